From an optimization exercise on the open Yosys and OpenROAD flow, aimed at small area, a short achievable clock period and few clock cycles per item; shortcuts taken in it are not production practice.
RTL that was checked went through simulation tests only; none was proved equivalent to the original.
Order is by start time. A run may have started before the one above it ended, and the first run may already hold edits.
Some runs may be left out. An edit can pass the tests and still lose a function that they never use.
Only the layout flow was run in runs 5, 13, 14 and 16; the RTL was not checked for function there.
No activity file was given, so power comes from the tool's default toggle rates.

==> flow/config.mk <==
export PLATFORM = sky130hd
export DESIGN_NAME = stack_mem_responder
export DESIGN_NICKNAME = stack_mem_responder
export VERILOG_FILES = /design/flow/design.v
export SDC_FILE = /design/flow/constraint.sdc
export NUM_CORES = 4
export LEC_CHECK = 0
export CAP_MARGIN = 20
export CORE_MARGIN = 2
export CORE_UTILIZATION = 40
export SLEW_MARGIN = 20
==> flow/constraint.sdc <==
create_clock -name core_clock -period 6.0 [get_ports {clk}]
set_input_delay 1.2000 -clock core_clock [delete_from_list [all_inputs] [get_ports {clk}]]
set_output_delay 1.2000 -clock core_clock [all_outputs]
set_load 0.01 [all_outputs]
==> flow/design.v <==
module stack_mem_responder #(
  parameter int unsigned             WIDTH     = 32,
  parameter int unsigned             DEPTH     = 64,
  parameter int unsigned             AW        = 6,
  parameter logic [WIDTH-1:0]        STACK_TOP = 32'd64
) (
  input  logic             clk,
  input  logic             rst,
  input  logic             req_valid,
  output logic             req_ready,
  input  logic [2:0]       req_op,
  input  logic [WIDTH-1:0] req_addr,
  input  logic [WIDTH-1:0] req_wdata,
  output logic             resp_valid,
  input  logic             resp_ready,
  output logic [WIDTH-1:0] resp_rdata,
  output logic             resp_is_ret,
  output logic [1:0]       resp_err,
  output logic [AW:0]      occupancy
);
  typedef enum logic [1:0] {IDLE, ACCESS, RESP} state_e;
  localparam logic [2:0]       OP_PUSH = 3'b001;
  localparam logic [2:0]       OP_POP  = 3'b010;
  localparam logic [2:0]       OP_CALL = 3'b011;
  localparam logic [2:0]       OP_RET  = 3'b100;
  localparam logic [WIDTH-1:0] BASE    = STACK_TOP - WIDTH'(DEPTH);
  localparam logic [AW:0]      FULL    = (AW+1)'(DEPTH);
  state_e           state_q, state_d;
  logic [2:0]       op_q, op_d;
  logic [WIDTH-1:0] addr_q, addr_d;
  logic [WIDTH-1:0] wdata_q, wdata_d;
  logic [WIDTH-1:0] rdata_q, rdata_d;
  logic             is_ret_q, is_ret_d;
  logic [1:0]       err_q, err_d;
  logic [AW:0]      occ_q, occ_d;
  logic [WIDTH-1:0] mem [DEPTH];
  logic             mem_we;
  logic [WIDTH-1:0] offset;
  logic [AW-1:0]    idx;
  logic             in_range;
  logic             is_wr;
  logic             is_rd;
  assign offset   = addr_q - BASE;
  assign idx      = offset[AW-1:0];
  assign in_range = (offset < WIDTH'(DEPTH));
  assign is_wr    = (op_q == OP_PUSH) || (op_q == OP_CALL);
  assign is_rd    = (op_q == OP_POP)  || (op_q == OP_RET);
  always_comb begin
    state_d  = state_q;
    op_d     = op_q;
    addr_d   = addr_q;
    wdata_d  = wdata_q;
    rdata_d  = rdata_q;
    is_ret_d = is_ret_q;
    err_d    = err_q;
    occ_d    = occ_q;
    mem_we   = 1'b0;
    case (state_q)
      IDLE: begin
        if (req_valid) begin
          op_d    = req_op;
          addr_d  = req_addr;
          wdata_d = req_wdata;
          state_d = ACCESS;
        end
      end
      ACCESS: begin
        is_ret_d = (op_q == OP_RET);
        rdata_d  = '0;
        state_d  = RESP;
        if (!(is_wr || is_rd) || !in_range) begin
          err_d = 2'b11;
        end else if (is_wr && (occ_q == FULL)) begin
          err_d = 2'b01;
        end else if (is_rd && (occ_q == '0)) begin
          err_d = 2'b10;
        end else begin
          err_d = 2'b00;
          if (is_wr) begin
            mem_we = 1'b1;
            occ_d  = occ_q + 1'b1;
          end else begin
            rdata_d = mem[idx];
            occ_d   = occ_q - 1'b1;
          end
        end
      end
      RESP: begin
        if (resp_ready) state_d = IDLE;
      end
      default: state_d = IDLE;
    endcase
  end
  always_ff @(posedge clk or negedge rst) begin
    if (!rst) begin
      state_q  <= IDLE;
      op_q     <= '0;
      addr_q   <= '0;
      wdata_q  <= '0;
      rdata_q  <= '0;
      is_ret_q <= 1'b0;
      err_q    <= '0;
      occ_q    <= '0;
    end else begin
      state_q  <= state_d;
      op_q     <= op_d;
      addr_q   <= addr_d;
      wdata_q  <= wdata_d;
      rdata_q  <= rdata_d;
      is_ret_q <= is_ret_d;
      err_q    <= err_d;
      occ_q    <= occ_d;
    end
  end
  always_ff @(posedge clk) begin
    if (mem_we) mem[idx] <= wdata_q;
  end
  assign req_ready   = (state_q == IDLE);
  assign resp_valid  = (state_q == RESP);
  assign resp_rdata  = rdata_q;
  assign resp_is_ret = is_ret_q;
  assign resp_err    = err_q;
  assign occupancy   = occ_q;
endmodule
==> flow/run.sh <==
#!/bin/bash
# synth_recipe.tcl (not shown) runs the flow's synth.tcl, then flattens the netlist and writes it again
# the make line also repeats each setting of config.mk as NAME=value (left out here)
make -C /OpenROAD-flow-scripts/flow DESIGN_CONFIG=/design/flow/config.mk WORK_HOME=/design/flow/orfs CLKGATE_MAP_FILE= SYNTH_SCRIPT=/design/flow/synth_recipe.tcl finish
==> results of run 1 <==
==> critical path, delay by kind of cell, from the launching register on <==
kind / cells / cell delay [ns]
buffers and inverters: 2 / 1.06
AOI/OAI and AO/OA: 2 / 0.84
and+or+nand+nor: 2 / 0.69
DFF: 1 / 0.78
muxes: 1 / 0.60
==> cell type report <==
type | instances | share of cell area
diodes | 8 | 0.000209
clock buffers | 278 | 0.0598
clock inverters | 127 | 0.0153
inverters | 8 | 0.000314
multi-input cells | 1964 | 0.189
flip-flops and latches | 2159 | 0.673
well taps | 2704 | 0.0354
repair buffers | 279 | 0.0276
==> cell families (layout without fill, tap and decap cells) <==
group,after synthesis,after routing
AOI/OAI and AO/OA,757,757
buffers and inverters,315,692
other,0,8
DFF,2159,2159
adders and majority gates,6,6
muxes,587,587
and+or+nand+nor,607,607
xor gates and xnor gates,7,7
==> per-stage QoR <==
stage / area [um2] / worst slack, ns / std cells / hold slack, ns
after global routing: 95600 / 1.58 / 7520 / 0.477
after CTS: 95500 / 1.68 / 7514 / 0.431
after floorplan: 83200 / 2.64 / 4438 / 0.481
final: 95600 / 1.73 / 7527 / 0.434
after detailed placement: 88300 / 1.73 / 7109 / 0.483
after global placement: 88200 / 0.786 / 7104 / 0.477
==> layer usage <==
| metal | wire length [um] | share of wire | vias to the layer above |
|---|---|---|---|
| met3 | 21100 | 0.090 | 312 |
| met5 | 49 | 0.00021 | - |
| met1 | 98300 | 0.42 | 23600 |
| li1 | - | - | 18700 |
| met4 | 7470 | 0.032 | 8 |
| met2 | 107000 | 0.46 | 2249 |
==> power by group through the flow <==
stage          Combinational [W]  Clock [W]  Sequential (W)
6_report                  0.0139     0.0136          0.0194
3_3_place_gp              0.0137          0          0.0197
4_1_cts                   0.0139     0.0138          0.0194
2_1_floorplan            0.00710          0          0.0204
5_1_grt                   0.0145     0.0143          0.0195
3_5_place_dp              0.0139          0          0.0198
==> Yosys cell counts (all sizes together), types with 2 or more instances <==
cell	n	share of area
o21a	31	0.0028
clkbuf	137	0.0062
a41oi	2	0.00021
nor4	7	0.00053
buf	170	0.011
o21ai	48	0.0029
a211oi	2	0.00018
mux2i	320	0.039
dfrtp	111	0.033
a221oi	161	0.017
o22ai	157	0.012
nand4	59	0.0044
and2	4	0.00030
or2	2	0.00015
or3b	58	0.0061
ha	5	0.00075
nor3b	2	0.00018
a2111oi	29	0.0034
a22oi	125	0.011
edfxtp	2048	0.74
nand2b	5	0.00038
mux2	73	0.0099
inv	8	0.00036
mux4	194	0.053
nand3b	117	0.011
o221ai	2	0.00021
nand2	87	0.0039
o22a	2	0.00021
xnor2	6	0.00063
a21oi	125	0.0075
nor2b	6	0.00045
nor2	128	0.0058
and3	7	0.00053
a21o	2	0.00018
or3	29	0.0022
a22o	59	0.0062
a221o	7	0.00084
nand3	60	0.0036
nand4b	2	0.00021
nor3	29	0.0017
==> sequential cells by signal, indices dropped and copies added, names as in the netlist <==
name / count
occ_q: 7
rdata_q: 32
state_q: 2
wdata_q: 32
is_ret_q: 1
op_q: 3
err_q: 2
mem: 2048
addr_q: 32
==> worst max path at each step <==
stage | start | end | depth (start not counted)
final | addr_q[0]$_DFFE_PN0P_ | rdata_q[9]$_DFFE_PN0N_ | 7
after global routing | addr_q[0]$_DFFE_PN0P_ | rdata_q[9]$_DFFE_PN0N_ | 7
after CTS | addr_q[0]$_DFFE_PN0P_ | rdata_q[9]$_DFFE_PN0N_ | 7
after detailed placement | addr_q[0]$_DFFE_PN0P_ | rdata_q[9]$_DFFE_PN0N_ | 7
after global placement | addr_q[2]$_DFFE_PN0P_ | rdata_q[19]$_DFFE_PN0N_ | 8
after floorplan | addr_q[2]$_DFFE_PN0P_ | mem[31][0]$_DFFE_PP_ | 7
==> summary.md, run 1 <==
| Metric | Value |
|---|---|
| Reg2reg setup slack | `1.73 ns` |
| Max Clock Skew | `between 0.07 and 0.08 ns` |
| R2R Path Start | `addr_q[0]$_DFFE_PN0P_` |
| Net Count, Synth | `4515` |
| PortBufs | `114` |
| # IOs | `approximately 120` |
| Vias in the first global route | `~43000` |
| Drt initial violations | `6333` |
| Clk pwr share | `0.290` |
| Highest clock rate | `234 MHz` |
| Standard-cell rows | `167` |
| Fin nets | `4702` |
| Post-Synthesis Cells | `4438` |
| Synth Register Bits | `approximately 2200` |
| CTS tree | `done` |
| GR peak layer | `met2` |
| Met3 Use GR | `0.0379` |
| Simple-gate share of the synthesized area | `0.0417` |
| HP Class | `in -> async` |
| Die Span Y | `460 um` |
| Combinational Power Share | `0.296` |
| Clock root buffer | `clkbuf_16` |
| Die width | `460 um` |
| Post CTS Setup Buffer Count | `0` |
| Max Slew Vio Count | `0` |
| Most common cell after layout, fill and taps aside | `edfxtp_1` |
| Power per cell area | `just under 500 nW/um2` |
| Setup crit end kind | `flop` |
| Area Growth Syn to Fin | `14.9%` |
| Htree depth | `4` |
| Adder-cell share of the synthesized area | `0.000993` |
| Core Util, Final | `0.462` |
| Complex-gate fraction of the synthesized area | `0.0653` |
| Mux cell area share after synthesis | `0.101` |
| Synth Area per Inst | `18.7 um2` |
| Final WL | `234000 um` |
| Max clock buf depth | `3` |
| DRC violation count after routing | `0` |
| Post-CTS sizing | `0` |
| RSZ-0062 raised after global routing | `false` |
| Sequential share of the synthesized area | `0.773` |
| Largest family of logic cells by synthesized area | `multiplexers` |
| VDD IR max | `863 uV` |
| Primary FF master, synth | `edfxtp_1` |
| Largest net degree at the start of global routing | `approximately 220` |
| Register share of total power | `0.414` |
| Reg2reg path depth | `7` |
| Half-perimeter wire length after placement | `around 140000 um` |
| Clk latency of the worst-skew pair | `~0.87 ns` |
| Met1 Use GR | `0.322` |
| Via Count | `between 40000 and 50000` |
| DRT antenna net count | `0` |
| Max-slew headroom at the worst pin | `0.189` |
| Count of hold-fix buffers inserted at cts | `0` |
| Sink Count | `2159` |
| Synth unique cells | `60` |
| Multi-input gate area | `18000 um2` |
| Routed len/inst | `31.1 um` |
| First-pass GRT wire length | `330000 um` |
| Kind of critical path | `reg -> reg` |
| CP arrival | `between 4 and 5 ns` |
| Core area | `between 200000 and 250000 um2` |
| Antenna violations before repair | `16` |
| Starting density of the core | `0.402` |
| Met2 usage | `0.331` |
| # setup viols final | `0` |
| Startpoint types | `flop` |
| Most frequent cells in the layout | `edfxtp_1 (2048), mux2i_1 (320), clkbuf_16 (213)` |
| Total GRT Usage | `0.218` |
| Post-DR vias/cell | `5.96` |
| Total CTS buffers | `213` |
| Worst R2R End | `rdata_q[9]$_DFFE_PN0N_` |
| Final Critical Period | `4.27 ns` |
| Drt first pass iters | `6` |
| CP peak stage delay | `0.78 ns` |
| Worst-Margin Slew | `1.22 ns` |
| CP max-delay cell | `dfrtp_4` |
| Sw power | `0.0162 W` |
| Post-synth EDFFs | `2048` |
| Asr flop ratio synth | `0.0514` |
| YS warnings | `1` |
| Routability-driven placement congestion ratio | `0.833` |
| Die area | `212000 um2` |
| Leak | `29.9 nW` |
| Status | `finished clean` |
| Switching Fraction | `0.344` |
| Max Cap Violations | `0` |
| CTS clk-pin slew, worst paths | `0.07 ns` |
| Layout cell share with drive strength beyond 1 | `0.195` |
| CP max FO | `58` |
| Int Pwr | `~0.031 W` |
| Critical Path RT | `6.68 ns` |
| CP Cell Sequence | `buf_4 -> buf_12 -> mux4_2 -> a22oi_1 -> nand4_1 -> nor3_1 -> o21ai_1` |
| Total power | `0.0469 W` |
| Final Hold Viols | `0` |
| Cell Area, Synth | `83200 um2` |
| Total negative slack | `0 ns` |
| GRT overflow | `0` |
| Reg area | `around 64000 um2` |
| FILL cells | `17300` |
| Post-synthesis xor/xnor area fraction | `0.000737` |
| Final worst path period share | `0.712` |
Testbench counts, summed over its fixed seeds: cycles 36,000, items 12,000.
==> inputs of run 2 (changes only) <==
==> flow/design.v (replaced) <==
module stack_mem_responder #(
  parameter int unsigned             WIDTH     = 32,
  parameter int unsigned             DEPTH     = 64,
  parameter int unsigned             AW        = 6,
  parameter logic [WIDTH-1:0]        STACK_TOP = 32'd64
) (
  input  logic             clk,
  input  logic             rst,
  input  logic             req_valid,
  output logic             req_ready,
  input  logic [2:0]       req_op,
  input  logic [WIDTH-1:0] req_addr,
  input  logic [WIDTH-1:0] req_wdata,
  output logic             resp_valid,
  input  logic             resp_ready,
  output logic [WIDTH-1:0] resp_rdata,
  output logic             resp_is_ret,
  output logic [1:0]       resp_err,
  output logic [AW:0]      occupancy
);
  localparam logic [2:0]       OP_PUSH = 3'b001;
  localparam logic [2:0]       OP_POP  = 3'b010;
  localparam logic [2:0]       OP_CALL = 3'b011;
  localparam logic [2:0]       OP_RET  = 3'b100;
  localparam logic [WIDTH-1:0] BASE    = STACK_TOP - WIDTH'(DEPTH);
  localparam logic [AW:0]      FULL    = (AW+1)'(DEPTH);
  localparam int unsigned      LW      = AW / 2;        
  localparam int unsigned      HW      = AW - LW;       
  localparam int unsigned      NL      = 1 << LW;
  localparam int unsigned      NH      = 1 << HW;
  logic             accept;
  logic [WIDTH-1:0] offset;
  logic             in_range, is_wr, is_rd, ok, wr_ok, rd_ok;
  logic [1:0]       err_n;
  logic [AW:0]      occ_q, occ_n;
  assign accept   = req_valid && req_ready;
  assign offset   = req_addr - BASE;
  assign in_range = (offset < WIDTH'(DEPTH));
  assign is_wr    = (req_op == OP_PUSH) || (req_op == OP_CALL);
  assign is_rd    = (req_op == OP_POP)  || (req_op == OP_RET);
  always_comb begin
    if (!(is_wr || is_rd) || !in_range) err_n = 2'b11;
    else if (is_wr && (occ_q == FULL))  err_n = 2'b01;
    else if (is_rd && (occ_q == '0))    err_n = 2'b10;
    else                                err_n = 2'b00;
  end
  assign ok    = (err_n == 2'b00);
  assign wr_ok = ok && is_wr;
  assign rd_ok = ok && is_rd;
  always_comb begin
    occ_n = occ_q;
    if (accept && wr_ok)      occ_n = occ_q + 1'b1;
    else if (accept && rd_ok) occ_n = occ_q - 1'b1;
  end
  logic             v1_q, wr1_q, rd1_q, ret1_q;
  logic [1:0]       err1_q;
  logic [NL-1:0]    lsel1_q;
  logic [NH-1:0]    hsel1_q;
  logic [WIDTH-1:0] wdata1_q;
  logic [NL-1:0]    lsel_n;
  logic [NH-1:0]    hsel_n;
  always_comb begin
    lsel_n = '0;
    hsel_n = '0;
    lsel_n[offset[LW-1:0]]  = 1'b1;
    hsel_n[offset[AW-1:LW]] = 1'b1;
  end
  logic             out_v_q, sk_v_q, rdy_q;
  logic [WIDTH-1:0] out_rdata_q, sk_rdata_q;
  logic [1:0]       out_err_q, sk_err_q;
  logic             out_ret_q, sk_ret_q;
  logic [AW:0]      out_occ_q, sk_occ_q;
  logic             out_load, sk_load, s1_hold;
  logic             out_v_n, sk_v_n, v1_n;
  assign out_load = !out_v_q || resp_ready;
  assign sk_load  = out_load || !sk_v_q;
  assign s1_hold  = v1_q && !sk_load;
  assign v1_n     = s1_hold || accept;
  assign out_v_n  = out_load ? (sk_v_q || v1_q) : 1'b1;
  assign sk_v_n   = sk_load ? (v1_q && (sk_v_q || !out_load)) : 1'b1;
  logic [WIDTH-1:0] mem [DEPTH];
  logic [WIDTH-1:0] rd_word;
  always_comb begin
    rd_word = '0;
    for (int k = 0; k < DEPTH; k++)
      if (hsel1_q[k / NL] && lsel1_q[k % NL]) rd_word = rd_word | mem[k];
  end
  logic [WIDTH-1:0] s1_rdata;
  assign s1_rdata = rd1_q ? rd_word : '0;
  always_ff @(posedge clk) begin
    for (int k = 0; k < DEPTH; k++)
      if (wr1_q && hsel1_q[k / NL] && lsel1_q[k % NL]) mem[k] <= wdata1_q;
  end
  always_ff @(posedge clk or negedge rst) begin
    if (!rst) begin
      occ_q   <= '0;
      v1_q    <= 1'b0;
      wr1_q   <= 1'b0;
      out_v_q <= 1'b0;
      sk_v_q  <= 1'b0;
      rdy_q   <= 1'b1;
    end else begin
      occ_q   <= occ_n;
      v1_q    <= v1_n;
      if (!s1_hold) wr1_q <= accept && wr_ok;
      out_v_q <= out_v_n;
      sk_v_q  <= sk_v_n;
      rdy_q   <= !(v1_n && sk_v_n && out_v_n);
    end
  end
  always_ff @(posedge clk) begin
    if (!s1_hold) begin
      rd1_q    <= rd_ok;
      ret1_q   <= (req_op == OP_RET);
      err1_q   <= err_n;
      lsel1_q  <= lsel_n;
      hsel1_q  <= hsel_n;
      wdata1_q <= req_wdata;
    end
    if (sk_load) begin
      sk_rdata_q <= s1_rdata;
      sk_err_q   <= err1_q;
      sk_ret_q   <= ret1_q;
      sk_occ_q   <= occ_q;
    end
    if (out_load) begin
      out_rdata_q <= sk_v_q ? sk_rdata_q : s1_rdata;
      out_err_q   <= sk_v_q ? sk_err_q   : err1_q;
      out_ret_q   <= sk_v_q ? sk_ret_q   : ret1_q;
      out_occ_q   <= sk_v_q ? sk_occ_q   : occ_q;
    end
  end
  assign req_ready   = rdy_q;
  assign resp_valid  = out_v_q;
  assign resp_rdata  = out_rdata_q;
  assign resp_is_ret = out_ret_q;
  assign resp_err    = out_err_q;
  assign occupancy   = out_occ_q;
endmodule
==> run 2 against run 1 <==
Sequential power shrank 9%. First-iteration DRC count grew 66%. Count of clock-buffer cells in the layout shrank 10. Setup slack gained 0.29 ns. Largest power group unchanged. Non-clock buffer count grew 114. Maximum frequency grew 7.3%. Via count grew 17%.
==> summary.md, run 2 <==
| Metric | Value |
|---|---|
| Synth unique cells | `69 (+15%)` |
| Sequential share of the synthesized area | `0.812 (+0.0389)` |
| Primary FF master, synth | `edfxtp_1` |
| GRT overflow | `0 (unchanged)` |
| Asr flop ratio synth | `0.00546 (-0.0459)` |
| Worst setup margin | `2.02 ns (+0.292 ns)` |
| Final WL | `314000 um (+34%)` |
| Worst R2R End | `out_rdata_q[24]$_DFFE_PN_` |
| YS warnings | `2 (+1)` |
| Multi-input gate area | `14100 um2 (-22%)` |
| Routed len/inst | `41.0 um (+32%)` |
| Max FFs per register | `2048 (unchanged)` |
| Worst-Margin Slew | `1.15 ns (-0.0669 ns)` |
| Core area | `202000 um2 (-2.4%)` |
| GR peak layer | `met2` |
| PortBufs | `114 (unchanged)` |
| Fin nets | `4898 (+4.2%)` |
| Drt initial violations | `10500 (+66%)` |
| CP arrival | `4.60 ns (-0.35 ns)` |
| Total GRT Usage | `0.298 (+0.0793)` |
| Max Clock Skew | `0.0744 ns (-0.000178 ns)` |
| Met3 Use GR | `0.106 (+0.0684)` |
| RSZ-0062 raised after global routing | `false` |
| CTS clk-pin slew, worst paths | `0.06 ns (about the same)` |
| Via Count | `52500 (+17%)` |
| DRT antenna net count | `0 (unchanged)` |
| CTS tree | `done` |
| Synth Area per Inst | `17.8 um2 (-4.8%)` |
| Half-perimeter wire length after placement | `167000 um (+24%)` |
| Synth top area cells | `edfxtp_1 (81%), a22oi_1 (6.9%), a21oi_1 (1.2%), o22ai_1 (1.1%), a22o_1 (1.0%)` |
| Cell Area, Synth | `81200 um2 (-2.4%)` |
| Sink Count | `2196 (+1.7%)` |
| Most common cell after layout, fill and taps aside | `edfxtp_1` |
| Met1 Use GR | `0.405 (+0.0833)` |
| Post-DR vias/cell | `6.85 (+15%)` |
| Power per cell area | `378 nW/um2 (-23%)` |
| Total negative slack | `0 ns (unchanged)` |
| Total CTS buffers | `211 (-0.94%)` |
| Highest clock rate | `251 MHz (+7.3%)` |
| Max Cap Violations | `0 (unchanged)` |
| Count leader, synth | `edfxtp_1` |
| Count of hold-fix buffers inserted at cts | `0 (unchanged)` |
| Post CTS Setup Buffer Count | `0 (unchanged)` |
| HP Class | `reg -> reg` |
| Area Growth Syn to Fin | `15.4%` |
| Synth cell count leaders | `edfxtp_1 (2184), a22oi_1 (747), a21oi_1 (194)` |
| R2R Path Start | `lsel1_q[6]$_DFFE_PN_` |
| FILL cells | `17000 (-1.7%)` |
| Synth area leader | `edfxtp_1` |
| Final Hold Viols | `0 (unchanged)` |
| Net Count, Synth | `4633 (+2.6%)` |
| Die width | `455 um (-1.2%)` |
| Most flop-heavy register | `mem` |
| Reg area | `65900 um2 (+2.4%)` |
| Largest net degree at the start of global routing | `95 (-57%)` |
| First-pass GRT wire length | `420000 um (+27%)` |
| Antenna violations before repair | `17 (+1)` |
| Starting density of the core | `0.402 (about the same)` |
| Final worst path period share | `0.664 (-0.0486)` |
| Max clock buf depth | `3 (unchanged)` |
| Vias in the first global route | `48500 (+12%)` |
| Leak | `28.5 nW (-4.7%)` |
| DRC violation count after routing | `0 (unchanged)` |
| Post-synth EDFFs | `2184 (+6.6%)` |
| Die area | `207000 um2 (-2.4%)` |
| Hold path cells | `0` |
| Routability-driven placement congestion ratio | `0.856 (+2.8%)` |
| Worst hold slack | `0.449 ns (+0.0148 ns)` |
| Clock root buffer | `clkbuf_16` |
| Hold_sp | `ret1_q$_DFFE_PN_` |
| Standard-cell rows | `165 (-1.2%)` |
| Clk latency of the worst-skew pair | `0.88 ns (about the same)` |
| Max-slew headroom at the worst pin | `0.233 (+0.0446)` |
| Total power | `0.0354 W (-25%)` |
| Startpoint types | `flop` |
| Reg2reg setup slack | `2.02 ns (+0.29 ns)` |
| # setup viols final | `0 (unchanged)` |
| Most frequent cells in the layout | `edfxtp_1 (2184), a22oi_1 (747), buf_4 (256)` |
| Max Slew Vio Count | `0 (unchanged)` |
| Setup crit end kind | `flop` |
| Kind of critical path | `reg -> reg` |
| Post-Synthesis Cells | `4549 (+2.5%)` |
| Post-CTS sizing | `0 (unchanged)` |
| VDD IR max | `308 uV (-64%)` |
| Synth Register Bits | `2196 (+1.7%)` |
| Die Span Y | `455 um (-1.2%)` |
| CP max FO | `19 (-67%)` |
| Drt first pass iters | `9 (+3)` |
| # IOs | `115 (unchanged)` |
| Htree depth | `4 (unchanged)` |
| Post-synth top area share | `0.808 (+0.0686)` |
| Reg2reg path depth | `7 (unchanged)` |
| Final Critical Period | `3.98 ns (-0.292 ns)` |
| Met2 usage | `0.428 (+0.0974)` |
| Status | `finished clean` |
| Setup Slack @ Placement | `1.71 ns (-0.0182 ns)` |
| Critical Path RT | `6.62 ns (-0.06 ns)` |
| Layout cell share with drive strength beyond 1 | `0.138 (-0.0571)` |
| Worst Hold Path EP | `sk_ret_q$_DFFE_PP_` |
-- run 2: cell types whose count changed after synthesis, sizes merged, moves of 69 or more --
cell,previous run,this run
nor2,128,57
edfxtp,2048,2184
mux4,194,0
dfrtp,111,11
mux2i,320,1
a221oi,161,33
nand3b,117,3
a21oi,125,194
a22oi,125,747
-- run 2: layout make-up --
cell class	instances	share of cell area
clock buffers	268	0.0594
clock inverters	120	0.0131
diodes	3	0.0000801
repair buffers	393	0.0376
flip-flops and latches	2196	0.703
inverters	26	0.00105
well taps	2672	0.0357
multi-input cells	1986	0.150
-- run 2: report_power, final --
group	switching, W	internal [W]
Sequential	0.000199	0.0174
Clock	0.00588	0.00743
Combinational	0.00336	0.00116
-- run 2: per-layer routing --
layer	vias up	wire, um
met1	26800	111000
met2	5037	132000
met4	14	17900
li1	19700	-
met5	-	100
met3	978	53500
-- run 2: how the worst max path moves through the flow --
stage / startpoint / end / slack, ns
floorplan: lsel1_q[6]$_DFFE_PN_ / mem[62][0]$_DFFE_PP_ / 2.08
global placement: req_addr[28] / occ_q[6]$_DFFE_PN0P_ / 1.70
detailed placement: req_addr[28] / occ_q[6]$_DFFE_PN0P_ / 1.71
CTS: lsel1_q[6]$_DFFE_PN_ / out_rdata_q[24]$_DFFE_PN_ / 2.25
global route: lsel1_q[6]$_DFFE_PN_ / out_rdata_q[24]$_DFFE_PN_ / 2.12
finish: lsel1_q[6]$_DFFE_PN_ / out_rdata_q[24]$_DFFE_PN_ / 2.02
-- run 2: critical path, stage by stage (launching register included) --
cell and delay, ns:
edfxtp_1 0.46, inv_2 0.77, buf_4 0.65, o22ai_1 0.35, or4_1 0.63, nor4_1 0.19
or3b_1 0.39, a22o_1 0.20
-- run 2: per-stage QoR --
step           cell area (um2)  std cells  utilization
6_report                 93700       7664        0.464
5_1_grt                  93700       7661        0.464
4_1_cts                  93700       7661        0.464
3_5_place_dp             86900       7273        0.430
3_3_place_gp             86900       7273        0.430
2_1_floorplan            81200       4549            -
-- run 2: logic make-up (layout without fill, tap and decap cells) --
kind of cell	after synthesis	in the layout	share of synthesized area
fa+ha+maj	14	14	0.00222
xor+xnor	12	12	0.00129
compound gates	1432	1432	0.129
other cells	0	3	0
simple gates	507	507	0.0334
buf+inv	367	807	0.0196
flops	2196	2196	0.812
mux	21	21	0.00290
Testbench counts for the RTL of run 2, summed over its fixed seeds: cycles 12,016, items 12,000.
==> inputs of run 3 (changes only) <==
--- a/flow/config.mk
+++ b/flow/config.mk
@@ -6,6 +6,8 @@
 export NUM_CORES = 4
 export LEC_CHECK = 0
+export ABC_CLOCK_PERIOD_IN_PS = 2500
 export CAP_MARGIN = 20
 export CORE_MARGIN = 2
-export CORE_UTILIZATION = 40
+export CORE_UTILIZATION = 65
+export SETUP_SLACK_MARGIN = 3.5
 export SLEW_MARGIN = 20
==> run 3 against run 2 <==
Die area down 38%. Power rose by 6.1%. Critical path depth increased by 2. Register-to-register slack improved by 0.72 ns. Largest power group unchanged. Clock skew fell by 0.028 ns. Critical path type unchanged. Design area grew 6.4%. Still clean. Synthesized cell count stayed put. Flip-flop and latch count unchanged. Combinational power up 53%. Maximum frequency up 22%. Global-route usage up 25 points.
==> summary.md, run 3 <==
| Metric | Value |
|---|---|
| Multi-input gate area | `16100 um2 (+14%)` |
| Drt first pass iters | `14 (+5)` |
| FILL cells | `6261 (-63%)` |
| Final worst path period share | `0.543 (-0.121)` |
| Setup crit end kind | `flop` |
| Final Critical Period | `3.26 ns (-0.723 ns)` |
| CTS tree | `done` |
| # IOs | `115 (unchanged)` |
| Synth area leader | `edfxtp_1` |
| Die width | `357 um (-21%)` |
| Antenna violations before repair | `26 (+9)` |
| Cell Area, Synth | `81200 um2 (unchanged)` |
| Leak | `32.4 nW (+14%)` |
| GRT overflow | `0 (unchanged)` |
| Largest net degree at the start of global routing | `72 (-24%)` |
| PortBufs | `114 (unchanged)` |
| Power per cell area | `376 nW/um2 (-0.34%)` |
| DRT antenna net count | `0 (unchanged)` |
| Worst setup margin | `2.74 ns (+0.723 ns)` |
| Synth top area cells | `edfxtp_1 (81%), a22oi_1 (6.9%), a21oi_1 (1.2%), o22ai_1 (1.1%), a22o_1 (1.0%)` |
| VDD IR max | `351 uV (+14%)` |
| Total negative slack | `0 ns (unchanged)` |
| Half-perimeter wire length after placement | `161000 um (-3.8%)` |
| Post-Synthesis Cells | `4549 (unchanged)` |
| Synth Area per Inst | `17.8 um2 (unchanged)` |
| Asr flop ratio synth | `0.00546 (unchanged)` |
| Layout cell share with drive strength beyond 1 | `0.247 (+0.109)` |
| Int Pwr | `0.0269 W (+3.7%)` |
| Hold_sp | `err1_q[1]$_DFFE_PN_` |
| Vias in the first global route | `52900 (+9.1%)` |
| Post-synth top area share | `0.808 (unchanged)` |
| Max Cap Violations | `0 (unchanged)` |
| CP arrival | `3.86 ns (-0.74 ns)` |
| Clock root buffer | `clkbuf_16` |
| Count of hold-fix buffers inserted at cts | `0 (unchanged)` |
| Worst R2R End | `out_rdata_q[30]$_DFFE_PN_` |
| Max clock buf depth | `3 (unchanged)` |
| Reg2reg setup slack | `2.74 ns (+0.72 ns)` |
| Critical Path RT | `6.60 ns (-0.02 ns)` |
| Status | `finished clean` |
| Htree depth | `4 (unchanged)` |
| Most flop-heavy register | `mem` |
| Routed len/inst | `51.8 um (+26%)` |
| DRC violation count after routing | `0 (unchanged)` |
| Hold path cells | `0 (unchanged)` |
| Reg2reg path depth | `9 (+2)` |
| # setup viols final | `0 (unchanged)` |
| Worst-Margin Slew | `1.09 ns (-0.0563 ns)` |
| Worst Hold Path EP | `sk_err_q[1]$_DFFE_PP_` |
| Post-DR vias/cell | `8.59 (+25%)` |
| Starting density of the core | `0.656 (+0.254)` |
| Routability-driven placement congestion ratio | `0.870 (+1.7%)` |
| Switching Fraction | `0.283 (+0.0161)` |
| Synth Register Bits | `2196 (unchanged)` |
| Via Count | `59700 (+14%)` |
| Combinational Power Share | `0.184 (+0.057)` |
| First-pass GRT wire length | `460000 um (+9.6%)` |
| Sw power | `0.0106 W (+12%)` |
| HP Class | `reg -> reg` |
| Startpoint types | `flop` |
| YS warnings | `2 (unchanged)` |
| CTS clk-pin slew, worst paths | `0.07 ns (about the same)` |
| R2R Path Start | `lsel1_q[1]$_DFFE_PN_` |
| Max Slew Vio Count | `0 (unchanged)` |
| Die area | `128000 um2 (-38%)` |
| Final WL | `360000 um (+15%)` |
| Sink Count | `2196 (unchanged)` |
| Reg area | `65900 um2 (unchanged)` |
| Total CTS buffers | `210 (-0.47%)` |
| Count leader, synth | `edfxtp_1` |
| Synth cell count leaders | `edfxtp_1 (2184), a22oi_1 (747), a21oi_1 (194)` |
| Sequential share of the synthesized area | `0.812 (unchanged)` |
| Net Count, Synth | `4633 (unchanged)` |
| Register share of total power | `0.467 (-0.029)` |
| Max FFs per register | `2048 (unchanged)` |
| Max-slew headroom at the worst pin | `0.271 (+0.0375)` |
| Setup Slack @ Placement | `1.86 ns (+0.151 ns)` |
| Kind of critical path | `reg -> reg` |
| Core area | `124000 um2 (-39%)` |
| Clk latency of the worst-skew pair | `0.87 ns (about the same)` |
| Final Hold Viols | `0 (unchanged)` |
| RSZ-0062 raised after global routing | `true` |
| Primary FF master, synth | `edfxtp_1` |
| CP max FO | `17 (-2)` |
| Area Growth Syn to Fin | `22.9%` |
| Synth unique cells | `69 (unchanged)` |
| Most common cell after layout, fill and taps aside | `edfxtp_1` |
| Total GRT Usage | `0.550 (+0.253)` |
| Clk pwr share | `0.349 (-0.027)` |
| Max Clock Skew | `0.0465 ns (-0.0280 ns)` |
| Standard-cell rows | `129 (-22%)` |
| Drt initial violations | `15200 (+45%)` |
| Fin nets | `5191 (+6.0%)` |
| Post-synth EDFFs | `2184 (unchanged)` |
| Highest clock rate | `307 MHz (+22%)` |
| Die Span Y | `357 um (-21%)` |
| Most frequent cells in the layout | `edfxtp_1 (2184), a22oi_1 (668), buf_4 (315)` |
==> run 3: cell counts after synthesis <==
Identical to the previous run, type by type.
==> run 3: through the flow <==
step                utilization  instance area (um2)  total power (W)  hold slack [ns]  instances
floorplan                     -                82000           0.0200            0.422       4549
global placement          0.694                85900           0.0222            0.433       6202
detailed placement        0.695                86000           0.0222            0.443       6205
CTS                       0.789                97700           0.0362            0.457       6839
global route              0.805                99700           0.0377            0.470       6919
finish                    0.806                99700           0.0375            0.453       6945
==> run 3: cell families after synthesis <==
| family | synth area share |
|---|---|
| buffers and inverters | 0.0196 |
| muxes | 0.00290 |
| AOI/OAI and AO/OA | 0.129 |
| xor gates and xnor gates | 0.00129 |
| adders and majority gates | 0.00222 |
| DFF | 0.812 |
| and+or+nand+nor | 0.0334 |
==> run 3: power by group through the flow <==
stage | Combinational (W) | Clock [W] | Sequential, W
2_1_floorplan | 0.00204 | 0 | 0.0180
3_3_place_gp | 0.00429 | 0 | 0.0179
3_5_place_dp | 0.00434 | 0 | 0.0179
4_1_cts | 0.00582 | 0.0129 | 0.0175
5_1_grt | 0.00665 | 0.0135 | 0.0175
6_report | 0.00690 | 0.0131 | 0.0175
==> run 3: final cells by class <==
class / count / share of cell area
Clock buffer: 264 / 0.0560
Clock inverter: 120 / 0.0103
Antenna cell: 29 / 0.000728
Multi-Input combinational cell: 1986 / 0.161
Inverter: 26 / 0.00256
Tap cell: 1637 / 0.0205
Timing Repair Buffer: 687 / 0.0881
Sequential cell: 2196 / 0.661
==> run 3: routing by layer <==
| layer | GRT usage | part of all wire |
|---|---|---|
| met5 | 0.0263 | 0.0037 |
| met4 | 0.403 | 0.11 |
| met3 | 0.315 | 0.22 |
| met2 | 0.710 | 0.38 |
| met1 | 0.688 | 0.29 |
==> run 3: worst max path at each step <==
stage                               from                         to  slack [ns]  cells past startpoint
5_1_grt             hsel1_q[6]$_DFFE_PN_  out_rdata_q[17]$_DFFE_PN_        2.89                      9
6_report            lsel1_q[1]$_DFFE_PN_  out_rdata_q[30]$_DFFE_PN_        2.74                      9
4_1_cts        out_rdata_q[23]$_DFFE_PN_             resp_rdata[23]        3.15                      1
2_1_floorplan               req_addr[13]       occ_q[6]$_DFFE_PN0P_        2.72                     11
3_5_place_dp                req_addr[17]       occ_q[6]$_DFFE_PN0P_        1.86                     12
3_3_place_gp                req_addr[28]       occ_q[6]$_DFFE_PN0P_        1.84                     12
==> run 3: critical path, stage by stage (launching register included) <==
cell	delay, ns
edfxtp_1	0.45
buf_6	0.21
buf_16	0.21
and2_4	0.22
buf_4	0.20
a32oi_2	0.16
nand4_1	0.55
nor4b_2	0.48
a31oi_1	0.21
mux2_4	0.31
==> run 3: what timing repair did <==
item                                    4_1_cts  5_1_grt
gates cloned                                 57       19
endpoints found under the setup margin     1947      315
pin swaps                                   160      144
resized for setup                           702      234
setup buffers                               193       58
==> inputs of run 4 (changes only) <==
==> flow/design.v (replaced) <==
module stack_mem_responder #(
  parameter int unsigned             WIDTH     = 32,
  parameter int unsigned             DEPTH     = 64,
  parameter int unsigned             AW        = 6,
  parameter logic [WIDTH-1:0]        STACK_TOP = 32'd64
) (
  input  logic             clk,
  input  logic             rst,
  input  logic             req_valid,
  output logic             req_ready,
  input  logic [2:0]       req_op,
  input  logic [WIDTH-1:0] req_addr,
  input  logic [WIDTH-1:0] req_wdata,
  output logic             resp_valid,
  input  logic             resp_ready,
  output logic [WIDTH-1:0] resp_rdata,
  output logic             resp_is_ret,
  output logic [1:0]       resp_err,
  output logic [AW:0]      occupancy
);
  localparam logic [2:0]       OP_PUSH = 3'b001;
  localparam logic [2:0]       OP_POP  = 3'b010;
  localparam logic [2:0]       OP_CALL = 3'b011;
  localparam logic [2:0]       OP_RET  = 3'b100;
  localparam logic [WIDTH-1:0] BASE    = STACK_TOP - WIDTH'(DEPTH);
  localparam logic [AW:0]      FULL    = (AW+1)'(DEPTH);
  localparam int unsigned      NG      = DEPTH / 3;     
  localparam int unsigned      NP      = 3;             
  localparam int unsigned      GPP     = (NG + NP - 1) / NP;   
  localparam int unsigned      RW      = WIDTH + AW + 4;       
  logic             accept;
  logic [WIDTH-1:0] offset;
  logic [AW-1:0]    idx;
  logic             in_range, is_wr, is_rd, is_ret, wr_ok, rd_ok;
  logic [1:0]       err_n;
  logic [AW:0]      occ_q, occ_n;
  logic             full_q, empty_q, full_n, empty_n;
  assign accept   = req_valid && req_ready;
  assign offset   = req_addr - BASE;
  assign idx      = offset[AW-1:0];
  assign in_range = (offset < WIDTH'(DEPTH));
  assign is_wr    = (req_op == OP_PUSH) || (req_op == OP_CALL);
  assign is_rd    = (req_op == OP_POP)  || (req_op == OP_RET);
  assign is_ret   = (req_op == OP_RET);
  always_comb begin
    if (!(is_wr || is_rd) || !in_range) err_n = 2'b11;
    else if (is_wr && full_q)           err_n = 2'b01;
    else if (is_rd && empty_q)          err_n = 2'b10;
    else                                err_n = 2'b00;
  end
  assign wr_ok = in_range && is_wr && !full_q;
  assign rd_ok = in_range && is_rd && !empty_q;
  always_comb begin
    occ_n   = occ_q;
    full_n  = full_q;
    empty_n = empty_q;
    if (accept && wr_ok) begin
      occ_n   = occ_q + 1'b1;
      full_n  = (occ_q == FULL - 1'b1);
      empty_n = 1'b0;
    end else if (accept && rd_ok) begin
      occ_n   = occ_q - 1'b1;
      full_n  = 1'b0;
      empty_n = (occ_q == (AW+1)'(1));
    end
  end
  logic [DEPTH-1:0] row;
  always_comb begin
    row = '0;
    row[idx] = 1'b1;
  end
  logic             v1_q, rd1_q, wr1_q, ret1_q;
  logic [1:0]       err1_q;
  logic [DEPTH-1:0] rrow_q;             
  logic [WIDTH-1:0] wdata1_q;
  logic [DEPTH-1:0][WIDTH-1:0] mem_q, mem_d;
  logic [DEPTH-1:0] we_row, keep_row;
  assign we_row   = rrow_q & {DEPTH{wr1_q}};
  assign keep_row = ~we_row;
  for (genvar k = 0; k < DEPTH; k++) begin : g_word
    for (genvar b = 0; b < WIDTH; b++) begin : g_bit
      stack_wbit u_w (
        .q(mem_q[k][b]), .keep(keep_row[k]), .we(we_row[k]),
        .d(wdata1_q[b]), .y(mem_d[k][b])
      );
    end
  end
  always_ff @(posedge clk) mem_q <= mem_d;
  logic [NG-1:0][WIDTH-1:0] grp_n;              
  logic [NP-1:0][WIDTH-1:0] part_n;
  for (genvar g = 0; g < NG; g++) begin : g_grp
    for (genvar b = 0; b < WIDTH; b++) begin : g_bit
      stack_rd3 u_r (
        .s0(rrow_q[3*g]),   .d0(mem_q[3*g][b]),
        .s1(rrow_q[3*g+1]), .d1(mem_q[3*g+1][b]),
        .s2(rrow_q[3*g+2]), .d2(mem_q[3*g+2][b]),
        .y_n(grp_n[g][b])
      );
    end
  end
  always_comb begin
    part_n = '0;
    for (int g = 0; g < NG; g++) part_n[g / GPP] = part_n[g / GPP] | ~grp_n[g];
    for (int k = 3 * NG; k < DEPTH; k++)
      if (rrow_q[k]) part_n[NP-1] = part_n[NP-1] | mem_q[k];
  end
  logic                     v2_q, rd2_q, ret2_q;
  logic [1:0]               err2_q;
  logic [AW:0]              occ2_q;
  logic [NP-1:0][WIDTH-1:0] part_q;
  logic [WIDTH-1:0]         s2_rdata;
  always_comb begin
    s2_rdata = '0;
    for (int p = 0; p < NP; p++) s2_rdata = s2_rdata | part_q[p];
    if (!rd2_q) s2_rdata = '0;
  end
  logic          out_v_q, busy_q;
  logic [1:0]    sk_n_q, sk_n_n;        
  logic [RW-1:0] s2_resp, sk0_q, sk1_q, out_q;
  logic [RW-1:0] sk0_d, sk1_d, out_d;
  logic          out_load, s1_move, s1_hold, v1_n, v2_n, out_v_n;
  assign s2_resp  = {s2_rdata, err2_q, ret2_q, occ2_q};
  assign out_load = !out_v_q || resp_ready;
  logic out_from_s2, out_from_sk0, out_keep;
  assign out_from_s2  = out_load && (sk_n_q == 2'd0);
  assign out_from_sk0 = out_load && (sk_n_q != 2'd0);
  assign out_keep     = !out_load;
  assign out_d = ({RW{out_from_s2}}  & s2_resp)
               | ({RW{out_from_sk0}} & sk0_q)
               | ({RW{out_keep}}     & out_q);
  always_comb begin
    out_v_n = out_v_q;
    sk0_d   = sk0_q;
    sk1_d   = sk1_q;
    sk_n_n  = sk_n_q;
    if (out_load) begin
      out_v_n = (sk_n_q != 2'd0) || v2_q;
      case (sk_n_q)
        2'd0: ;
        2'd1: begin
          sk0_d  = s2_resp;
          sk_n_n = v2_q ? 2'd1 : 2'd0;
        end
        default: begin
          sk0_d  = sk1_q;
          sk1_d  = s2_resp;
          sk_n_n = v2_q ? 2'd2 : 2'd1;
        end
      endcase
    end else if (v2_q) begin
      if (sk_n_q == 2'd0) sk0_d = s2_resp;
      else                sk1_d = s2_resp;
      sk_n_n = sk_n_q + 2'd1;
    end
  end
  assign s1_move = v1_q && (sk_n_n != 2'd2);
  assign s1_hold = v1_q && !s1_move;
  assign v2_n    = s1_move;
  assign v1_n    = s1_hold || accept;
  always_ff @(posedge clk or negedge rst) begin
    if (!rst) begin
      occ_q   <= '0;
      full_q  <= 1'b0;
      empty_q <= 1'b1;
      v1_q    <= 1'b0;
      v2_q    <= 1'b0;
      out_v_q <= 1'b0;
      sk_n_q  <= 2'd0;
      wr1_q   <= 1'b0;
      busy_q  <= 1'b0;
    end else begin
      occ_q   <= occ_n;
      full_q  <= full_n;
      empty_q <= empty_n;
      v1_q    <= v1_n;
      v2_q    <= v2_n;
      out_v_q <= out_v_n;
      sk_n_q  <= sk_n_n;
      wr1_q   <= accept && wr_ok;
      busy_q  <= v1_n && ((sk_n_n == 2'd2) || ((sk_n_n == 2'd1) && v2_n));
    end
  end
  always_ff @(posedge clk) begin
    if (!s1_hold) begin
      rrow_q <= row;
      rd1_q  <= accept && rd_ok;
      ret1_q <= is_ret;
      err1_q <= err_n;
    end
    wdata1_q <= req_wdata;
    part_q <= part_n;
    rd2_q  <= rd1_q;
    ret2_q <= ret1_q;
    err2_q <= err1_q;
    occ2_q <= occ_q;
    sk0_q  <= sk0_d;
    sk1_q  <= sk1_d;
    out_q  <= out_d;
  end
  assign req_ready = !busy_q;
  assign resp_valid = out_v_q;
  assign {resp_rdata, resp_err, resp_is_ret, occupancy} = out_q;
endmodule
module stack_wbit (
  input  logic q,
  input  logic keep,
  input  logic we,
  input  logic d,
  output logic y
);
  assign y = (q & keep) | (d & we);
endmodule
module stack_rd3 (
  input  logic s0, d0,
  input  logic s1, d1,
  input  logic s2, d2,
  output logic y_n
);
  assign y_n = ~((s0 & d0) | (s1 & d1) | (s2 & d2));
endmodule
==> flow/flow/run.sh (new file) <==
#!/bin/bash
set -o pipefail
cp standard.sh standard_sh.txt 2>/dev/null
export BUFFER_PORTS_ARGS="-buffer_cell sky130_fd_sc_hd__buf_4"
bash standard.sh > standard.log 2>&1
==> flow/standard.sh (new file) <==
#!/bin/bash
# synth_recipe.tcl (not shown) runs the flow's synth.tcl, then flattens the netlist and writes it again
# the make line also repeats each setting of config.mk as NAME=value (left out here)
make -C /OpenROAD-flow-scripts/flow DESIGN_CONFIG=/design/flow/config.mk WORK_HOME=/design/flow/orfs CLKGATE_MAP_FILE= SYNTH_SCRIPT=/design/flow/synth_recipe.tcl "${@:-finish}"
--- a/flow/config.mk
+++ b/flow/config.mk
@@ -6,8 +6,11 @@
 export NUM_CORES = 4
 export LEC_CHECK = 0
-export ABC_CLOCK_PERIOD_IN_PS = 2500
 export CAP_MARGIN = 20
 export CORE_MARGIN = 2
-export CORE_UTILIZATION = 65
-export SETUP_SLACK_MARGIN = 3.5
+export CORE_UTILIZATION = 50
+export CTS_CLUSTER_DIAMETER = 80
+export CTS_CLUSTER_SIZE = 20
+export SETUP_SLACK_MARGIN = 3.6
 export SLEW_MARGIN = 20
+export SYNTH_HIERARCHICAL = 1
+export SYNTH_MINIMUM_KEEP_SIZE = 0
removed: flow/run.sh
==> run 4 against run 3 <==
Synthesized cell count increased by 29%. Largest cell class unchanged. Area after synthesis fell by 2.8%. Critical path type unchanged. Core utilization down 23 points. Largest power group unchanged. Still clean on timing, DRC and antenna. Wire length fell by 21%. Combinational power decreased by 39%.
==> summary.md, run 4 <==
| Metric | Value |
|---|---|
| Max Clock Skew | `0.0241 ns (-0.0224 ns)` |
| Die width | `401 um (+12%)` |
| Sink Count | `2397 (+9.2%)` |
| CP Cell Sequence | `buf_6 -> buf_4 -> buf_12 -> buf_16 -> a222oi_1 -> nand4_1 -> a21oi_2 -> nand4_1` |
| Post-synth top area share | `0.565 (-0.243)` |
| Worst-Margin Slew | `1.23 ns (+0.133 ns)` |
| Final Critical Period | `2.95 ns (-0.305 ns)` |
| Synth Register Bits | `2397 (+9.2%)` |
| Half-perimeter wire length after placement | `161000 um (about the same)` |
| GRT overflow | `0 (unchanged)` |
| Post-DR vias/cell | `7.26 (-15%)` |
| Max FFs per register | `2048 (unchanged)` |
| Critical Path RT | `6.46 ns (-0.14 ns)` |
| CTS tree | `done` |
| Synth cell count leaders | `dfxtp_1 (2229), a22o_1 (2049), a222oi_1 (714)` |
| DR WL met3 | `33900 um (-57%)` |
| Routed len/inst | `33.3 um (-36%)` |
| Primary FF master, synth | `dfxtp_1` |
| # IOs | `115 (unchanged)` |
| CP arrival | `3.41 ns (-0.45 ns)` |
| VDD IR max | `324 uV (-7.5%)` |
| CP peak stage delay | `0.66 ns (+0.11 ns)` |
| Final cell count without fillers | `8501 (+22%)` |
| Startpoint types | `flop` |
| HP Class | `in -> async` |
| Count leader, synth | `dfxtp_1` |
| Standard-cell rows | `145 (+12%)` |
| Crit path launch | `rrow_q[60]$_DFFE_PN_` |
| Antenna violations before repair | `24 (-7.7%)` |
| Final WL | `283000 um (-21%)` |
| Drt initial violations | `10600 (-30%)` |
| Core area | `157000 um2 (+26%)` |
| Sequential share of the synthesized area | `0.628 (-0.183)` |
| Max Slew Vio Count | `0 (unchanged)` |
| Routed wl met2 | `117000 um (-15%)` |
| Htree depth | `4 (unchanged)` |
| Most common cell after layout, fill and taps aside | `dfxtp_1` |
| DRT antenna net count | `0 (unchanged)` |
| Synth unique cells | `44 (-36%)` |
| Kind of critical path | `reg -> reg` |
| Total negative slack | `0 ns (unchanged)` |
| Largest regs | `mem_q: 2048 flops, part_q: 96 flops, rrow_q: 64 flops` |
| Most flop-heavy register | `mem_q` |
| Cell Area, Synth | `78900 um2 (-2.8%)` |
| Layout cell share with drive strength beyond 1 | `0.116 (-0.131)` |
| Synth area leader | `dfxtp_1` |
| Most frequent cells in the layout | `dfxtp_1 (2155), a22o_1 (2049), a222oi_1 (714)` |
| FILL cells | `12800 (+110%)` |
| Setup crit end kind | `flop` |
| Routability-driven placement congestion ratio | `0.907 (+4.2%)` |
| Final worst path period share | `0.492 (-0.0508)` |
| Via Count | `61700 (+3.4%)` |
| RSZ-0062 raised after global routing | `true` |
| Reg area | `49800 um2 (-24%)` |
| Net Count, Synth | `5966 (+29%)` |
| Die area | `161000 um2 (+26%)` |
| Power per cell area | `349 nW/um2 (-7.3%)` |
| YS warnings | `7 (+5)` |
| Total GRT Usage | `0.335 (-0.216)` |
| Highest clock rate | `339 MHz (+10%)` |
| Placed cells | `8204 (+32%)` |
| Largest net degree at the start of global routing | `65 (-9.7%)` |
| Total power | `0.0312 W (-17%)` |
| Synth Area per Inst | `13.4 um2 (-25%)` |
| Die Span Y | `401 um (+12%)` |
| Post-synth EDFFs | `152 (-93%)` |
| Total CTS buffers | `139 (-34%)` |
| Synth top area cells | `dfxtp_1 (57%), a22o_1 (23%), a222oi_1 (9.1%), edfxtp_1 (5.8%), nand4_1 (1.0%)` |
| Vias in the first global route | `56900 (+7.5%)` |
| # setup viols final | `0 (unchanged)` |
| Asr flop ratio synth | `0.00668 (+0.00121)` |
| CP max-delay cell | `a222oi_1` |
| Met1 wire length | `124000 um (+19%)` |
| Clk latency of the worst-skew pair | `0.78 ns (-0.09 ns)` |
| CP max FO | `6 (-11)` |
| Drt first pass iters | `8 (-6)` |
| Post-Synthesis Cells | `5883 (+29%)` |
| PortBufs | `114 (unchanged)` |
| Max-slew headroom at the worst pin | `0.182 (-0.0886)` |
| DRC violation count after routing | `0 (unchanged)` |
| Multi-input gate area | `29100 um2 (+81%)` |
| Starting density of the core | `0.504 (-0.152)` |
| Max Cap Violations | `0 (unchanged)` |
| Uppermost routed layer | `met5` |
| Count of hold-fix buffers inserted at cts | `0 (unchanged)` |
| Status | `finished clean` |
| Crit path top cell by count | `nand4_1` |
| Clock root buffer | `clkbuf_16` |
| CTS clk-pin slew, worst paths | `0.09 ns (+0.02 ns)` |
| Fin nets | `6475 (+25%)` |
| Final Hold Viols | `0 (unchanged)` |
| Leak | `33.5 nW (+3.5%)` |
| Max clock buf depth | `3 (unchanged)` |
| Area Growth Syn to Fin | `13.4%` |
| R2R Path Start | `rrow_q[60]$_DFFE_PN_` |
| First-pass GRT wire length | `406000 um (-12%)` |
==> run 4: worst paths after layout <==
kind / cells past startpoint / endpoint / slack, ns
max: 8 / part_q[89]$_DFF_P_ / 3.05
min: 1 / occ_q[0]$_DFFE_PN0P_ / 0.28
max reg2reg: 8 / part_q[89]$_DFF_P_ / 3.05
min reg2reg: 0 / err2_q[0]$_DFF_P_ / 0.35
max in group asynchronous: 1 / empty_q$_DFFE_PN1P_ / 5.46
min in group core_clock: 0 / err2_q[0]$_DFF_P_ / 0.35
==> run 4: power by group <==
| part | internal [W] | switching (W) |
|---|---|---|
| Sequential | 0.0168 | 0.000556 |
| Clock | 0.00441 | 0.00525 |
| Combinational | 0.00107 | 0.00315 |
| Total | 0.0223 | 0.00896 |
==> run 4: final cells by class <==
type | count | share of cell area
inverter | 118 | 0.00625
antenna | 4 | 0.000112
tap | 2058 | 0.0288
clock inverter | 9 | 0.000993
timing repair inverter | 15 | 0.00126
multi-input combinational | 3329 | 0.326
clock buffer | 179 | 0.0416
timing repair buffer | 392 | 0.0394
sequential | 2397 | 0.556
==> run 4: modules after synthesis (local to each module, per instance) <==
module / area, um2 / cells inside / times used
stack_mem_responder: 54300 / 3163 / 1
stack_rd3: 10.0 / 1 / 672
stack_wbit: 8.76 / 1 / 2048
==> run 4: through the flow <==
step	utilization	instance area (um2)	hold WS [ns]	setup WS (ns)
after floorplan	-	79300	0.323	2.99
after global placement	0.536	84000	0.324	2.43
after detailed placement	0.536	84000	0.332	2.40
after CTS	0.569	89000	0.242	3.33
after global routing	0.572	89500	0.256	3.16
final	0.572	89500	0.284	3.05
==> run 4: layer usage <==
| metal | vias to the layer above | global-route usage |
|---|---|---|
| met2 | 3448 | 0.460 |
| li1 | 26500 | - |
| met5 | - | 0 |
| met4 | 20 | 0.0982 |
| met3 | 358 | 0.0854 |
| met1 | 31400 | 0.510 |
==> run 4: worst max-delay path, delay by kind of cell, from the launching register on <==
family                 cells  cell delay (ns)
flip-flops                 1             0.38
buffers and inverters      4             0.56
AO/OA/AOI/OAI              2             0.95
AND/OR/NAND/NOR            2             0.73
==> run 4: kinds of logic (layout without fill, tap and decap cells) <==
logic type               Yosys count  in the layout  synth area share
adder cells (fa/ha/maj)           12             12           0.00190
AO/OA/AOI/OAI                   2852           2852             0.326
multiplexers                      44             44           0.00624
buffers and inverters            159            713           0.00769
other                              0              4                 0
XOR/XNOR                          13             13           0.00144
AND/OR/NAND/NOR                  406            408            0.0289
flip-flops                      2397           2397             0.628
==> run 4: timing repair <==
action | in CTS | in global routing
pin swaps | 63 | 43
setup buffers | 55 | 22
gates cloned | 22 | 2
gates resized for setup | 173 | 53
endpoints found under the setup margin | 1245 | 323
Testbench counts for the RTL of run 4, summed over its fixed seeds: cycles 12,024, items 12,000.
==> inputs of run 5 (changes only) <==
--- a/flow/design.v
+++ b/flow/design.v
@@ -25,6 +25,10 @@
   localparam logic [WIDTH-1:0] BASE    = STACK_TOP - WIDTH'(DEPTH);
   localparam logic [AW:0]      FULL    = (AW+1)'(DEPTH);
+  localparam int unsigned      LW      = AW / 2;        
+  localparam int unsigned      HW      = AW - LW;       
+  localparam int unsigned      NL      = 1 << LW;
+  localparam int unsigned      NH      = 1 << HW;
   localparam int unsigned      NG      = DEPTH / 3;     
-  localparam int unsigned      NP      = 3;             
+  localparam int unsigned      NP      = 4;             
   localparam int unsigned      GPP     = (NG + NP - 1) / NP;   
   localparam int unsigned      RW      = WIDTH + AW + 4;       
@@ -65,16 +69,24 @@
     end
   end
-  logic [DEPTH-1:0] row;
-  always_comb begin
-    row = '0;
-    row[idx] = 1'b1;
+  logic [NL-1:0] lsel_n;
+  logic [NH-1:0] hsel_n;
+  always_comb begin
+    lsel_n = '0;
+    hsel_n = '0;
+    lsel_n[idx[LW-1:0]]  = 1'b1;
+    hsel_n[idx[AW-1:LW]] = 1'b1;
   end
   logic             v1_q, rd1_q, wr1_q, ret1_q;
   logic [1:0]       err1_q;
-  logic [DEPTH-1:0] rrow_q;             
+  logic [NL-1:0]    lsel1_q;            
+  logic [NH-1:0]    hsel1_q;
+  logic [DEPTH-1:0] rrow;               
+  always_comb begin
+    for (int k = 0; k < DEPTH; k++) rrow[k] = hsel1_q[k / NL] && lsel1_q[k % NL];
+  end
   logic [WIDTH-1:0] wdata1_q;
   logic [DEPTH-1:0][WIDTH-1:0] mem_q, mem_d;
   logic [DEPTH-1:0] we_row, keep_row;
-  assign we_row   = rrow_q & {DEPTH{wr1_q}};
+  assign we_row   = rrow & {DEPTH{wr1_q}};
   assign keep_row = ~we_row;
   for (genvar k = 0; k < DEPTH; k++) begin : g_word
@@ -92,7 +104,7 @@
     for (genvar b = 0; b < WIDTH; b++) begin : g_bit
       stack_rd3 u_r (
-        .s0(rrow_q[3*g]),   .d0(mem_q[3*g][b]),
-        .s1(rrow_q[3*g+1]), .d1(mem_q[3*g+1][b]),
-        .s2(rrow_q[3*g+2]), .d2(mem_q[3*g+2][b]),
+        .s0(rrow[3*g]),   .d0(mem_q[3*g][b]),
+        .s1(rrow[3*g+1]), .d1(mem_q[3*g+1][b]),
+        .s2(rrow[3*g+2]), .d2(mem_q[3*g+2][b]),
         .y_n(grp_n[g][b])
       );
@@ -103,5 +115,5 @@
     for (int g = 0; g < NG; g++) part_n[g / GPP] = part_n[g / GPP] | ~grp_n[g];
     for (int k = 3 * NG; k < DEPTH; k++)
-      if (rrow_q[k]) part_n[NP-1] = part_n[NP-1] | mem_q[k];
+      if (rrow[k]) part_n[NP-1] = part_n[NP-1] | mem_q[k];
   end
   logic                     v2_q, rd2_q, ret2_q;
@@ -183,5 +195,6 @@
   always_ff @(posedge clk) begin
     if (!s1_hold) begin
-      rrow_q <= row;
+      lsel1_q <= lsel_n;
+      hsel1_q <= hsel_n;
       rd1_q  <= accept && rd_ok;
       ret1_q <= is_ret;
--- a/flow/config.mk
+++ b/flow/config.mk
@@ -11,5 +11,5 @@
 export CTS_CLUSTER_DIAMETER = 80
 export CTS_CLUSTER_SIZE = 20
-export SETUP_SLACK_MARGIN = 3.6
+export SETUP_SLACK_MARGIN = 3.5
 export SLEW_MARGIN = 20
 export SYNTH_HIERARCHICAL = 1
==> run 5 against run 4 <==
Combinational power decreased by about 50%. Hold slack got worse by 0.015 ns. Still clean on timing, DRC and antenna. Non-clock buffer count decreased by 43. Highest routed layer unchanged. Design area decreased by 1.3%. Area after synthesis decreased by 0.49%. First-iteration DRC count decreased by 8.3%. Wire length decreased by 1.3%. Count of clock-buffer cells in the layout decreased by 14. Critical endpoint is now part_q[60]$_DFF_P_. Cell count decreased by 0.53%.
==> summary.md, run 5 <==
| Metric | Value |
|---|---|
| DRT antenna net count | `0 (unchanged)` |
| Die width | `400 um (-0.24%)` |
| Sequential share of the synthesized area | `0.621 (-0.00707)` |
| Post-synthesis xor/xnor area fraction | `0.00112 (-0.000327)` |
| Max Clock Skew | `0.0282 ns (+0.00412 ns)` |
| Count of hold-fix buffers inserted at cts | `0 (unchanged)` |
| Standard-cell rows | `145 (unchanged)` |
| First-pass GRT wire length | `405000 um (-0.12%)` |
| GRT overflow | `0 (unchanged)` |
| YS warnings | `7 (unchanged)` |
| Core area | `156000 um2 (-0.23%)` |
| Half-perimeter wire length after placement | `158000 um (-1.8%)` |
| Drt first pass iters | `10 (+2)` |
| Drt initial violations | `9725 (-8.3%)` |
| CP max FO | `7 (+1)` |
| Max Cap Violations | `0 (unchanged)` |
| Post-synth top area share | `0.576 (+0.0110)` |
| CTS clk-pin slew, worst paths | `0.08 ns (about the same)` |
| Setup crit end kind | `flop` |
| Total GRT Usage | `0.331 (-0.00313)` |
| Cell Area, Synth | `78600 um2 (-0.49%)` |
| CTS tree | `done` |
| Max-slew headroom at the worst pin | `0.217 (+0.0346)` |
| HP Class | `in -> async` |
| VDD IR max | `311 uV (-4.1%)` |
| Sink Count | `2381 (-0.67%)` |
| Worst hold slack | `0.268 ns (-0.0152 ns)` |
| Post-DR vias/cell | `7.23 (-0.38%)` |
| Adder-cell share of the synthesized area | `0.00223 (+0.000328)` |
| Synth Register Bits | `2381 (-0.67%)` |
| Post-Synthesis Cells | `5909 (+0.44%)` |
| Simple-gate share of the synthesized area | `0.0352 (+0.00631)` |
| Max clock buf depth | `3 (unchanged)` |
| Final WL | `280000 um (-1.3%)` |
| Int Pwr | `0.0216 W (-2.8%)` |
| Worst-Margin Slew | `1.17 ns (-0.0520 ns)` |
| Synth top area cells | `dfxtp_1 (58%), a22o_1 (23%), a222oi_1 (9.1%), edfxtp_1 (4.0%), and4_1 (1.1%)` |
| Synth cell count leaders | `dfxtp_1 (2261), a22o_1 (2048), a222oi_1 (714)` |
| Final Critical Period | `2.67 ns (-0.287 ns)` |
| Mux cell area share after synthesis | `0.00615 (-0.0000964)` |
| Count leader, synth | `dfxtp_1` |
| Startpoint types | `flop` |
| Largest regs | `mem_q: 2048 flops, part_q: 128 flops` |
| Synth area leader | `dfxtp_1` |
| Asr flop ratio synth | `0.00672 (+0.0000449)` |
| # setup viols final | `0 (unchanged)` |
| Highest clock rate | `375 MHz (+11%)` |
| Register share of total power | `0.592 (+0.037)` |
| Most frequent cells in the layout | `dfxtp_1 (2190), a22o_1 (2048), a222oi_1 (714)` |
| Layout cell share with drive strength beyond 1 | `0.111 (-0.00478)` |
| Largest family of logic cells by synthesized area | `compound AO/OA/AOI/OAI gates` |
| Synth Area per Inst | `13.3 um2 (-0.93%)` |
| Vias in the first global route | `57600 (+1.2%)` |
| Net Count, Synth | `5994 (+0.47%)` |
| Fin nets | `6437 (-0.59%)` |
| RSZ-0062 raised after global routing | `true` |
| Final worst path period share | `0.444 (-0.0479)` |
| Area Growth Syn to Fin | `12.5%` |
| Die Span Y | `400 um (-0.24%)` |
| Power per cell area | `326 nW/um2 (-6.4%)` |
| Htree depth | `4 (unchanged)` |
| Combinational Power Share | `0.072 (-0.063)` |
| Leak | `33.4 nW (-0.41%)` |
| Total negative slack | `0 ns (unchanged)` |
| Total CTS buffers | `138 (-0.72%)` |
| Max Slew Vio Count | `0 (unchanged)` |
| Routability-driven placement congestion ratio | `0.861 (-5.1%)` |
| Complex-gate fraction of the synthesized area | `0.326 (+0.000472)` |
| # IOs | `115 (unchanged)` |
| DRC violation count after routing | `0 (unchanged)` |
| Status | `finished clean` |
| Synth unique cells | `45 (+2.3%)` |
| Clk latency of the worst-skew pair | `0.80 ns (+0.02 ns)` |
| Most flop-heavy register | `mem_q` |
| CP arrival | `3.29 ns (-0.12 ns)` |
| Final Hold Viols | `0 (unchanged)` |
| PortBufs | `114 (unchanged)` |
| Kind of critical path | `reg -> reg` |
| Critical Path RT | `6.62 ns (+0.16 ns)` |
| Via Count | `61200 (-0.90%)` |
| Antenna violations before repair | `5 (-79%)` |
| Most common cell after layout, fill and taps aside | `dfxtp_1` |
| Post-synth EDFFs | `104 (-32%)` |
| Primary FF master, synth | `dfxtp_1` |
| Largest net degree at the start of global routing | `65 (unchanged)` |
| Die area | `160000 um2 (-0.49%)` |
| Routed len/inst | `33.1 um (-0.75%)` |
| Clock root buffer | `clkbuf_16` |
| Sw power | `0.00722 W (-19%)` |
| Reg2reg path depth | `7 (-1)` |
| Starting density of the core | `0.503 (-0.00133)` |
| Switching Fraction | `0.250 (-0.0369)` |
| Max FFs per register | `2048 (unchanged)` |
| Clk pwr share | `0.336 (+0.027)` |
## run 5: cell count changes in the layout (fill, tap and decap cells not counted), sizes merged, moves of 30 or more
cell      before   now
and2           0    80
and4          65    97
buf          390   344
clkinvlp      45    15
dfxtp       2229  2261
edfxtp       152   104
nand3         10    98
nand4        132    35
nor2          75    15
o31a          32     0
o41a           0    32
## run 5: worst paths after layout
check	from	end	slack, ns
setup / recovery	lsel1_q[0]$_DFFE_PN_	part_q[60]$_DFF_P_	3.33
hold / removal	rst	sk_n_q[0]$_DFF_PN0_	0.27
setup reg to reg	lsel1_q[0]$_DFFE_PN_	part_q[60]$_DFF_P_	3.33
hold reg to reg	ret1_q$_DFFE_PN_	ret2_q$_DFF_P_	0.35
max in group asynchronous	rst	empty_q$_DFFE_PN1P_	5.47
min in group core_clock	ret1_q$_DFFE_PN_	ret2_q$_DFF_P_	0.35
## run 5: cells by family after synthesis
family / count (synthesis)
DFF: 2381
and+or+nand+nor: 473
AOI/OAI and AO/OA: 2821
adders and majority gates: 14
xor gates and xnor gates: 10
muxes: 43
buffers and inverters: 167
## run 5: per-module statistics from Yosys, one instance, submodules excluded
module | times used | flip-flops and latches | cells inside
stack_mem_responder | 1 | 2381 | 3189
stack_rd3 | 672 | 0 | 1
stack_wbit | 2048 | 0 | 1
## run 5: through the flow
step	setup slack (ns)	cell area [um2]	utilization	power (W)	std cells
2_1_floorplan	3.06	78700	-	0.0181	5909
3_3_place_gp	2.31	83300	0.533	0.0192	8205
3_5_place_dp	2.27	83300	0.533	0.0192	8205
4_1_cts	3.38	87800	0.562	0.0289	8428
5_1_grt	3.38	88300	0.565	0.0297	8450
6_report	3.33	88300	0.566	0.0288	8456
## run 5: repair_timing
action	CTS	global route
setup buffers	43	18
resized for setup	141	80
gates cloned	0	4
pin swaps	29	45
setup endpoints to repair	1888	297
## run 5: power by group through the flow
stage                     clock network (W)  registers, W  logic, W
final                               0.00968        0.0171   0.00209
after global routing                 0.0104        0.0171   0.00219
after CTS                           0.00982        0.0171   0.00198
after detailed placement                  0        0.0175   0.00172
after global placement                    0        0.0175   0.00170
after floorplan                           0        0.0172  0.000930
## run 5: layout make-up
class / instances / area, um2
clock buffer: 165 / 3670
inverter: 121 / 518
sequential: 2381 / 49000
timing repair buffer: 349 / 2920
fill: 13000 / 67900
tap: 2058 / 2570
multi-input combinational: 3361 / 29500
antenna: 6 / 15.0
clock inverter: 15 / 174
## run 5: critical path, cell delays in order (launching register included)
cell and delay, ns:
edfxtp_1 0.41, buf_6 0.16, and2_4 0.17, buf_4 0.15
clkbuf_16 0.16, a222oi_1 0.86, and4_2 0.47, nand3_2 0.12
## run 5: metal layers
| layer | wire (um) | up-vias | global-route usage |
|---|---|---|---|
| met5 | 29 | - | 0 |
| met4 | 8670 | 4 | 0.0955 |
| met3 | 26600 | 371 | 0.0559 |
| met2 | 121000 | 3267 | 0.494 |
| met1 | 123000 | 31200 | 0.493 |
| li1 | - | 26300 | - |
==> inputs of run 6 (changes only) <==
--- a/flow/design.v
+++ b/flow/design.v
@@ -25,8 +25,4 @@
   localparam logic [WIDTH-1:0] BASE    = STACK_TOP - WIDTH'(DEPTH);
   localparam logic [AW:0]      FULL    = (AW+1)'(DEPTH);
-  localparam int unsigned      LW      = AW / 2;        
-  localparam int unsigned      HW      = AW - LW;       
-  localparam int unsigned      NL      = 1 << LW;
-  localparam int unsigned      NH      = 1 << HW;
   localparam int unsigned      NG      = DEPTH / 3;     
   localparam int unsigned      NP      = 4;             
@@ -69,24 +65,16 @@
     end
   end
-  logic [NL-1:0] lsel_n;
-  logic [NH-1:0] hsel_n;
-  always_comb begin
-    lsel_n = '0;
-    hsel_n = '0;
-    lsel_n[idx[LW-1:0]]  = 1'b1;
-    hsel_n[idx[AW-1:LW]] = 1'b1;
+  logic [DEPTH-1:0] row;
+  always_comb begin
+    row = '0;
+    row[idx] = 1'b1;
   end
   logic             v1_q, rd1_q, wr1_q, ret1_q;
   logic [1:0]       err1_q;
-  logic [NL-1:0]    lsel1_q;            
-  logic [NH-1:0]    hsel1_q;
-  logic [DEPTH-1:0] rrow;               
-  always_comb begin
-    for (int k = 0; k < DEPTH; k++) rrow[k] = hsel1_q[k / NL] && lsel1_q[k % NL];
-  end
+  logic [DEPTH-1:0] rrow_q;             
   logic [WIDTH-1:0] wdata1_q;
   logic [DEPTH-1:0][WIDTH-1:0] mem_q, mem_d;
   logic [DEPTH-1:0] we_row, keep_row;
-  assign we_row   = rrow & {DEPTH{wr1_q}};
+  assign we_row   = rrow_q & {DEPTH{wr1_q}};
   assign keep_row = ~we_row;
   for (genvar k = 0; k < DEPTH; k++) begin : g_word
@@ -104,7 +92,7 @@
     for (genvar b = 0; b < WIDTH; b++) begin : g_bit
       stack_rd3 u_r (
-        .s0(rrow[3*g]),   .d0(mem_q[3*g][b]),
-        .s1(rrow[3*g+1]), .d1(mem_q[3*g+1][b]),
-        .s2(rrow[3*g+2]), .d2(mem_q[3*g+2][b]),
+        .s0(rrow_q[3*g]),   .d0(mem_q[3*g][b]),
+        .s1(rrow_q[3*g+1]), .d1(mem_q[3*g+1][b]),
+        .s2(rrow_q[3*g+2]), .d2(mem_q[3*g+2][b]),
         .y_n(grp_n[g][b])
       );
@@ -115,5 +103,5 @@
     for (int g = 0; g < NG; g++) part_n[g / GPP] = part_n[g / GPP] | ~grp_n[g];
     for (int k = 3 * NG; k < DEPTH; k++)
-      if (rrow[k]) part_n[NP-1] = part_n[NP-1] | mem_q[k];
+      if (rrow_q[k]) part_n[NP-1] = part_n[NP-1] | mem_q[k];
   end
   logic                     v2_q, rd2_q, ret2_q;
@@ -195,6 +183,5 @@
   always_ff @(posedge clk) begin
     if (!s1_hold) begin
-      lsel1_q <= lsel_n;
-      hsel1_q <= hsel_n;
+      rrow_q <= row;
       rd1_q  <= accept && rd_ok;
       ret1_q <= is_ret;
==> run 6 against run 5 <==
Design area up 1.6%. Largest cell class unchanged. Clock skew down 0.00052 ns. Still clean on timing, DRC and antenna. Flip-flop and latch count grew 48. Synthesized cell count up 0.64%. Core utilization rose by 0.14 points. Maximum frequency increased by 2.8%. Critical path type unchanged.
==> summary.md, run 6 <==
| Metric | Value |
|---|---|
| Status | `finished clean` |
| Total GRT Usage | `0.328 (-0.00360)` |
| Most common cell after layout, fill and taps aside | `dfxtp_1` |
| Max clock buf depth | `3 (unchanged)` |
| CP max FO | `33 (+26)` |
| Largest net degree at the start of global routing | `69 (+6.2%)` |
| Area Growth Syn to Fin | `12.5% (about the same)` |
| Worst-Margin Slew | `1.16 ns (-0.00980 ns)` |
| Routability-driven placement congestion ratio | `0.820 (-4.7%)` |
| Core Util, Final | `0.567 (+0.00142)` |
| DRC violation count after routing | `0 (unchanged)` |
| Largest family of logic cells by synthesized area | `compound AO/OA/AOI/OAI gates` |
| Sequential share of the synthesized area | `0.630 (+0.00848)` |
| Antenna violations before repair | `9 (+4)` |
| Simple-gate share of the synthesized area | `0.0322 (-0.00299)` |
| Standard-cell rows | `146 (+0.69%)` |
| Largest regs | `mem_q: 2048 flops, part_q: 128 flops, rrow_q: 64 flops` |
| Critical Path RT | `6.59 ns (-0.03 ns)` |
| CTS tree | `done` |
| Layout cell share with drive strength beyond 1 | `0.112 (+0.00105)` |
| Synth Area per Inst | `13.4 um2 (+0.92%)` |
| R2R Path Start | `rrow_q[24]$_DFFE_PN_` |
| Highest clock rate | `386 MHz (+2.8%)` |
| Vias in the first global route | `57800 (+0.43%)` |
| HP Class | `in -> async` |
| Via Count | `61400 (+0.37%)` |
| PortBufs | `114 (unchanged)` |
| Die area | `163000 um2 (+1.6%)` |
| # setup viols final | `0 (unchanged)` |
| Leak | `33.8 nW (+1.2%)` |
| Reg2reg path depth | `4 (-3)` |
| Max Cap Violations | `0 (unchanged)` |
| Post-synthesis xor/xnor area fraction | `0.00143 (+0.000312)` |
| Synth area leader | `dfxtp_1` |
| Htree depth | `4 (unchanged)` |
| Final Critical Period | `2.59 ns (-0.0724 ns)` |
| Most flop-heavy register | `mem_q` |
| Max-slew headroom at the worst pin | `0.223 (+0.00653)` |
| Final worst path period share | `0.432 (-0.0121)` |
| Clk latency of the worst-skew pair | `0.80 ns (about the same)` |
| Mux cell area share after synthesis | `0.00619 (+0.0000463)` |
| Post-Synthesis Cells | `5947 (+0.64%)` |
| Kind of critical path | `reg -> reg` |
| DRT antenna net count | `0 (unchanged)` |
| Complex-gate fraction of the synthesized area | `0.321 (-0.00489)` |
| Final Hold Viols | `0 (unchanged)` |
| Adder-cell share of the synthesized area | `0.00188 (-0.000348)` |
| Die width | `403 um (+0.77%)` |
| RSZ-0062 raised after global routing | `true` |
| GRT overflow | `0 (unchanged)` |
| Power per cell area | `353 nW/um2 (+8.2%)` |
| Max FFs per register | `2048 (unchanged)` |
| VDD IR max | `422 uV (+36%)` |
| Drt initial violations | `9425 (-3.1%)` |
| Max Clock Skew | `0.0277 ns (-0.000521 ns)` |
| Synth top area cells | `dfxtp_1 (57%), a22o_1 (22%), a222oi_1 (9.0%), edfxtp_1 (5.7%), and4_1 (1.1%)` |
| Net Count, Synth | `6030 (+0.60%)` |
| Fin nets | `6499 (+0.96%)` |
| Asr flop ratio synth | `0.00659 (-0.000133)` |
| Setup crit end kind | `flop` |
| Post-synth top area share | `0.567 (-0.00889)` |
| Synth cell count leaders | `dfxtp_1 (2261), a22o_1 (2048), a222oi_1 (714)` |
| Count leader, synth | `dfxtp_1` |
| Clock root buffer | `clkbuf_16` |
| CP arrival | `3.19 ns (-0.10 ns)` |
| Total negative slack | `0 ns (unchanged)` |
| Cell Area, Synth | `79800 um2 (+1.6%)` |
| Startpoint types | `flop` |
| Post-DR vias/cell | `7.18 (-0.74%)` |
| Core area | `158000 um2 (+1.4%)` |
| Final WL | `278000 um (-0.45%)` |
| Half-perimeter wire length after placement | `158000 um (about the same)` |
| First-pass GRT wire length | `404000 um (-0.43%)` |
| Worst hold slack | `0.273 ns (+0.00425 ns)` |
| Crit path launch | `rrow_q[24]$_DFFE_PN_` |
| Routed len/inst | `32.6 um (-1.6%)` |
| # IOs | `115 (unchanged)` |
| Most frequent cells in the layout | `dfxtp_1 (2190), a22o_1 (2048), a222oi_1 (714)` |
| YS warnings | `7 (unchanged)` |
| Drt first pass iters | `10 (unchanged)` |
| CTS clk-pin slew, worst paths | `0.09 ns (about the same)` |
| Primary FF master, synth | `dfxtp_1` |
| Die Span Y | `403 um (+0.77%)` |
| Sink Count | `2429 (+2.0%)` |
| Total CTS buffers | `140 (+1.4%)` |
| Starting density of the core | `0.504 (+0.000873)` |
| Post-synth EDFFs | `152 (+46%)` |
| Synth Register Bits | `2429 (+2.0%)` |
| Max Slew Vio Count | `0 (unchanged)` |
| Synth unique cells | `48 (+6.7%)` |
run 6: cell types whose count changed after synthesis, moves of 4 or more:
cell      before  now
buf_1          1    5
clkbuf_1      39   33
mux2_2         0   43
edfxtp_1     104  152
a21oi_1       10    4
xnor2_1        3    7
nand2_1      111  123
mux2_1        42    0
nand3_1       98  106
nor2_1        15   77
and2_1        80    0
buf_2          6    2
run 6: critical path, stage by stage, from the launching register on:
cell and delay [ns]:
edfxtp_1 0.37, buf_4 0.27, a222oi_1 1.06, and4_1 0.44, nand3_1 0.23
run 6: cells by family (layout without fill, tap and decap cells):
family / after synthesis / count (layout)
compound gates: 2820 / 2821
xor+xnor: 13 / 13
fa+ha+maj: 12 / 12
buf+inv: 158 / 684
flops: 2429 / 2429
mux: 44 / 44
other cells: 0 / 4
simple gates: 471 / 472
run 6: routing by layer:
metal	track usage	wire [um]
met2	0.492	122000
met4	0.120	10500
met3	0.0644	26100
met5	0	46
met1	0.468	120000
run 6: report_power, final:
part	total, W	leakage [nW]	switching, W	internal [W]
clock network	0.0100	1.97	0.00537	0.00464
registers	0.0176	20.0	0.000608	0.0170
logic	0.00408	11.8	0.00314	0.000932
run 6: what timing repair did:
action | in CTS | in global routing
resized for setup | 114 | 29
setup buffers | 31 | 20
pin swaps | 5 | 5
hold buffers | 0 | 0
gates cloned | 1 | 1
hold endpoints to repair | 0 | 0
endpoints found under the setup margin | 1500 | 330
run 6: worst paths after layout:
path | to | slack (ns)
min in group core_clock | err2_q[1]$_DFF_P_ | 0.34
min reg2reg | err2_q[1]$_DFF_P_ | 0.34
min | sk_n_q[1]$_DFF_PN0_ | 0.27
max reg2reg | part_q[62]$_DFF_P_ | 3.41
max | part_q[62]$_DFF_P_ | 3.41
max in group asynchronous | empty_q$_DFFE_PN1P_ | 5.45
run 6: final cells by class:
type | count | area (um2)
multi-input combinational | 3362 | 29200
sequential | 2429 | 50400
clock inverter | 9 | 68.8
tap | 2072 | 2590
fill | 13000 | 68600
antenna | 4 | 10.0
inverter | 118 | 544
clock buffer | 192 | 3970
timing repair buffer | 365 | 2980
run 6: stage by stage:
step | std cells | worst slack [ns] | instance area [um2] | total power (W)
floorplan | 5947 | 3.00 | 80000 | 0.0195
finish | 8551 | 3.41 | 89800 | 0.0317
detailed placement | 8293 | 2.06 | 84900 | 0.0217
CTS | 8526 | 3.42 | 89500 | 0.0317
global route | 8548 | 3.41 | 89800 | 0.0326
global placement | 8291 | 2.08 | 84800 | 0.0216
run 6: Yosys stat by module (local to each module, per instance):
module               flip-flops and latches  cells inside  area (um2)
stack_wbit                                0             1        8.76
stack_rd3                                 0             1        10.0
stack_mem_responder                    2429          3227       55100
Testbench counts for the RTL of run 6, summed over its fixed seeds: cycles 12,024, items 12,000.
==> inputs of run 7 (changes only) <==
--- a/flow/design.v
+++ b/flow/design.v
@@ -25,6 +25,10 @@
   localparam logic [WIDTH-1:0] BASE    = STACK_TOP - WIDTH'(DEPTH);
   localparam logic [AW:0]      FULL    = (AW+1)'(DEPTH);
+  localparam int unsigned      LW      = AW / 2;        
+  localparam int unsigned      HW      = AW - LW;       
+  localparam int unsigned      NL      = 1 << LW;
+  localparam int unsigned      NH      = 1 << HW;
   localparam int unsigned      NG      = DEPTH / 3;     
-  localparam int unsigned      NP      = 4;             
+  localparam int unsigned      NP      = 6;             
   localparam int unsigned      GPP     = (NG + NP - 1) / NP;   
   localparam int unsigned      RW      = WIDTH + AW + 4;       
@@ -65,16 +69,24 @@
     end
   end
-  logic [DEPTH-1:0] row;
-  always_comb begin
-    row = '0;
-    row[idx] = 1'b1;
+  logic [NL-1:0] lsel_n;
+  logic [NH-1:0] hsel_n;
+  always_comb begin
+    lsel_n = '0;
+    hsel_n = '0;
+    lsel_n[idx[LW-1:0]]  = 1'b1;
+    hsel_n[idx[AW-1:LW]] = 1'b1;
   end
   logic             v1_q, rd1_q, wr1_q, ret1_q;
   logic [1:0]       err1_q;
-  logic [DEPTH-1:0] rrow_q;             
+  logic [NL-1:0]    lsel1_q;            
+  logic [NH-1:0]    hsel1_q;
+  logic [DEPTH-1:0] rrow;               
+  always_comb begin
+    for (int k = 0; k < DEPTH; k++) rrow[k] = hsel1_q[k / NL] && lsel1_q[k % NL];
+  end
   logic [WIDTH-1:0] wdata1_q;
   logic [DEPTH-1:0][WIDTH-1:0] mem_q, mem_d;
   logic [DEPTH-1:0] we_row, keep_row;
-  assign we_row   = rrow_q & {DEPTH{wr1_q}};
+  assign we_row   = rrow & {DEPTH{wr1_q}};
   assign keep_row = ~we_row;
   for (genvar k = 0; k < DEPTH; k++) begin : g_word
@@ -92,7 +104,7 @@
     for (genvar b = 0; b < WIDTH; b++) begin : g_bit
       stack_rd3 u_r (
-        .s0(rrow_q[3*g]),   .d0(mem_q[3*g][b]),
-        .s1(rrow_q[3*g+1]), .d1(mem_q[3*g+1][b]),
-        .s2(rrow_q[3*g+2]), .d2(mem_q[3*g+2][b]),
+        .s0(rrow[3*g]),   .d0(mem_q[3*g][b]),
+        .s1(rrow[3*g+1]), .d1(mem_q[3*g+1][b]),
+        .s2(rrow[3*g+2]), .d2(mem_q[3*g+2][b]),
         .y_n(grp_n[g][b])
       );
@@ -103,5 +115,5 @@
     for (int g = 0; g < NG; g++) part_n[g / GPP] = part_n[g / GPP] | ~grp_n[g];
     for (int k = 3 * NG; k < DEPTH; k++)
-      if (rrow_q[k]) part_n[NP-1] = part_n[NP-1] | mem_q[k];
+      if (rrow[k]) part_n[NP-1] = part_n[NP-1] | mem_q[k];
   end
   logic                     v2_q, rd2_q, ret2_q;
@@ -183,5 +195,6 @@
   always_ff @(posedge clk) begin
     if (!s1_hold) begin
-      rrow_q <= row;
+      lsel1_q <= lsel_n;
+      hsel1_q <= hsel_n;
       rd1_q  <= accept && rd_ok;
       ret1_q <= is_ret;
--- a/flow/config.mk
+++ b/flow/config.mk
@@ -8,5 +8,5 @@
 export CAP_MARGIN = 20
 export CORE_MARGIN = 2
-export CORE_UTILIZATION = 50
+export CORE_UTILIZATION = 58
 export CTS_CLUSTER_DIAMETER = 80
 export CTS_CLUSTER_SIZE = 20
==> run 7 against run 6 <==
Flip-flop and latch count up 16. Cell count down 2.7%. Hold slack worse by 0.0049 ns. Wire length up 1.3%. Critical endpoint is now part_q[107]$_DFF_P_. Global-route usage up 5.4 points. Count of clock-buffer cells in the layout down 15. Clock power about the same. Design area about the same. Sequential share of layout area down 0.19 points.
==> summary.md, run 7 <==
| Metric | Value |
|---|---|
| Status | `finished clean` |
| HP Class | `in -> async` |
| Most flop-heavy register | `mem_q` |
| DRC violation count after routing | `0 (unchanged)` |
| Worst-Margin Slew | `1.23 ns (+0.0615 ns)` |
| Synth top area cells | `dfxtp_1 (58%), a22o_1 (23%), a222oi_1 (9.0%), edfxtp_1 (3.9%), nand4_1 (1.3%)` |
| RSZ-0062 raised after global routing | `true` |
| Drt first pass iters | `10 (unchanged)` |
| Synth unique cells | `53 (+10%)` |
| CTS clk-pin slew, worst paths | `0.09 ns (about the same)` |
| Synth area leader | `dfxtp_1` |
| Primary FF master, synth | `dfxtp_1` |
| Leak | `34.5 nW (+2.2%)` |
| Setup Slack @ Placement | `2.45 ns (+0.387 ns)` |
| Routability-driven placement congestion ratio | `0.879 (+7.2%)` |
| VDD IR max | `292 uV (-31%)` |
| Critical Path RT | `6.58 ns (about the same)` |
| Post-synth EDFFs | `104 (-32%)` |
| Max-slew headroom at the worst pin | `0.182 (-0.0410)` |
| Count leader, synth | `dfxtp_1` |
| Max Clock Skew | `0.0297 ns (+0.00200 ns)` |
| Net Count, Synth | `6047 (+0.28%)` |
| CTS tree | `done` |
| Final WL | `282000 um (+1.3%)` |
| Max FFs per register | `2048 (unchanged)` |
| Core area | `136000 um2 (-14%)` |
| Worst setup margin | `3.27 ns (-0.138 ns)` |
| Met2 usage | `0.538 (+0.0453)` |
| Post-synth top area share | `0.585 (+0.0175)` |
| # setup viols final | `0 (unchanged)` |
| Final Critical Period | `2.73 ns (+0.138 ns)` |
| Routed len/inst | `33.9 um (+4.2%)` |
| Half-perimeter wire length after placement | `161000 um (+1.4%)` |
| Area Growth Syn to Fin | `12.8%` |
| Drt initial violations | `11700 (+24%)` |
| GR peak layer | `met1` |
| Reg area | `50200 um2 (-0.32%)` |
| DRT antenna net count | `0 (unchanged)` |
| Post-Synthesis Cells | `5963 (+0.27%)` |
| Die width | `374 um (-7.2%)` |
| Most frequent cells in the layout | `dfxtp_1 (2254), a22o_1 (2048), a222oi_1 (714)` |
| Starting density of the core | `0.586 (+0.0823)` |
| Total negative slack | `0 ns (unchanged)` |
| Largest regs | `mem_q: 2048 flops, part_q: 192 flops` |
| Final worst path period share | `0.455 (+0.0231)` |
| First-pass GRT wire length | `405000 um (+0.22%)` |
| Htree depth | `4 (unchanged)` |
| Die Span Y | `374 um (-7.2%)` |
| Post-DR vias/cell | `7.59 (+5.8%)` |
| Met1 Use GR | `0.564 (+0.0956)` |
| Highest clock rate | `366 MHz (-5.1%)` |
| Most common cell after layout, fill and taps aside | `dfxtp_1` |
| Max Cap Violations | `0 (unchanged)` |
| Final cell count without fillers | `8320 (-2.7%)` |
| YS warnings | `7 (unchanged)` |
| Clock root buffer | `clkbuf_16` |
| GRT overflow | `0 (unchanged)` |
| Placed cells | `7991 (-3.6%)` |
| FILL cells | `10400 (-20%)` |
| Via Count | `63200 (+2.9%)` |
| Startpoint types | `flop` |
| Max Slew Vio Count | `0 (unchanged)` |
| Synth Area per Inst | `13.3 um2 (-0.52%)` |
| Multi-input gate area | `29100 um2 (-0.39%)` |
| Antenna violations before repair | `30 (+21)` |
| CP arrival | `3.31 ns (+0.12 ns)` |
| Cell Area, Synth | `79600 um2 (-0.25%)` |
| Clk latency of the worst-skew pair | `0.81 ns (about the same)` |
| Vias in the first global route | `57900 (+0.20%)` |
| Setup crit end kind | `flop` |
| Kind of critical path | `reg -> reg` |
| Final Hold Viols | `0 (unchanged)` |
| # IOs | `115 (unchanged)` |
| Met3 Use GR | `0.0975 (+0.0330)` |
| Standard-cell rows | `135 (-7.5%)` |
| Total CTS buffers | `141 (+0.71%)` |
| Power per cell area | `337 nW/um2 (-4.7%)` |
| Total GRT Usage | `0.381 (+0.0535)` |
| CP max FO | `9 (-73%)` |
| Fin nets | `6558 (+0.91%)` |
| Max clock buf depth | `3 (unchanged)` |
| Asr flop ratio synth | `0.00654 (-0.0000431)` |
| Largest net degree at the start of global routing | `65 (-5.8%)` |
| PortBufs | `114 (unchanged)` |
| Die area | `140000 um2 (-14%)` |
| Sink Count | `2445 (+0.66%)` |
| Synth cell count leaders | `dfxtp_1 (2325), a22o_1 (2048), a222oi_1 (714)` |
| Sequential share of the synthesized area | `0.629 (about the same)` |
| Synth Register Bits | `2445 (+0.66%)` |
| Layout cell share with drive strength beyond 1 | `0.119 (+0.00708)` |
-- run 7: layout make-up --
cell class	count	share of cell area
Sequential cell	2445	0.560
Multi-Input combinational cell	3361	0.324
Clock buffer	177	0.0432
Timing Repair Buffer	396	0.0399
Tap cell	1781	0.0248
Inverter	120	0.00605
Clock inverter	10	0.00121
Timing Repair inverter	9	0.000752
Antenna cell	21	0.000585
-- run 7: through the flow --
step                area (um2)  power (W)  hold slack [ns]   util
global placement         84000     0.0199            0.326  0.618
detailed placement       84100     0.0200            0.328  0.619
finish                   89800     0.0302            0.268  0.661
floorplan                79600     0.0188            0.323      -
global route             89700     0.0310            0.262  0.661
CTS                      89000     0.0299            0.241  0.656
-- run 7: worst max-delay path: stages, from the launching register on --
cell	delay, ns
edfxtp_1	0.56
and2_4	0.24
buf_12	0.14
buf_4	0.14
a222oi_1	1.03
nand4_1	0.36
-- run 7: cells by family after synthesis --
logic type,count (synthesis),share of synthesized area
flip-flops,2445,0.629
buffers and inverters,163,0.00786
XOR/XNOR,7,0.000770
adder cells (fa/ha/maj),13,0.00204
multiplexers,44,0.00619
AND/OR/NAND/NOR,470,0.0329
AO/OA/AOI/OAI,2821,0.321
-- run 7: repair_timing --
| item | in CTS | in global routing |
|---|---|---|
| resized for setup | 121 | 85 |
| setup endpoints to repair | 1831 | 886 |
| setup buffers | 64 | 35 |
| gates cloned | 11 | 11 |
| hold buffers | 0 | 0 |
| pin swaps | 27 | 45 |
-- run 7: where the power goes --
| part | total, W | internal [W] | switching [W] |
|---|---|---|---|
| sequential | 0.0176 | 0.0170 | 0.000617 |
| combinational | 0.00273 | 0.00103 | 0.00170 |
| clock | 0.00992 | 0.00460 | 0.00532 |
-- run 7: modules after synthesis (local to each module, per instance) --
module / cells / flops+latches
stack_wbit: 1 / 0
stack_mem_responder: 3243 / 2445
stack_rd3: 1 / 0
-- run 7: metal layers --
layer,vias to the layer above,wire length [um]
met5,-,186
met4,28,10400
met3,493,36200
met2,4204,118000
met1,31800,117000
li1,26700,-
-- run 7: path summary, 6_finish.rpt --
kind / start / endpoint / slack, ns / depth (start not counted)
max in group asynchronous: rst / empty_q$_DFFE_PN1P_ / 5.47 / 1
max: hsel1_q[5]$_DFFE_PN_ / part_q[107]$_DFF_P_ / 3.27 / 5
min: rst / busy_q$_DFF_PN0_ / 0.27 / 1
min in group core_clock: err1_q[1]$_SDFFCE_PP1N_ / err2_q[1]$_DFF_P_ / 0.35 / 0
min reg2reg: err1_q[1]$_SDFFCE_PP1N_ / err2_q[1]$_DFF_P_ / 0.35 / 0
max reg2reg: hsel1_q[5]$_DFFE_PN_ / part_q[107]$_DFF_P_ / 3.27 / 5
Testbench counts for the RTL of run 7, summed over its fixed seeds: cycles 12,024, items 12,000.
==> inputs of run 8 (changes only) <==
--- a/flow/config.mk
+++ b/flow/config.mk
@@ -8,5 +8,5 @@
 export CAP_MARGIN = 20
 export CORE_MARGIN = 2
-export CORE_UTILIZATION = 58
+export CORE_UTILIZATION = 50
 export CTS_CLUSTER_DIAMETER = 80
 export CTS_CLUSTER_SIZE = 20
==> run 8 against run 7 <==
Sequential share of layout area rose by 0.21 points. Global-route usage fell by 4.9 points. Non-clock buffer count fell by 15. Core utilization fell by 9.6 points. Clock power fell by 3.1%. Power fell by 1.1%. Hold slack got worse by 0.012 ns. Design area fell by 0.35%. First-iteration DRC count fell by 17%. Synthesized cell count did not move. Flip-flop and latch count did not move. Largest cell class unchanged.
==> summary.md, run 8 <==
| Metric | Value |
|---|---|
| Setup crit end kind | `output pin` |
| Setup Slack @ Placement | `2.49 ns (+0.0476 ns)` |
| CP bufs+invs | `2 (unchanged)` |
| # setup viols final | `0 (unchanged)` |
| Max Slew Vio Count | `0 (unchanged)` |
| CP arrival | `1.38 ns (-1.93 ns)` |
| Post-synth EDFFs | `104 (unchanged)` |
| Status | `finished clean` |
| Max Clock Skew | `0.0250 ns (-0.00464 ns)` |
| YS warnings | `7 (unchanged)` |
| First-pass GRT wire length | `407000 um (+0.56%)` |
| Count leader, synth | `dfxtp_1` |
| Final Critical Period | `2.58 ns (-0.156 ns)` |
| Clock root buffer | `clkbuf_16` |
| Die area | `162000 um2 (+16%)` |
| Core area | `158000 um2 (+16%)` |
| Total CTS buffers | `141 (unchanged)` |
| DRT antenna net count | `0 (unchanged)` |
| Max FFs per register | `2048 (unchanged)` |
| Largest net degree at the start of global routing | `65 (unchanged)` |
| Worst R2R End | `part_q[2]$_DFF_P_` |
| Antenna violations before repair | `23 (-23%)` |
| Standard-cell rows | `146 (+8.1%)` |
| Area Growth Syn to Fin | `12.4%` |
| Leak | `34.2 nW (-0.78%)` |
| VDD IR max | `342 uV (+17%)` |
| Primary FF master, synth | `dfxtp_1` |
| Die Span Y | `403 um (+7.6%)` |
| DRC violation count after routing | `0 (unchanged)` |
| Synth top area cells | `dfxtp_1 (58%), a22o_1 (23%), a222oi_1 (9.0%), edfxtp_1 (3.9%), nand4_1 (1.3%)` |
| Asr flop ratio synth | `0.00654 (unchanged)` |
| Routability-driven placement congestion ratio | `0.850 (-3.3%)` |
| Largest regs | `mem_q: 2048 flops, part_q: 192 flops` |
| Power per cell area | `334 nW/um2 (-0.77%)` |
| Vias in the first global route | `57800 (-0.31%)` |
| Worst setup margin | `3.42 ns (+0.156 ns)` |
| HP Class | `in -> async` |
| PortBufs | `114 (unchanged)` |
| Post-Synthesis Cells | `5963 (unchanged)` |
| Sequential share of the synthesized area | `0.629 (unchanged)` |
| CTS tree | `done` |
| Most frequent cells in the layout | `dfxtp_1 (2251), a22o_1 (2048), a222oi_1 (714)` |
| Total negative slack | `0 ns (unchanged)` |
| CP Cell Sequence | `inv_2 -> buf_6` |
| Drt initial violations | `9753 (-17%)` |
| Synth unique cells | `53 (unchanged)` |
| Most flop-heavy register | `mem_q` |
| # IOs | `115 (unchanged)` |
| Clk latency of the worst-skew pair | `0.81 ns (about the same)` |
| Max-slew headroom at the worst pin | `0.192 (+0.0100)` |
| Synth area leader | `dfxtp_1` |
| Half-perimeter wire length after placement | `162000 um (+0.92%)` |
| Post-DR vias/cell | `7.25 (-4.5%)` |
| Routed len/inst | `33.0 um (-2.6%)` |
| Synth Area per Inst | `13.3 um2 (unchanged)` |
| Most common cell after layout, fill and taps aside | `dfxtp_1` |
| Via Count | `62000 (-1.8%)` |
| Die width | `403 um (+7.6%)` |
| Critical Path RT | `4.80 ns (-1.78 ns)` |
| CP max-delay cell | `dfrtp_1` |
| Worst hold slack | `0.256 ns (-0.0120 ns)` |
| Kind of critical path | `reg -> out` |
| CP max FO | `2 (-7)` |
| CTS clk-pin slew, worst paths | `0.09 ns (about the same)` |
| Synth cell count leaders | `dfxtp_1 (2325), a22o_1 (2048), a222oi_1 (714)` |
| GRT overflow | `0 (unchanged)` |
| Reg2reg path depth | `5 (unchanged)` |
| CP peak stage delay | `0.39 ns (-0.64 ns)` |
| Max clock buf depth | `3 (unchanged)` |
| Synth Register Bits | `2445 (unchanged)` |
| RSZ-0062 raised after global routing | `true` |
| Reg2reg setup slack | `3.44 ns (+0.17 ns)` |
| R2R Path Start | `hsel1_q[1]$_DFFE_PN_` |
| Worst-Margin Slew | `1.21 ns (-0.0150 ns)` |
| Critical path's top delay family | `flip-flops` |
| Final worst path period share | `0.429 (-0.0260)` |
| Sink Count | `2445 (unchanged)` |
| Core Util, Final | `0.566 (-0.0956)` |
| Drt first pass iters | `9 (-1)` |
| Final Hold Viols | `0 (unchanged)` |
| Total GRT Usage | `0.332 (-0.0494)` |
| Post-synth top area share | `0.585 (unchanged)` |
| Cell Area, Synth | `79600 um2 (unchanged)` |
| Max Cap Violations | `0 (unchanged)` |
| Layout cell share with drive strength beyond 1 | `0.111 (-0.00815)` |
| Starting density of the core | `0.503 (-0.0829)` |
| Count of hold-fix buffers inserted at cts | `0 (unchanged)` |
| Fin nets | `6530 (-0.43%)` |
| Startpoint types | `flop` |
| Highest clock rate | `388 MHz (+6.1%)` |
| Final WL | `283000 um (+0.15%)` |
| Critical path depth | `2 (-3)` |
| Net Count, Synth | `6047 (unchanged)` |
| Htree depth | `4 (unchanged)` |
## run 8: cell count changes in the layout (fill, tap and decap cells not counted), moves of 3 or more
cell and change:
clkbuf_8 -4, and2_4 -6, inv_1 +3, inv_6 -5, buf_4 -7, dfxtp_1 -3, buf_6 +5, clkbuf_16 -9
buf_12 -7, diode_2 -10, and2_2 -12, and2_1 +13, clkinvlp_4 -11
## run 8: where the power goes
part | total (W) | internal (W) | switching [W]
registers | 0.0175 | 0.0170 | 0.000571
logic | 0.00274 | 0.00104 | 0.00170
clock network | 0.00961 | 0.00432 | 0.00529
total | 0.0299 | 0.0223 | 0.00756
## run 8: layout make-up
class | count | area (um2)
Timing Repair inverter | 1 | 7.51
Antenna cell | 11 | 27.5
Sequential cell | 2445 | 50300
Clock buffer | 167 | 3670
Inverter | 120 | 532
Clock inverter | 4 | 50.0
Tap cell | 2072 | 2590
Fill cell | 13000 | 68700
Timing Repair Buffer | 381 | 3330
Multi-Input combinational cell | 3356 | 29000
## run 8: metal layers
metal | wire (um) | up-vias | GRT usage
met5 | 121 | - | 0
met1 | 123000 | 31600 | 0.488
met3 | 27600 | 480 | 0.0629
met2 | 121000 | 3351 | 0.485
met4 | 10600 | 18 | 0.121
li1 | - | 26600 | -
## run 8: logic make-up after synthesis
logic type      Yosys count  synth area share
compound gates         2821             0.321
simple gates            470            0.0329
flops                  2445             0.629
mux                      44           0.00619
fa+ha+maj                13           0.00204
xor+xnor                  7          0.000770
buf+inv                 163           0.00786
## run 8: worst reg2reg max path: stages, from the launching register on
cell and delay [ns]:
edfxtp_1 0.41, buf_4 0.19, and2_1 0.20, buf_12 0.17
a222oi_1 0.80, nand4_1 0.49
## run 8: repair_timing
action,in CTS,in global routing
pin swaps,10,12
gates resized for setup,136,55
gates cloned,1,4
setup buffers,70,10
endpoints found under the setup margin,1864,649
## run 8: worst max path at each step
| stage | from | to | slack, ns |
|---|---|---|---|
| final | busy_q$_DFF_PN0_ | req_ready | 3.42 |
| after global routing | busy_q$_DFF_PN0_ | req_ready | 3.36 |
| after CTS | busy_q$_DFF_PN0_ | req_ready | 3.37 |
| after detailed placement | lsel1_q[2]$_DFFE_PN_ | mem_q[1630]$_DFF_P_ | 2.49 |
| after global placement | resp_ready | sk0_q[36]$_DFFE_PP_ | 2.20 |
| after floorplan | resp_ready | sk1_q[0]$_DFFE_PP_ | 2.85 |
## run 8: stage by stage
step	area, um2	power (W)	cells
global placement	84400	0.0199	8287
detailed placement	84500	0.0201	8290
finish	89500	0.0299	8557
floorplan	79600	0.0188	5963
CTS	89100	0.0298	8532
global route	89500	0.0308	8547
## run 8: per-module statistics from Yosys, one instance, submodules excluded
module	flip-flops and latches	cells inside
stack_mem_responder	2445	3243
stack_rd3	0	1
stack_wbit	0	1
==> inputs of run 9 (changes only) <==
--- a/flow/config.mk
+++ b/flow/config.mk
@@ -8,5 +8,5 @@
 export CAP_MARGIN = 20
 export CORE_MARGIN = 2
-export CORE_UTILIZATION = 50
+export CORE_UTILIZATION = 44
 export CTS_CLUSTER_DIAMETER = 80
 export CTS_CLUSTER_SIZE = 20
==> run 9 against run 8 <==
Critical path depth increased by 3. Sequential share of layout area is 0.72 points lower. Die area rose by 13%. Non-clock buffer count is 45 higher. Design area increased by 1.3%. Critical path type is now reg -> reg. Critical endpoint is now part_q[46]$_DFF_P_. Largest cell class unchanged.
==> summary.md, run 9 <==
| Metric | Value |
|---|---|
| Status | `finished clean` |
| Max Slew Vio Count | `0 (unchanged)` |
| Leak | `34.7 nW (+1.3%)` |
| Crit path top cell by count | `buf_4` |
| CP max-delay cell | `nand4_1` |
| Setup crit end kind | `flop` |
| Worst setup margin | `3.29 ns (-0.135 ns)` |
| Standard-cell rows | `156 (+6.8%)` |
| Layout cell share with drive strength beyond 1 | `0.121 (+0.00975)` |
| Sink Count | `2445 (unchanged)` |
| # setup viols final | `0 (unchanged)` |
| Setup Slack @ Placement | `2.29 ns (-0.204 ns)` |
| Die width | `429 um (+6.5%)` |
| CP bufs+invs | `2 (unchanged)` |
| First-pass GRT wire length | `407000 um (+0.12%)` |
| Sequential share of the synthesized area | `0.629 (unchanged)` |
| CTS clk-pin slew, worst paths | `0.09 ns (about the same)` |
| Critical Path RT | `6.43 ns (+1.63 ns)` |
| Asr flop ratio synth | `0.00654 (unchanged)` |
| Die area | `184000 um2 (+13%)` |
| Die Span Y | `429 um (+6.5%)` |
| Synth area leader | `dfxtp_1` |
| Final Hold Viols | `0 (unchanged)` |
| Critical path's top delay family | `simple AND/OR/NAND/NOR gates` |
| Synth unique cells | `53 (unchanged)` |
| Cell Area, Synth | `79600 um2 (unchanged)` |
| FILL cells | `15500 (+19%)` |
| Synth Register Bits | `2445 (unchanged)` |
| Htree depth | `4 (unchanged)` |
| Reg2reg setup slack | `3.29 ns (-0.15 ns)` |
| Total GRT Usage | `0.290 (-0.0423)` |
| Drt first pass iters | `10 (+1)` |
| Routed len/inst | `31.6 um (-4.3%)` |
| Net Count, Synth | `6047 (unchanged)` |
| Startpoint types | `flop` |
| Total negative slack | `0 ns (unchanged)` |
| Power per cell area | `335 nW/um2 (+0.32%)` |
| YS warnings | `7 (unchanged)` |
| Max Cap Violations | `0 (unchanged)` |
| Highest clock rate | `369 MHz (-5.0%)` |
| Kind of critical path | `reg -> reg` |
| Post-synth EDFFs | `104 (unchanged)` |
| RSZ-0062 raised after global routing | `true` |
| Worst R2R End | `part_q[46]$_DFF_P_` |
| Vias in the first global route | `58500 (+1.3%)` |
| Synth Area per Inst | `13.3 um2 (unchanged)` |
| GRT overflow | `0 (unchanged)` |
| R2R Path Start | `lsel1_q[3]$_DFFE_PN_` |
| Final cell count without fillers | `8911 (+4.1%)` |
| Reg2reg path depth | `5 (unchanged)` |
| Area Growth Syn to Fin | `13.9%` |
| Largest net degree at the start of global routing | `65 (unchanged)` |
| Max Clock Skew | `0.0303 ns (+0.00525 ns)` |
| Half-perimeter wire length after placement | `163000 um (+0.35%)` |
| Synth cell count leaders | `dfxtp_1 (2325), a22o_1 (2048), a222oi_1 (714)` |
| # IOs | `115 (unchanged)` |
| VDD IR max | `230 uV (-33%)` |
| CP arrival | `3.14 ns (+1.76 ns)` |
| Total CTS buffers | `142 (+0.71%)` |
| Drt initial violations | `10100 (+3.6%)` |
| Max-slew headroom at the worst pin | `0.256 (+0.0634)` |
| Final worst path period share | `0.452 (+0.0225)` |
| Via Count | `62300 (+0.36%)` |
| Post-Synthesis Cells | `5963 (unchanged)` |
| Fin nets | `6580 (+0.77%)` |
| CP Cell Sequence | `buf_4 -> and2_2 -> buf_4 -> a222oi_1 -> nand4_1` |
| Final WL | `282000 um (-0.38%)` |
| Placed cells | `8597 (+3.7%)` |
| Largest regs | `mem_q: 2048 flops, part_q: 192 flops` |
| Clk latency of the worst-skew pair | `0.82 ns (about the same)` |
| CTS tree | `done` |
| Max clock buf depth | `3 (unchanged)` |
| Antenna violations before repair | `15 (-35%)` |
| DRC violation count after routing | `0 (unchanged)` |
| HP Class | `in -> async` |
| Most frequent cells in the layout | `dfxtp_1 (2250), a22o_1 (2048), a222oi_1 (714)` |
| Synth top area cells | `dfxtp_1 (58%), a22o_1 (23%), a222oi_1 (9.0%), edfxtp_1 (3.9%), nand4_1 (1.3%)` |
| Worst-Margin Slew | `1.12 ns (-0.0951 ns)` |
| Final Critical Period | `2.71 ns (+0.135 ns)` |
| CP peak stage delay | `0.69 ns (+0.30 ns)` |
| Most flop-heavy register | `mem_q` |
| DRT antenna net count | `0 (unchanged)` |
| Routability-driven placement congestion ratio | `0.880 (+3.5%)` |
| Clock root buffer | `clkbuf_16` |
| Count of hold-fix buffers inserted at cts | `0 (unchanged)` |
| Most common cell after layout, fill and taps aside | `dfxtp_1` |
| Post-DR vias/cell | `6.99 (-3.6%)` |
| Core area | `180000 um2 (+14%)` |
| Primary FF master, synth | `dfxtp_1` |
| Starting density of the core | `0.442 (-0.0613)` |
| PortBufs | `114 (unchanged)` |
| CP max FO | `21 (+19)` |
| Max FFs per register | `2048 (unchanged)` |
| Count leader, synth | `dfxtp_1` |
| Post-synth top area share | `0.585 (unchanged)` |
## run 9: changes by cell type in the layout (fill, tap and decap cells not counted), sizes merged
| cell | previous run | this run |
|---|---|---|
| diode | 11 | 2 |
| clkinvlp | 18 | 21 |
| inv | 102 | 106 |
| buf | 378 | 418 |
| and2 | 76 | 78 |
| clkbuf | 170 | 177 |
| bufbuf | 0 | 2 |
| nor2 | 13 | 15 |
| clkinv | 5 | 10 |
## run 9: kinds of logic after synthesis
kind of cell | Yosys count | synth area share
flops | 2445 | 0.629
mux | 44 | 0.00619
compound gates | 2821 | 0.321
buf+inv | 163 | 0.00786
xor+xnor | 7 | 0.000770
fa+ha+maj | 13 | 0.00204
simple gates | 470 | 0.0329
## run 9: how the worst max path moves through the flow
stage / start / endpoint / slack, ns / depth (start not counted)
after global placement: resp_ready / sk0_q[21]$_DFFE_PP_ / 2.11 / 6
after detailed placement: resp_ready / sk0_q[21]$_DFFE_PP_ / 2.29 / 7
final: lsel1_q[3]$_DFFE_PN_ / part_q[46]$_DFF_P_ / 3.29 / 5
after CTS: busy_q$_DFF_PN0_ / req_ready / 3.32 / 2
after floorplan: resp_ready / sk1_q[0]$_DFFE_PP_ / 2.85 / 4
after global routing: busy_q$_DFF_PN0_ / req_ready / 3.33 / 2
## run 9: final cells by class
cell class	count	area, um2	share of cell area
antenna	2	5.00	0.0000552
clock buffer	171	3770	0.0416
clock inverter	16	213	0.00235
inverter	120	539	0.00595
multi-input combinational	3360	29100	0.321
sequential	2445	50200	0.554
tap	2370	2970	0.0327
timing repair buffer	426	3810	0.0421
timing repair inverter	1	7.51	0.0000828
## run 9: modules after synthesis (local to each module, per instance)
module               flops+latches  cells inside  cell area, um2  copies in the design
stack_rd3                        0             1            10.0                   672
stack_wbit                       0             1            8.76                  2048
stack_mem_responder           2445          3243           54900                     1
## run 9: power breakdown
part	total (W)	internal, W	leakage, nW	switching, W
Sequential	0.0176	0.0170	20.0	0.000614
Combinational	0.00281	0.00112	12.7	0.00169
Clock	0.00998	0.00449	1.94	0.00549
## run 9: routing by layer
metal	up-vias	global-route usage	routed length (um)
li1	26700	-	-
met1	31800	0.414	120000
met2	3317	0.441	125000
met3	451	0.0471	25100
met4	12	0.105	10700
met5	-	0	79
## run 9: stage by stage
stage	utilization	hold slack, ns	cell area [um2]	power (W)
2_1_floorplan	-	0.323	79600	0.0188
3_3_place_gp	0.471	0.330	84900	0.0199
3_5_place_dp	0.471	0.331	84900	0.0200
4_1_cts	0.500	0.194	90100	0.0303
5_1_grt	0.503	0.218	90600	0.0313
6_report	0.503	0.241	90600	0.0304
## run 9: repair_timing
action	4_1_cts	5_1_grt
gates cloned	5	7
setup endpoints to repair	1638	395
resized for setup	165	54
endpoints found under the hold margin	0	0
pin swaps	29	36
setup buffers	82	31
==> inputs of run 10 (changes only) <==
--- a/flow/config.mk
+++ b/flow/config.mk
@@ -8,8 +8,8 @@
 export CAP_MARGIN = 20
 export CORE_MARGIN = 2
-export CORE_UTILIZATION = 44
+export CORE_UTILIZATION = 50
 export CTS_CLUSTER_DIAMETER = 80
 export CTS_CLUSTER_SIZE = 20
-export SETUP_SLACK_MARGIN = 3.5
+export SETUP_SLACK_MARGIN = 3.8
 export SLEW_MARGIN = 20
 export SYNTH_HIERARCHICAL = 1
==> run 10 against run 9 <==
Still clean. Sequential power about the same. Flip-flop and latch count unchanged. Synthesized cell count unchanged. Maximum frequency decreased by 2.8%.
==> summary.md, run 10 <==
| Metric | Value |
|---|---|
| Setup crit end kind | `flop` |
| Half-perimeter wire length after placement | `164000 um (+0.64%)` |
| Drt initial violations | `9958 (-1.5%)` |
| Reg2reg path depth | `6 (+1)` |
| Htree depth | `4 (unchanged)` |
| HP Class | `in -> async` |
| Status | `finished clean` |
| Clk latency of the worst-skew pair | `0.81 ns (about the same)` |
| Final WL | `295000 um (+4.8%)` |
| Largest net degree at the start of global routing | `65 (unchanged)` |
| Kind of critical path | `reg -> reg` |
| Count leader, synth | `dfxtp_1` |
| Total power | `0.0309 W (+1.6%)` |
| Int Pwr | `0.0230 W (+1.7%)` |
| Die Span Y | `403 um (-6.1%)` |
| Max Clock Skew | `0.0281 ns (-0.00225 ns)` |
| Max Cap Violations | `0 (unchanged)` |
| Cell Area, Synth | `79600 um2 (unchanged)` |
| CP arrival | `3.30 ns (+0.16 ns)` |
| Most flop-heavy register | `mem_q` |
| First-pass GRT wire length | `420000 um (+3.1%)` |
| DRC violation count after routing | `0 (unchanged)` |
| Post-synth top area share | `0.585 (unchanged)` |
| YS warnings | `7 (unchanged)` |
| Most common cell after layout, fill and taps aside | `dfxtp_1` |
| Worst-Margin Slew | `1.18 ns (+0.0588 ns)` |
| Routed len/inst | `33.5 um (+6.0%)` |
| Max-slew headroom at the worst pin | `0.217 (-0.0392)` |
| Final Hold Viols | `0 (unchanged)` |
| VDD IR max | `682 uV (+200%)` |
| Reg2reg setup slack | `3.21 ns (-0.08 ns)` |
| # IOs | `115 (unchanged)` |
| Synth unique cells | `53 (unchanged)` |
| Via Count | `63600 (+2.1%)` |
| Net Count, Synth | `6047 (unchanged)` |
| Count of hold-fix buffers inserted at cts | `0 (unchanged)` |
| Clk pwr share | `0.325 (-0.004)` |
| RSZ-0062 raised after global routing | `true` |
| Vias in the first global route | `58200 (-0.41%)` |
| Worst R2R End | `part_q[114]$_DFF_P_` |
| Synth Register Bits | `2445 (unchanged)` |
| Crit path top cell by count | `buf_12` |
| Final worst path period share | `0.465 (+0.0128)` |
| # setup viols final | `0 (unchanged)` |
| Antenna violations before repair | `17 (+2)` |
| Most frequent cells in the layout | `dfxtp_1 (2251), a22o_1 (2048), a222oi_1 (714)` |
| Post-Synthesis Cells | `5963 (unchanged)` |
| CP Cell Sequence | `buf_12 -> buf_4 -> and2_4 -> buf_12 -> a222oi_1 -> nand4_1` |
| Starting density of the core | `0.503 (+0.0613)` |
| Power per cell area | `330 nW/um2 (-1.4%)` |
| CP max FO | `16 (-24%)` |
| Sequential share of the synthesized area | `0.629 (unchanged)` |
| Post-synth EDFFs | `104 (unchanged)` |
| Synth Area per Inst | `13.3 um2 (unchanged)` |
| Largest regs | `mem_q: 2048 flops, part_q: 192 flops` |
| Core area | `158000 um2 (-12%)` |
| Startpoint types | `flop` |
| Standard-cell rows | `146 (-6.4%)` |
| Sink Count | `2445 (unchanged)` |
| Post-DR vias/cell | `7.22 (+3.3%)` |
| R2R Path Start | `hsel1_q[4]$_DFFE_PN_` |
| CP max-delay cell | `a222oi_1` |
| Worst hold slack | `0.302 ns (+0.0614 ns)` |
| Highest clock rate | `359 MHz (-2.8%)` |
| Total negative slack | `0 ns (unchanged)` |
| FILL cells | `12600 (-19%)` |
| Register share of total power | `0.567 (-0.012)` |
| Fin nets | `6765 (+2.8%)` |
| Critical Path RT | `6.51 ns (+0.08 ns)` |
| Combinational Power Share | `0.108 (+0.016)` |
| Die area | `162000 um2 (-12%)` |
| Layout cell share with drive strength beyond 1 | `0.161 (+0.0401)` |
| GRT overflow | `0 (unchanged)` |
| Max FFs per register | `2048 (unchanged)` |
| Max clock buf depth | `3 (unchanged)` |
| Max Slew Vio Count | `0 (unchanged)` |
| Die width | `403 um (-6.1%)` |
| CP peak stage delay | `0.85 ns (+0.16 ns)` |
| CTS clk-pin slew, worst paths | `0.09 ns (about the same)` |
| Primary FF master, synth | `dfxtp_1` |
| Sw power | `0.00790 W (+1.4%)` |
| Asr flop ratio synth | `0.00654 (unchanged)` |
| CTS tree | `done` |
| PortBufs | `114 (unchanged)` |
| Synth cell count leaders | `dfxtp_1 (2325), a22o_1 (2048), a222oi_1 (714)` |
| Synth top area cells | `dfxtp_1 (58%), a22o_1 (23%), a222oi_1 (9.0%), edfxtp_1 (3.9%), nand4_1 (1.3%)` |
| Final Critical Period | `2.79 ns (+0.0769 ns)` |
| Total GRT Usage | `0.344 (+0.0543)` |
| Synth area leader | `dfxtp_1` |
| Clock root buffer | `clkbuf_16` |
| Total CTS buffers | `141 (-0.70%)` |
| Area Growth Syn to Fin | `17.4%` |
| Leak | `35.9 nW (+3.6%)` |
| Routability-driven placement congestion ratio | `0.871 (-0.97%)` |
| Switching Fraction | `0.256 (-0.000674)` |
| Drt first pass iters | `10 (unchanged)` |
| DRT antenna net count | `0 (unchanged)` |
run 10: cell type report:
type | instances | area [um2] | share of cell area
clock inverter | 8 | 83.8 | 0.000897
timing repair buffer | 587 | 6220 | 0.0666
sequential | 2445 | 50200 | 0.538
multi-input combinational | 3358 | 29500 | 0.316
inverter | 120 | 633 | 0.00678
antenna | 14 | 35.0 | 0.000375
timing repair inverter | 28 | 210 | 0.00225
clock buffer | 178 | 3910 | 0.0419
tap | 2072 | 2590 | 0.0278
run 10: power by group through the flow:
stage / sequential, W / combinational (W) / clock (W)
2_1_floorplan: 0.0177 / 0.00112 / 0
3_3_place_gp: 0.0179 / 0.00205 / 0
3_5_place_dp: 0.0180 / 0.00207 / 0
4_1_cts: 0.0175 / 0.00307 / 0.0101
5_1_grt: 0.0175 / 0.00347 / 0.0107
6_report: 0.0175 / 0.00334 / 0.0100
run 10: how the worst max path moves through the flow:
stage	startpoint	to	slack, ns	depth (start not counted)
after floorplan	resp_ready	sk1_q[0]$_DFFE_PP_	2.85	4
after global placement	resp_ready	sk0_q[40]$_DFFE_PP_	2.57	7
after detailed placement	resp_ready	sk0_q[40]$_DFFE_PP_	2.56	7
after CTS	busy_q$_DFF_PN0_	req_ready	3.39	2
after global routing	hsel1_q[4]$_DFFE_PN_	part_q[76]$_DFF_P_	3.36	7
final	hsel1_q[4]$_DFFE_PN_	part_q[114]$_DFF_P_	3.21	6
run 10: cell families (layout without fill, tap and decap cells):
group,after synthesis,after routing,share of synthesized area
AND/OR/NAND/NOR,470,473,0.0329
flip-flops,2445,2445,0.629
multiplexers,44,44,0.00619
adder cells (fa/ha/maj),13,13,0.00204
buffers and inverters,163,921,0.00786
XOR/XNOR,7,7,0.000770
AO/OA/AOI/OAI,2821,2821,0.321
other,0,14,0
run 10: worst max-delay path: cells and delay by family (launching register included):
family,cells,cell delay [ns]
AO/OA/AOI/OAI,1,0.85
buffers and inverters,3,0.48
flip-flops,1,0.42
AND/OR/NAND/NOR,2,0.74
run 10: metrics by stage:
stage	setup WS [ns]	utilization	area, um2	std cells
global route	3.36	0.590	93400	8796
detailed placement	2.56	0.535	84700	8281
floorplan	2.85	-	80000	5963
finish	3.21	0.591	93400	8810
global placement	2.57	0.535	84600	8280
CTS	3.39	0.583	92200	8721
run 10: routing by layer:
metal | GRT usage | up-vias | routed length (um)
li1 | - | 27100 | -
met1 | 0.499 | 32400 | 124000
met2 | 0.514 | 3619 | 129000
met3 | 0.0584 | 500 | 28700
met4 | 0.126 | 16 | 12300
met5 | 0 | - | 115
run 10: per-module statistics from Yosys (local to each module, per instance):
module | cell area [um2] | times used | flip-flops and latches | cells
stack_rd3 | 10.0 | 672 | 0 | 1
stack_mem_responder | 54900 | 1 | 2445 | 3243
stack_wbit | 8.76 | 2048 | 0 | 1
run 10: repair_timing:
| item | in CTS | in global routing |
|---|---|---|
| setup buffers | 207 | 62 |
| gates resized for setup | 354 | 115 |
| pin swaps | 214 | 116 |
| gates cloned | 47 | 12 |
| endpoints found under the setup margin | 2270 | 1210 |
| endpoints found under the hold margin | 0 | 0 |
==> inputs of run 11 (changes only) <==
--- a/flow/config.mk
+++ b/flow/config.mk
@@ -9,7 +9,7 @@
 export CORE_MARGIN = 2
 export CORE_UTILIZATION = 50
-export CTS_CLUSTER_DIAMETER = 80
-export CTS_CLUSTER_SIZE = 20
-export SETUP_SLACK_MARGIN = 3.8
+export CTS_CLUSTER_DIAMETER = 60
+export CTS_CLUSTER_SIZE = 30
+export SETUP_SLACK_MARGIN = 3.5
 export SLEW_MARGIN = 20
 export SYNTH_HIERARCHICAL = 1
==> run 11 against run 10 <==
Still clean. Clock power grew 18%. Register-to-register slack gained 0.24 ns. Critical path depth shrank 4. Global-route usage shrank 1.3 points. Hold slack lost 0.051 ns. Wire length shrank 4.1%. Cell count shrank 1.8%. Synthesized cell count is the same. Flip-flop and latch count is the same. Critical path type is now reg -> out. Critical endpoint is now req_ready. Largest power group unchanged.
==> summary.md, run 11 <==
| Metric | Value |
|---|---|
| Status | `finished clean` |
| Final worst path period share | `0.430 (-0.0342)` |
| Most flop-heavy register | `mem_q` |
| Clk pwr share | `0.368 (+0.043)` |
| First-pass GRT wire length | `406000 um (-3.2%)` |
| Routability-driven placement congestion ratio | `0.850 (-2.4%)` |
| RSZ-0062 raised after global routing | `true` |
| Synth area leader | `dfxtp_1` |
| Die width | `403 um (unchanged)` |
| Post-Synthesis Cells | `5963 (unchanged)` |
| DRC violation count after routing | `0 (unchanged)` |
| Drt first pass iters | `9 (-1)` |
| Clk latency of the worst-skew pair | `0.82 ns (about the same)` |
| Via Count | `62400 (-1.9%)` |
| GRT overflow | `0 (unchanged)` |
| Largest net degree at the start of global routing | `65 (unchanged)` |
| Clock root buffer | `clkbuf_16` |
| CP max FO | `2 (-14)` |
| Htree depth | `4 (unchanged)` |
| # IOs | `115 (unchanged)` |
| Critical Path RT | `4.80 ns (-1.71 ns)` |
| Asr flop ratio synth | `0.00654 (unchanged)` |
| Sink Count | `2445 (unchanged)` |
| Cell Area, Synth | `79600 um2 (unchanged)` |
| Kind of critical path | `reg -> out` |
| Primary FF master, synth | `dfxtp_1` |
| Core area | `158000 um2 (unchanged)` |
| Total GRT Usage | `0.331 (-0.0126)` |
| Synth cell count leaders | `dfxtp_1 (2325), a22o_1 (2048), a222oi_1 (714)` |
| Count of hold-fix buffers inserted at cts | `0 (unchanged)` |
| Fin nets | `6529 (-3.5%)` |
| Vias in the first global route | `57900 (-0.55%)` |
| Final Hold Viols | `0 (unchanged)` |
| Power per cell area | `351 nW/um2 (+6.3%)` |
| Area Growth Syn to Fin | `14.4%` |
| # setup viols final | `0 (unchanged)` |
| Final Critical Period | `2.58 ns (-0.205 ns)` |
| Reg2reg setup slack | `3.45 ns (+0.24 ns)` |
| Register share of total power | `0.548 (-0.019)` |
| Synth unique cells | `53 (unchanged)` |
| Post-synth EDFFs | `104 (unchanged)` |
| Int Pwr | `0.0235 W (+2.4%)` |
| Sw power | `0.00847 W (+7.2%)` |
| Die area | `162000 um2 (unchanged)` |
| Synth Register Bits | `2445 (unchanged)` |
| Leak | `35.0 nW (-2.6%)` |
| Layout cell share with drive strength beyond 1 | `0.126 (-0.0350)` |
| Antenna violations before repair | `28 (+11)` |
| Sequential share of the synthesized area | `0.629 (unchanged)` |
| DRT antenna net count | `0 (unchanged)` |
| CP arrival | `1.38 ns (-1.92 ns)` |
| Net Count, Synth | `6047 (unchanged)` |
| Drt initial violations | `9944 (-0.14%)` |
| Combinational Power Share | `0.084 (-0.024)` |
| CTS tree | `done` |
| Half-perimeter wire length after placement | `162000 um (-0.99%)` |
| HP Class | `in -> async` |
| PortBufs | `114 (unchanged)` |
| Final WL | `283000 um (-4.1%)` |
| Post-synth top area share | `0.585 (unchanged)` |
| Total negative slack | `0 ns (unchanged)` |
| Die Span Y | `403 um (unchanged)` |
| Starting density of the core | `0.503 (unchanged)` |
| CTS clk-pin slew, worst paths | `0.10 ns (about the same)` |
| Setup Slack @ Placement | `2.49 ns (-0.0637 ns)` |
| Max Cap Violations | `0 (unchanged)` |
| Startpoint types | `flop` |
| Synth top area cells | `dfxtp_1 (58%), a22o_1 (23%), a222oi_1 (9.0%), edfxtp_1 (3.9%), nand4_1 (1.3%)` |
| Post-DR vias/cell | `7.21 (about the same)` |
| Setup crit end kind | `output pin` |
| Total CTS buffers | `146 (+3.5%)` |
| Highest clock rate | `387 MHz (+7.9%)` |
| Max-slew headroom at the worst pin | `0.235 (+0.0181)` |
| Max clock buf depth | `3 (unchanged)` |
| Switching Fraction | `0.265 (+0.00882)` |
| Max Clock Skew | `0.0353 ns (+0.00727 ns)` |
| Most common cell after layout, fill and taps aside | `dfxtp_1` |
| VDD IR max | `369 uV (-46%)` |
| Max FFs per register | `2048 (unchanged)` |
| YS warnings | `7 (unchanged)` |
| Most frequent cells in the layout | `dfxtp_1 (2253), a22o_1 (2048), a222oi_1 (714)` |
| Largest regs | `mem_q: 2048 flops, part_q: 192 flops` |
| Worst setup margin | `3.42 ns (+0.205 ns)` |
| Routed len/inst | `32.7 um (-2.3%)` |
| Count leader, synth | `dfxtp_1` |
| Synth Area per Inst | `13.3 um2 (unchanged)` |
| Standard-cell rows | `146 (unchanged)` |
| Worst-Margin Slew | `1.15 ns (-0.0271 ns)` |
| Max Slew Vio Count | `0 (unchanged)` |
==> run 11: cell counts after synthesis <==
Identical to the previous run, type by type.
==> run 11: Yosys stat by module, one instance, submodules excluded <==
module | times used | flip-flops and latches
stack_rd3 | 672 | 0
stack_mem_responder | 1 | 2445
stack_wbit | 2048 | 0
==> run 11: power groups by stage <==
| stage | sequential [W] | clock, W | combinational, W |
|---|---|---|---|
| final | 0.0175 | 0.0118 | 0.00269 |
| after global routing | 0.0176 | 0.0125 | 0.00281 |
| after CTS | 0.0175 | 0.0119 | 0.00250 |
| after detailed placement | 0.0180 | 0 | 0.00207 |
| after global placement | 0.0180 | 0 | 0.00196 |
| after floorplan | 0.0177 | 0 | 0.00107 |
==> run 11: cell families after synthesis <==
group / Yosys count / synth area share
AOI/OAI and AO/OA: 2821 / 0.321
xor gates and xnor gates: 7 / 0.000770
adders and majority gates: 13 / 0.00204
buffers and inverters: 163 / 0.00786
DFF: 2445 / 0.629
muxes: 44 / 0.00619
and+or+nand+nor: 470 / 0.0329
==> run 11: worst paths after layout <==
check,endpoint,depth (start not counted),startpoint
setup / recovery,req_ready,2,busy_q$_DFF_PN0_
min in group core_clock,err2_q[1]$_DFF_P_,0,err1_q[1]$_SDFFCE_PP1N_
hold reg to reg,err2_q[1]$_DFF_P_,0,err1_q[1]$_SDFFCE_PP1N_
setup reg to reg,part_q[89]$_DFF_P_,6,lsel1_q[3]$_DFFE_PN_
hold / removal,occ_q[1]$_DFFE_PN0P_,1,rst
max in group asynchronous,empty_q$_DFFE_PN1P_,1,rst
==> run 11: area by class of cell <==
type | count | area [um2]
inverters | 120 | 528
clock inverters | 103 | 1370
multi-input cells | 3356 | 29000
fillers | 12900 | 67100
clock buffers | 167 | 4010
flip-flops and latches | 2445 | 50200
repair buffers | 375 | 3240
diodes | 12 | 30.0
repair inverters | 1 | 7.51
well taps | 2072 | 2590
==> run 11: routing by layer <==
metal  wire (um)  GRT usage  part of all wire  up-vias
li1            -          -                 -    26700
met4        9940      0.111             0.035       24
met2      122000      0.488              0.43     3435
met1      123000      0.486              0.43    31700
met3       28100     0.0638             0.099      486
met5         171          0           0.00060        -
==> run 11: worst max-delay path, cell delays in order, from the launching register on <==
cell,delay (ns)
dfrtp_1,0.40
inv_2,0.08
buf_6,0.11
==> run 11: timing repair <==
| action | CTS | global route |
|---|---|---|
| setup buffers | 65 | 8 |
| resized for setup | 123 | 54 |
| hold endpoints to repair | 0 | 0 |
| pin swaps | 9 | 15 |
| setup endpoints to repair | 1852 | 694 |
| gates cloned | 1 | 5 |
==> run 11: per-stage QoR <==
step	hold WS [ns]	util	total power [W]	instances	cell area (um2)
2_1_floorplan	0.323	-	0.0188	5963	79600
3_3_place_gp	0.329	0.534	0.0199	8287	84400
3_5_place_dp	0.332	0.534	0.0201	8290	84500
4_1_cts	0.220	0.573	0.0319	8626	90700
5_1_grt	0.236	0.575	0.0329	8639	91000
6_report	0.251	0.576	0.0320	8651	91100
==> inputs of run 12 (changes only) <==
==> flow/flow/run.sh (replaced) <==
#!/bin/bash
set -o pipefail
here=$(pwd)
export BUFFER_PORTS_ARGS="-buffer_cell sky130_fd_sc_hd__buf_4"
export PRE_GLOBAL_ROUTE_TCL="$here/flow/split_root.tcl"
bash standard.sh > standard.log 2>&1
==> flow/flow/split_root.tcl (new file) <==
# Split the clock tree's root buffer into four: the clock port drives four
# root buffers (one per quadrant of the first-level buffers), each driving
# its quadrant's first-level buffers. Every register keeps the same number
# of buffer levels; only the root's load is divided. Sourced by ORFS at
# the start of global routing, with the design after CTS loaded; global
# routing's own repair then runs on the new tree.
set block [ord::get_db_block]
set root [$block findInst clkbuf_0_clk]
if {$root eq "NULL"} { puts "no root buffer; leaving the tree as it is"; return }
set in_net  [[$root findITerm A] getNet]
set out_net [[$root findITerm X] getNet]
set loads {}
foreach it [$out_net getITerms] {
  if {[$it isInputSignal]} { lappend loads $it }
}
puts "root drives [llength $loads] loads"
# split the loads into 4 groups by quadrant around their centroid
set sx 0; set sy 0
foreach it $loads { set loc [[$it getInst] getLocation]; set sx [expr {$sx + [lindex $loc 0]}]; set sy [expr {$sy + [lindex $loc 1]}] }
set cx [expr {$sx / [llength $loads]}]; set cy [expr {$sy / [llength $loads]}]
array set grp {0 {} 1 {} 2 {} 3 {}}
foreach it $loads {
  set loc [[$it getInst] getLocation]
  set g [expr {([lindex $loc 0] >= $cx ? 1 : 0) + ([lindex $loc 1] >= $cy ? 2 : 0)}]
  lappend grp($g) $it
}
set master [$root getMaster]
set n 0
foreach g {0 1 2 3} {
  if {[llength $grp($g)] == 0} continue
  set gx 0; set gy 0
  foreach it $grp($g) { set loc [[$it getInst] getLocation]; set gx [expr {$gx + [lindex $loc 0]}]; set gy [expr {$gy + [lindex $loc 1]}] }
  set gx [expr {$gx / [llength $grp($g)]}]; set gy [expr {$gy / [llength $grp($g)]}]
  if {$n == 0} {
    # the original root keeps the first group
    set inst $root
    set net $out_net
  } else {
    set inst [odb::dbInst_create $block $master "clkbuf_0_clk_q$g"]
    set net [odb::dbNet_create $block "clknet_0_clk_q$g"]
    $net setSigType CLOCK
    [$inst findITerm A] connect $in_net
    [$inst findITerm X] connect $net
    foreach it $grp($g) { $it disconnect; $it connect $net }
  }
  $inst setLocation [expr {int($gx)}] [expr {int($gy)}]
  $inst setPlacementStatus PLACED
  puts "group $g: [llength $grp($g)] loads, root [$inst getName] at $gx $gy"
  incr n
}
# legalize the moved and new root buffers
detailed_placement
check_placement
--- a/flow/config.mk
+++ b/flow/config.mk
@@ -9,6 +9,6 @@
 export CORE_MARGIN = 2
 export CORE_UTILIZATION = 50
-export CTS_CLUSTER_DIAMETER = 60
-export CTS_CLUSTER_SIZE = 30
+export CTS_CLUSTER_DIAMETER = 80
+export CTS_CLUSTER_SIZE = 20
 export SETUP_SLACK_MARGIN = 3.5
 export SLEW_MARGIN = 20
==> run 12 against run 11 <==
Sequential power hardly changed. Non-clock buffer count is 17 higher. Flip-flop and latch count stayed put. Power fell by 6.0%. Setup slack improved by 0.032 ns. Count of clock-buffer cells in the layout stayed put. Cell count shrank 0.95%. Clock skew shrank 0.0046 ns. Combinational power up 4%. Synthesized cell count unchanged. Critical path depth increased by 4.
==> summary.md, run 12 <==
| Metric | Value |
|---|---|
| Status | `finished clean` |
| GR peak layer | `met1` |
| Via Count | `62000 (-0.67%)` |
| Synth area leader | `dfxtp_1` |
| Post-DR vias/cell | `7.23 (+0.28%)` |
| CTS clk-pin slew, worst paths | `0.10 ns (about the same)` |
| Max Cap Violations | `0 (unchanged)` |
| HP Class | `reg -> reg` |
| Antenna violations before repair | `20 (-29%)` |
| Largest net degree at the start of global routing | `65 (unchanged)` |
| Area Growth Syn to Fin | `12.7%` |
| Total CTS buffers | `141 (-3.4%)` |
| RSZ-0062 raised after global routing | `false` |
| Total negative slack | `0 ns (unchanged)` |
| Crit path top cell by count | `buf_4` |
| Hold_sp | `err1_q[0]$_SDFFCE_PP1N_` |
| Total GRT Usage | `0.331 (-0.000504)` |
| Power per cell area | `335 nW/um2 (-4.6%)` |
| Final worst path period share | `0.425 (-0.00530)` |
| Starting density of the core | `0.503 (unchanged)` |
| Die area | `162000 um2 (unchanged)` |
| Critical path's top delay family | `simple AND/OR/NAND/NOR gates` |
| Critical Path RT | `6.25 ns (+1.45 ns)` |
| Switching Fraction | `0.252 (-0.0131)` |
| Vias in the first global route | `57800 (-0.17%)` |
| Worst R2R End | `part_q[89]$_DFF_P_` |
| CP Cell Sequence | `buf_4 -> buf_4 -> and2_1 -> buf_4 -> a222oi_1 -> nand4_1` |
| FILL cells | `13000 (+0.90%)` |
| Sink Count | `2445 (unchanged)` |
| Max clock buf depth | `3 (unchanged)` |
| Clock root buffer | `clkbuf_16` |
| Synth Register Bits | `2445 (unchanged)` |
| Crit path launch | `lsel1_q[3]$_DFFE_PN_` |
| GRT overflow | `0 (unchanged)` |
| Sw power | `0.00756 W (-11%)` |
| Post-synth top area share | `0.585 (unchanged)` |
| Net Count, Synth | `6047 (unchanged)` |
| Count leader, synth | `dfxtp_1` |
| Cell Area, Synth | `79600 um2 (unchanged)` |
| CP arrival | `2.80 ns (+1.42 ns)` |
| First-pass GRT wire length | `407000 um (+0.16%)` |
| Asr flop ratio synth | `0.00654 (unchanged)` |
| Kind of critical path | `reg -> reg` |
| CP max FO | `32 (+30)` |
| PortBufs | `114 (unchanged)` |
| Post-synth EDFFs | `104 (unchanged)` |
| Largest regs | `mem_q: 2048 flops, part_q: 192 flops` |
| CP bufs+invs | `3 (+1)` |
| Setup crit end kind | `flop` |
| Met1 Use GR | `0.490 (+0.00419)` |
| Clk latency of the worst-skew pair | `0.57 ns (-0.25 ns)` |
| Synth cell count leaders | `dfxtp_1 (2325), a22o_1 (2048), a222oi_1 (714)` |
| # setup viols final | `0 (unchanged)` |
| Most flop-heavy register | `mem_q` |
| Core Util, Final | `0.567 (-0.00876)` |
| Max-slew headroom at the worst pin | `0.232 (-0.00301)` |
| Leak | `34.3 nW (-1.9%)` |
| Clk pwr share | `0.323 (-0.045)` |
| Primary FF master, synth | `dfxtp_1` |
| Synth top area cells | `dfxtp_1 (58%), a22o_1 (23%), a222oi_1 (9.0%), edfxtp_1 (3.9%), nand4_1 (1.3%)` |
| Synth unique cells | `53 (unchanged)` |
| Reg2reg path depth | `6 (unchanged)` |
| CP max-delay cell | `a222oi_1` |
| VDD IR max | `323 uV (-13%)` |
| Htree depth | `4 (unchanged)` |
| Die Span Y | `403 um (unchanged)` |
| Most frequent cells in the layout | `dfxtp_1 (2251), a22o_1 (2048), a222oi_1 (714)` |
| Sequential share of the synthesized area | `0.629 (unchanged)` |
| YS warnings | `7 (unchanged)` |
| # IOs | `115 (unchanged)` |
| DRT antenna net count | `0 (unchanged)` |
| DRC violation count after routing | `0 (unchanged)` |
| Synth Area per Inst | `13.3 um2 (unchanged)` |
| Met2 usage | `0.486 (-0.00184)` |
| Routability-driven placement congestion ratio | `0.850 (unchanged)` |
| Register share of total power | `0.584 (+0.036)` |
| Met3 Use GR | `0.0577 (-0.00611)` |
| CTS tree | `done` |
| Startpoint types | `flop` |
| Reg2reg setup slack | `3.45 ns (about the same)` |
| Standard-cell rows | `146 (unchanged)` |
| Core area | `158000 um2 (unchanged)` |
| Final Critical Period | `2.55 ns (-0.0318 ns)` |
| Crit path capture | `part_q[89]$_DFF_P_` |
| Drt first pass iters | `10 (+1)` |
| R2R Path Start | `lsel1_q[3]$_DFFE_PN_` |
| Routed len/inst | `33.0 um (+0.86%)` |
| Critical path depth | `6 (+4)` |
| Die width | `403 um (unchanged)` |
| Max Clock Skew | `0.0308 ns (-0.00457 ns)` |
| CP peak stage delay | `0.52 ns (+0.12 ns)` |
| Highest clock rate | `392 MHz (+1.2%)` |
| Final WL | `283000 um (about the same)` |
| Final Hold Viols | `0 (unchanged)` |
| Drt initial violations | `9452 (-4.9%)` |
| Worst-Margin Slew | `1.15 ns (+0.00452 ns)` |
| Combinational Power Share | `0.093 (+0.009)` |
| Count of hold-fix buffers inserted at cts | `0 (unchanged)` |
| Fin nets | `6541 (+0.18%)` |
| Max Slew Vio Count | `0 (unchanged)` |
| Layout cell share with drive strength beyond 1 | `0.113 (-0.0132)` |
| Most common cell after layout, fill and taps aside | `dfxtp_1` |
| Max FFs per register | `2048 (unchanged)` |
| Int Pwr | `0.0225 W (-4.4%)` |
| Half-perimeter wire length after placement | `162000 um (unchanged)` |
| Post-Synthesis Cells | `5963 (unchanged)` |
-- run 12: cell counts after synthesis --
No cell type changed its count.
-- run 12: layer usage --
| layer | vias to the layer above | routed length (um) |
|---|---|---|
| met5 | - | 106 |
| met4 | 16 | 10500 |
| met3 | 456 | 28000 |
| met2 | 3405 | 121000 |
| met1 | 31500 | 123000 |
| li1 | 26600 | - |
-- run 12: area by class of cell --
cell class | instances | area, um2 | share of cell area
clock buffers | 167 | 3670 | 0.0409
multi-input cells | 3356 | 29000 | 0.324
clock inverters | 4 | 50.0 | 0.000558
flip-flops and latches | 2445 | 50200 | 0.560
repair buffers | 389 | 3440 | 0.0383
inverters | 120 | 536 | 0.00597
plain buffers | 3 | 75.1 | 0.000837
well taps | 2072 | 2590 | 0.0289
diodes | 12 | 30.0 | 0.000335
repair inverters | 1 | 7.51 | 0.0000837
-- run 12: modules after synthesis (local to each module, per instance) --
module,flops+latches,cells inside
stack_mem_responder,2445,3243
stack_rd3,0,1
stack_wbit,0,1
-- run 12: per-stage QoR --
stage          hold WS (ns)  setup WS (ns)  instances  power (W)  area [um2]
6_report              0.349           3.45       8569     0.0300       89700
5_1_grt               0.371           3.50       8558     0.0309       89600
4_1_cts               0.220           3.37       8532     0.0298       89100
3_5_place_dp          0.332           2.49       8290     0.0201       84500
3_3_place_gp          0.329           2.20       8287     0.0199       84400
2_1_floorplan         0.323           2.85       5963     0.0188       79600
-- run 12: cells by family after synthesis --
family,Yosys count,share of synthesized area
AO/OA/AOI/OAI,2821,0.321
XOR/XNOR,7,0.000770
adder cells (fa/ha/maj),13,0.00204
buffers and inverters,163,0.00786
flip-flops,2445,0.629
multiplexers,44,0.00619
AND/OR/NAND/NOR,470,0.0329
-- run 12: power groups by stage --
| stage | clock (W) | sequential [W] | combinational (W) |
|---|---|---|---|
| global route | 0.0104 | 0.0176 | 0.00293 |
| detailed placement | 0 | 0.0180 | 0.00207 |
| global placement | 0 | 0.0180 | 0.00196 |
| floorplan | 0 | 0.0177 | 0.00107 |
| CTS | 0.00975 | 0.0175 | 0.00255 |
| finish | 0.00971 | 0.0175 | 0.00281 |
-- run 12: worst min-delay path by stage --
stage / to / slack, ns / cells past startpoint
final: err2_q[0]$_DFF_P_ / 0.35 / 0
after global routing: err2_q[0]$_DFF_P_ / 0.37 / 0
after CTS: occ_q[1]$_DFFE_PN0P_ / 0.22 / 1
after detailed placement: err2_q[0]$_DFF_P_ / 0.33 / 0
after global placement: err2_q[1]$_DFF_P_ / 0.33 / 0
after floorplan: err2_q[0]$_DFF_P_ / 0.32 / 0
-- run 12: what timing repair did --
item	CTS	global route
pin swaps	10	14
gates resized for setup	136	58
setup buffers	70	17
gates cloned	1	5
endpoints found under the hold margin	0	0
endpoints found under the setup margin	1864	784
==> inputs of run 13 (changes only) <==
--- a/flow/design.v
+++ b/flow/design.v
@@ -25,10 +25,6 @@
   localparam logic [WIDTH-1:0] BASE    = STACK_TOP - WIDTH'(DEPTH);
   localparam logic [AW:0]      FULL    = (AW+1)'(DEPTH);
-  localparam int unsigned      LW      = AW / 2;        
-  localparam int unsigned      HW      = AW - LW;       
-  localparam int unsigned      NL      = 1 << LW;
-  localparam int unsigned      NH      = 1 << HW;
   localparam int unsigned      NG      = DEPTH / 3;     
-  localparam int unsigned      NP      = 6;             
+  localparam int unsigned      NP      = 7;             
   localparam int unsigned      GPP     = (NG + NP - 1) / NP;   
   localparam int unsigned      RW      = WIDTH + AW + 4;       
@@ -69,24 +65,16 @@
     end
   end
-  logic [NL-1:0] lsel_n;
-  logic [NH-1:0] hsel_n;
-  always_comb begin
-    lsel_n = '0;
-    hsel_n = '0;
-    lsel_n[idx[LW-1:0]]  = 1'b1;
-    hsel_n[idx[AW-1:LW]] = 1'b1;
+  logic [DEPTH-1:0] row;
+  always_comb begin
+    row = '0;
+    row[idx] = 1'b1;
   end
   logic             v1_q, rd1_q, wr1_q, ret1_q;
   logic [1:0]       err1_q;
-  logic [NL-1:0]    lsel1_q;            
-  logic [NH-1:0]    hsel1_q;
-  logic [DEPTH-1:0] rrow;               
-  always_comb begin
-    for (int k = 0; k < DEPTH; k++) rrow[k] = hsel1_q[k / NL] && lsel1_q[k % NL];
-  end
+  logic [DEPTH-1:0] rrow_q;             
   logic [WIDTH-1:0] wdata1_q;
   logic [DEPTH-1:0][WIDTH-1:0] mem_q, mem_d;
   logic [DEPTH-1:0] we_row, keep_row;
-  assign we_row   = rrow & {DEPTH{wr1_q}};
+  assign we_row   = rrow_q & {DEPTH{wr1_q}};
   assign keep_row = ~we_row;
   for (genvar k = 0; k < DEPTH; k++) begin : g_word
@@ -104,7 +92,7 @@
     for (genvar b = 0; b < WIDTH; b++) begin : g_bit
       stack_rd3 u_r (
-        .s0(rrow[3*g]),   .d0(mem_q[3*g][b]),
-        .s1(rrow[3*g+1]), .d1(mem_q[3*g+1][b]),
-        .s2(rrow[3*g+2]), .d2(mem_q[3*g+2][b]),
+        .s0(rrow_q[3*g]),   .d0(mem_q[3*g][b]),
+        .s1(rrow_q[3*g+1]), .d1(mem_q[3*g+1][b]),
+        .s2(rrow_q[3*g+2]), .d2(mem_q[3*g+2][b]),
         .y_n(grp_n[g][b])
       );
@@ -115,5 +103,5 @@
     for (int g = 0; g < NG; g++) part_n[g / GPP] = part_n[g / GPP] | ~grp_n[g];
     for (int k = 3 * NG; k < DEPTH; k++)
-      if (rrow[k]) part_n[NP-1] = part_n[NP-1] | mem_q[k];
+      if (rrow_q[k]) part_n[NP-1] = part_n[NP-1] | mem_q[k];
   end
   logic                     v2_q, rd2_q, ret2_q;
@@ -195,6 +183,5 @@
   always_ff @(posedge clk) begin
     if (!s1_hold) begin
-      lsel1_q <= lsel_n;
-      hsel1_q <= hsel_n;
+      rrow_q <= row;
       rd1_q  <= accept && rd_ok;
       ret1_q <= is_ret;
==> run 13 against run 12 <==
Still clean. Non-clock buffer count is 22 lower. Global-route usage is 0.77 points lower. Core utilization hardly changed. Flip-flop and latch count is 80 higher. Largest cell class unchanged. Largest power group unchanged.
==> summary.md, run 13 <==
| Metric | Value |
|---|---|
| VDD IR max | `242 uV (-25%)` |
| Area Growth Syn to Fin | `12.8%` |
| Max-slew headroom at the worst pin | `0.119 (-0.113)` |
| Half-perimeter wire length after placement | `164000 um (+1.4%)` |
| Routability-driven placement congestion ratio | `0.850 (about the same)` |
| Max Cap Violations | `0 (unchanged)` |
| Mux cell area share after synthesis | `0.00604 (-0.000151)` |
| Total GRT Usage | `0.323 (-0.00768)` |
| # setup viols final | `0 (unchanged)` |
| Total negative slack | `0 ns (unchanged)` |
| Count leader, synth | `dfxtp_1` |
| Crit path top cell by count | `buf_4` |
| First-pass GRT wire length | `410000 um (+0.76%)` |
| # IOs | `115 (unchanged)` |
| Cell Area, Synth | `81600 um2 (+2.5%)` |
| Largest family of logic cells by synthesized area | `compound AO/OA/AOI/OAI gates` |
| Starting density of the core | `0.502 (-0.000742)` |
| Synth unique cells | `48 (-9.4%)` |
| Sink Count | `2525 (+3.3%)` |
| Synth Register Bits | `2525 (+3.3%)` |
| Worst-Margin Slew | `1.32 ns (+0.169 ns)` |
| Max Slew Vio Count | `0 (unchanged)` |
| Most flop-heavy register | `mem_q` |
| Final WL | `283000 um (+0.17%)` |
| Clk latency of the worst-skew pair | `0.57 ns (about the same)` |
| Leak | `35.3 nW (+2.8%)` |
| Core area | `162000 um2 (+2.7%)` |
| DRC violation count after routing | `0 (unchanged)` |
| Die Span Y | `408 um (+1.2%)` |
| Post-synth top area share | `0.578 (-0.00645)` |
| Max clock buf depth | `3 (unchanged)` |
| Critical Path RT | `6.46 ns (+0.21 ns)` |
| Most frequent cells in the layout | `dfxtp_1 (2283), a22o_1 (2048), a222oi_1 (714)` |
| Htree depth | `4 (unchanged)` |
| DRT antenna net count | `0 (unchanged)` |
| Max Clock Skew | `0.0376 ns (+0.00690 ns)` |
| PortBufs | `114 (unchanged)` |
| Highest clock rate | `391 MHz (-0.28%)` |
| CTS clk-pin slew, worst paths | `0.09 ns (about the same)` |
| Clock root buffer | `clkbuf_16` |
| GRT overflow | `0 (unchanged)` |
| CP peak stage delay | `0.60 ns (+0.08 ns)` |
| RSZ-0062 raised after global routing | `true` |
| Die width | `408 um (+1.2%)` |
| Simple-gate share of the synthesized area | `0.0315 (-0.00139)` |
| CP arrival | `3.01 ns (+0.21 ns)` |
| Synth area leader | `dfxtp_1` |
| YS warnings | `7 (unchanged)` |
| Die area | `166000 um2 (+2.5%)` |
| CP max-delay cell | `dfrtp_4` |
| CP Cell Sequence | `buf_12 -> nand2_2 -> buf_4 -> clkinvlp_4 -> buf_4 -> a22o_1` |
| Primary FF master, synth | `dfxtp_1` |
| Status | `finished clean` |
| Final Hold Viols | `0 (unchanged)` |
| Max FFs per register | `2048 (unchanged)` |
| Post-synthesis xor/xnor area fraction | `0.00140 (+0.000625)` |
| Standard-cell rows | `148 (+1.4%)` |
| Synth Area per Inst | `13.4 um2 (+0.12%)` |
| Drt initial violations | `9711 (+2.7%)` |
| Core Util, Final | `0.567 (about the same)` |
| Sequential share of the synthesized area | `0.639 (+0.0101)` |
| Setup crit end kind | `flop` |
| Largest regs | `mem_q: 2048 flops, part_q: 224 flops, rrow_q: 64 flops` |
| Complex-gate fraction of the synthesized area | `0.312 (-0.00865)` |
| Synth cell count leaders | `dfxtp_1 (2357), a22o_1 (2048), a222oi_1 (714)` |
| Critical path's top delay family | `buffers and inverters` |
| Net Count, Synth | `6188 (+2.3%)` |
| FILL cells | `13400 (+3.0%)` |
| Total CTS buffers | `145 (+2.8%)` |
| Synth top area cells | `dfxtp_1 (58%), a22o_1 (22%), a222oi_1 (8.8%), edfxtp_1 (5.6%), nand3_1 (1.2%)` |
| CTS tree | `done` |
| HP Class | `reg -> reg` |
| Routed len/inst | `32.1 um (-2.7%)` |
| Post-Synthesis Cells | `6105 (+2.4%)` |
| Post-DR vias/cell | `7.09 (-2.0%)` |
| Asr flop ratio synth | `0.00634 (-0.000207)` |
| Final worst path period share | `0.426 (+0.00119)` |
| Largest net degree at the start of global routing | `65 (unchanged)` |
| Count of hold-fix buffers inserted at cts | `0 (unchanged)` |
| Adder-cell share of the synthesized area | `0.00184 (-0.000203)` |
| Layout cell share with drive strength beyond 1 | `0.112 (-0.00133)` |
| Vias in the first global route | `58600 (+1.4%)` |
| Antenna violations before repair | `15 (-25%)` |
| Power per cell area | `352 nW/um2 (+5.0%)` |
| Via Count | `62500 (+0.93%)` |
| Drt first pass iters | `9 (-1)` |
| Kind of critical path | `reg -> reg` |
| Final Critical Period | `2.56 ns (+0.00716 ns)` |
| Most common cell after layout, fill and taps aside | `dfxtp_1` |
| CP max FO | `20 (-38%)` |
| Startpoint types | `flop` |
| CP bufs+invs | `4 (+1)` |
| Post-synth EDFFs | `152 (+46%)` |
| Fin nets | `6671 (+2.0%)` |
==> run 13: changes by cell type after synthesis, sizes merged, moves of 9 or more <==
cell    delta
nor3      +30
nor4      +32
edfxtp    +48
dfxtp     +32
and2      -75
clkbuf     -9
o31a      -32
nor2      +61
or4       -32
nand4    -126
nand2     -15
nand3    +195
a21boi    +32
==> run 13: kinds of logic after synthesis <==
group                      Yosys count
DFF                               2525
xor gates and xnor gates            13
and+or+nand+nor                    533
adders and majority gates           12
AOI/OAI and AO/OA                 2819
buffers and inverters              159
muxes                               44
==> run 13: timing repair <==
item / in CTS / in global routing
gates resized for setup: 130 / 35
setup endpoints to repair: 797 / 707
cloned: 3 / 2
pin swaps: 0 / 1
setup buffers: 19 / 25
==> run 13: area by class of cell <==
class,count,area [um2],area share
antenna,5,12.5,0.000136
buffer,3,75.1,0.000816
clock buffer,195,4060,0.0441
clock inverter,7,58.8,0.000639
inverter,120,549,0.00597
multi-input combinational,3422,29200,0.317
sequential,2525,52300,0.569
tap,2175,2720,0.0296
timing repair buffer,367,3030,0.0329
timing repair inverter,4,27.5,0.000299
==> run 13: modules after synthesis, one instance, submodules excluded <==
module,cells,flops+latches
stack_mem_responder,3385,2525
stack_rd3,1,0
stack_wbit,1,0
==> run 13: per-layer routing <==
metal	global-route usage	wire length, um	share of wire
met4	0.124	11600	0.041
met1	0.456	120000	0.42
met2	0.498	127000	0.45
met5	0	74	0.00026
met3	0.0508	24400	0.086
==> run 13: stage by stage <==
step	power [W]	hold WS, ns	worst slack (ns)	instance area, um2	std cells
floorplan	0.0200	0.323	3.11	81700	6105
finish	0.0324	0.369	3.44	92000	8823
detailed placement	0.0221	0.328	2.71	86900	8564
global placement	0.0221	0.328	2.72	86900	8563
global route	0.0333	0.375	3.39	92000	8818
CTS	0.0323	0.258	3.18	91600	8788
==> run 13: worst paths after layout <==
| kind | to | cells after the start | startpoint | slack, ns |
|---|---|---|---|---|
| max | mem_q[1847]$_DFF_P_ | 6 | wr1_q$_DFF_PN0_ | 3.44 |
| max in group asynchronous | wr1_q$_DFF_PN0_ | 1 | rst | 5.17 |
| min in group asynchronous | sk_n_q[1]$_DFF_PN0_ | 1 | rst | 0.54 |
| max reg2reg | mem_q[1847]$_DFF_P_ | 6 | wr1_q$_DFF_PN0_ | 3.44 |
| min | rd2_q$_DFF_P_ | 0 | rd1_q$_DFFE_PN_ | 0.37 |
| min reg2reg | rd2_q$_DFF_P_ | 0 | rd1_q$_DFFE_PN_ | 0.37 |
==> run 13: power by group <==
group          total [W]  internal [W]  switching, W
clock network     0.0103       0.00484       0.00550
registers         0.0182        0.0176      0.000620
logic            0.00380      0.000818       0.00298
total             0.0324        0.0233       0.00911
==> inputs of run 14 (changes only) <==
--- a/flow/config.mk
+++ b/flow/config.mk
@@ -11,5 +11,5 @@
 export CTS_CLUSTER_DIAMETER = 80
 export CTS_CLUSTER_SIZE = 20
-export SETUP_SLACK_MARGIN = 3.5
+export SETUP_SLACK_MARGIN = 3.65
 export SLEW_MARGIN = 20
 export SYNTH_HIERARCHICAL = 1
==> run 14 against run 13 <==
Register-to-register slack better by 0.12 ns. Sequential share of layout area down 0.67 points. Core utilization up 0.70 points. Synthesized cell count did not move. Largest cell class unchanged. Combinational power up 2%. Still clean on timing, DRC and antenna. Sequential power about the same.
==> summary.md, run 14 <==
| Metric | Value |
|---|---|
| Synth unique cells | `48 (unchanged)` |
| Largest family of logic cells by synthesized area | `compound AO/OA/AOI/OAI gates` |
| Highest clock rate | `411 MHz (+5.1%)` |
| Post-synth top area share | `0.578 (unchanged)` |
| Critical Path RT | `6.44 ns (-0.02 ns)` |
| Net Count, Synth | `6188 (unchanged)` |
| YS warnings | `7 (unchanged)` |
| Final Hold Viols | `0 (unchanged)` |
| Largest regs | `mem_q: 2048 flops, part_q: 224 flops, rrow_q: 64 flops` |
| Max Clock Skew | `0.0247 ns (-0.0130 ns)` |
| Count of hold-fix buffers inserted at cts | `0 (unchanged)` |
| Final worst path period share | `0.406 (-0.0207)` |
| CTS tree | `done` |
| Cell Area, Synth | `81600 um2 (unchanged)` |
| Power per cell area | `347 nW/um2 (-1.3%)` |
| Largest net degree at the start of global routing | `65 (unchanged)` |
| HP Class | `reg -> reg` |
| Worst R2R End | `mem_q[1793]$_DFF_P_` |
| FILL cells | `13300 (-0.40%)` |
| Synth Register Bits | `2525 (unchanged)` |
| Hold_sp | `err1_q[1]$_SDFFCE_PP1N_` |
| Max Cap Violations | `0 (unchanged)` |
| Mux cell area share after synthesis | `0.00604 (unchanged)` |
| Leak | `35.3 nW (about the same)` |
| Total negative slack | `0 ns (unchanged)` |
| # setup viols final | `0 (unchanged)` |
| Worst Hold Path EP | `err2_q[1]$_DFF_P_` |
| Post-synth EDFFs | `152 (unchanged)` |
| RSZ-0062 raised after global routing | `true` |
| Hold path cells | `0 (unchanged)` |
| Complex-gate fraction of the synthesized area | `0.312 (unchanged)` |
| Dpl cell area | `86900 um2 (about the same)` |
| Total CTS buffers | `145 (unchanged)` |
| Startpoint types | `flop` |
| First-pass GRT wire length | `415000 um (+1.3%)` |
| Final Critical Period | `2.43 ns (-0.124 ns)` |
| Post-Synthesis Cells | `6105 (unchanged)` |
| Die Span Y | `408 um (unchanged)` |
| Max FFs per register | `2048 (unchanged)` |
| Final WL | `287000 um (+1.3%)` |
| Kind of critical path | `reg -> reg` |
| Setup Slack @ Placement | `2.67 ns (-0.0393 ns)` |
| Max clock buf depth | `3 (unchanged)` |
| Drt first pass iters | `10 (+1)` |
| Starting density of the core | `0.502 (unchanged)` |
| DRC violation count after routing | `0 (unchanged)` |
| Status | `finished clean` |
| PortBufs | `114 (unchanged)` |
| Most flop-heavy register | `mem_q` |
| Post-DR vias/cell | `7.14 (+0.77%)` |
| Most common cell after layout, fill and taps aside | `dfxtp_1` |
| Standard-cell rows | `148 (unchanged)` |
| Synth area leader | `dfxtp_1` |
| Setup crit end kind | `flop` |
| Vias in the first global route | `58600 (-0.12%)` |
| Clock root buffer | `clkbuf_16` |
| Most frequent cells in the layout | `dfxtp_1 (2283), a22o_1 (2048), a222oi_1 (714)` |
| GRT overflow | `0 (unchanged)` |
| Layout cell share with drive strength beyond 1 | `0.135 (+0.0239)` |
| Die width | `408 um (unchanged)` |
| Count leader, synth | `dfxtp_1` |
| Core area | `162000 um2 (unchanged)` |
| Primary FF master, synth | `dfxtp_1` |
| Antenna violations before repair | `20 (+5)` |
| Drt initial violations | `10200 (+5.0%)` |
| Fin nets | `6744 (+1.1%)` |
| Reg2reg setup slack | `3.57 ns (+0.12 ns)` |
| Synth cell count leaders | `dfxtp_1 (2357), a22o_1 (2048), a222oi_1 (714)` |
| Max Slew Vio Count | `0 (unchanged)` |
| Routability-driven placement congestion ratio | `0.841 (-1.1%)` |
| Worst-Margin Slew | `1.22 ns (-0.103 ns)` |
| CTS clk-pin slew, worst paths | `0.08 ns (about the same)` |
| Worst setup margin | `3.57 ns (+0.124 ns)` |
| Reg2reg path depth | `5 (-1)` |
| Clk latency of the worst-skew pair | `0.57 ns (about the same)` |
| Total GRT Usage | `0.327 (+0.00349)` |
| Synth Area per Inst | `13.4 um2 (unchanged)` |
| Area Growth Syn to Fin | `14.2%` |
| # IOs | `115 (unchanged)` |
| Simple-gate share of the synthesized area | `0.0315 (unchanged)` |
| Sink Count | `2525 (unchanged)` |
| VDD IR max | `238 uV (-1.8%)` |
| R2R Path Start | `wr1_q$_DFF_PN0_` |
| Die area | `166000 um2 (unchanged)` |
| Half-perimeter wire length after placement | `161000 um (-2.3%)` |
| Synth top area cells | `dfxtp_1 (58%), a22o_1 (22%), a222oi_1 (8.8%), edfxtp_1 (5.6%), nand3_1 (1.2%)` |
| Finished Cell Area | `93200 um2 (+1.2%)` |
| Adder-cell share of the synthesized area | `0.00184 (unchanged)` |
| Via Count | `63500 (+1.5%)` |
| Post-synthesis xor/xnor area fraction | `0.00140 (unchanged)` |
| Max-slew headroom at the worst pin | `0.186 (+0.0669)` |
| CP arrival | `2.88 ns (-0.13 ns)` |
| Htree depth | `4 (unchanged)` |
| Routed len/inst | `32.3 um (+0.59%)` |
| Asr flop ratio synth | `0.00634 (unchanged)` |
| DRT antenna net count | `0 (unchanged)` |
| CP max FO | `34 (+70%)` |
| Sequential share of the synthesized area | `0.639 (unchanged)` |
## run 14: area by class of cell
type / count / area (um2) / share of cell area
Antenna cell: 6 / 15.0 / 0.000161
Buffer: 3 / 75.1 / 0.000806
Clock buffer: 184 / 4000 / 0.0429
Clock inverter: 8 / 88.8 / 0.000953
Inverter: 120 / 696 / 0.00747
Multi-Input combinational cell: 3421 / 29400 / 0.316
Sequential cell: 2525 / 52400 / 0.562
Tap cell: 2175 / 2720 / 0.0292
Timing Repair Buffer: 393 / 3430 / 0.0368
Timing Repair inverter: 52 / 390 / 0.00419
## run 14: worst max-delay path, stage by stage, from the launching register on
cell,delay (ns)
dfrtp_4,0.66
buf_16,0.25
nand2_2,0.06
buf_4,0.43
clkinvlp_4,0.54
a22o_1,0.32
## run 14: kinds of logic after synthesis
logic type | Yosys count
fa+ha+maj | 12
mux | 44
buf+inv | 159
xor+xnor | 13
simple gates | 533
compound gates | 2819
flops | 2525
## run 14: worst max-delay path by stage
stage / start / endpoint / slack [ns] / cells past startpoint
detailed placement: resp_ready / sk1_q[4]$_DFFE_PP_ / 2.67 / 6
floorplan: resp_ready / sk1_q[0]$_DFFE_PP_ / 3.11 / 6
global route: wr1_q$_DFF_PN0_ / mem_q[1804]$_DFF_P_ / 3.54 / 5
global placement: resp_ready / sk1_q[4]$_DFFE_PP_ / 2.67 / 6
CTS: wr1_q$_DFF_PN0_ / mem_q[1373]$_DFF_P_ / 3.25 / 3
finish: wr1_q$_DFF_PN0_ / mem_q[1793]$_DFF_P_ / 3.57 / 5
## run 14: what timing repair did
| action | CTS | global route |
|---|---|---|
| cloned | 51 | 2 |
| setup buffers | 98 | 29 |
| gates resized for setup | 187 | 21 |
| pin swaps | 2 | 2 |
| setup endpoints to repair | 1839 | 1373 |
| endpoints found under the hold margin | 0 | 0 |
## run 14: where the power goes
group	internal [W]	switching, W
Combinational	0.000882	0.00297
Clock	0.00484	0.00547
Sequential	0.0176	0.000562
## run 14: metrics by stage
stage	hold slack, ns	instances	total power [W]	utilization
floorplan	0.323	6105	0.0201	-
global placement	0.329	8506	0.0220	0.535
detailed placement	0.328	8506	0.0220	0.535
CTS	0.251	8847	0.0322	0.571
global route	0.360	8883	0.0332	0.574
finish	0.345	8887	0.0323	0.574
## run 14: per-layer routing
layer | track usage | wire length (um) | vias to the layer above
met5 | 0 | 57 | -
met1 | 0.498 | 127000 | 32500
met2 | 0.469 | 121000 | 3469
met4 | 0.102 | 9640 | 10
li1 | - | - | 27200
met3 | 0.0550 | 28800 | 369
## run 14: modules after synthesis, one instance, submodules excluded
| module | flops+latches | copies in the design | area, um2 |
|---|---|---|---|
| stack_mem_responder | 2525 | 1 | 56900 |
| stack_rd3 | 0 | 672 | 10.0 |
| stack_wbit | 0 | 2048 | 8.76 |
==> inputs of run 15 (changes only) <==
==> flow/design.v: back to that of run 7 <==
==> run 15 against run 14 <==
Critical endpoint is now part_q[91]$_DFF_P_. Combinational power down 17%. Synthesized cell count down 2.3%. Wire length up 3.3%. Critical path type unchanged.
==> summary.md, run 15 <==
| Metric | Value |
|---|---|
| Routability-driven placement congestion ratio | `0.868 (+3.2%)` |
| Post-DR vias/cell | `7.30 (+2.2%)` |
| RSZ-0062 raised after global routing | `true` |
| Max Slew Vio Count | `0 (unchanged)` |
| Largest net degree at the start of global routing | `65 (unchanged)` |
| CP arrival | `3.03 ns (+0.15 ns)` |
| Finished Cell Area | `91700 um2 (-1.6%)` |
| CP Cell Sequence | `buf_8 -> buf_4 -> and2_4 -> buf_12 -> a222oi_1 -> nand4_1` |
| Vias in the first global route | `58700 (+0.18%)` |
| HP Class | `reg -> reg` |
| DRT antenna net count | `0 (unchanged)` |
| Area Growth Syn to Fin | `15.2%` |
| Largest regs | `mem_q: 2048 flops, part_q: 192 flops` |
| Routed len/inst | `34.1 um (+5.5%)` |
| Critical path's top delay family | `compound AO/OA/AOI/OAI gates` |
| GRT overflow | `0 (unchanged)` |
| GR peak layer | `met2` |
| Die area | `162000 um2 (-2.4%)` |
| Total CTS buffers | `141 (-2.8%)` |
| Worst-Margin Slew | `1.21 ns (-0.00852 ns)` |
| Standard-cell rows | `146 (-1.4%)` |
| Sink Count | `2445 (-3.2%)` |
| Power per cell area | `334 nW/um2 (-3.9%)` |
| # IOs | `115 (unchanged)` |
| Met3 Use GR | `0.0538 (-0.00117)` |
| Asr flop ratio synth | `0.00654 (+0.000207)` |
| Setup crit end kind | `flop` |
| Synth Register Bits | `2445 (-3.2%)` |
| Total GRT Usage | `0.345 (+0.0182)` |
| Most frequent cells in the layout | `dfxtp_1 (2250), a22o_1 (2048), a222oi_1 (714)` |
| Final worst path period share | `0.457 (+0.0510)` |
| Htree depth | `4 (unchanged)` |
| # setup viols final | `0 (unchanged)` |
| Total negative slack | `0 ns (unchanged)` |
| PortBufs | `114 (unchanged)` |
| Synth top area cells | `dfxtp_1 (58%), a22o_1 (23%), a222oi_1 (9.0%), edfxtp_1 (3.9%), nand4_1 (1.3%)` |
| First-pass GRT wire length | `422000 um (+1.6%)` |
| Cell Area, Synth | `79600 um2 (-2.4%)` |
| Starting density of the core | `0.503 (+0.000742)` |
| Max Clock Skew | `0.0468 ns (+0.0222 ns)` |
| Most flop-heavy register | `mem_q` |
| Half-perimeter wire length after placement | `166000 um (+3.5%)` |
| DRC violation count after routing | `0 (unchanged)` |
| Core area | `158000 um2 (-2.6%)` |
| Antenna violations before repair | `28 (+40%)` |
| CP bufs+invs | `3 (unchanged)` |
| Most common cell after layout, fill and taps aside | `dfxtp_1` |
| Max FFs per register | `2048 (unchanged)` |
| Core Util, Final | `0.579 (+0.00571)` |
| CTS tree | `done` |
| Critical Path RT | `6.29 ns (-0.15 ns)` |
| Clk latency of the worst-skew pair | `0.57 ns (about the same)` |
| Net Count, Synth | `6047 (-2.3%)` |
| Post-synth EDFFs | `104 (-32%)` |
| Kind of critical path | `reg -> reg` |
| Post-synth top area share | `0.585 (+0.00645)` |
| Dpl cell area | `84500 um2 (-2.8%)` |
| CP max-delay cell | `a222oi_1` |
| Met1 Use GR | `0.491 (-0.00678)` |
| Drt initial violations | `10500 (+3.3%)` |
| Synth area leader | `dfxtp_1` |
| Layout cell share with drive strength beyond 1 | `0.136 (+0.000351)` |
| Final Critical Period | `2.74 ns (+0.306 ns)` |
| CTS clk-pin slew, worst paths | `0.09 ns (about the same)` |
| Synth Area per Inst | `13.3 um2 (-0.12%)` |
| Max Cap Violations | `0 (unchanged)` |
| Startpoint types | `flop` |
| Worst hold slack | `0.351 ns (+0.00606 ns)` |
| CP peak stage delay | `0.84 ns (+0.18 ns)` |
| Final WL | `296000 um (+3.3%)` |
| Fin nets | `6664 (-1.2%)` |
| Max-slew headroom at the worst pin | `0.193 (+0.00741)` |
| Synth cell count leaders | `dfxtp_1 (2325), a22o_1 (2048), a222oi_1 (714)` |
| Post-Synthesis Cells | `5963 (-2.3%)` |
| Status | `finished clean` |
| CP max FO | `13 (-62%)` |
| Die width | `403 um (-1.2%)` |
| Final Hold Viols | `0 (unchanged)` |
| Clock root buffer | `clkbuf_16` |
| Count leader, synth | `dfxtp_1` |
| Leak | `35.2 nW (-0.11%)` |
| Drt first pass iters | `10 (unchanged)` |
| Sequential share of the synthesized area | `0.629 (-0.0101)` |
| Highest clock rate | `365 MHz (-11%)` |
| Via Count | `63500 (+0.079%)` |
| Primary FF master, synth | `dfxtp_1` |
| Count of hold-fix buffers inserted at cts | `0 (unchanged)` |
| Synth unique cells | `53 (+10%)` |
| YS warnings | `7 (unchanged)` |
| Max clock buf depth | `3 (unchanged)` |
| Die Span Y | `403 um (-1.2%)` |
| Met2 usage | `0.521 (+0.0514)` |
| VDD IR max | `291 uV (+22%)` |
[run 15: changes by cell type after synthesis, moves of 48 or more]
cell and delta:
nand3_1 -195, nand4_1 +126, and2_1 +75, nor2_1 -61
edfxtp_1 -48
[run 15: cell families (layout without fill, tap and decap cells)]
kind of cell	count (synthesis)	count (layout)	synth area share
buffers and inverters	163	800	0.00786
DFF	2445	2445	0.629
other	0	16	0
AOI/OAI and AO/OA	2821	2821	0.321
xor gates and xnor gates	7	7	0.000770
muxes	44	44	0.00619
adders and majority gates	13	13	0.00204
and+or+nand+nor	470	485	0.0329
[run 15: repair_timing]
item,CTS,global route
pin swaps,145,112
setup buffers,137,43
hold endpoints to repair,0,0
resized for setup,284,65
cloned,28,9
setup endpoints to repair,2390,815
[run 15: metrics by stage]
step / setup WS [ns] / std cells / total power (W)
3_5_place_dp: 1.91 / 8289 / 0.0199
2_1_floorplan: 2.85 / 5963 / 0.0188
5_1_grt: 3.36 / 8687 / 0.0314
4_1_cts: 3.36 / 8632 / 0.0303
3_3_place_gp: 1.97 / 8288 / 0.0199
6_report: 3.26 / 8703 / 0.0306
[run 15: cell type report]
cell class | count | area (um2)
Fill cell | 12900 | 66500
Sequential cell | 2445 | 50200
Multi-Input combinational cell | 3370 | 29300
Timing Repair Buffer | 498 | 5030
Clock buffer | 175 | 3780
Tap cell | 2072 | 2590
Inverter | 120 | 569
Buffer | 3 | 75.1
Antenna cell | 16 | 40.0
Clock inverter | 3 | 30.0
Timing Repair inverter | 1 | 7.51
[run 15: worst paths after layout]
path / from / to / slack (ns) / cells after the start
min in group asynchronous: rst / out_v_q$_DFFE_PN0N_ / 0.50 / 1
worst max register to register: hsel1_q[4]$_DFFE_PN_ / part_q[91]$_DFF_P_ / 3.26 / 6
worst max-delay path: hsel1_q[4]$_DFFE_PN_ / part_q[91]$_DFF_P_ / 3.26 / 6
worst min-delay path: ret1_q$_DFFE_PN_ / ret2_q$_DFF_P_ / 0.35 / 0
max in group asynchronous: rst / empty_q$_DFFE_PN1P_ / 5.24 / 1
worst min register to register: ret1_q$_DFFE_PN_ / ret2_q$_DFF_P_ / 0.35 / 0
[run 15: modules after synthesis (local to each module, per instance)]
module               times used  flops+latches  cell area [um2]  cells
stack_mem_responder           1           2445            54900   3243
stack_rd3                   672              0             10.0      1
stack_wbit                 2048              0             8.76      1
[run 15: where the power goes]
part           internal (W)  switching (W)
clock               0.00454        0.00532
sequential           0.0170       0.000550
combinational       0.00130        0.00191
total                0.0228        0.00778
[run 15: metal layers]
layer | vias up | wire [um]
met5 | - | 69
met2 | 3717 | 130000
met1 | 32300 | 123000
met4 | 12 | 14400
li1 | 26900 | -
met3 | 557 | 28600
Testbench counts for the RTL of run 15, summed over its fixed seeds: cycles 12,024, items 12,000.
==> inputs of run 16 (changes only) <==
--- a/flow/design.v
+++ b/flow/design.v
@@ -30,5 +30,5 @@
   localparam int unsigned      NH      = 1 << HW;
   localparam int unsigned      NG      = DEPTH / 3;     
-  localparam int unsigned      NP      = 6;             
+  localparam int unsigned      NP      = 4;             
   localparam int unsigned      GPP     = (NG + NP - 1) / NP;   
   localparam int unsigned      RW      = WIDTH + AW + 4;       
==> run 16 against run 15 <==
Global-route usage shrank 0.74 points. Die area decreased by 1.3%. Count of clock-buffer cells in the layout is 5 lower. Sequential power decreased by 2%. Design area decreased by 2.0%. Sequential share of layout area fell by 0.31 points. Critical path depth rose by 1. Clock skew decreased by 0.013 ns. Still clean. First-iteration DRC count fell by 5.3%. Combinational power fell by 25%. Setup slack better by 0.20 ns. Highest routed layer unchanged. Via count fell by 2.5%.
==> summary.md, run 16 <==
| Metric | Value |
|---|---|
| Status | `finished clean` |
| Post-Synthesis Cells | `5909 (-0.91%)` |
| Hold_sp | `ret1_q$_DFFE_PN_` |
| Most frequent cells in the layout | `dfxtp_1 (2187), a22o_1 (2048), a222oi_1 (714)` |
| Total GRT Usage | `0.337 (-0.00738)` |
| Kind of critical path | `reg -> reg` |
| Largest regs | `mem_q: 2048 flops, part_q: 128 flops` |
| Asr flop ratio synth | `0.00672 (+0.000176)` |
| Largest net degree at the start of global routing | `65 (unchanged)` |
| Placed cells | `8207 (-0.99%)` |
| Combinational Power Share | `0.082 (-0.023)` |
| Met3 Use GR | `0.0707 (+0.0169)` |
| Setup crit end kind | `flop` |
| Post-synth top area share | `0.576 (-0.00862)` |
| Post-synth EDFFs | `104 (unchanged)` |
| Clock root buffer | `clkbuf_16` |
| Power per cell area | `326 nW/um2 (-2.2%)` |
| Finished Cell Area | `89900 um2 (-2.0%)` |
| CP Cell Sequence | `buf_6 -> and2_4 -> buf_12 -> clkbuf_16 -> a222oi_1 -> and4_4 -> nand3_4` |
| Synth unique cells | `45 (-15%)` |
| Critical Path RT | `6.42 ns (+0.13 ns)` |
| Sw power | `0.00733 W (-5.8%)` |
| RSZ-0062 raised after global routing | `true` |
| Reg2reg setup slack | `3.46 ns (+0.20 ns)` |
| FILL cells | `12700 (-1.4%)` |
| Drt first pass iters | `9 (-1)` |
| Most flop-heavy register | `mem_q` |
| Vias in the first global route | `58200 (-0.73%)` |
| DRT antenna net count | `0 (unchanged)` |
| Standard-cell rows | `145 (-0.68%)` |
| Primary FF master, synth | `dfxtp_1` |
| Count leader, synth | `dfxtp_1` |
| Total CTS buffers | `139 (-1.4%)` |
| Antenna violations before repair | `17 (-39%)` |
| VDD IR max | `343 uV (+18%)` |
| DRC violation count after routing | `0 (unchanged)` |
| Max Clock Skew | `0.0337 ns (-0.0132 ns)` |
| Htree depth | `4 (unchanged)` |
| Net Count, Synth | `5994 (-0.88%)` |
| PortBufs | `114 (unchanged)` |
| Reg2reg path depth | `7 (+1)` |
| Hold path cells | `0 (unchanged)` |
| Die Span Y | `400 um (-0.65%)` |
| Area Growth Syn to Fin | `14.4%` |
| Sink Count | `2381 (-2.6%)` |
| Count of hold-fix buffers inserted at cts | `0 (unchanged)` |
| Synth cell count leaders | `dfxtp_1 (2261), a22o_1 (2048), a222oi_1 (714)` |
| Drt initial violations | `9972 (-5.3%)` |
| Max Slew Vio Count | `0 (unchanged)` |
| Synth top area cells | `dfxtp_1 (58%), a22o_1 (23%), a222oi_1 (9.1%), edfxtp_1 (4.0%), and4_1 (1.1%)` |
| Leak | `34.2 nW (-3.0%)` |
| Clk latency of the worst-skew pair | `0.57 ns (about the same)` |
| Synth area leader | `dfxtp_1` |
| Routed len/inst | `33.7 um (-0.91%)` |
| Max clock buf depth | `3 (unchanged)` |
| Die width | `400 um (-0.65%)` |
| Most common cell after layout, fill and taps aside | `dfxtp_1` |
| Synth Area per Inst | `13.3 um2 (-0.40%)` |
| GR peak layer | `met2` |
| R2R Path Start | `lsel1_q[5]$_DFFE_PN_` |
| CP max-delay cell | `a222oi_1` |
| Cell Area, Synth | `78600 um2 (-1.3%)` |
| Worst Hold Path EP | `ret2_q$_DFF_P_` |
| # setup viols final | `0 (unchanged)` |
| Starting density of the core | `0.503 (about the same)` |
| Final WL | `287000 um (-3.0%)` |
| Post-DR vias/cell | `7.27 (-0.44%)` |
| Layout cell share with drive strength beyond 1 | `0.133 (-0.00241)` |
| # IOs | `115 (unchanged)` |
| Via Count | `61900 (-2.5%)` |
| Core area | `156000 um2 (-1.3%)` |
| Switching Fraction | `0.250 (-0.00443)` |
| Final Critical Period | `2.54 ns (-0.199 ns)` |
| Half-perimeter wire length after placement | `159000 um (-4.4%)` |
| Final Hold Viols | `0 (unchanged)` |
| Final worst path period share | `0.423 (-0.0332)` |
| Worst R2R End | `part_q[77]$_DFF_P_` |
| Dpl cell area | `83400 um2 (-1.4%)` |
| Clk pwr share | `0.336 (+0.014)` |
| Fin nets | `6507 (-2.4%)` |
| Max Cap Violations | `0 (unchanged)` |
| Synth Register Bits | `2381 (-2.6%)` |
| CP peak stage delay | `0.79 ns (-0.05 ns)` |
| Worst hold slack | `0.351 ns (-0.000205 ns)` |
| Met2 usage | `0.504 (-0.0163)` |
| Max-slew headroom at the worst pin | `0.192 (-0.00104)` |
| CP arrival | `2.96 ns (-0.07 ns)` |
| Total negative slack | `0 ns (unchanged)` |
| CP max FO | `8 (-5)` |
| Highest clock rate | `394 MHz (+7.8%)` |
| YS warnings | `7 (unchanged)` |
| Startpoint types | `flop` |
| Worst-Margin Slew | `1.21 ns (+0.00155 ns)` |
| Total power | `0.0293 W (-4.1%)` |
| CTS tree | `done` |
| GRT overflow | `0 (unchanged)` |
| Met1 Use GR | `0.485 (-0.00605)` |
| Die area | `160000 um2 (-1.3%)` |
| First-pass GRT wire length | `412000 um (-2.4%)` |
| Register share of total power | `0.582 (+0.009)` |
| Max FFs per register | `2048 (unchanged)` |
| CTS clk-pin slew, worst paths | `0.08 ns (about the same)` |
| Int Pwr | `0.0220 W (-3.6%)` |
| Routability-driven placement congestion ratio | `0.833 (-4.0%)` |
| Final cell count without fillers | `8519 (-2.1%)` |
| Sequential share of the synthesized area | `0.621 (-0.00803)` |
| HP Class | `reg -> reg` |
-- run 16: cell types whose count changed in the layout (fill, tap and decap cells not counted), sizes merged, moves of 5 or more --
cell and delta:
and4 +96, buf -90, bufbuf -5, clkinv +9, clkinvlp -8, dfxtp -64, diode -12, nand2 -27
nand3 +91, nand4 -128, o31a -32, o41a +32, or4 -29
-- run 16: final cells by class --
class / instances / area [um2] / share of cell area
multi-input cells: 3367 / 29900 / 0.333
flip-flops and latches: 2381 / 49000 / 0.545
clock inverters: 6 / 76.3 / 0.000849
plain buffers: 3 / 75.1 / 0.000835
clock buffers: 170 / 3820 / 0.0425
well taps: 2058 / 2570 / 0.0287
diodes: 4 / 10.0 / 0.000111
repair inverters: 1 / 7.51 / 0.0000835
repair buffers: 408 / 3890 / 0.0433
inverters: 121 / 548 / 0.00610
-- run 16: kinds of logic (layout without fill, tap and decap cells) --
family,Yosys count,count (layout),share of synthesized area
AO/OA/AOI/OAI,2821,2821,0.326
XOR/XNOR,10,10,0.00112
adder cells (fa/ha/maj),14,14,0.00223
buffers and inverters,167,709,0.00808
flip-flops,2381,2381,0.621
multiplexers,43,43,0.00615
other,0,4,0
AND/OR/NAND/NOR,473,479,0.0352
-- run 16: critical path, delay by kind of cell, from the launching register on --
family,cells,cell delay [ns]
AO/OA/AOI/OAI,1,0.79
buffers and inverters,3,0.46
flip-flops,1,0.47
AND/OR/NAND/NOR,3,0.68
-- run 16: through the flow --
stage / util / setup WS, ns
after global routing: 0.575 / 3.54
after CTS: 0.567 / 3.43
after detailed placement: 0.534 / 2.61
final: 0.575 / 3.46
after floorplan: - / 3.06
after global placement: 0.533 / 2.64
-- run 16: how the worst max path moves through the flow --
stage,start,endpoint,slack [ns]
2_1_floorplan,resp_ready,sk1_q[0]$_DFFE_PP_,3.06
3_3_place_gp,resp_ready,sk1_q[26]$_DFFE_PP_,2.64
3_5_place_dp,resp_ready,sk1_q[26]$_DFFE_PP_,2.61
4_1_cts,busy_q$_DFF_PN0_,req_ready,3.43
5_1_grt,hsel1_q[1]$_DFFE_PN_,part_q[31]$_DFF_P_,3.54
6_report,lsel1_q[5]$_DFFE_PN_,part_q[77]$_DFF_P_,3.46
-- run 16: timing repair --
| item | in CTS | in global routing |
|---|---|---|
| gates cloned | 6 | 11 |
| resized for setup | 264 | 178 |
| endpoints found under the setup margin | 1890 | 706 |
| setup buffers | 73 | 35 |
| pin swaps | 72 | 107 |
-- run 16: Yosys stat by module (local to each module, per instance) --
module | cells inside | area, um2 | copies in the design | flip-flops and latches
stack_rd3 | 1 | 10.0 | 672 | 0
stack_mem_responder | 3189 | 53900 | 1 | 2381
stack_wbit | 1 | 8.76 | 2048 | 0
-- run 16: layer usage --
| layer | vias to the layer above | share of wire | wire length, um |
|---|---|---|---|
| li1 | 26500 | - | - |
| met3 | 505 | 0.10 | 30100 |
| met5 | - | 0.00070 | 200 |
| met2 | 3514 | 0.43 | 125000 |
| met1 | 31400 | 0.42 | 122000 |
| met4 | 30 | 0.036 | 10400 |
-- run 16: power by group through the flow --
stage,clock [W],sequential [W],combinational (W)
floorplan,0,0.0172,0.000943
global placement,0,0.0175,0.00170
detailed placement,0,0.0175,0.00172
CTS,0.00988,0.0171,0.00216
global route,0.0105,0.0171,0.00250
finish,0.00985,0.0171,0.00241

port drivers added, routing unchanged:
How much do the figures lean on ideal ports? The routed layouts below were timed once more, with nothing changed but the port constraints.
Step 1 (the two cells are an assumption about what drives the block):
set clk [get_ports {clk}]
set_driving_cell -lib_cell sky130_fd_sc_hd__clkbuf_16 $clk
set_driving_cell -lib_cell sky130_fd_sc_hd__buf_2 [delete_from_list [all_inputs] $clk]
Step 2 adds t to the input delays and takes it off the output delays; t is the mean of the earliest and latest rising clock arrival at the registers after step 1. Input paths then give back, and output paths get back, about the clock's delay inside the block.
Three values: ideal, step 1, step 2; two values: the first two.
run	shift t [ns]	slack for setup (ns)	worst setup path after step 2	latest minus earliest clock arrival (ns)	worst slew at a driven data input, ns
run 1	0.927	1.727 / 1.727 / 1.727	register to register	0.079 / 0.079	0.07
run 2	0.932	2.019 / 2.019 / 1.681	input to register	0.082 / 0.082	0.07
run 3	0.926	2.742 / 2.742 / 2.520	input to register	0.049 / 0.049	0.09
run 4	0.854	3.047 / 3.047 / 2.899	input to register	0.027 / 0.028	0.20
run 5	0.865	3.335 / 3.335 / 2.932	input to register	0.033 / 0.033	0.16
run 6	0.879	3.407 / 3.373 / 2.823	input to register	0.030 / 0.029	0.19
run 7	0.883	3.268 / 3.268 / 2.725	input to register	0.031 / 0.031	0.19
run 8	0.881	3.424 / 3.335 / 2.712	input to register	0.030 / 0.030	0.22
run 9	0.897	3.290 / 3.290 / 2.789	input to register	0.037 / 0.037	0.13
run 10	0.877	3.213 / 3.213 / 3.005	input to register	0.031 / 0.031	0.18
run 11	0.885	3.418 / 3.332 / 2.740	input to register	0.036 / 0.037	0.23
run 12	0.735	3.450 / 3.449 / 3.035	input to register	0.031 / 0.030	0.21
run 13	0.733	3.443 / 3.443 / 2.977	input to register	0.044 / 0.044	0.19
run 14	0.728	3.567 / 3.519 / 2.990	input to register	0.026 / 0.027	0.21
run 15	0.729	3.260 / 3.261 / 3.114	input to register	0.051 / 0.052	0.20
run 16	0.722	3.459 / 3.459 / 2.976	input to register	0.041 / 0.041	0.18
After both steps every run listed still meets setup and hold. For run 8, which loses most, drivers alone change the setup slack by -0.089 ns; drivers and shift together by -0.712 ns.
